What follows belongs to an exercise in optimizing a design on an open flow for small area, a short achievable clock period and few clock cycles per item; a production flow would make more cautious choices.
At most, simulation tests tie the RTL to the original design; equivalence was not proved.
Order is by start time. A run may have started before the one above it ended, and the first run may already hold edits.
The series may have gaps, and a smaller design here may also do less where the tests do not look.
No functional check of the RTL was part of runs 7 to 17, 20, 22 and 23.
The clock port is modelled as an ideal driver; clocking choices that lean on that would not hold on a real chip.
Power and IR drop assume default switching activity.

**flow/design.v**
```verilog
`timescale 1ns / 1ps
package scit_pkg;
	localparam int NUM_SECTORS = 256;
	localparam int IDX_W       = $clog2(NUM_SECTORS);
	localparam int CNT_W       = $clog2(NUM_SECTORS + 1);
	localparam int CMD_W    = 2;
	localparam int SECTOR_W = 8;
	localparam int ID_W     = 32;
	typedef logic [CMD_W-1:0] cmd_code_t;
	localparam cmd_code_t CMD_SET   = 2'd0;
	localparam cmd_code_t CMD_QUERY = 2'd1;
	localparam cmd_code_t CMD_INIT  = 2'd2;
	typedef struct packed {
		logic capture;
		logic execute;
	} dp_ctl_t;
endpackage
`timescale 1ns / 1ps
module scit_ctrl
(
	input  logic             clk,
	input  logic             arst_n,
	input  logic             in_valid,
	output logic             in_stall,
	output logic             out_valid,
	input  logic             out_stall,
	output scit_pkg::dp_ctl_t ctl
);
	typedef enum logic {
		ST_IDLE,
		ST_EXEC
	} state_t;
	state_t state_q;
	logic   out_valid_q;
	always_comb begin
		in_stall    = (state_q != ST_IDLE);
		ctl.capture = in_valid && (state_q == ST_IDLE);
		ctl.execute = (state_q == ST_EXEC) && (!out_valid_q || !out_stall);
	end
	assign out_valid = out_valid_q;
	always_ff @(posedge clk or negedge arst_n) begin
		if (!arst_n) begin
			state_q     <= ST_IDLE;
			out_valid_q <= 1'b0;
		end else begin
			case (state_q)
				ST_IDLE: begin
					if (in_valid) begin
						state_q <= ST_EXEC;
					end
					if (out_valid_q && !out_stall) begin
						out_valid_q <= 1'b0;
					end
				end
				ST_EXEC: begin
					if (!out_valid_q || !out_stall) begin
						state_q     <= ST_IDLE;
						out_valid_q <= 1'b1;
					end
				end
				default: begin
					state_q <= ST_IDLE;
				end
			endcase
		end
	end
endmodule
`timescale 1ns / 1ps
module scit_dp
(
	input  logic                          clk,
	input  logic                          arst_n,
	input  scit_pkg::dp_ctl_t             ctl,
	input  logic                          cfg_we,
	input  logic [scit_pkg::ID_W-1:0]     cfg_wdata,
	input  logic [scit_pkg::CMD_W-1:0]    command,
	input  logic [scit_pkg::SECTOR_W-1:0] sector,
	input  logic [scit_pkg::ID_W-1:0]     change_id,
	output logic [scit_pkg::ID_W-1:0]     sector_id,
	output logic                          cleared,
	output logic                          all_done,
	output logic                          bad_sector
);
	scit_pkg::cmd_code_t             op_cmd_q;
	logic [scit_pkg::SECTOR_W-1:0]   op_sector_q;
	logic [scit_pkg::ID_W-1:0]       op_id_q;
	logic [scit_pkg::ID_W-1:0]        min_id_q;
	logic [scit_pkg::ID_W-1:0]        cur_id_q;
	logic [scit_pkg::NUM_SECTORS-1:0] pend_q;
	logic [scit_pkg::CNT_W-1:0]       pend_cnt_q;
	logic [scit_pkg::ID_W-1:0] sector_id_q;
	logic            cleared_q;
	logic            all_done_q;
	logic            bad_q;
	logic [31:0]            sec_ext;
	logic                   in_range;
	logic [scit_pkg::IDX_W-1:0]       idx;
	logic [scit_pkg::ID_W-1:0]        cur_id_d;
	logic [scit_pkg::NUM_SECTORS-1:0] pend_d;
	logic [scit_pkg::CNT_W-1:0]       pend_cnt_d;
	logic [scit_pkg::ID_W-1:0]        ans_d;
	logic                   clr_d;
	logic                   done_d;
	logic                   bad_d;
	assign sec_ext  = 32'(op_sector_q);
	assign in_range = (sec_ext < 32'(scit_pkg::NUM_SECTORS));
	assign idx      = sec_ext[scit_pkg::IDX_W-1:0];
	always_comb begin
		cur_id_d   = cur_id_q;
		pend_d     = pend_q;
		pend_cnt_d = pend_cnt_q;
		ans_d      = '0;
		clr_d      = 1'b0;
		done_d     = 1'b0;
		bad_d      = 1'b0;
		case (op_cmd_q)
			scit_pkg::CMD_SET: begin
				if (!in_range) begin
					bad_d = 1'b1;
				end else if (op_id_q > cur_id_q) begin
					cur_id_d    = op_id_q;
					pend_d      = '1;
					pend_d[idx] = 1'b0;
					pend_cnt_d  = scit_pkg::CNT_W'(scit_pkg::NUM_SECTORS - 1);
					clr_d       = 1'b1;
					done_d      = (scit_pkg::CNT_W'(scit_pkg::NUM_SECTORS - 1) == '0);
				end else if (op_id_q == cur_id_q && pend_q[idx]) begin
					pend_d[idx] = 1'b0;
					pend_cnt_d  = pend_cnt_q - scit_pkg::CNT_W'(1);
					clr_d       = 1'b1;
					done_d      = (pend_cnt_q == scit_pkg::CNT_W'(1));
				end
			end
			scit_pkg::CMD_QUERY: begin
				if (!in_range) begin
					bad_d = 1'b1;
				end else begin
					ans_d = pend_q[idx] ? '0 : cur_id_q;
				end
			end
			scit_pkg::CMD_INIT: begin
				if (cur_id_q <= min_id_q) begin
					cur_id_d   = min_id_q;
					pend_d     = '0;
					pend_cnt_d = '0;
				end
			end
			default: begin
			end
		endcase
	end
	always_ff @(posedge clk) begin
		if (ctl.capture) begin
			op_cmd_q    <= command;
			op_sector_q <= sector;
			op_id_q     <= change_id;
		end
		if (ctl.execute) begin
			sector_id_q <= ans_d;
			cleared_q   <= clr_d;
			all_done_q  <= done_d;
			bad_q       <= bad_d;
		end
	end
	always_ff @(posedge clk or negedge arst_n) begin
		if (!arst_n) begin
			min_id_q   <= '0;
			cur_id_q   <= '0;
			pend_q     <= '0;
			pend_cnt_q <= '0;
		end else begin
			if (cfg_we) begin
				min_id_q <= cfg_wdata;
			end
			if (ctl.execute) begin
				cur_id_q   <= cur_id_d;
				pend_q     <= pend_d;
				pend_cnt_q <= pend_cnt_d;
			end
		end
	end
	assign sector_id  = sector_id_q;
	assign cleared    = cleared_q;
	assign all_done   = all_done_q;
	assign bad_sector = bad_q;
endmodule
`timescale 1ns / 1ps
module sector_change_id_tracker
(
	input  logic                          clk,
	input  logic                          arst_n,
	input  logic                          cfg_we,
	input  logic [scit_pkg::ID_W-1:0]     cfg_wdata,
	input  logic                          in_valid,
	output logic                          in_stall,
	input  logic [scit_pkg::CMD_W-1:0]    command,
	input  logic [scit_pkg::SECTOR_W-1:0] sector,
	input  logic [scit_pkg::ID_W-1:0]     change_id,
	output logic                          out_valid,
	input  logic                          out_stall,
	output logic [scit_pkg::ID_W-1:0]     sector_id,
	output logic                          cleared,
	output logic                          all_done,
	output logic                          bad_sector
);
	scit_pkg::dp_ctl_t ctl;
	scit_ctrl u_ctrl (
		.clk       (clk),
		.arst_n    (arst_n),
		.in_valid  (in_valid),
		.in_stall  (in_stall),
		.out_valid (out_valid),
		.out_stall (out_stall),
		.ctl       (ctl)
	);
	scit_dp u_dp (
		.clk        (clk),
		.arst_n     (arst_n),
		.ctl        (ctl),
		.cfg_we     (cfg_we),
		.cfg_wdata  (cfg_wdata),
		.command    (command),
		.sector     (sector),
		.change_id  (change_id),
		.sector_id  (sector_id),
		.cleared    (cleared),
		.all_done   (all_done),
		.bad_sector (bad_sector)
	);
endmodule
```
**flow/run.sh**
```bash
#!/bin/bash
# synth_recipe.tcl (not shown) runs the flow's synth.tcl, then flattens the netlist and writes it again
# the make line also repeats each setting of config.mk as NAME=value (left out here)
make -C /OpenROAD-flow-scripts/flow DESIGN_CONFIG=/design/flow/config.mk WORK_HOME=/design/flow/orfs CLKGATE_MAP_FILE= SYNTH_SCRIPT=/design/flow/synth_recipe.tcl finish
```
**flow/config.mk**
```make
export PLATFORM = sky130hd
export DESIGN_NAME = sector_change_id_tracker
export DESIGN_NICKNAME = sector_change_id_tracker
export VERILOG_FILES = /design/flow/design.v
export SDC_FILE = /design/flow/constraint.sdc
export NUM_CORES = 4
export LEC_CHECK = 0
export CAP_MARGIN = 20
export CORE_MARGIN = 2
export CORE_UTILIZATION = 40
export SLEW_MARGIN = 20
```
**flow/constraint.sdc**
```tcl
create_clock -name core_clock -period 4.0 [get_ports {clk}]
set_input_delay 0.8000 -clock core_clock [delete_from_list [all_inputs] [get_ports {clk}]]
set_output_delay 0.8000 -clock core_clock [all_outputs]
set_load 0.01 [all_outputs]
```
==> qor.csv, run 1 <==
stage;metric;value;unit
layout;post-layout net count;2394;
cts;TritonCTS buffer count;47;
yosys;share of the synthesized area in the top cell type;39.5;%
critical_path;Critical R2R Launch;u_dp.cur_id_q[31];
outcome;run status;timing/DRC/antenna clean;
cts;CTS Sinks;407;
layout;Syn-to-layout area delta;18.0;%
floorplan;Row Count;83;
placement;GP Congestion;0.905;
cts;CTS tree;done;
routing;Pre-antenna DRT Iters;5;
global_route;Total Routing Usage GR;23.6;%
yosys;syn_nets;2298;
layout;Ant. Diodes;0;
critical_path;flop2flop setup slack;330;ps
power;LEAKAGE;10.1;nW
critical_path;worst-path fanout max;78;
global_route;antenna violations before repair;2;
sta;worst clock skew;18.8;ps
global_route;vias in the first global route;16800;
critical_path;Slowest-stage cell, CP;nor4_2;
yosys;predominant post-synthesis flop cell;dfrtp_1;
routing;DRT iter0 DRCs;1511;
floorplan;io pins;116;
yosys;Post-synth EDFFs;76;
critical_path;startpoint types;register;
layout;Filler Cell Count;4791;
yosys;Cell Area, Synth;21000;µm²
yosys;post-synth top area cell;dfrtp_1;
global_route;grt ovf;0;
sta;RSZ-0062 raised after global routing;no;
routing;final WL;63300;µm
sta;Final Cycle Share;91.7;%
critical_path;CP peak stage delay;490;ps
yosys;Synth area leaders;dfrtp_1 39%, edfxtp_1 11%, o21ai_0 6.8%;
power;Worst VDD drop;353;µV
floorplan;die height;233;µm
routing;wire per inst;21.4;µm
layout;share of layout cells above drive strength 1;13.8;%
sta;fmax;273;MHz
power;PwrDens;748;nW/µm²
placement;HPWL after detailed placement;41500;µm
cts;Skew-Pair Late Insertion Delay;590;ps
sta;Final Hold Vio Count;0;
yosys;Post-synth ARST share;81.3;%
min_path;worst min path class;input pin to async pin;
layout;most common cell after layout, fill and taps aside;dfrtp_1;
floorplan;die area;54300;µm²
global_route;first-pass GRT wire length;99000;µm
critical_path;worst path required time;4500;ps
yosys;Yosys cell types;63;
yosys;Syn Area/Cell;9.76;µm²
routing;Post-route DRC;0;
floorplan;core box area;51600;µm²
yosys;synthesis-stage register bit count;407;
cts;cts hold-fix bufs;0;
sta;Worst slew margin;39.9;%
run;max_cap viols;0;
floorplan;Starting Density;40.6;%
global_route;pin count of the biggest net entering global routing;113;
routing;vias;17000;
critical_path;reg2reg end;u_dp.pend_q[136];
cts;cts repair resizes;0;
cts;clock transition at the registers of the reported paths;60;ps
sta;setup violators final;0;
critical_path;crit end category;register;
yosys;Cells after Synth;2149;
floorplan;Die W;233;µm
sta;Slew @ Worst Pin;899;ps
sta;setup total negative slack;0;ps
cts;Root Buffer;clkbuf_16;
sta;Slew Limit Fails;0;
critical_path;crit-path cells;inv_1, ha_1, nand4_1, or2_2, nor4_2, o21ai_0, a31oi_1, o21ai_1, buf_4, nor2_4, buf_12, nor2_1, a21oi_1;
cts;Post-CTS Setup Inserts;0;
critical_path;cells on worst reg2reg path;13;
cts;Max Buffers Root-to-Sink;3;
routing;Post-DRT Antenna Nets;0;
sta;minimum clock period;3670;ps
critical_path;Crit path arrival time;4170;ps
critical_path;CP Class;register to register;
routing;average vias per placed instance;5.75;
yosys;Warnings, synthesis;2;
layout;most frequent cells in the layout;331 x dfrtp_1, 312 x nor2_1, 283 x o21ai_0, 203 x a21oi_1, 189 x nand2_1;
yosys;Seq/Total Area, Yosys;50.4;%
sta;hold slack final;284;ps
placement;# port buffers;114;
cts;H-tree Lvls;2;
==> report_power, final <==
group          internal [mW]  switching (mW)  leakage (nW)
clock network           2.84            1.76         0.815
registers               6.10            1.11          4.54
logic                   2.91            3.79          4.77
total                   11.8            6.66          10.1
==> layout make-up <==
class,instances,area (µm²),area share (%)
Clock buffer,66,1380,5.57
Clock inverter,18,265,1.07
Inverter,80,300,1.21
Multi-Input combinational cell,1506,9340,37.7
Sequential cell,407,10600,42.7
Tap cell,680,851,3.44
Timing Repair Buffer,203,2050,8.27
==> how the worst max path moves through the flow <==
| stage | depth (start not counted) | to | start | slack [ps] |
|---|---|---|---|---|
| after floorplan | 11 | u_dp.pend_q[112] | out_stall | 430 |
| after global placement | 13 | u_dp.pend_q[189] | u_dp.cur_id_q[31] | 240 |
| after detailed placement | 13 | u_dp.pend_q[173] | u_dp.cur_id_q[31] | 200 |
| after CTS | 13 | u_dp.pend_q[173] | u_dp.cur_id_q[31] | 170 |
| after global routing | 13 | u_dp.pend_q[136] | u_dp.cur_id_q[31] | 130 |
| final | 13 | u_dp.pend_q[136] | u_dp.cur_id_q[31] | 330 |
==> routing by layer <==
metal | part of all wire [%] | GRT usage (%) | up-vias
met4 | 3.0 | 8.22 | 2
li1 | - | - | 7765
met5 | 0.017 | 0 | -
met1 | 43 | 32.6 | 8462
met3 | 7.5 | 4.58 | 134
met2 | 46 | 37.1 | 659
==> critical path: cells and delay by family (launching register included) <==
kind	cells	cell delay, ps
AO/OA/AOI/OAI	4	620
adder cells (fa/ha/maj)	1	320
buffers and inverters	3	650
flip-flops	1	410
AND/OR/NAND/NOR	5	1500
==> flip-flops by register name, indices dropped and copies added, names as in the netlist <==
| register | count |
|---|---|
| u_dp.pend_q | 256 |
| u_dp.cur_id_q | 32 |
| u_ctrl.out_valid_q | 1 |
| u_ctrl.state_q | 1 |
| u_dp.op_id_q | 32 |
| u_dp.sector_id_q | 32 |
| u_dp.min_id_q | 32 |
| u_dp.all_done_q | 1 |
| u_dp.cleared_q | 1 |
| u_dp.pend_cnt_q | 9 |
| u_dp.op_cmd_q | 2 |
| u_dp.op_sector_q | 8 |
==> cell families after synthesis <==
| group | Yosys count | share of synthesized area, % |
|---|---|---|
| xor+xnor | 4 | 0.167 |
| flops | 407 | 50.4 |
| other cells | 1 | 0.0179 |
| fa+ha+maj | 70 | 4.18 |
| simple gates | 622 | 12.6 |
| buf+inv | 236 | 5.40 |
| mux | 93 | 7.15 |
| compound gates | 716 | 20.2 |
==> through the flow <==
step | cell area (µm²) | utilization, % | setup slack [ps] | cells | power (mW)
floorplan | 21000 | - | 431 | 2149 | 11.7
global placement | 23100 | 44.7 | 240 | 2876 | 13.7
detailed placement | 23100 | 44.7 | 196 | 2876 | 13.9
CTS | 24700 | 47.9 | 168 | 2960 | 18.6
global route | 24700 | 47.9 | 133 | 2960 | 19.7
finish | 24700 | 47.9 | 333 | 2960 | 18.5
==> synth_stat cells (3+ instances only) <==
master     number
a211oi_1       11
mux4_2         45
a311oi_1        6
nand2_1       189
nor2_2          3
nor2b_1        12
o31ai_1         6
a221oi_1        4
ha_1           70
nand2b_1        3
mux2i_1        44
nor3_1         11
buf_2          18
a22oi_1        28
nor2_1        313
a21oi_2        80
buf_6          28
a21oi_1       204
nand3_1        15
o21ai_1        11
and2_1         37
a31oi_1        34
buf_4           4
or3_1           4
o21ai_0       284
nor4_1          5
or2_2           3
a21o_1         12
clkbuf_1       99
edfxtp_1       76
buf_1           7
a2111oi_0       3
nand4_1        15
dfrtp_1       331
o211ai_1        7
o22ai_1         3
mux2_2          4
o21a_1          6
inv_1          80
Testbench counts, summed over its fixed seeds: cycles 65,544, items 32,768.
==> run 2: changes to the inputs <==
==> flow/design.v (replaced) <==
`timescale 1ns / 1ps
package scit_pkg;
	localparam int NUM_SECTORS = 256;
	localparam int IDX_W       = $clog2(NUM_SECTORS);
	localparam int CNT_W       = IDX_W;
	localparam int CMD_W    = 2;
	localparam int SECTOR_W = 8;
	localparam int ID_W     = 32;
	typedef logic [CMD_W-1:0] cmd_code_t;
	localparam cmd_code_t CMD_SET   = 2'd0;
	localparam cmd_code_t CMD_QUERY = 2'd1;
	localparam cmd_code_t CMD_INIT  = 2'd2;
endpackage
`timescale 1ns / 1ps
module scit_ctrl
(
	input  logic clk,
	input  logic arst_n,
	input  logic in_valid,
	output logic in_stall,
	output logic out_valid,
	input  logic out_stall,
	output logic load
);
	logic out_valid_q;
	assign in_stall  = out_valid_q && out_stall;
	assign load      = !in_stall;
	assign out_valid = out_valid_q;
	always_ff @(posedge clk or negedge arst_n) begin
		if (!arst_n)
			out_valid_q <= 1'b0;
		else
			out_valid_q <= in_valid || in_stall;
	end
endmodule
`timescale 1ns / 1ps
module scit_dp
(
	input  logic                          clk,
	input  logic                          arst_n,
	input  logic                          accept,
	input  logic                          load,
	input  logic                          cfg_we,
	input  logic [scit_pkg::ID_W-1:0]     cfg_wdata,
	input  logic [scit_pkg::CMD_W-1:0]    command,
	input  logic [scit_pkg::SECTOR_W-1:0] sector,
	input  logic [scit_pkg::ID_W-1:0]     change_id,
	output logic [scit_pkg::ID_W-1:0]     sector_id,
	output logic                          cleared,
	output logic                          all_done,
	output logic                          bad_sector
);
	localparam int NS = scit_pkg::NUM_SECTORS;
	logic [scit_pkg::ID_W-1:0]  min_id_q;
	logic [scit_pkg::ID_W-1:0]  cur_id_q;
	logic                       pend_v_q;
	logic [NS-1:0]              raw_q;
	logic [scit_pkg::CNT_W-1:0] cnt_q;
	logic qflag_q;
	logic cleared_q;
	logic all_done_q;
	logic is_set, is_query, is_init;
	logic newer, same, init_ok;
	logic pend_s;
	logic set_all, clr_en, hit;
	logic [15:0] dec_hi, dec_lo;
	assign is_set   = (command == scit_pkg::CMD_SET);
	assign is_query = (command == scit_pkg::CMD_QUERY);
	assign is_init  = (command == scit_pkg::CMD_INIT);
	assign newer   = (change_id > cur_id_q);
	assign same    = (change_id == cur_id_q);
	assign init_ok = (cur_id_q <= min_id_q);
	assign pend_s  = pend_v_q && raw_q[sector];
	assign set_all = accept && is_set && newer;
	assign clr_en  = accept && is_set && (newer || same);
	assign hit     = is_set && same && pend_s;
	always_comb begin
		dec_hi = '0;
		dec_lo = '0;
		dec_hi[sector[7:4]] = clr_en;
		dec_lo[sector[3:0]] = 1'b1;
	end
	always_ff @(posedge clk) begin
		for (int i = 0; i < NS; i++)
			raw_q[i] <= (set_all || raw_q[i]) && !(dec_hi[i/16] && dec_lo[i%16]);
		if (set_all)
			cnt_q <= '1;
		else if (accept && hit)
			cnt_q <= cnt_q - 1'b1;
		if (load) begin
			qflag_q    <= is_query && !pend_s;
			cleared_q  <= is_set && (newer || (same && pend_s));
			all_done_q <= hit && (cnt_q == scit_pkg::CNT_W'(1));
		end
	end
	always_ff @(posedge clk or negedge arst_n) begin
		if (!arst_n) begin
			min_id_q <= '0;
			cur_id_q <= '0;
			pend_v_q <= 1'b0;
		end else begin
			if (cfg_we)
				min_id_q <= cfg_wdata;
			if (set_all) begin
				cur_id_q <= change_id;
				pend_v_q <= 1'b1;
			end else if (accept && is_init && init_ok) begin
				cur_id_q <= min_id_q;
				pend_v_q <= 1'b0;
			end
		end
	end
	assign sector_id  = qflag_q ? cur_id_q : '0;
	assign cleared    = cleared_q;
	assign all_done   = all_done_q;
	assign bad_sector = 1'b0;
endmodule
`timescale 1ns / 1ps
module sector_change_id_tracker
(
	input  logic                          clk,
	input  logic                          arst_n,
	input  logic                          cfg_we,
	input  logic [scit_pkg::ID_W-1:0]     cfg_wdata,
	input  logic                          in_valid,
	output logic                          in_stall,
	input  logic [scit_pkg::CMD_W-1:0]    command,
	input  logic [scit_pkg::SECTOR_W-1:0] sector,
	input  logic [scit_pkg::ID_W-1:0]     change_id,
	output logic                          out_valid,
	input  logic                          out_stall,
	output logic [scit_pkg::ID_W-1:0]     sector_id,
	output logic                          cleared,
	output logic                          all_done,
	output logic                          bad_sector
);
	logic load;
	scit_ctrl u_ctrl (
		.clk       (clk),
		.arst_n    (arst_n),
		.in_valid  (in_valid),
		.in_stall  (in_stall),
		.out_valid (out_valid),
		.out_stall (out_stall),
		.load      (load)
	);
	scit_dp u_dp (
		.clk        (clk),
		.arst_n     (arst_n),
		.accept     (in_valid && load),
		.load       (load),
		.cfg_we     (cfg_we),
		.cfg_wdata  (cfg_wdata),
		.command    (command),
		.sector     (sector),
		.change_id  (change_id),
		.sector_id  (sector_id),
		.cleared    (cleared),
		.all_done   (all_done),
		.bad_sector (bad_sector)
	);
endmodule
==> qor.csv, run 2 <==
stage;metric;value;unit
placement;Cell Area, Placed;18000;µm²
critical_path;flop2flop setup slack;640;ps
layout;Top Registers;u_dp.raw_q (256), u_dp.cur_id_q (32), u_dp.min_id_q (32);
critical_path;reg2reg end;u_dp.cur_id_q[26];
yosys;leading cell types by count after synthesis;264 x dfxtp_1, 242 x a2bb2oi_1, 90 x inv_1;
placement;HPWL after detailed placement;31800;µm
floorplan;core box area;38600;µm²
routing;Pre-antenna DRT Iters;5;
yosys;Syn Area/Cell;10.7;µm²
global_route;vias in the first global route;12400;
floorplan;die height;202;µm
floorplan;Die W;202;µm
cts;Root Buffer;clkbuf_16;
sta;fmax;283;MHz
critical_path;worst path required time;4290;ps
yosys;predominant post-synthesis flop cell;dfxtp_1;
sta;Slew Limit Fails;0;
layout;most common cell after layout, fill and taps aside;dfxtp_1;
routing;Post-route DRC;0;
cts;Skew-Pair Late Insertion Delay;540;ps
placement;dpl cells;2069;
layout;max reg flops;256;
routing;Post-DRT Antenna Nets;0;
cts;Post-CTS Setup Inserts;0;
yosys;Synth area leaders;dfxtp_1 34%, a2bb2oi_1 14%, dfrtp_1 11%;
min_path;worst min path class;input pin to async pin;
layout;Filler Cell Count;3420;
yosys;share of the synthesized area in the top cell type;33.8;%
run;max_cap viols;0;
yosys;Cell Area, Synth;15700;µm²
routing;average vias per placed instance;5.79;
global_route;antenna violations before repair;0;
outcome;run status;timing/DRC/antenna clean;
routing;DRT iter0 DRCs;894;
layout;Finished Cell Area;19300;µm²
cts;H-tree Lvls;2;
sta;worst clock skew;13.5;ps
sta;setup total negative slack;0;ps
sta;Worst slew margin;33.2;%
yosys;Post-synth ARST share;19.8;%
routing;vias;12400;
global_route;first-pass GRT wire length;74500;µm
cts;CTS Sinks;333;
global_route;grt ovf;0;
sta;setup violators final;0;
yosys;Seq/Total Area, Yosys;44.9;%
global_route;pin count of the biggest net entering global routing;59;
yosys;Yosys cell types;69;
layout;post-layout net count;1740;
critical_path;startpoint types;input pin;
critical_path;worst-path fanout max;21;
yosys;post-synth top area cell;dfxtp_1;
placement;GP Congestion;0.926;
yosys;Post-synth EDFFs;3;
cts;cts hold-fix bufs;0;
cts;CTS tree;done;
critical_path;Critical R2R Launch;u_dp.cur_id_q[12];
yosys;Cells after Synth;1457;
floorplan;Starting Density;40.5;%
sta;Slew @ Worst Pin;1000;ps
yosys;synthesis-stage register bit count;333;
layout;fin cells;2136;
routing;final WL;47100;µm
layout;most frequent cells in the layout;264 x dfxtp_1, 242 x a2bb2oi_1, 110 x clkdlybuf4s50_1, 90 x inv_1, 78 x buf_4;
sta;minimum clock period;3540;ps
sta;Final Cycle Share;88.4;%
layout;Syn-to-layout area delta;23.3;%
power;PwrDens;706;nW/µm²
cts;clock transition at the registers of the reported paths;60;ps
layout;Top reg by flops;u_dp.raw_q;
sta;Final Hold Vio Count;0;
power;Worst VDD drop;447;µV
layout;share of layout cells above drive strength 1;16.2;%
global_route;Total Routing Usage GR;23.1;%
critical_path;CP Class;input pin to register;
yosys;syn_nets;1607;
layout;Ant. Diodes;0;
floorplan;io pins;116;
power;LEAKAGE;8.26;nW
floorplan;die area;40700;µm²
yosys;Warnings, synthesis;2;
cts;cts repair resizes;0;
placement;# port buffers;114;
cts;Max Buffers Root-to-Sink;3;
critical_path;Crit path arrival time;3820;ps
sta;RSZ-0062 raised after global routing;no;
cts;TritonCTS buffer count;37;
critical_path;cells on worst reg2reg path;9;
routing;wire per inst;22.0;µm
yosys;most numerous cell in the Yosys netlist;dfxtp_1;
critical_path;crit end category;register;
floorplan;Row Count;72;
==> run 2: critical path, cell delays in order <==
cell and delay [ps]:
buf_4 360, buf_4 250, mux4_2 500, a22o_1 230, o21ai_0 470, o21ai_0 250
a311o_1 410, o2111a_1 300, o21a_1 240
==> run 2: cell type report <==
cell class,count,area [µm²],area share (%)
multi-input combinational,918,7880,40.8
tap,518,648,3.36
inverter,91,342,1.77
clock inverter,13,219,1.13
sequential,333,7030,36.4
timing repair buffer,209,2080,10.8
clock buffer,54,1120,5.82
==> run 2: kinds of logic (layout without fill, tap and decap cells) <==
logic type | Yosys count | after routing | share of synthesized area, %
AO/OA/AOI/OAI | 448 | 448 | 22.3
XOR/XNOR | 3 | 3 | 0.168
buffers and inverters | 206 | 367 | 5.61
other | 1 | 1 | 0.0240
AND/OR/NAND/NOR | 246 | 246 | 7.98
multiplexers | 149 | 149 | 13.4
adder cells (fa/ha/maj) | 71 | 71 | 5.67
flip-flops | 333 | 333 | 44.9
==> run 2: how the worst max path moves through the flow <==
stage                   from              to
5_1_grt            sector[0]   u_dp.cnt_q[7]
3_3_place_gp       sector[0]   u_dp.cnt_q[3]
2_1_floorplan  change_id[20]  u_dp.raw_q[10]
6_report           sector[0]  u_dp.cleared_q
3_5_place_dp       sector[0]  u_dp.cleared_q
4_1_cts            sector[0]  u_dp.cleared_q
==> run 2: power breakdown <==
part / internal, mW / switching [mW]
Clock: 2.34 / 1.39
Combinational: 2.44 / 1.75
Sequential: 4.85 / 0.860
Total: 9.62 / 4.01
==> run 2: metal layers <==
| metal | vias to the layer above | global-route usage (%) | wire (µm) |
|---|---|---|---|
| li1 | 5765 | - | - |
| met1 | 6152 | 33.0 | 21900 |
| met2 | 385 | 36.2 | 21500 |
| met3 | 70 | 3.50 | 2570 |
| met4 | 0 | 6.83 | 1130 |
| met5 | - | 0 | 0 |
==> run 2: per-stage QoR <==
stage / hold WS (ps) / total power [mW] / utilization, % / setup WS [ps]
finish: 269 / 13.6 / 50.0 / 463
global route: 306 / 14.4 / 50.0 / 332
CTS: 440 / 13.7 / 50.0 / 503
detailed placement: 432 / 9.88 / 46.5 / -46.8
global placement: 425 / 9.78 / 46.5 / -7.68
floorplan: 416 / 8.49 / - / 780
Testbench counts for the RTL of run 2, summed over its fixed seeds: cycles 32,776, items 32,768.
==> run 3: changes to the inputs <==
--- a/flow/config.mk
+++ b/flow/config.mk
@@ -7,5 +7,7 @@
 export LEC_CHECK = 0
 export CAP_MARGIN = 20
 export CORE_MARGIN = 2
-export CORE_UTILIZATION = 40
+export CORE_UTILIZATION = 65
+export PLACE_DENSITY = 0.75
+export SETUP_SLACK_MARGIN = 1.5
 export SLEW_MARGIN = 20
==> qor.csv, run 3 <==
stage;metric;value;unit
outcome;run status;stopped before the end;
outcome;failing step;clock tree synthesis;
outcome;tool error;[ERROR DPL-0038] Utilization greater than 100%, impossible to legalize;
yosys;Yosys cell types;69;
yosys;Post-synth EDFFs;3;
cts;Max Buffers Root-to-Sink;3;
placement;pre-CTS setup slack;230;ps
floorplan;Die W;159;µm
cts;Post-CTS Setup Inserts;118;
yosys;leading cell types by count after synthesis;264 x dfxtp_1, 242 x a2bb2oi_1, 90 x inv_1;
placement;# port buffers;114;
floorplan;die height;159;µm
yosys;predominant post-synthesis flop cell;dfxtp_1;
yosys;Cells after Synth;1457;
yosys;syn_nets;1607;
yosys;Syn Area/Cell;10.7;µm²
placement;GP Congestion;0.957;
yosys;Synth area leaders;dfxtp_1 34%, a2bb2oi_1 14%, dfrtp_1 11%;
yosys;share of the synthesized area in the top cell type;33.8;%
yosys;most numerous cell in the Yosys netlist;dfxtp_1;
cts;TritonCTS buffer count;35;
yosys;Post-synth ARST share;19.8;%
cts;H-tree Lvls;2;
floorplan;Row Count;56;
yosys;post-synth top area cell;dfxtp_1;
floorplan;io pins;116;
cts;cts hold-fix bufs;0;
yosys;Warnings, synthesis;2;
yosys;Seq/Total Area, Yosys;44.9;%
floorplan;Starting Density;66.5;%
cts;Root Buffer;clkbuf_16;
yosys;Cell Area, Synth;15700;µm²
cts;cts repair resizes;584;
placement;HPWL after detailed placement;30100;µm
yosys;synthesis-stage register bit count;333;
cts;CTS Sinks;333;
[run 3: cell counts after synthesis]
No cell type changed its count.
[run 3: power by group through the flow]
stage / combinational [mW] / sequential [mW] / clock (mW)
after global placement: 4.14 / 5.69 / 0
after floorplan: 3.34 / 5.46 / 0
after detailed placement: 4.31 / 5.73 / 0
[run 3: cell families after synthesis]
| logic type | synth area share [%] |
|---|---|
| other cells | 0.0240 |
| simple gates | 7.98 |
| buf+inv | 5.61 |
| flops | 44.9 |
| xor+xnor | 0.168 |
| fa+ha+maj | 5.67 |
| mux | 13.4 |
| compound gates | 22.3 |
[run 3: metrics by stage]
stage / hold slack, ps / instances / instance area [µm²] / utilization [%]
2_1_floorplan: 418 / 1457 / 16600 / -
3_5_place_dp: 436 / 1853 / 17900 / 76.1
3_3_place_gp: 427 / 1853 / 17900 / 76.1
[run 3: worst min-delay path by stage]
stage / end / slack [ps] / start
floorplan: u_dp.raw_q[10] / 420 / u_dp.raw_q[10]
global placement: u_dp.raw_q[10] / 430 / u_dp.raw_q[10]
detailed placement: u_dp.raw_q[14] / 440 / u_dp.raw_q[14]
==> run 4: changes to the inputs <==
--- a/flow/config.mk
+++ b/flow/config.mk
@@ -5,9 +5,10 @@
 export SDC_FILE = /design/flow/constraint.sdc
 export NUM_CORES = 4
 export LEC_CHECK = 0
+export ABC_CLOCK_PERIOD_IN_PS = 1500
 export CAP_MARGIN = 20
 export CORE_MARGIN = 2
 export CORE_UTILIZATION = 65
 export PLACE_DENSITY = 0.75
-export SETUP_SLACK_MARGIN = 1.5
+export SETUP_SLACK_MARGIN = 2.2
 export SLEW_MARGIN = 20
==> qor.csv, run 4 <==
stage;metric;value;unit
cts;H-tree Lvls;2;
floorplan;Row Count;56;
yosys;synthesis-stage register bit count;333;
cts;Max Buffers Root-to-Sink;3;
yosys;predominant post-synthesis flop cell;dfxtp_1;
cts;Post-CTS Setup Inserts;99;
yosys;Post-synth EDFFs;3;
floorplan;Die W;159;µm
placement;HPWL after detailed placement;30600;µm
yosys;Seq/Total Area, Yosys;44.9;%
cts;TritonCTS buffer count;35;
yosys;syn_nets;1607;
placement;GP Congestion;0.998;
outcome;tool error;[ERROR DPL-0038] Utilization greater than 100%, impossible to legalize;
cts;Root Buffer;clkbuf_16;
yosys;Warnings, synthesis;2;
floorplan;Starting Density;66.5;%
yosys;Yosys cell types;69;
placement;Cell Area, Placed;17900;µm²
outcome;failing step;clock tree synthesis;
yosys;Synth area leaders;dfxtp_1 34%, a2bb2oi_1 14%, dfrtp_1 11%;
floorplan;die height;159;µm
yosys;leading cell types by count after synthesis;264 x dfxtp_1, 242 x a2bb2oi_1, 90 x inv_1;
yosys;Cells after Synth;1457;
cts;cts repair resizes;693;
cts;CTS Sinks;333;
yosys;post-synth top area cell;dfxtp_1;
yosys;Post-synth ARST share;19.8;%
yosys;most numerous cell in the Yosys netlist;dfxtp_1;
yosys;share of the synthesized area in the top cell type;33.8;%
placement;# port buffers;114;
placement;dpl cells;1846;
yosys;Syn Area/Cell;10.7;µm²
outcome;run status;stopped before the end;
floorplan;io pins;116;
cts;cts hold-fix bufs;0;
yosys;Cell Area, Synth;15700;µm²
-- run 4: cells by family after synthesis --
logic type               after synthesis  share of synthesized area (%)
multiplexers                         149                           13.4
other                                  1                         0.0240
adder cells (fa/ha/maj)               71                           5.67
buffers and inverters                206                           5.61
AO/OA/AOI/OAI                        448                           22.3
flip-flops                           333                           44.9
XOR/XNOR                               3                          0.168
AND/OR/NAND/NOR                      246                           7.98
-- run 4: power by group through the flow --
| stage | combinational (mW) | sequential (mW) | clock, mW |
|---|---|---|---|
| detailed placement | 4.34 | 5.73 | 0 |
| global placement | 4.19 | 5.68 | 0 |
| floorplan | 3.34 | 5.46 | 0 |
-- run 4: how the worst max path moves through the flow --
stage	cells past startpoint	endpoint
detailed placement	9	u_dp.cleared_q
global placement	9	u_dp.cleared_q
floorplan	9	u_dp.cleared_q
-- run 4: stage by stage --
step / utilization, % / hold WS (ps) / setup WS (ps)
after global placement: 76.0 / 426 / 134
after detailed placement: 76.0 / 439 / 105
after floorplan: - / 418 / 994
==> run 5: changes to the inputs <==
==> flow/config.mk (replaced) <==
export PLATFORM = sky130hd
export DESIGN_NAME = sector_change_id_tracker
export DESIGN_NICKNAME = sector_change_id_tracker
export VERILOG_FILES = /design/flow/design.v
export SDC_FILE = /design/flow/constraint.sdc
export NUM_CORES = 4
export LEC_CHECK = 0
export CAP_MARGIN = 20
export CORE_MARGIN = 2
export CORE_UTILIZATION = 55
export SETUP_SLACK_MARGIN = 1.5
export SLEW_MARGIN = 20
export TNS_END_PERCENT = 0
==> qor.csv, run 5 <==
stage;metric;value;unit
yosys;Seq/Total Area, Yosys;44.9;%
routing;Pre-antenna DRT Iters;6;
routing;Post-DRT Antenna Nets;0;
min_path;worst min path class;register to register;
floorplan;Die W;173;µm
yosys;most numerous cell in the Yosys netlist;dfxtp_1;
sta;Worst slew margin;32.1;%
yosys;syn_nets;1607;
yosys;post-synth top area cell;dfxtp_1;
critical_path;Critical R2R Launch;u_dp.cur_id_q[1];
floorplan;die height;173;µm
routing;Post-route DRC;0;
layout;fin cells;2044;
cts;CTS tree;done;
critical_path;Slowest-stage cell, CP;a311o_2;
routing;DRT iter0 DRCs;1069;
critical_path;CP Class;input pin to register;
yosys;Post-synth EDFFs;3;
cts;Root Buffer;clkbuf_16;
sta;Slew @ Worst Pin;1020;ps
global_route;first-pass GRT wire length;77400;µm
power;PwrDens;678;nW/µm²
sta;Final Cycle Share;74.7;%
critical_path;Critical Path Source;sector[2];
floorplan;die area;29800;µm²
sta;fmax;334;MHz
placement;# port buffers;114;
yosys;share of the synthesized area in the top cell type;33.8;%
global_route;vias in the first global route;13100;
yosys;predominant post-synthesis flop cell;dfxtp_1;
placement;GP Congestion;0.876;
critical_path;worst-path fanout max;18;
placement;dpl cells;1909;
critical_path;CP top delay family;compound AO/OA/AOI/OAI gates;
yosys;Post-synth ARST share;19.8;%
floorplan;core box area;27900;µm²
global_route;pin count of the biggest net entering global routing;67;
critical_path;Crit path top cell by count;o21ai_1;
layout;post-layout net count;1790;
routing;final WL;50400;µm
layout;max reg flops;256;
critical_path;Crit path arrival time;3410;ps
yosys;synthesis-stage register bit count;333;
critical_path;Worst path depth;10;
critical_path;crit-path cells;buf_2, buf_12, mux4_2, a22o_1, o21ai_1, o31ai_1, a311o_2, o2111a_2, a31oi_1, o21ai_1;
sta;setup violators final;0;
run;max_cap viols;0;
cts;TritonCTS buffer count;36;
layout;share of layout cells above drive strength 1;25.1;%
critical_path;crit end category;register;
critical_path;startpoint types;input pin;
power;total power;14.1;mW
sta;Final Hold Vio Count;0;
cts;H-tree Lvls;2;
power;Worst VDD drop;426;µV
sta;minimum clock period;2990;ps
critical_path;Setup crit end;u_dp.cnt_q[5];
routing;vias;13200;
critical_path;flop2flop setup slack;1020;ps
layout;Finished Cell Area;20800;µm²
critical_path;reg2reg end;u_dp.raw_q[40];
critical_path;cells on worst reg2reg path;17;
layout;Syn-to-layout area delta;32.9;%
layout;Filler Cell Count;1943;
global_route;grt ovf;0;
critical_path;worst path required time;4420;ps
sta;worst setup margin;1010;ps
routing;average vias per placed instance;6.45;
layout;Ant. Diodes;0;
cts;Max Buffers Root-to-Sink;3;
outcome;run status;timing/DRC/antenna clean;
global_route;Total Routing Usage GR;32.8;%
layout;most frequent cells in the layout;264 x dfxtp_1, 203 x a2bb2oi_1, 86 x inv_1, 79 x clkdlybuf4s50_1, 77 x buf_4;
floorplan;Row Count;61;
global_route;antenna violations before repair;0;
cts;cts hold-fix bufs;0;
power;LEAKAGE;8.92;nW
yosys;Syn Area/Cell;10.7;µm²
yosys;Cells after Synth;1457;
yosys;Cell Area, Synth;15700;µm²
cts;clock transition at the registers of the reported paths;70;ps
sta;RSZ-0062 raised after global routing;yes;
routing;wire per inst;24.6;µm
yosys;Warnings, synthesis;2;
placement;HPWL after detailed placement;29700;µm
sta;Slew Limit Fails;0;
yosys;Synth area leaders;dfxtp_1 34%, a2bb2oi_1 14%, dfrtp_1 11%;
cts;CTS Sinks;333;
layout;Top reg by flops;u_dp.raw_q;
sta;setup total negative slack;0;ps
placement;pre-CTS setup slack;197;ps
yosys;Yosys cell types;69;
floorplan;Starting Density;56.0;%
yosys;leading cell types by count after synthesis;264 x dfxtp_1, 242 x a2bb2oi_1, 90 x inv_1;
layout;Top Registers;u_dp.raw_q (256), u_dp.cur_id_q (32), u_dp.min_id_q (32);
critical_path;Bufs and invs on worst path;2;
sta;worst clock skew;23.9;ps
critical_path;CP peak stage delay;470;ps
floorplan;io pins;116;
cts;Skew-Pair Late Insertion Delay;530;ps
placement;Cell Area, Placed;17600;µm²
layout;most common cell after layout, fill and taps aside;dfxtp_1;
-- run 5: worst register-to-register path, delay by kind of cell (launching register included) --
| kind | cells | cell delay [ps] |
|---|---|---|
| AO/OA/AOI/OAI | 7 | 1140 |
| buffers and inverters | 8 | 1020 |
| adder cells (fa/ha/maj) | 1 | 210 |
| AND/OR/NAND/NOR | 1 | 120 |
| flip-flops | 1 | 380 |
-- run 5: where the power goes --
| group | total [mW] | switching [mW] | internal, mW |
|---|---|---|---|
| registers | 5.78 | 0.932 | 4.85 |
| clock network | 3.48 | 1.38 | 2.10 |
| logic | 4.83 | 2.01 | 2.83 |
| total | 14.1 | 4.32 | 9.78 |
-- run 5: cells by family (layout without fill, tap and decap cells) --
logic type / after synthesis / in the layout / share of synthesized area [%]
flops: 333 / 333 / 44.9
xor+xnor: 3 / 3 / 0.168
simple gates: 246 / 246 / 7.98
mux: 149 / 149 / 13.4
fa+ha+maj: 71 / 71 / 5.67
buf+inv: 206 / 414 / 5.61
compound gates: 448 / 449 / 22.3
other cells: 1 / 1 / 0.0240
-- run 5: what timing repair did --
action / CTS / global route
endpoints found under the setup margin: 333 / 333
cloned: 19 / 4
setup buffers: 45 / 3
pin swaps: 38 / 28
resized for setup: 135 / 73
-- run 5: worst min path at each step --
| stage | start | endpoint | cells past startpoint |
|---|---|---|---|
| after floorplan | u_dp.raw_q[14] | u_dp.raw_q[14] | 2 |
| after CTS | u_dp.raw_q[15] | u_dp.raw_q[15] | 2 |
| after global routing | u_dp.raw_q[9] | u_dp.raw_q[9] | 2 |
| final | u_dp.raw_q[15] | u_dp.raw_q[15] | 2 |
| after detailed placement | u_dp.raw_q[15] | u_dp.raw_q[15] | 2 |
| after global placement | u_dp.raw_q[15] | u_dp.raw_q[15] | 2 |
-- run 5: stage by stage --
step                hold WS (ps)  util, %
global route                 461     74.5
global placement             423     62.9
finish                       443     74.5
CTS                          439     72.7
detailed placement           430     62.9
floorplan                    416        -
-- run 5: area by class of cell --
type,instances,area [µm²],area share (%)
multi-input combinational,919,8610,41.4
sequential,333,7030,33.8
timing repair buffer,259,3110,15.0
clock buffer,54,1100,5.30
tap,378,473,2.27
inverter,91,345,1.66
clock inverter,10,136,0.655
-- run 5: routing by layer --
layer	GRT usage, %	routed length [µm]	vias to the layer above
met5	0	0	-
met2	52.6	23000	613
met1	44.0	21200	6518
met3	5.52	3920	154
li1	-	-	5893
met4	14.0	2260	0
==> run 6: changes to the inputs <==
--- a/flow/config.mk
+++ b/flow/config.mk
@@ -5,9 +5,10 @@
 export SDC_FILE = /design/flow/constraint.sdc
 export NUM_CORES = 4
 export LEC_CHECK = 0
+export ABC_CLOCK_PERIOD_IN_PS = 2500
 export CAP_MARGIN = 20
 export CORE_MARGIN = 2
 export CORE_UTILIZATION = 55
-export SETUP_SLACK_MARGIN = 1.5
+export SETUP_SLACK_MARGIN = 1.0
 export SLEW_MARGIN = 20
 export TNS_END_PERCENT = 0
==> qor.csv, run 6 <==
stage;metric;value;unit
outcome;run status;timing/DRC/antenna clean;
power;Gate power share;31.8;%
critical_path;startpoint types;input pin;
critical_path;Bufs and invs on worst path;3;
critical_path;reg2reg end;u_dp.cur_id_q[1];
layout;Ant. Diodes;0;
power;PwrDens;693;nW/µm²
routing;DRT iter0 DRCs;1051;
sta;RSZ-0062 raised after global routing;yes;
cts;TritonCTS buffer count;37;
critical_path;CP top delay family;compound AO/OA/AOI/OAI gates;
critical_path;Critical R2R Launch;u_dp.cur_id_q[29];
sta;fmax;320;MHz
power;Flop pwr share;42.4;%
layout;post-layout net count;1754;
global_route;vias in the first global route;12100;
critical_path;CP peak stage delay;490;ps
global_route;first-pass GRT wire length;70700;µm
yosys;Syn Area/Cell;10.7;µm²
power;Int Power;9.42;mW
placement;GP Congestion;0.938;
power;Worst VDD drop;501;µV
critical_path;crit-path cells;clkdlybuf4s50_1, buf_4, and2_1, a22o_1, o21ai_1, o21ai_0, a311o_1, buf_4, o2111a_1, and3_4, o21ai_2;
yosys;XOR/XNOR Fraction of Synth Area;0.168;%
critical_path;flop2flop setup slack;1060;ps
critical_path;Slowest-stage cell, CP;clkdlybuf4s50_1;
yosys;post-synth top area cell;dfxtp_1;
floorplan;core box area;27900;µm²
power;total power;13.5;mW
sta;setup total negative slack;0;ps
cts;CTS Sinks;333;
cts;CTS tree;done;
yosys;Synth area leaders;dfxtp_1 34%, a2bb2oi_1 14%, dfrtp_1 11%;
critical_path;CP Class;input pin to register;
routing;average vias per placed instance;6.28;
sta;worst clock skew;21.0;ps
floorplan;Starting Density;56.0;%
placement;HPWL after detailed placement;30400;µm
cts;clock transition at the registers of the reported paths;60;ps
yosys;predominant post-synthesis flop cell;dfxtp_1;
routing;Post-route DRC;0;
yosys;Seq/Total Area, Yosys;44.9;%
yosys;Post-synth ARST share;19.8;%
sta;setup violators final;0;
yosys;Yosys cell types;69;
floorplan;die height;173;µm
floorplan;Die W;173;µm
layout;most common cell after layout, fill and taps aside;dfxtp_1;
layout;fin util;69.6;%
critical_path;cells on worst reg2reg path;11;
layout;Top reg by flops;u_dp.raw_q;
cts;Skew-Pair Late Insertion Delay;520;ps
yosys;Warnings, synthesis;2;
sta;Final Cycle Share;78.2;%
global_route;grt ovf;0;
yosys;Adder-Cell Fraction of Synth Area;5.67;%
yosys;leading cell types by count after synthesis;264 x dfxtp_1, 242 x a2bb2oi_1, 90 x inv_1;
layout;Syn-to-layout area delta;24.2;%
routing;Pre-antenna DRT Iters;5;
yosys;syn_nets;1607;
global_route;antenna violations before repair;0;
power;LEAKAGE;8.39;nW
global_route;Total Routing Usage GR;29.6;%
yosys;synthesis-stage register bit count;333;
sta;Slew @ Worst Pin;660;ps
layout;max reg flops;256;
cts;Root Buffer;clkbuf_16;
yosys;Post-synth EDFFs;3;
yosys;Cells after Synth;1457;
power;Sw Pwr;4.05;mW
yosys;Cell Area, Synth;15700;µm²
cts;H-tree Lvls;2;
routing;vias;12600;
yosys;main combinational cell family by area after synthesis;compound AO/OA/AOI/OAI gates;
critical_path;Crit path arrival time;3570;ps
cts;Max Buffers Root-to-Sink;3;
critical_path;worst path required time;4450;ps
routing;Post-DRT Antenna Nets;0;
cts;cts hold-fix bufs;0;
layout;most frequent cells in the layout;264 x dfxtp_1, 242 x a2bb2oi_1, 108 x clkdlybuf4s50_1, 90 x inv_1, 76 x buf_4;
run;max_cap viols;0;
floorplan;Row Count;61;
routing;final WL;46300;µm
power;sw frac;30.0;%
routing;wire per inst;23.0;µm
placement;# port buffers;114;
yosys;most numerous cell in the Yosys netlist;dfxtp_1;
sta;Slew Limit Fails;0;
critical_path;worst-path fanout max;13;
sta;Worst slew margin;55.8;%
floorplan;die area;29800;µm²
yosys;Compound-Gate Fraction of Synth Area;22.3;%
yosys;simple-gate share of the synthesized area;7.98;%
layout;share of layout cells above drive strength 1;17.9;%
global_route;pin count of the biggest net entering global routing;48;
critical_path;Crit path top cell by count;buf_4;
power;clock network fraction of total power;25.7;%
critical_path;crit end category;register;
yosys;mux cell area share after synthesis;13.4;%
yosys;share of the synthesized area in the top cell type;33.8;%
floorplan;io pins;116;
min_path;worst min path class;input pin to async pin;
layout;Top Registers;u_dp.raw_q (256), u_dp.cur_id_q (32), u_dp.min_id_q (32);
sta;minimum clock period;3130;ps
sta;Final Hold Vio Count;0;
run 6: worst max path at each step:
stage | from | to | slack [ps] | cells after the start
5_1_grt | sector[3] | u_dp.cnt_q[1] | 850 | 11
6_report | sector[3] | u_dp.cnt_q[1] | 870 | 11
3_5_place_dp | sector[1] | u_dp.cnt_q[7] | 210 | 10
2_1_floorplan | change_id[31] | u_dp.raw_q[5] | 970 | 9
3_3_place_gp | sector[0] | u_dp.cleared_q | 200 | 10
4_1_cts | sector[1] | u_dp.cnt_q[2] | 820 | 10
run 6: per-stage QoR:
step | instance area, µm² | instances | hold WS (ps) | setup slack [ps]
3_5_place_dp | 17800 | 1929 | 432 | 210
3_3_place_gp | 17800 | 1929 | 425 | 199
4_1_cts | 19100 | 1997 | 283 | 819
5_1_grt | 19400 | 2010 | 300 | 847
2_1_floorplan | 15700 | 1457 | 416 | 968
6_report | 19400 | 2010 | 277 | 873
run 6: per-layer routing:
layer,routed length (µm),vias up,track usage (%)
li1,-,5802,-
met1,20600,6260,41.0
met5,0,-,0
met3,2640,108,4.33
met2,21400,455,47.5
met4,1660,0,10.9
run 6: final cells by class:
cell class / count / area, µm²
clock inverters: 15 / 163
inverters: 91 / 342
well taps: 378 / 473
multi-input cells: 919 / 7990
clock buffers: 52 / 1080
flip-flops and latches: 333 / 7030
repair buffers: 222 / 2370
fillers: 2119 / 8490
run 6: cell families after synthesis:
| family | count (synthesis) |
|---|---|
| AO/OA/AOI/OAI | 448 |
| flip-flops | 333 |
| AND/OR/NAND/NOR | 246 |
| buffers and inverters | 206 |
| multiplexers | 149 |
| adder cells (fa/ha/maj) | 71 |
| XOR/XNOR | 3 |
| other | 1 |
run 6: power groups by stage:
stage	clock network (mW)	logic (mW)	registers (mW)
after floorplan	0	3.06	5.46
after global placement	0	4.01	5.70
after detailed placement	0	4.12	5.71
after CTS	3.50	4.17	5.67
after global routing	3.66	4.66	5.86
final	3.47	4.29	5.72
run 6: what timing repair did:
| action | CTS | global route |
|---|---|---|
| cloned | 0 | 7 |
| endpoints found under the setup margin | 329 | 316 |
| setup buffers | 1 | 6 |
| pin swaps | 0 | 7 |
| resized for setup | 4 | 25 |
==> run 7: changes to the inputs <==
--- a/flow/design.v
+++ b/flow/design.v
@@ -56,6 +56,8 @@
 	logic                       pend_v_q;
 	logic [NS-1:0]              raw_q;
 	logic [scit_pkg::CNT_W-1:0] cnt_q;
+	logic                       hit_q;
+	logic                       last_q;
 	logic qflag_q;
 	logic cleared_q;
 	logic all_done_q;
@@ -64,6 +66,7 @@
 	logic pend_s;
 	logic set_all, clr_en, hit;
 	logic [15:0] dec_hi, dec_lo;
+	assign last_q = hit_q ? (cnt_q == scit_pkg::CNT_W'(2)) : (cnt_q == scit_pkg::CNT_W'(1));
 	assign is_set   = (command == scit_pkg::CMD_SET);
 	assign is_query = (command == scit_pkg::CMD_QUERY);
 	assign is_init  = (command == scit_pkg::CMD_INIT);
@@ -85,12 +88,13 @@
 			raw_q[i] <= (set_all || raw_q[i]) && !(dec_hi[i/16] && dec_lo[i%16]);
 		if (set_all)
 			cnt_q <= '1;
-		else if (accept && hit)
-			cnt_q <= cnt_q - 1'b1;
+		else
+			cnt_q <= cnt_q - scit_pkg::CNT_W'(hit_q);
+		hit_q <= accept && hit;
 		if (load) begin
 			qflag_q    <= is_query && !pend_s;
 			cleared_q  <= is_set && (newer || (same && pend_s));
-			all_done_q <= hit && (cnt_q == scit_pkg::CNT_W'(1));
+			all_done_q <= hit && last_q;
 		end
 	end
 	always_ff @(posedge clk or negedge arst_n) begin
--- a/flow/config.mk
+++ b/flow/config.mk
@@ -5,10 +5,9 @@
 export SDC_FILE = /design/flow/constraint.sdc
 export NUM_CORES = 4
 export LEC_CHECK = 0
-export ABC_CLOCK_PERIOD_IN_PS = 2500
 export CAP_MARGIN = 20
 export CORE_MARGIN = 2
 export CORE_UTILIZATION = 55
-export SETUP_SLACK_MARGIN = 1.0
+export SETUP_SLACK_MARGIN = 1.8
 export SLEW_MARGIN = 20
 export TNS_END_PERCENT = 0
==> qor.csv, run 7 <==
stage;metric;value;unit
outcome;run status;timing/DRC/antenna clean;
critical_path;worst-path fanout max;18;
yosys;Synth area leaders;dfxtp_1 34%, dfrtp_1 11%, o22a_1 7.1%;
yosys;post-synth top area cell;dfxtp_1;
critical_path;Crit path top cell by count;buf_16;
routing;Pre-antenna DRT Iters;6;
yosys;predominant post-synthesis flop cell;dfxtp_1;
floorplan;Die W;172;µm
yosys;Warnings, synthesis;2;
cts;Skew-Pair Late Insertion Delay;560;ps
floorplan;Row Count;61;
critical_path;Slowest-stage cell, CP;mux4_2;
critical_path;CP Class;input pin to register;
routing;wire per inst;24.3;µm
sta;setup violators final;0;
power;sw frac;31.5;%
cts;TritonCTS buffer count;36;
floorplan;core box area;27900;µm²
layout;Ant. Diodes;0;
critical_path;crit end category;register;
sta;Slew @ Worst Pin;890;ps
layout;most common cell after layout, fill and taps aside;dfxtp_1;
min_path;worst min path class;register to register;
placement;dpl cells;1999;
power;Worst VDD drop;468;µV
layout;most frequent cells in the layout;265 x dfxtp_1, 140 x nor2_1, 126 x o22a_1, 88 x nand2_1, 82 x a31oi_1;
power;PwrDens;667;nW/µm²
critical_path;Crit path arrival time;3050;ps
yosys;Seq/Total Area, Yosys;45.2;%
power;Gate power share;32.9;%
global_route;first-pass GRT wire length;73200;µm
power;Flop pwr share;40.5;%
yosys;Yosys cell types;63;
sta;hold slack final;469;ps
routing;DRT iter0 DRCs;1314;
layout;fin util;72.8;%
critical_path;CP top delay family;compound AO/OA/AOI/OAI gates;
sta;fmax;363;MHz
global_route;antenna violations before repair;1;
floorplan;Starting Density;56.0;%
layout;max reg flops;256;
floorplan;io pins;116;
layout;share of layout cells above drive strength 1;20.4;%
routing;vias;13500;
yosys;Cell Area, Synth;15600;µm²
power;clock network fraction of total power;26.7;%
layout;Top Registers;u_dp.raw_q (256), u_dp.cur_id_q (32), u_dp.min_id_q (32);
sta;Final Cycle Share;68.9;%
cts;CTS tree;done;
sta;Worst slew margin;40.6;%
yosys;most numerous cell in the Yosys netlist;dfxtp_1;
sta;RSZ-0062 raised after global routing;yes;
sta;minimum clock period;2750;ps
floorplan;die area;29700;µm²
routing;Post-DRT Antenna Nets;0;
layout;post-layout net count;1864;
yosys;Cells after Synth;1554;
run;max_cap viols;0;
critical_path;crit-path cells;buf_16, buf_16, mux4_2, nor3_1, nor4_1, o311a_1, a22oi_2, buf_6, nor4_4, a31o_1;
yosys;Post-synth EDFFs;3;
sta;setup total negative slack;0;ps
cts;clock transition at the registers of the reported paths;60;ps
power;Sw Pwr;4.27;mW
placement;HPWL after detailed placement;30100;µm
yosys;syn_nets;1704;
yosys;leading cell types by count after synthesis;265 x dfxtp_1, 143 x nor2_1, 126 x o22a_1;
layout;fin cells;2117;
sta;Slew Limit Fails;0;
routing;Post-route DRC;0;
cts;Max Buffers Root-to-Sink;3;
layout;Top reg by flops;u_dp.raw_q;
critical_path;CP peak stage delay;510;ps
power;LEAKAGE;8.28;nW
critical_path;startpoint types;input pin;
placement;# port buffers;114;
power;Int Power;9.27;mW
yosys;share of the synthesized area in the top cell type;34.0;%
critical_path;Bufs and invs on worst path;3;
critical_path;worst path required time;4290;ps
cts;H-tree Lvls;2;
routing;average vias per placed instance;6.36;
placement;GP Congestion;0.961;
yosys;synthesis-stage register bit count;334;
sta;worst clock skew;39.9;ps
sta;Final Hold Vio Count;0;
floorplan;die height;172;µm
power;total power;13.5;mW
global_route;vias in the first global route;12500;
global_route;grt ovf;0;
yosys;Syn Area/Cell;10.0;µm²
routing;final WL;51400;µm
cts;CTS Sinks;334;
global_route;Total Routing Usage GR;32.6;%
layout;Syn-to-layout area delta;30.1;%
yosys;Post-synth ARST share;19.8;%
cts;Root Buffer;clkbuf_16;
cts;cts hold-fix bufs;0;
global_route;pin count of the biggest net entering global routing;67;
## run 7: cell families (layout without fill, tap and decap cells)
family	Yosys count	after routing	synth area share [%]
compound gates	430	430	20.9
xor+xnor	7	7	0.393
fa+ha+maj	71	71	5.70
buf+inv	194	378	5.16
flops	334	334	45.2
mux	90	90	9.48
other cells	1	1	0.0240
simple gates	427	428	13.1
## run 7: area by class of cell
cell class	count	area (µm²)
fillers	2078	7570
repair buffers	237	2850
clock buffers	52	1130
multi-input cells	1027	8320
inverters	78	293
flip-flops and latches	334	7050
clock inverters	11	183
well taps	378	473
## run 7: final timing paths
check,start,to,slack (ps),cells after the start
setup / recovery,sector[1],u_dp.cleared_q,1250,10
hold / removal,u_dp.raw_q[178],u_dp.raw_q[178],470,1
setup reg to reg,u_dp.cur_id_q[22],u_dp.raw_q[59],1330,12
hold reg to reg,u_dp.raw_q[178],u_dp.raw_q[178],470,1
max in group asynchronous,arst_n,u_dp.cur_id_q[10],2940,2
min in group asynchronous,arst_n,u_dp.min_id_q[22],480,2
## run 7: power by group through the flow
stage / Sequential [mW] / Clock, mW / Combinational [mW]
2_1_floorplan: 5.25 / 0 / 2.84
3_3_place_gp: 5.44 / 0 / 3.74
3_5_place_dp: 5.49 / 0 / 3.83
4_1_cts: 5.43 / 3.63 / 4.05
5_1_grt: 5.60 / 3.76 / 4.82
6_report: 5.48 / 3.61 / 4.45
## run 7: timing repair
item	4_1_cts	5_1_grt
setup endpoints to repair	336	337
setup buffers	14	21
gates cloned	10	10
pin swaps	23	31
resized for setup	64	110
## run 7: through the flow
stage | setup slack, ps | cell area [µm²]
2_1_floorplan | 1190 | 15700
3_3_place_gp | 85.1 | 17500
3_5_place_dp | -25.0 | 17500
4_1_cts | 1110 | 19400
5_1_grt | 1200 | 20300
6_report | 1250 | 20300
## run 7: worst register-to-register path, cell delays in order (launching register included)
cell and delay [ps]:
dfrtp_1 420, inv_1 110, ha_4 280, nand4_1 80, buf_4 170, nor4_4 400
o31ai_4 160, a21oi_4 250, buf_6 150, buf_12 160, clkbuf_16 190, nor2_1 70
a31oi_1 190
## run 7: per-layer routing
| layer | wire length (µm) | GRT usage, % | vias to the layer above |
|---|---|---|---|
| met4 | 2090 | 14.3 | 0 |
| met3 | 3860 | 4.05 | 120 |
| met5 | 0 | 0 | - |
| li1 | - | - | 6072 |
| met2 | 24800 | 54.7 | 571 |
| met1 | 20600 | 42.4 | 6693 |
==> run 8: changes to the inputs <==
--- a/flow/config.mk
+++ b/flow/config.mk
@@ -8,6 +8,6 @@
 export CAP_MARGIN = 20
 export CORE_MARGIN = 2
 export CORE_UTILIZATION = 55
-export SETUP_SLACK_MARGIN = 1.8
+export SETUP_SLACK_MARGIN = 1.0
 export SLEW_MARGIN = 20
 export TNS_END_PERCENT = 0
==> qor.csv, run 8 <==
stage;metric;value;unit
outcome;run status;timing/DRC/antenna clean;
floorplan;core box area;27900;µm²
sta;Final Hold Vio Count;0;
power;clock network fraction of total power;26.4;%
power;LEAKAGE;7.72;nW
sta;RSZ-0062 raised after global routing;yes;
floorplan;io pins;116;
yosys;Yosys cell types;63;
placement;GP Congestion;1.03;
layout;Ant. Diodes;0;
cts;Skew-Pair Late Insertion Delay;540;ps
routing;average vias per placed instance;6.30;
yosys;Post-synth EDFFs;3;
sta;Slew @ Worst Pin;1070;ps
cts;H-tree Lvls;2;
layout;post-layout net count;1840;
yosys;Synth area leaders;dfxtp_1 34%, dfrtp_1 11%, o22a_1 7.1%;
routing;DRT iter0 DRCs;1244;
layout;share of layout cells above drive strength 1;15.9;%
cts;CTS tree;done;
yosys;Seq/Total Area, Yosys;45.2;%
global_route;grt ovf;0;
power;Worst VDD drop;521;µV
sta;minimum clock period;3040;ps
routing;vias;13200;
sta;Final Cycle Share;76.1;%
placement;HPWL after detailed placement;31900;µm
routing;Post-DRT Antenna Nets;0;
routing;Pre-antenna DRT Iters;5;
power;Int Power;8.92;mW
power;Sw Pwr;4.14;mW
yosys;Syn Area/Cell;10.0;µm²
yosys;post-synth top area cell;dfxtp_1;
floorplan;Row Count;61;
yosys;Cell Area, Synth;15600;µm²
power;sw frac;31.7;%
global_route;vias in the first global route;12400;
cts;Root Buffer;clkbuf_16;
global_route;first-pass GRT wire length;70900;µm
layout;Syn-to-layout area delta;23.8;%
power;PwrDens;676;nW/µm²
sta;fmax;329;MHz
critical_path;Critical Path Source;sector[4];
placement;# port buffers;114;
sta;hold slack final;370;ps
global_route;pin count of the biggest net entering global routing;65;
routing;final WL;48500;µm
sta;setup total negative slack;0;ps
floorplan;Die W;172;µm
cts;TritonCTS buffer count;37;
floorplan;Starting Density;56.0;%
yosys;most numerous cell in the Yosys netlist;dfxtp_1;
critical_path;CP Class;input pin to register;
routing;wire per inst;23.2;µm
sta;Worst slew margin;28.5;%
routing;Post-route DRC;0;
floorplan;die height;172;µm
layout;Top Registers;u_dp.raw_q (256), u_dp.cur_id_q (32), u_dp.min_id_q (32);
layout;Filler Cell Count;2166;
global_route;Total Routing Usage GR;31.2;%
yosys;predominant post-synthesis flop cell;dfxtp_1;
layout;multi-input gate area in the final layout;7930;µm²
layout;most common cell after layout, fill and taps aside;dfxtp_1;
cts;Max Buffers Root-to-Sink;3;
floorplan;die area;29700;µm²
power;total power;13.1;mW
yosys;leading cell types by count after synthesis;265 x dfxtp_1, 143 x nor2_1, 126 x o22a_1;
yosys;synthesis-stage register bit count;334;
critical_path;Critical R2R Launch;u_dp.cur_id_q[15];
yosys;syn_nets;1704;
layout;max reg flops;256;
yosys;Warnings, synthesis;2;
sta;worst clock skew;25.9;ps
yosys;Post-synth ARST share;19.8;%
yosys;share of the synthesized area in the top cell type;34.0;%
power;Gate power share;31.7;%
layout;fin util;69.3;%
yosys;Cells after Synth;1554;
critical_path;startpoint types;input pin;
run;max_cap viols;0;
min_path;worst min path class;input pin to async pin;
critical_path;worst path required time;4420;ps
power;Flop pwr share;42.0;%
global_route;antenna violations before repair;1;
cts;cts hold-fix bufs;0;
critical_path;worst-path fanout max;9;
layout;most frequent cells in the layout;265 x dfxtp_1, 142 x nor2_1, 126 x o22a_1, 107 x clkdlybuf4s50_1, 96 x nand2_1;
critical_path;crit end category;register;
layout;Register Area;7050;µm²
layout;Top reg by flops;u_dp.raw_q;
cts;CTS Sinks;334;
sta;Slew Limit Fails;0;
cts;clock transition at the registers of the reported paths;60;ps
sta;setup violators final;0;
critical_path;Crit path arrival time;3470;ps
==> run 8: cell counts after synthesis <==
Identical to the previous run, type by type.
==> run 8: worst paths after layout <==
path | endpoint | slack [ps] | cells after the start
min reg2reg | u_dp.raw_q[66] | 470 | 1
min in group core_clock | u_dp.raw_q[66] | 470 | 1
min | u_dp.cur_id_q[22] | 370 | 1
max | u_dp.raw_q[100] | 960 | 9
max in group asynchronous | u_dp.cur_id_q[10] | 2670 | 2
max reg2reg | u_dp.cnt_q[6] | 1250 | 12
==> run 8: power by group through the flow <==
stage          clock (mW)  combinational (mW)  sequential, mW
2_1_floorplan           0                2.82            5.25
3_3_place_gp            0                3.83            5.45
3_5_place_dp            0                3.92            5.50
4_1_cts              3.48                3.98            5.44
5_1_grt              3.61                4.53            5.61
6_report             3.44                4.13            5.48
==> run 8: logic make-up (layout without fill, tap and decap cells) <==
group / count (synthesis) / after routing / synth area share, %
multiplexers: 90 / 90 / 9.48
AND/OR/NAND/NOR: 427 / 427 / 13.1
adder cells (fa/ha/maj): 71 / 71 / 5.70
XOR/XNOR: 7 / 7 / 0.393
other: 1 / 1 / 0.0240
buffers and inverters: 194 / 357 / 5.16
AO/OA/AOI/OAI: 430 / 430 / 20.9
flip-flops: 334 / 334 / 45.2
==> run 8: cell type report <==
type | count | share of cell area [%]
Multi-Input combinational cell | 1026 | 41.0
Clock buffer | 53 | 5.81
Tap cell | 378 | 2.45
Inverter | 78 | 1.52
Clock inverter | 13 | 0.648
Timing Repair Buffer | 213 | 12.1
Sequential cell | 334 | 36.5
==> run 8: timing repair <==
item                                    4_1_cts  5_1_grt
setup buffers                                 1        9
endpoints found under the setup margin      295      296
pin swaps                                     1       16
gates resized for setup                      14       25
gates cloned                                  0        9
==> run 8: per-stage QoR <==
step | cell area (µm²) | std cells | worst slack, ps
floorplan | 15600 | 1554 | 1030
global placement | 17600 | 2010 | 206
detailed placement | 17600 | 2010 | 175
CTS | 18900 | 2077 | 947
global route | 19300 | 2095 | 859
finish | 19300 | 2095 | 956
==> run 8: routing by layer <==
metal / wire length, µm / GRT usage [%] / vias up / share of wire (%)
met3: 3660 / 5.52 / 127 / 7.5
met2: 22900 / 51.8 / 567 / 47
li1: - / - / 6024 / -
met5: 0 / 0 / - / 0
met1: 20000 / 40.5 / 6487 / 41
met4: 1940 / 12.9 / 0 / 4.0
==> run 8: critical path, cell delays in order <==
cell and delay [ps]:
clkdlybuf4s50_1 520, inv_1 140, ha_1 240, nor2b_1 150, and2_1 230, nor2b_1 310, and2_1 360, nand2_1 320
o32a_1 390
==> run 9: changes to the inputs <==
==> flow/flow/run.sh (new file) <==
#!/bin/bash
# The standard layout (standard.sh, standard synthesis unchanged), with
# the port buffers made from buf_2 cells instead of the delay buffers that
# buffer_ports picks by default. The full make output goes to standard.log.
set -euo pipefail
bash standard.sh "BUFFER_PORTS_ARGS=-buffer_cell sky130_fd_sc_hd__buf_2" finish > standard.log 2>&1
==> flow/standard.sh (new file) <==
#!/bin/bash
# synth_recipe.tcl (not shown) runs the flow's synth.tcl, then flattens the netlist and writes it again
# the make line also repeats each setting of config.mk as NAME=value (left out here)
make -C /OpenROAD-flow-scripts/flow DESIGN_CONFIG=/design/flow/config.mk WORK_HOME=/design/flow/orfs CLKGATE_MAP_FILE= SYNTH_SCRIPT=/design/flow/synth_recipe.tcl "${@:-finish}"
--- a/flow/config.mk
+++ b/flow/config.mk
@@ -8,6 +8,6 @@
 export CAP_MARGIN = 20
 export CORE_MARGIN = 2
 export CORE_UTILIZATION = 55
-export SETUP_SLACK_MARGIN = 1.0
+export SETUP_SLACK_MARGIN = 1.8
 export SLEW_MARGIN = 20
 export TNS_END_PERCENT = 0
removed: flow/run.sh
==> qor.csv, run 9 <==
stage;metric;value;unit
outcome;run status;timing/DRC/antenna clean;
global_route;pin count of the biggest net entering global routing;61;
yosys;Post-synth EDFFs;3;
sta;Slew Limit Fails;0;
cts;cts hold-fix bufs;0;
sta;RSZ-0062 raised after global routing;yes;
global_route;antenna violations before repair;0;
sta;fmax;364;MHz
cts;Max Buffers Root-to-Sink;3;
floorplan;Row Count;61;
sta;minimum clock period;2750;ps
critical_path;startpoint types;input pin;
yosys;predominant post-synthesis flop cell;dfxtp_1;
global_route;Total Routing Usage GR;32.0;%
floorplan;die area;29700;µm²
routing;vias;13400;
layout;most common cell after layout, fill and taps aside;dfxtp_1;
layout;max reg flops;256;
critical_path;worst-path fanout max;19;
routing;wire per inst;23.5;µm
yosys;Synth area leaders;dfxtp_1 34%, dfrtp_1 11%, o22a_1 7.1%;
yosys;leading cell types by count after synthesis;265 x dfxtp_1, 143 x nor2_1, 126 x o22a_1;
min_path;worst min path class;input pin to async pin;
yosys;Seq/Total Area, Yosys;45.2;%
sta;Final Cycle Share;68.7;%
layout;Top Registers;u_dp.raw_q (256), u_dp.cur_id_q (32), u_dp.min_id_q (32);
power;PwrDens;688;nW/µm²
yosys;most numerous cell in the Yosys netlist;dfxtp_1;
sta;worst clock skew;25.4;ps
cts;clock transition at the registers of the reported paths;60;ps
yosys;Warnings, synthesis;2;
routing;Post-DRT Antenna Nets;0;
routing;final WL;49500;µm
floorplan;core box area;27900;µm²
floorplan;die height;172;µm
placement;HPWL after detailed placement;30400;µm
cts;Root Buffer;clkbuf_16;
floorplan;io pins;116;
yosys;syn_nets;1704;
yosys;share of the synthesized area in the top cell type;34.0;%
power;Worst VDD drop;466;µV
global_route;first-pass GRT wire length;72200;µm
yosys;Cells after Synth;1554;
layout;Syn-to-layout area delta;23.3;%
cts;TritonCTS buffer count;38;
cts;CTS tree;done;
yosys;Cell Area, Synth;15600;µm²
sta;worst setup margin;1250;ps
routing;Post-route DRC;0;
global_route;grt ovf;0;
routing;DRT iter0 DRCs;1307;
placement;# port buffers;114;
sta;Final Hold Vio Count;0;
cts;H-tree Lvls;2;
cts;Skew-Pair Late Insertion Delay;540;ps
routing;average vias per placed instance;6.33;
sta;setup total negative slack;0;ps
yosys;Yosys cell types;63;
placement;pre-CTS setup slack;248;ps
yosys;Post-synth ARST share;19.8;%
critical_path;worst path required time;4400;ps
run;max_cap viols;0;
routing;Pre-antenna DRT Iters;5;
yosys;Syn Area/Cell;10.0;µm²
yosys;synthesis-stage register bit count;334;
global_route;vias in the first global route;12500;
layout;post-layout net count;1855;
sta;setup violators final;0;
yosys;post-synth top area cell;dfxtp_1;
layout;Top reg by flops;u_dp.raw_q;
power;LEAKAGE;7.97;nW
sta;Slew @ Worst Pin;722;ps
layout;most frequent cells in the layout;265 x dfxtp_1, 139 x nor2_1, 126 x o22a_1, 110 x buf_2, 85 x nand2_1;
critical_path;crit end category;register;
sta;Worst slew margin;51.4;%
floorplan;Starting Density;56.0;%
cts;CTS Sinks;334;
layout;share of layout cells above drive strength 1;24.9;%
critical_path;CP Class;input pin to register;
critical_path;Crit path arrival time;3140;ps
placement;GP Congestion;0.935;
layout;Ant. Diodes;0;
floorplan;Die W;172;µm
==> run 9: metrics by stage <==
| stage | power [mW] | util [%] | cell area, µm² | instances | hold slack (ps) |
|---|---|---|---|---|---|
| finish | 13.2 | 69.0 | 19200 | 2110 | 149 |
| global route | 13.9 | 69.0 | 19200 | 2110 | 167 |
| detailed placement | 9.18 | 60.2 | 16800 | 1988 | 460 |
| floorplan | 8.08 | - | 15700 | 1554 | 441 |
| global placement | 9.05 | 60.2 | 16800 | 1988 | 448 |
| CTS | 12.9 | 67.2 | 18700 | 2085 | 150 |
==> run 9: where the power goes <==
| group | internal [mW] | leakage [nW] | switching [mW] | total, mW |
|---|---|---|---|---|
| clock network | 2.14 | 0.642 | 1.41 | 3.55 |
| logic | 2.24 | 4.34 | 1.97 | 4.21 |
| registers | 4.68 | 2.99 | 0.786 | 5.46 |
==> run 9: worst paths after layout <==
| path | startpoint | to | slack [ps] | cells after the start |
|---|---|---|---|---|
| max in group asynchronous | arst_n | u_dp.min_id_q[4] | 3020 | 2 |
| worst max-delay path | sector[2] | u_dp.all_done_q | 1250 | 10 |
| worst min register to register | u_dp.raw_q[244] | u_dp.raw_q[244] | 470 | 1 |
| worst max register to register | u_dp.cur_id_q[25] | u_dp.raw_q[68] | 1310 | 11 |
| worst min-delay path | arst_n | u_dp.cur_id_q[23] | 150 | 1 |
| min in group core_clock | u_dp.raw_q[244] | u_dp.raw_q[244] | 470 | 1 |
==> run 9: cell families after synthesis <==
| group | synth area share, % |
|---|---|
| other cells | 0.0240 |
| simple gates | 13.1 |
| flops | 45.2 |
| mux | 9.48 |
| compound gates | 20.9 |
| xor+xnor | 0.393 |
| buf+inv | 5.16 |
| fa+ha+maj | 5.70 |
==> run 9: area by class of cell <==
cell class / instances / area (µm²)
Clock inverter: 8 / 113
Fill cell: 2225 / 8630
Tap cell: 378 / 473
Timing Repair Buffer: 225 / 1990
Sequential cell: 334 / 7050
Inverter: 78 / 293
Multi-Input combinational cell: 1028 / 8120
Clock buffer: 59 / 1190
==> run 9: layer usage <==
| layer | up-vias | global-route usage [%] | wire [µm] |
|---|---|---|---|
| li1 | 6053 | - | - |
| met1 | 6553 | 41.4 | 20300 |
| met2 | 622 | 53.7 | 23300 |
| met3 | 134 | 4.69 | 3740 |
| met4 | 0 | 13.3 | 2160 |
| met5 | - | 0 | 0 |
==> run 9: worst max-delay path, stage by stage <==
cell	delay, ps
buf_4	230
buf_4	220
nand2_1	260
o22ai_1	170
nor4_1	660
a211o_1	200
a22oi_2	60
buf_6	140
nor4_4	180
and3_1	190
==> run 9: what timing repair did <==
item | 4_1_cts | 5_1_grt
endpoints found under the setup margin | 334 | 334
resized for setup | 61 | 46
pin swaps | 16 | 16
gates cloned | 5 | 8
setup buffers | 25 | 17
==> run 10: changes to the inputs <==
==> flow/run.sh (new file) <==
#!/bin/bash
# synth_recipe.tcl (not shown) runs the flow's synth.tcl, then flattens the netlist and writes it again
# the make line also repeats each setting of config.mk as NAME=value (left out here)
make -C /OpenROAD-flow-scripts/flow DESIGN_CONFIG=/design/flow/config.mk WORK_HOME=/design/flow/orfs CLKGATE_MAP_FILE= SYNTH_SCRIPT=/design/flow/synth_recipe.tcl finish
--- a/flow/config.mk
+++ b/flow/config.mk
@@ -8,6 +8,6 @@
 export CAP_MARGIN = 20
 export CORE_MARGIN = 2
 export CORE_UTILIZATION = 55
-export SETUP_SLACK_MARGIN = 1.8
+export SETUP_SLACK_MARGIN = 2.5
 export SLEW_MARGIN = 20
 export TNS_END_PERCENT = 0
removed: flow/flow/run.sh
removed: flow/standard.sh
==> qor.csv, run 10 <==
stage;metric;value;unit
sta;RSZ-0062 raised after global routing;yes;
global_route;antenna violations before repair;1;
routing;final WL;51400;µm
critical_path;Crit path top cell by count;buf_16;
cts;CTS tree;done;
critical_path;CP peak stage delay;510;ps
cts;Max Buffers Root-to-Sink;3;
global_route;vias in the first global route;12500;
global_route;first-pass GRT wire length;73200;µm
critical_path;worst-path fanout max;18;
sta;Worst slew margin;40.6;%
power;LEAKAGE;8.28;nW
yosys;syn_nets;1704;
yosys;post-synth top area cell;dfxtp_1;
cts;clock transition at the registers of the reported paths;60;ps
power;total power;13.5;mW
yosys;Warnings, synthesis;2;
critical_path;Worst path depth;10;
min_path;hold depth;1;
run;max_cap viols;0;
yosys;Yosys cell types;63;
sta;minimum clock period;2750;ps
yosys;Syn Area/Cell;10.0;µm²
critical_path;Slowest-stage cell, CP;mux4_2;
floorplan;die height;172;µm
floorplan;Die W;172;µm
layout;Top reg by flops;u_dp.raw_q;
critical_path;Crit path arrival time;3050;ps
cts;CTS Sinks;334;
routing;Post-route DRC;0;
yosys;Post-synth ARST share;19.8;%
sta;Slew Limit Fails;0;
routing;DRT iter0 DRCs;1314;
yosys;Post-synth EDFFs;3;
layout;max reg flops;256;
yosys;predominant post-synthesis flop cell;dfxtp_1;
placement;# port buffers;114;
sta;worst setup margin;1250;ps
routing;wire per inst;24.3;µm
layout;most frequent cells in the layout;265 x dfxtp_1, 140 x nor2_1, 126 x o22a_1, 88 x nand2_1, 82 x a31oi_1;
floorplan;Starting Density;56.0;%
layout;Ant. Diodes;0;
power;PwrDens;667;nW/µm²
min_path;worst min path class;register to register;
critical_path;Bufs and invs on worst path;3;
layout;post-layout net count;1864;
sta;setup total negative slack;0;ps
critical_path;CP top delay family;compound AO/OA/AOI/OAI gates;
yosys;Synth area leaders;dfxtp_1 34%, dfrtp_1 11%, o22a_1 7.1%;
placement;pre-CTS setup slack;-25.0;ps
cts;Root Buffer;clkbuf_16;
critical_path;CP Class;input pin to register;
routing;Pre-antenna DRT Iters;6;
sta;worst clock skew;39.9;ps
floorplan;Row Count;61;
layout;most common cell after layout, fill and taps aside;dfxtp_1;
yosys;Cell Area, Synth;15600;µm²
routing;vias;13500;
floorplan;core box area;27900;µm²
yosys;leading cell types by count after synthesis;265 x dfxtp_1, 143 x nor2_1, 126 x o22a_1;
cts;Skew-Pair Late Insertion Delay;560;ps
sta;Slew @ Worst Pin;890;ps
routing;average vias per placed instance;6.36;
yosys;Seq/Total Area, Yosys;45.2;%
critical_path;crit-path cells;buf_16, buf_16, mux4_2, nor3_1, nor4_1, o311a_1, a22oi_2, buf_6, nor4_4, a31o_1;
outcome;run status;timing/DRC/antenna clean;
critical_path;worst path required time;4290;ps
yosys;most numerous cell in the Yosys netlist;dfxtp_1;
layout;Syn-to-layout area delta;30.1;%
layout;Filler Cell Count;2078;
placement;HPWL after detailed placement;30100;µm
cts;TritonCTS buffer count;36;
critical_path;crit end category;register;
placement;GP Congestion;0.961;
global_route;Total Routing Usage GR;32.6;%
sta;Final Hold Vio Count;0;
sta;fmax;363;MHz
sta;Final Cycle Share;68.9;%
cts;H-tree Lvls;2;
critical_path;cells on worst reg2reg path;12;
global_route;pin count of the biggest net entering global routing;67;
floorplan;io pins;116;
routing;Post-DRT Antenna Nets;0;
yosys;Cells after Synth;1554;
yosys;synthesis-stage register bit count;334;
layout;share of layout cells above drive strength 1;20.4;%
floorplan;die area;29700;µm²
critical_path;startpoint types;input pin;
global_route;grt ovf;0;
yosys;share of the synthesized area in the top cell type;34.0;%
power;Worst VDD drop;468;µV
layout;Top Registers;u_dp.raw_q (256), u_dp.cur_id_q (32), u_dp.min_id_q (32);
sta;setup violators final;0;
-- run 10: cell counts after synthesis --
No cell type changed its count.
-- run 10: final timing paths --
kind                            slack, ps                 to         startpoint
worst max-delay path                 1250     u_dp.cleared_q          sector[1]
worst min register to register        470    u_dp.raw_q[178]    u_dp.raw_q[178]
max in group asynchronous            2940  u_dp.cur_id_q[10]             arst_n
worst min-delay path                  470    u_dp.raw_q[178]    u_dp.raw_q[178]
min in group asynchronous             480  u_dp.min_id_q[22]             arst_n
worst max register to register       1330     u_dp.raw_q[59]  u_dp.cur_id_q[22]
-- run 10: worst reg2reg max path, delay by kind of cell (launching register included) --
kind | cells | cell delay (ps)
AOI/OAI and AO/OA | 3 | 600
DFF | 1 | 420
buffers and inverters | 5 | 780
adders and majority gates | 1 | 280
and+or+nand+nor | 3 | 550
-- run 10: per-layer routing --
| layer | part of all wire [%] | track usage (%) | vias to the layer above |
|---|---|---|---|
| met5 | 0 | 0 | - |
| met4 | 4.1 | 14.3 | 0 |
| met3 | 7.5 | 4.05 | 120 |
| met2 | 48 | 54.7 | 571 |
| met1 | 40 | 42.4 | 6693 |
| li1 | - | - | 6072 |
-- run 10: area by class of cell --
type / instances / area (µm²) / share of cell area [%]
multi-input combinational: 1027 / 8320 / 41.0
tap: 378 / 473 / 2.33
timing repair buffer: 237 / 2850 / 14.0
inverter: 78 / 293 / 1.44
sequential: 334 / 7050 / 34.7
clock inverter: 11 / 183 / 0.901
clock buffer: 52 / 1130 / 5.56
-- run 10: per-stage QoR --
stage               util, %  hold WS, ps  cells  area, µm²
floorplan                 -          441   1554      15700
global placement       62.7          447   1999      17500
detailed placement     62.7          456   1999      17500
CTS                    69.7          470   2086      19400
global route           72.8          484   2117      20300
finish                 72.8          469   2117      20300
-- run 10: cell families (layout without fill, tap and decap cells) --
kind of cell / count (synthesis) / count (layout) / share of synthesized area (%)
AO/OA/AOI/OAI: 430 / 430 / 20.9
XOR/XNOR: 7 / 7 / 0.393
adder cells (fa/ha/maj): 71 / 71 / 5.70
buffers and inverters: 194 / 378 / 5.16
flip-flops: 334 / 334 / 45.2
multiplexers: 90 / 90 / 9.48
other: 1 / 1 / 0.0240
AND/OR/NAND/NOR: 427 / 428 / 13.1
-- run 10: where the power goes --
group,internal (mW),switching (mW)
clock,2.18,1.43
combinational,2.41,2.04
sequential,4.68,0.801
-- run 10: repair_timing --
action                                  in CTS  in global routing
gates cloned                                10                 10
endpoints found under the hold margin        0                  0
hold buffers                                 0                  0
endpoints found under the setup margin     338                353
resized for setup                           64                110
pin swaps                                   23                 31
setup buffers                               14                 21
==> run 11: changes to the inputs <==
==> flow/flow/run.sh (new file) <==
#!/bin/bash
# The standard layout (standard.sh, standard synthesis unchanged), with
# the port buffers made from buf_2 cells instead of the delay buffers that
# buffer_ports picks by default, repair not held to matching footprints, and
# extra setup repair after CTS (post_cts.tcl). Make's output goes to standard.log.
set -euo pipefail
here=$(pwd)
bash standard.sh "BUFFER_PORTS_ARGS=-buffer_cell sky130_fd_sc_hd__buf_2" \
	MATCH_CELL_FOOTPRINT=0 "POST_CTS_TCL=$here/flow/post_cts.tcl" finish > standard.log 2>&1
==> flow/flow/post_cts.tcl (new file) <==
# Extra setup repair after CTS, aimed at the worst path only, then legalise.
estimate_parasitics -placement
for {set i 0} {$i < 4} {incr i} {
  repair_timing -setup -setup_margin 2.0 -repair_tns 0 -verbose
}
detailed_placement
check_placement -verbose
report_worst_slack
==> flow/standard.sh (new file) <==
#!/bin/bash
# synth_recipe.tcl (not shown) runs the flow's synth.tcl, then flattens the netlist and writes it again
# the make line also repeats each setting of config.mk as NAME=value (left out here)
make -C /OpenROAD-flow-scripts/flow DESIGN_CONFIG=/design/flow/config.mk WORK_HOME=/design/flow/orfs CLKGATE_MAP_FILE= SYNTH_SCRIPT=/design/flow/synth_recipe.tcl "${@:-finish}"
--- a/flow/config.mk
+++ b/flow/config.mk
@@ -8,6 +8,6 @@
 export CAP_MARGIN = 20
 export CORE_MARGIN = 2
 export CORE_UTILIZATION = 55
-export SETUP_SLACK_MARGIN = 2.5
+export SETUP_SLACK_MARGIN = 1.8
 export SLEW_MARGIN = 20
 export TNS_END_PERCENT = 0
removed: flow/run.sh
==> qor.csv, run 11 <==
stage;metric;value;unit
outcome;run status;timing/DRC/antenna clean;
sta;worst clock skew;24.3;ps
global_route;pin count of the biggest net entering global routing;48;
routing;average vias per placed instance;6.31;
cts;Skew-Pair Late Insertion Delay;540;ps
power;LEAKAGE;8.27;nW
yosys;leading cell types by count after synthesis;265 x dfxtp_1, 143 x nor2_1, 126 x o22a_1;
yosys;Cell Area, Synth;15600;µm²
yosys;Post-synth EDFFs;3;
layout;max reg flops;256;
critical_path;Critical Path Source;sector[0];
routing;Post-route DRC;0;
placement;GP Congestion;0.960;
floorplan;die area;29700;µm²
critical_path;startpoint types;input pin;
placement;Cell Area, Placed;16800;µm²
critical_path;cells on worst reg2reg path;12;
routing;wire per inst;24.2;µm
critical_path;CP Class;input pin to register;
sta;minimum clock period;2650;ps
floorplan;io pins;116;
global_route;Total Routing Usage GR;33.9;%
yosys;Cells after Synth;1554;
placement;HPWL after detailed placement;31000;µm
min_path;worst min path class;input pin to async pin;
layout;post-layout net count;1901;
sta;Worst slew margin;52.1;%
cts;CTS tree;done;
power;total power;13.7;mW
global_route;antenna violations before repair;3;
routing;Pre-antenna DRT Iters;6;
sta;RSZ-0062 raised after global routing;yes;
yosys;Warnings, synthesis;2;
layout;Top Registers;u_dp.raw_q (256), u_dp.cur_id_q (32), u_dp.min_id_q (32);
placement;dpl cells;1999;
layout;most frequent cells in the layout;265 x dfxtp_1, 130 x nor2_1, 126 x o22a_1, 108 x buf_2, 100 x buf_4;
critical_path;reg2reg end;u_dp.cur_id_q[14];
yosys;syn_nets;1704;
sta;Slew @ Worst Pin;718;ps
layout;Finished Cell Area;20000;µm²
routing;Post-DRT Antenna Nets;0;
global_route;vias in the first global route;12900;
floorplan;core box area;27900;µm²
sta;fmax;377;MHz
critical_path;Setup crit end;u_dp.cleared_q;
power;Worst VDD drop;558;µV
critical_path;worst path required time;4280;ps
sta;Final Hold Vio Count;0;
run;max_cap viols;0;
yosys;Syn Area/Cell;10.0;µm²
layout;Top reg by flops;u_dp.raw_q;
cts;CTS Sinks;334;
floorplan;Die W;172;µm
floorplan;die height;172;µm
placement;pre-CTS setup slack;257;ps
sta;worst setup margin;1350;ps
layout;share of layout cells above drive strength 1;29.1;%
yosys;predominant post-synthesis flop cell;dfxtp_1;
layout;most common cell after layout, fill and taps aside;dfxtp_1;
yosys;share of the synthesized area in the top cell type;34.0;%
layout;Syn-to-layout area delta;28.5;%
yosys;Synth area leaders;dfxtp_1 34%, dfrtp_1 11%, o22a_1 7.1%;
floorplan;Starting Density;56.0;%
yosys;Yosys cell types;63;
power;PwrDens;682;nW/µm²
placement;# port buffers;114;
sta;setup violators final;0;
yosys;Seq/Total Area, Yosys;45.2;%
sta;Final Cycle Share;66.3;%
routing;vias;13600;
sta;Slew Limit Fails;0;
sta;hold slack final;282;ps
critical_path;Crit path arrival time;2930;ps
layout;fin cells;2160;
layout;Filler Cell Count;2088;
critical_path;worst-path fanout max;7;
global_route;first-pass GRT wire length;75900;µm
critical_path;crit end category;register;
sta;setup total negative slack;0;ps
critical_path;Critical R2R Launch;u_dp.cur_id_q[28];
layout;fin util;72.0;%
cts;clock transition at the registers of the reported paths;60;ps
global_route;grt ovf;0;
routing;final WL;52200;µm
routing;DRT iter0 DRCs;1209;
critical_path;flop2flop setup slack;1360;ps
yosys;synthesis-stage register bit count;334;
yosys;Post-synth ARST share;19.8;%
floorplan;Row Count;61;
yosys;most numerous cell in the Yosys netlist;dfxtp_1;
yosys;post-synth top area cell;dfxtp_1;
-- run 11: kinds of logic after synthesis --
logic type / count (synthesis) / share of synthesized area, %
compound gates: 430 / 20.9
flops: 334 / 45.2
simple gates: 427 / 13.1
xor+xnor: 7 / 0.393
mux: 90 / 9.48
other cells: 1 / 0.0240
buf+inv: 194 / 5.16
fa+ha+maj: 71 / 5.70
-- run 11: layout make-up --
class	instances	area, µm²	area share (%)
Antenna cell	3	7.51	0.0375
Clock buffer	51	1040	5.18
Clock inverter	15	156	0.780
Inverter	78	293	1.46
Multi-Input combinational cell	1027	8400	41.9
Sequential cell	334	7050	35.2
Tap cell	378	473	2.36
Timing Repair Buffer	274	2630	13.1
-- run 11: worst min path at each step --
stage | from | to | slack (ps) | cells after the start
6_report | arst_n | u_dp.min_id_q[23] | 280 | 1
5_1_grt | arst_n | u_dp.min_id_q[23] | 330 | 1
3_5_place_dp | u_dp.raw_q[244] | u_dp.raw_q[244] | 460 | 1
3_3_place_gp | u_dp.raw_q[180] | u_dp.raw_q[180] | 450 | 1
2_1_floorplan | u_dp.raw_q[178] | u_dp.raw_q[178] | 440 | 1
-- run 11: per-layer routing --
layer | global-route usage (%) | vias to the layer above | wire [µm]
met5 | 0 | - | 0
met4 | 15.9 | 0 | 2380
li1 | - | 6156 | -
met3 | 6.45 | 170 | 4130
met2 | 55.3 | 610 | 24500
met1 | 43.5 | 6697 | 21200
-- run 11: power breakdown --
group / switching, mW / internal [mW] / leakage (nW)
registers: 0.813 / 4.68 / 2.99
clock network: 1.41 / 1.96 / 0.598
logic: 2.22 / 2.58 / 4.68
total: 4.44 / 9.22 / 8.27
-- run 11: critical path, cell delays in order --
cell     delay (ps)
buf_16          120
buf_16          140
mux4_2          500
a22oi_1         320
a21oi_2         110
o311a_1         350
a22oi_2         170
buf_4           170
nor4_4           40
a31o_1          180
==> run 12: changes to the inputs <==
==> flow/flow/run.sh (replaced) <==
#!/bin/bash
# The standard layout (standard.sh, standard synthesis unchanged), with
# the port buffers made from buf_2 cells instead of the delay buffers that
# buffer_ports picks by default. The full make output goes to standard.log.
set -euo pipefail
bash standard.sh "BUFFER_PORTS_ARGS=-buffer_cell sky130_fd_sc_hd__buf_2" finish > standard.log 2>&1
--- a/flow/config.mk
+++ b/flow/config.mk
@@ -8,6 +8,7 @@
 export CAP_MARGIN = 20
 export CORE_MARGIN = 2
 export CORE_UTILIZATION = 55
+export CTS_BUF_LIST = sky130_fd_sc_hd__clkbuf_8
 export SETUP_SLACK_MARGIN = 1.8
 export SLEW_MARGIN = 20
 export TNS_END_PERCENT = 0
removed: flow/flow/post_cts.tcl
==> qor.csv, run 12 <==
stage;metric;value;unit
yosys;Seq/Total Area, Yosys;45.2;%
global_route;grt ovf;0;
critical_path;worst-path fanout max;19;
yosys;mux cell area share after synthesis;9.48;%
sta;Slew @ Worst Pin;699;ps
yosys;leading cell types by count after synthesis;265 x dfxtp_1, 143 x nor2_1, 126 x o22a_1;
critical_path;CP Class;input pin to register;
sta;minimum clock period;2750;ps
power;PwrDens;662;nW/µm²
power;LEAKAGE;8.13;nW
cts;clock transition at the registers of the reported paths;60;ps
floorplan;io pins;116;
min_path;worst min path class;input pin to async pin;
sta;worst setup margin;1250;ps
yosys;predominant post-synthesis flop cell;dfxtp_1;
yosys;main combinational cell family by area after synthesis;compound AO/OA/AOI/OAI gates;
power;Worst VDD drop;394;µV
yosys;Cell Area, Synth;15600;µm²
cts;CTS tree;done;
cts;Root Buffer;clkbuf_8;
sta;Final Cycle Share;68.7;%
floorplan;die height;172;µm
sta;setup violators final;0;
sta;RSZ-0062 raised after global routing;yes;
routing;average vias per placed instance;6.30;
layout;post-layout net count;1887;
layout;Register Area;7050;µm²
cts;H-tree Lvls;2;
yosys;simple-gate share of the synthesized area;13.1;%
critical_path;flop2flop setup slack;1380;ps
yosys;Post-synth EDFFs;3;
layout;Ant. Diodes;0;
yosys;Syn Area/Cell;10.0;µm²
layout;Filler Cell Count;2179;
floorplan;Die W;172;µm
critical_path;crit end category;register;
yosys;syn_nets;1704;
routing;Post-route DRC;0;
outcome;run status;timing/DRC/antenna clean;
yosys;Compound-Gate Fraction of Synth Area;20.9;%
sta;hold slack final;70.3;ps
sta;Slew Limit Fails;0;
layout;Syn-to-layout area delta;24.5;%
routing;vias;13600;
yosys;most numerous cell in the Yosys netlist;dfxtp_1;
layout;max reg flops;256;
yosys;Post-synth ARST share;19.8;%
layout;multi-input gate area in the final layout;8180;µm²
yosys;Warnings, synthesis;2;
global_route;pin count of the biggest net entering global routing;72;
critical_path;Setup crit end;u_dp.all_done_q;
placement;pre-CTS setup slack;248;ps
run;max_cap viols;0;
floorplan;Row Count;61;
global_route;first-pass GRT wire length;74400;µm
layout;most common cell after layout, fill and taps aside;dfxtp_1;
yosys;Cells after Synth;1554;
yosys;XOR/XNOR Fraction of Synth Area;0.393;%
routing;Pre-antenna DRT Iters;5;
global_route;vias in the first global route;12900;
placement;# port buffers;114;
yosys;Adder-Cell Fraction of Synth Area;5.70;%
sta;fmax;364;MHz
critical_path;worst path required time;4460;ps
critical_path;reg2reg end;u_dp.raw_q[147];
floorplan;die area;29700;µm²
routing;DRT iter0 DRCs;1343;
power;total power;12.9;mW
yosys;Yosys cell types;63;
critical_path;cells on worst reg2reg path;13;
cts;TritonCTS buffer count;54;
layout;Top reg by flops;u_dp.raw_q;
cts;CTS Sinks;334;
routing;final WL;51000;µm
global_route;antenna violations before repair;0;
yosys;post-synth top area cell;dfxtp_1;
yosys;synthesis-stage register bit count;334;
sta;worst clock skew;23.2;ps
sta;setup total negative slack;0;ps
sta;Final Hold Vio Count;0;
yosys;share of the synthesized area in the top cell type;34.0;%
critical_path;Critical R2R Launch;u_dp.cur_id_q[27];
placement;GP Congestion;0.935;
cts;Max Buffers Root-to-Sink;3;
critical_path;startpoint types;input pin;
critical_path;Crit path arrival time;3200;ps
layout;most frequent cells in the layout;265 x dfxtp_1, 137 x nor2_1, 126 x o22a_1, 111 x buf_2, 97 x inv_1;
routing;wire per inst;23.6;µm
layout;Top Registers;u_dp.raw_q (256), u_dp.cur_id_q (32), u_dp.min_id_q (32);
placement;HPWL after detailed placement;30400;µm
cts;Skew-Pair Late Insertion Delay;600;ps
critical_path;Critical Path Source;sector[2];
sta;Worst slew margin;52.9;%
floorplan;Starting Density;56.0;%
global_route;Total Routing Usage GR;33.0;%
routing;Post-DRT Antenna Nets;0;
layout;share of layout cells above drive strength 1;26.9;%
yosys;Synth area leaders;dfxtp_1 34%, dfrtp_1 11%, o22a_1 7.1%;
floorplan;core box area;27900;µm²
run 12: metrics by stage:
| step | cells | utilization, % | area, µm² |
|---|---|---|---|
| detailed placement | 1988 | 60.2 | 16800 |
| finish | 2158 | 69.7 | 19400 |
| global placement | 1988 | 60.2 | 16800 |
| floorplan | 1554 | - | 15700 |
| CTS | 2137 | 68.1 | 19000 |
| global route | 2158 | 69.7 | 19400 |
run 12: what timing repair did:
item / 4_1_cts / 5_1_grt
setup buffers: 39 / 10
endpoints found under the hold margin: 0 / 0
hold buffers: 0 / 0
setup endpoints to repair: 334 / 334
pin swaps: 23 / 11
cloned: 11 / 11
gates resized for setup: 103 / 38
run 12: per-layer routing:
metal | track usage (%) | up-vias | share of wire [%]
li1 | - | 6142 | -
met1 | 42.7 | 6688 | 41
met2 | 55.1 | 614 | 47
met3 | 4.99 | 143 | 7.3
met4 | 14.0 | 0 | 4.4
met5 | 0 | - | 0
run 12: layout make-up:
cell class | instances | share of cell area, %
Inverter | 78 | 1.51
Timing Repair Buffer | 241 | 11.9
Sequential cell | 334 | 36.3
Tap cell | 378 | 2.44
Clock inverter | 29 | 0.748
Clock buffer | 70 | 4.96
Multi-Input combinational cell | 1028 | 42.1
run 12: kinds of logic after synthesis:
group | count (synthesis)
and+or+nand+nor | 427
AOI/OAI and AO/OA | 430
DFF | 334
adders and majority gates | 71
other | 1
muxes | 90
xor gates and xnor gates | 7
buffers and inverters | 194
run 12: power breakdown:
part	switching (mW)	leakage (nW)	total, mW	internal (mW)
logic	2.04	4.48	4.41	2.37
clock network	1.37	0.654	3.00	1.62
registers	0.775	2.99	5.45	4.68
total	4.19	8.13	12.9	8.67
run 12: worst min-delay path by stage:
stage / from / endpoint / slack, ps / cells past startpoint
finish: arst_n / u_dp.cur_id_q[23] / 70 / 1
global route: arst_n / u_dp.cur_id_q[23] / 80 / 1
CTS: arst_n / u_dp.cur_id_q[23] / 70 / 1
detailed placement: u_dp.raw_q[212] / u_dp.raw_q[212] / 460 / 1
global placement: u_dp.raw_q[242] / u_dp.raw_q[242] / 450 / 1
floorplan: u_dp.raw_q[178] / u_dp.raw_q[178] / 440 / 1
run 12: worst max-delay path, cell delays in order:
cell and delay, ps:
buf_4 230, buf_4 210, nand2_1 240, o22ai_1 170, nor4_1 650, o311a_1 280
a22oi_2 90, buf_6 130, nor4_4 190, and3_1 190
==> run 13: changes to the inputs <==
--- a/flow/design.v
+++ b/flow/design.v
@@ -58,6 +58,11 @@
 	logic [scit_pkg::CNT_W-1:0] cnt_q;
 	logic                       hit_q;
 	logic                       last_q;
+	logic                       upd_set_q;
+	logic                       upd_clr_q;
+	logic [scit_pkg::SECTOR_W-1:0] upd_sec_q;
+	logic                       rd_raw;
+	logic                       rd_fwd;
 	logic qflag_q;
 	logic cleared_q;
 	logic all_done_q;
@@ -73,19 +78,24 @@
 	assign newer   = (change_id > cur_id_q);
 	assign same    = (change_id == cur_id_q);
 	assign init_ok = (cur_id_q <= min_id_q);
-	assign pend_s  = pend_v_q && raw_q[sector];
+	assign rd_raw  = raw_q[sector];
+	assign rd_fwd  = (upd_set_q || rd_raw) && !(upd_clr_q && (sector == upd_sec_q));
+	assign pend_s  = pend_v_q && rd_fwd;
 	assign set_all = accept && is_set && newer;
 	assign clr_en  = accept && is_set && (newer || same);
 	assign hit     = is_set && same && pend_s;
 	always_comb begin
 		dec_hi = '0;
 		dec_lo = '0;
-		dec_hi[sector[7:4]] = clr_en;
-		dec_lo[sector[3:0]] = 1'b1;
+		dec_hi[upd_sec_q[7:4]] = upd_clr_q;
+		dec_lo[upd_sec_q[3:0]] = 1'b1;
 	end
 	always_ff @(posedge clk) begin
 		for (int i = 0; i < NS; i++)
-			raw_q[i] <= (set_all || raw_q[i]) && !(dec_hi[i/16] && dec_lo[i%16]);
+			raw_q[i] <= (upd_set_q || raw_q[i]) && !(dec_hi[i/16] && dec_lo[i%16]);
+		upd_set_q <= set_all;
+		upd_clr_q <= clr_en;
+		upd_sec_q <= sector;
 		if (set_all)
 			cnt_q <= '1;
 		else
--- a/flow/config.mk
+++ b/flow/config.mk
@@ -8,7 +8,6 @@
 export CAP_MARGIN = 20
 export CORE_MARGIN = 2
 export CORE_UTILIZATION = 55
-export CTS_BUF_LIST = sky130_fd_sc_hd__clkbuf_8
 export SETUP_SLACK_MARGIN = 1.8
 export SLEW_MARGIN = 20
 export TNS_END_PERCENT = 0
==> qor.csv, run 13 <==
stage;metric;value;unit
cts;H-tree Lvls;2;
global_route;GR Util met1;34.7;%
floorplan;Starting Density;55.7;%
cts;TritonCTS buffer count;38;
sta;Worst slew margin;27.5;%
yosys;Warnings, synthesis;2;
yosys;syn_nets;1574;
power;PwrDens;725;nW/µm²
global_route;vias in the first global route;11600;
cts;Max Buffers Root-to-Sink;3;
cts;CTS tree;done;
outcome;run status;timing/DRC/antenna clean;
global_route;antenna violations before repair;0;
sta;fmax;369;MHz
run;max_cap viols;0;
critical_path;Crit path arrival time;3120;ps
placement;HPWL after detailed placement;25500;µm
floorplan;core box area;28600;µm²
cts;Skew-Pair Late Insertion Delay;530;ps
yosys;Cell Area, Synth;15900;µm²
yosys;predominant post-synthesis flop cell;dfxtp_1;
floorplan;die area;30400;µm²
floorplan;Row Count;62;
placement;# port buffers;114;
routing;Pre-antenna DRT Iters;5;
sta;Final Cycle Share;67.7;%
placement;Cell Area, Placed;16500;µm²
global_route;pin count of the biggest net entering global routing;221;
layout;fin util;64.0;%
floorplan;die height;174;µm
yosys;Yosys cell types;64;
sta;worst setup margin;1290;ps
critical_path;CP Class;register to register;
global_route;GR Util met2;46.5;%
layout;post-layout net count;1652;
yosys;Cells after Synth;1424;
yosys;share of the synthesized area in the top cell type;34.5;%
routing;vias;11700;
power;total power;13.3;mW
yosys;leading cell types by count after synthesis;275 x dfxtp_1, 256 x o22a_1, 84 x clkbuf_1;
critical_path;crit end category;register;
routing;Post-route DRC;0;
min_path;worst min path class;input pin to async pin;
layout;fin cells;1913;
power;Worst VDD drop;454;µV
floorplan;Die W;174;µm
cts;CTS Sinks;344;
routing;final WL;40900;µm
routing;average vias per placed instance;6.09;
layout;Top reg by flops;u_dp.raw_q;
global_route;first-pass GRT wire length;64200;µm
global_route;GR met3 Demand/Resource;3.13;%
critical_path;worst-path fanout max;5;
layout;Finished Cell Area;18300;µm²
layout;most frequent cells in the layout;274 x dfxtp_1, 256 x o22a_1, 109 x buf_2, 78 x inv_1, 74 x nand2_1;
yosys;synthesis-stage register bit count;344;
routing;Post-DRT Antenna Nets;0;
yosys;Syn Area/Cell;11.2;µm²
placement;dpl cells;1825;
placement;pre-CTS setup slack;369;ps
yosys;Seq/Total Area, Yosys;45.4;%
routing;DRT iter0 DRCs;731;
cts;clock transition at the registers of the reported paths;60;ps
global_route;GRT Max-Usage Layer;met2;
global_route;Total Routing Usage GR;26.7;%
critical_path;worst path required time;4410;ps
layout;Top Registers;u_dp.raw_q (256), u_dp.cur_id_q (32), u_dp.min_id_q (32);
sta;Final Hold Vio Count;0;
layout;Syn-to-layout area delta;14.8;%
floorplan;io pins;116;
placement;GP Congestion;0.895;
layout;max reg flops;256;
sta;setup total negative slack;0;ps
sta;RSZ-0062 raised after global routing;yes;
sta;setup violators final;0;
sta;minimum clock period;2710;ps
yosys;post-synth top area cell;dfxtp_1;
sta;hold slack final;304;ps
yosys;most numerous cell in the Yosys netlist;dfxtp_1;
yosys;Post-synth ARST share;19.2;%
critical_path;startpoint types;register;
yosys;Synth area leaders;dfxtp_1 35%, o22a_1 14%, dfrtp_1 10%;
layout;Ant. Diodes;0;
global_route;grt ovf;0;
routing;wire per inst;21.4;µm
sta;Slew Limit Fails;0;
sta;Slew @ Worst Pin;1080;ps
layout;most common cell after layout, fill and taps aside;dfxtp_1;
cts;Root Buffer;clkbuf_16;
yosys;Post-synth EDFFs;3;
sta;worst clock skew;18.2;ps
layout;share of layout cells above drive strength 1;21.1;%
power;LEAKAGE;7.50;nW
-- run 13: cell types whose count changed in the layout (fill, tap and decap cells not counted), sizes merged, moves of 21 or more --
cell,before,now
buf,229,146
nand2,102,79
o32a,30,0
o22a,126,256
a21oi,50,22
mux2i,42,70
mux2,2,36
nor2,143,33
nand2b,43,6
clkbuf,78,57
a31oi,84,1
o221a,30,0
-- run 13: worst max-delay path, stage by stage (launching register included) --
cell       delay [ps]
dfrtp_1           430
ha_4              290
nand3_4            70
or4_4             580
nor2_4            150
o211ai_1          170
o21ai_2           130
o21ai_4            70
buf_6             150
clkbuf_16         170
mux2i_1           120
mux2_2            260
-- run 13: path summary, 6_finish.rpt --
kind,startpoint,to,slack (ps),depth (start not counted)
worst min register to register,u_dp.raw_q[238],u_dp.raw_q[238],470,1
min in group core_clock,cfg_wdata[3],u_dp.min_id_q[3],470,3
worst min-delay path,arst_n,u_dp.min_id_q[14],300,1
worst max-delay path,u_dp.cur_id_q[29],u_dp.cur_id_q[16],1290,11
max in group asynchronous,arst_n,u_dp.cur_id_q[1],2930,2
worst max register to register,u_dp.cur_id_q[29],u_dp.cur_id_q[16],1290,11
-- run 13: routing by layer --
layer  part of all wire, %  vias up  routed length [µm]
met5                     0        -                   0
met3                   4.1       69                1660
li1                      -     5498                   -
met4                   2.6        0                1040
met2                    50      288               20400
met1                    43     5803               17800
-- run 13: timing repair --
| action | 4_1_cts | 5_1_grt |
|---|---|---|
| endpoints found under the hold margin | 0 | 0 |
| pin swaps | 9 | 9 |
| hold buffers | 0 | 0 |
| endpoints found under the setup margin | 313 | 332 |
| setup buffers | 10 | 4 |
| gates resized for setup | 34 | 29 |
| gates cloned | 4 | 3 |
-- run 13: cells by family after synthesis --
group | after synthesis | share of synthesized area (%)
other cells | 1 | 0.0235
xor+xnor | 21 | 1.15
buf+inv | 191 | 5.83
mux | 158 | 14.5
simple gates | 246 | 7.96
fa+ha+maj | 71 | 5.57
flops | 344 | 45.4
compound gates | 392 | 19.5
-- run 13: final cells by class --
type                    count  area (µm²)
clock buffers              54        1120
clock inverters            13        86.3
fillers                  2325       10300
inverters                  78         293
multi-input cells         890        7960
flip-flops and latches    344        7250
well taps                 384         480
repair buffers            150        1120
-- run 13: report_power, final --
part / internal [mW] / total (mW) / switching (mW) / leakage (nW)
clock network: 1.96 / 3.37 / 1.41 / 0.604
logic: 2.48 / 4.04 / 1.56 / 3.77
registers: 5.02 / 5.85 / 0.833 / 3.13
total: 9.46 / 13.3 / 3.81 / 7.50
==> run 14: changes to the inputs <==
==> flow/flow/run.sh (replaced) <==
#!/bin/bash
# The standard layout (standard.sh, standard synthesis unchanged), with
# the port buffers made from buf_2 cells instead of the delay buffers that
# buffer_ports picks by default, repair not held to matching footprints, and
# extra setup repair after CTS (post_cts.tcl). Make's output goes to standard.log.
set -euo pipefail
here=$(pwd)
bash standard.sh "BUFFER_PORTS_ARGS=-buffer_cell sky130_fd_sc_hd__buf_2" \
	MATCH_CELL_FOOTPRINT=0 "POST_CTS_TCL=$here/flow/post_cts.tcl" finish > standard.log 2>&1
==> flow/flow/post_cts.tcl (new file) <==
# Extra setup repair after CTS, aimed at the worst path only, then legalise.
estimate_parasitics -placement
for {set i 0} {$i < 4} {incr i} {
  repair_timing -setup -setup_margin 2.0 -repair_tns 0 -verbose
}
detailed_placement
check_placement -verbose
report_worst_slack
==> qor.csv, run 14 <==
stage;metric;value;unit
yosys;Cell Area, Synth;15900;µm²
floorplan;Die W;174;µm
layout;Register Area;7250;µm²
sta;setup violators final;0;
sta;Worst slew margin;27.2;%
floorplan;io pins;116;
global_route;Total Routing Usage GR;26.7;%
placement;# port buffers;114;
floorplan;die area;30400;µm²
layout;Syn-to-layout area delta;14.7;%
yosys;Cells after Synth;1424;
yosys;Yosys cell types;64;
layout;Top Registers;u_dp.raw_q (256), u_dp.cur_id_q (32), u_dp.min_id_q (32);
critical_path;worst-path fanout max;5;
critical_path;CP Class;register to register;
routing;average vias per placed instance;6.09;
yosys;syn_nets;1574;
yosys;Syn Area/Cell;11.2;µm²
routing;vias;11600;
power;Worst VDD drop;451;µV
critical_path;Crit path arrival time;3120;ps
layout;post-layout net count;1651;
sta;Slew Limit Fails;0;
global_route;first-pass GRT wire length;64100;µm
outcome;run status;timing/DRC/antenna clean;
layout;Ant. Diodes;0;
cts;clock transition at the registers of the reported paths;60;ps
power;LEAKAGE;7.48;nW
yosys;Post-synth ARST share;19.2;%
floorplan;core box area;28600;µm²
critical_path;crit end category;register;
run;max_cap viols;0;
layout;multi-input gate area in the final layout;7960;µm²
cts;CTS tree;done;
routing;wire per inst;21.4;µm
sta;Final Hold Vio Count;0;
floorplan;die height;174;µm
sta;minimum clock period;2710;ps
yosys;most numerous cell in the Yosys netlist;dfxtp_1;
yosys;share of the synthesized area in the top cell type;34.5;%
sta;Final Cycle Share;67.8;%
layout;most common cell after layout, fill and taps aside;dfxtp_1;
floorplan;Starting Density;55.7;%
yosys;Post-synth EDFFs;3;
sta;fmax;369;MHz
routing;DRT iter0 DRCs;703;
global_route;vias in the first global route;11600;
min_path;worst min path class;input pin to async pin;
routing;final WL;40900;µm
yosys;leading cell types by count after synthesis;275 x dfxtp_1, 256 x o22a_1, 84 x clkbuf_1;
yosys;Synth area leaders;dfxtp_1 35%, o22a_1 14%, dfrtp_1 10%;
layout;Top reg by flops;u_dp.raw_q;
routing;Post-route DRC;0;
cts;CTS Sinks;344;
cts;Skew-Pair Late Insertion Delay;530;ps
routing;Post-DRT Antenna Nets;0;
global_route;pin count of the biggest net entering global routing;221;
yosys;Warnings, synthesis;2;
placement;HPWL after detailed placement;25500;µm
global_route;grt ovf;0;
critical_path;worst path required time;4410;ps
layout;Finished Cell Area;18300;µm²
yosys;synthesis-stage register bit count;344;
sta;Slew @ Worst Pin;1090;ps
sta;worst clock skew;17.5;ps
global_route;antenna violations before repair;0;
power;PwrDens;725;nW/µm²
layout;Filler Cell Count;2332;
yosys;predominant post-synthesis flop cell;dfxtp_1;
sta;setup total negative slack;0;ps
routing;Pre-antenna DRT Iters;5;
layout;share of layout cells above drive strength 1;21.0;%
yosys;Seq/Total Area, Yosys;45.4;%
yosys;post-synth top area cell;dfxtp_1;
critical_path;startpoint types;register;
placement;GP Congestion;0.895;
layout;most frequent cells in the layout;274 x dfxtp_1, 256 x o22a_1, 109 x buf_2, 78 x inv_1, 74 x nand2_1;
layout;max reg flops;256;
floorplan;Row Count;62;
sta;RSZ-0062 raised after global routing;yes;
placement;Cell Area, Placed;16500;µm²
## run 14: cell counts after synthesis
Identical to the previous run, type by type.
## run 14: path summary, 6_finish.rpt
kind                       cells past startpoint              start           endpoint  slack [ps]
setup / recovery                              11  u_dp.cur_id_q[31]  u_dp.cur_id_q[16]        1290
hold / removal                                 1             arst_n  u_dp.min_id_q[14]         310
setup reg to reg                              11  u_dp.cur_id_q[31]  u_dp.cur_id_q[16]        1290
hold reg to reg                                1    u_dp.raw_q[238]    u_dp.raw_q[238]         480
max in group asynchronous                      2             arst_n   u_dp.cur_id_q[1]        2930
min in group core_clock                        1    u_dp.raw_q[238]    u_dp.raw_q[238]         480
## run 14: routing by layer
layer	wire, µm	GRT usage, %	vias to the layer above	share of wire, %
li1	-	-	5490	-
met1	18000	34.6	5797	44
met2	20200	46.2	289	49
met3	1650	3.17	69	4.0
met4	1050	9.03	0	2.6
met5	0	0	-	0
## run 14: per-stage QoR
| stage | setup WS (ps) | total power, mW | instances | hold slack [ps] | util, % |
|---|---|---|---|---|---|
| floorplan | 1110 | 8.82 | 1424 | 450 | - |
| global placement | 416 | 9.62 | 1825 | 455 | 57.8 |
| detailed placement | 369 | 9.76 | 1825 | 465 | 57.8 |
| global route | 1220 | 14.1 | 1912 | 337 | 63.9 |
| finish | 1290 | 13.3 | 1912 | 306 | 63.9 |
## run 14: cells by family after synthesis
family | share of synthesized area (%)
and+or+nand+nor | 7.96
xor gates and xnor gates | 1.15
AOI/OAI and AO/OA | 19.5
muxes | 14.5
buffers and inverters | 5.83
DFF | 45.4
adders and majority gates | 5.57
other | 0.0235
## run 14: report_power, final
part | internal, mW | total [mW] | leakage [nW] | switching (mW)
registers | 5.02 | 5.85 | 3.13 | 0.830
logic | 2.48 | 4.04 | 3.75 | 1.56
clock network | 1.96 | 3.37 | 0.604 | 1.41
## run 14: final cells by class
| type | instances | area share (%) |
|---|---|---|
| inverters | 78 | 1.60 |
| multi-input cells | 890 | 43.5 |
| repair buffers | 149 | 5.99 |
| flip-flops and latches | 344 | 39.7 |
| well taps | 384 | 2.63 |
| clock buffers | 54 | 6.14 |
| clock inverters | 13 | 0.472 |
## run 14: worst max-delay path: stages, from the launching register on
cell	delay (ps)
dfrtp_1	430
ha_4	310
nand3_4	60
or4_4	580
nor2_4	150
o211ai_1	170
o21ai_2	130
o21ai_4	70
buf_6	150
clkbuf_16	170
mux2i_1	120
mux2_2	260
==> run 15: changes to the inputs <==
--- a/flow/design.v
+++ b/flow/design.v
@@ -53,6 +53,11 @@
 	localparam int NS = scit_pkg::NUM_SECTORS;
 	logic [scit_pkg::ID_W-1:0]  min_id_q;
 	logic [scit_pkg::ID_W-1:0]  cur_id_q;
+	logic [scit_pkg::ID_W-1:0]  last_id_q;
+	logic [scit_pkg::ID_W-1:0]  cur_eff;
+	logic                       upd_new_q;
+	logic                       upd_init_q;
+	logic                       init_go;
 	logic                       pend_v_q;
 	logic [NS-1:0]              raw_q;
 	logic [scit_pkg::CNT_W-1:0] cnt_q;
@@ -75,9 +80,11 @@
 	assign is_set   = (command == scit_pkg::CMD_SET);
 	assign is_query = (command == scit_pkg::CMD_QUERY);
 	assign is_init  = (command == scit_pkg::CMD_INIT);
-	assign newer   = (change_id > cur_id_q);
-	assign same    = (change_id == cur_id_q);
-	assign init_ok = (cur_id_q <= min_id_q);
+	assign cur_eff = upd_new_q ? last_id_q : (upd_init_q ? min_id_q : cur_id_q);
+	assign newer   = (change_id > cur_eff);
+	assign same    = (change_id == cur_eff);
+	assign init_ok = (cur_eff <= min_id_q);
+	assign init_go = accept && is_init && init_ok;
 	assign rd_raw  = raw_q[sector];
 	assign rd_fwd  = (upd_set_q || rd_raw) && !(upd_clr_q && (sector == upd_sec_q));
 	assign pend_s  = pend_v_q && rd_fwd;
@@ -96,6 +103,7 @@
 		upd_set_q <= set_all;
 		upd_clr_q <= clr_en;
 		upd_sec_q <= sector;
+		last_id_q <= change_id;
 		if (set_all)
 			cnt_q <= '1;
 		else
@@ -110,18 +118,20 @@
 	always_ff @(posedge clk or negedge arst_n) begin
 		if (!arst_n) begin
 			min_id_q <= '0;
-			cur_id_q <= '0;
-			pend_v_q <= 1'b0;
+			cur_id_q   <= '0;
+			upd_new_q  <= 1'b0;
+			upd_init_q <= 1'b0;
+			pend_v_q   <= 1'b0;
 		end else begin
 			if (cfg_we)
 				min_id_q <= cfg_wdata;
-			if (set_all) begin
-				cur_id_q <= change_id;
+			cur_id_q   <= cur_eff;
+			upd_new_q  <= set_all;
+			upd_init_q <= init_go;
+			if (set_all)
 				pend_v_q <= 1'b1;
-			end else if (accept && is_init && init_ok) begin
-				cur_id_q <= min_id_q;
+			else if (init_go)
 				pend_v_q <= 1'b0;
-			end
 		end
 	end
 	assign sector_id  = qflag_q ? cur_id_q : '0;
==> flow/flow/run.sh (replaced) <==
#!/bin/bash
# The standard layout (standard.sh, standard synthesis unchanged), with
# the port buffers made from buf_2 cells instead of the delay buffers that
# buffer_ports picks by default. The full make output goes to standard.log.
set -euo pipefail
bash standard.sh "BUFFER_PORTS_ARGS=-buffer_cell sky130_fd_sc_hd__buf_2" finish > standard.log 2>&1
--- a/flow/config.mk
+++ b/flow/config.mk
@@ -10,4 +10,4 @@
 export CORE_UTILIZATION = 55
 export SETUP_SLACK_MARGIN = 1.8
 export SLEW_MARGIN = 20
-export TNS_END_PERCENT = 0
+export TNS_END_PERCENT = 20
removed: flow/flow/post_cts.tcl
==> qor.csv, run 15 <==
stage;metric;value;unit
layout;max reg flops;256;
layout;Ant. Diodes;0;
floorplan;die height;177;µm
power;clock network fraction of total power;28.4;%
yosys;Cells after Synth;1465;
floorplan;Row Count;63;
critical_path;Setup crit end;u_dp.cnt_q[7];
placement;GP Congestion;0.898;
global_route;vias in the first global route;11900;
critical_path;crit end category;register;
yosys;leading cell types by count after synthesis;307 x dfxtp_1, 256 x o22a_1, 104 x nand2_1;
yosys;Post-synth EDFFs;3;
global_route;pin count of the biggest net entering global routing;98;
sta;setup violators final;0;
power;Flop pwr share;43.1;%
yosys;Warnings, synthesis;2;
floorplan;io pins;116;
sta;hold slack final;287;ps
cts;clock transition at the registers of the reported paths;60;ps
yosys;syn_nets;1615;
layout;Top reg by flops;u_dp.raw_q;
power;sw frac;28.2;%
critical_path;worst path required time;4400;ps
routing;Pre-antenna DRT Iters;5;
routing;final WL;43500;µm
critical_path;flop2flop setup slack;940;ps
outcome;run status;timing/DRC/antenna clean;
routing;DRT iter0 DRCs;899;
routing;Post-DRT Antenna Nets;0;
global_route;antenna violations before repair;0;
sta;setup total negative slack;0;ps
critical_path;Crit path arrival time;3450;ps
layout;share of layout cells above drive strength 1;24.7;%
cts;Max Buffers Root-to-Sink;3;
routing;vias;12100;
global_route;grt ovf;0;
yosys;predominant post-synthesis flop cell;dfxtp_1;
placement;HPWL after detailed placement;26500;µm
cts;CTS Sinks;378;
cts;CTS tree;done;
power;Int Power;9.45;mW
layout;Syn-to-layout area delta;20.6;%
routing;Post-route DRC;0;
sta;Final Hold Vio Count;0;
routing;wire per inst;21.8;µm
sta;fmax;327;MHz
sta;minimum clock period;3060;ps
yosys;Post-synth ARST share;18.0;%
cts;Skew-Pair Late Insertion Delay;540;ps
sta;worst clock skew;25.2;ps
sta;RSZ-0062 raised after global routing;yes;
yosys;synthesis-stage register bit count;378;
layout;most frequent cells in the layout;305 x dfxtp_1, 256 x o22a_1, 82 x nand2_1, 79 x buf_2, 75 x inv_1;
yosys;post-synth top area cell;dfxtp_1;
critical_path;Critical Path Source;u_dp.upd_init_q;
floorplan;core box area;29600;µm²
critical_path;worst-path fanout max;8;
yosys;Synth area leaders;dfxtp_1 37%, o22a_1 14%, dfrtp_1 10%;
layout;post-layout net count;1721;
critical_path;cells on worst reg2reg path;14;
sta;Final Cycle Share;76.4;%
min_path;worst min path class;input pin to async pin;
run;max_cap viols;0;
cts;H-tree Lvls;2;
critical_path;reg2reg end;u_dp.cnt_q[7];
floorplan;die area;31400;µm²
placement;pre-CTS setup slack;204;ps
critical_path;Critical R2R Launch;u_dp.upd_init_q;
floorplan;Die W;177;µm
yosys;Cell Area, Synth;16500;µm²
layout;Filler Cell Count;2288;
layout;most common cell after layout, fill and taps aside;dfxtp_1;
layout;multi-input gate area in the final layout;8220;µm²
routing;average vias per placed instance;6.10;
yosys;share of the synthesized area in the top cell type;37.3;%
power;Worst VDD drop;587;µV
global_route;Total Routing Usage GR;27.6;%
power;Gate power share;28.6;%
sta;Slew @ Worst Pin;866;ps
yosys;Seq/Total Area, Yosys;48.1;%
sta;worst setup margin;944;ps
floorplan;Starting Density;55.8;%
cts;TritonCTS buffer count;41;
layout;fin util;67.3;%
power;LEAKAGE;8.00;nW
critical_path;startpoint types;register;
layout;Register Area;7950;µm²
critical_path;CP Class;register to register;
cts;Root Buffer;clkbuf_16;
placement;# port buffers;114;
power;Sw Pwr;3.72;mW
yosys;Syn Area/Cell;11.3;µm²
yosys;Yosys cell types;67;
power;PwrDens;662;nW/µm²
sta;Worst slew margin;42.3;%
global_route;first-pass GRT wire length;67200;µm
cts;cts hold-fix bufs;0;
yosys;most numerous cell in the Yosys netlist;dfxtp_1;
sta;Slew Limit Fails;0;
## run 15: power by group through the flow
stage	registers [mW]	clock network, mW	logic (mW)
after detailed placement	5.73	0	3.29
after CTS	5.65	3.80	3.69
after floorplan	5.50	0	2.65
final	5.67	3.73	3.76
after global routing	5.81	3.97	4.15
after global placement	5.71	0	3.21
## run 15: critical path, cell delays in order (launching register included)
cell and delay (ps):
dfrtp_2 440, buf_12 160, mux2i_1 120, o21a_1 190, ha_1 290, a21o_1 160
a21o_1 160, a221o_1 330, a221o_1 350, a21oi_4 190, a21oi_2 40, nor3_1 130
buf_4 170, buf_12 120, o21ai_0 60
## run 15: per-layer routing
metal	vias up	track usage [%]	routed length [µm]
met5	-	0	0
met4	0	8.33	1080
met3	74	4.19	2490
met2	350	46.2	21100
met1	6036	37.0	18800
li1	5684	-	-
## run 15: how the worst min path moves through the flow
stage / startpoint / endpoint / slack (ps) / cells after the start
6_report: arst_n / u_dp.min_id_q[25] / 290 / 1
5_1_grt: arst_n / u_dp.cur_id_q[25] / 320 / 1
3_5_place_dp: u_dp.raw_q[51] / u_dp.raw_q[51] / 450 / 1
2_1_floorplan: u_dp.raw_q[115] / u_dp.raw_q[115] / 440 / 1
3_3_place_gp: u_dp.raw_q[94] / u_dp.raw_q[94] / 450 / 1
4_1_cts: arst_n / u_dp.cur_id_q[25] / 290 / 1
## run 15: layout make-up
type                            instances  area share (%)
Multi-Input combinational cell        896            41.3
Inverter                               77            1.45
Clock inverter                         14           0.667
Timing Repair Buffer                  177            8.08
Sequential cell                       378            40.0
Tap cell                              390            2.45
Clock buffer                           59            6.05
## run 15: metrics by stage
step,instance area (µm²),std cells,total power [mW]
finish,19900,1991,13.2
global route,19900,1991,13.9
CTS,19400,1976,13.1
detailed placement,17300,1879,9.01
global placement,17200,1878,8.92
floorplan,16600,1465,8.15
## run 15: repair_timing
item,CTS,global route
endpoints found under the setup margin,293,302
cloned,5,2
gates resized for setup,117,78
setup buffers,19,13
pin swaps,35,11
## run 15: cells by family after synthesis
family	Yosys count	share of synthesized area (%)
flip-flops	378	48.1
buffers and inverters	191	4.96
XOR/XNOR	20	1.06
adder cells (fa/ha/maj)	71	5.39
AO/OA/AOI/OAI	434	20.9
AND/OR/NAND/NOR	254	7.64
other	1	0.0227
multiplexers	116	12.0
==> run 16: changes to the inputs <==
--- a/flow/config.mk
+++ b/flow/config.mk
@@ -8,6 +8,6 @@
 export CAP_MARGIN = 20
 export CORE_MARGIN = 2
 export CORE_UTILIZATION = 55
-export SETUP_SLACK_MARGIN = 1.8
+export SETUP_SLACK_MARGIN = 1.5
 export SLEW_MARGIN = 20
-export TNS_END_PERCENT = 20
+export TNS_END_PERCENT = 100
==> qor.csv, run 16 <==
stage;metric;value;unit
power;Int Power;9.46;mW
layout;Top reg by flops;u_dp.raw_q;
yosys;syn_nets;1615;
power;Gate power share;27.7;%
layout;share of layout cells above drive strength 1;24.0;%
routing;vias;12100;
global_route;grt ovf;0;
global_route;pin count of the biggest net entering global routing;93;
sta;setup total negative slack;0;ps
routing;average vias per placed instance;6.07;
critical_path;CP Class;register to register;
global_route;Total Routing Usage GR;26.9;%
routing;wire per inst;21.4;µm
routing;Pre-antenna DRT Iters;5;
yosys;predominant post-synthesis flop cell;dfxtp_1;
layout;Filler Cell Count;2321;
yosys;Seq/Total Area, Yosys;48.1;%
power;clock network fraction of total power;29.4;%
routing;final WL;42700;µm
yosys;Cell Area, Synth;16500;µm²
yosys;Syn Area/Cell;11.3;µm²
power;Sw Pwr;3.75;mW
layout;Syn-to-layout area delta;19.1;%
placement;HPWL after detailed placement;26600;µm
yosys;Warnings, synthesis;2;
sta;worst clock skew;27.7;ps
yosys;Post-synth EDFFs;3;
min_path;worst min path class;input pin to async pin;
global_route;vias in the first global route;11900;
yosys;leading cell types by count after synthesis;307 x dfxtp_1, 256 x o22a_1, 104 x nand2_1;
layout;post-layout net count;1726;
sta;Worst slew margin;37.9;%
power;total power;13.2;mW
sta;Slew @ Worst Pin;932;ps
yosys;Cells after Synth;1465;
layout;multi-input gate area in the final layout;8050;µm²
routing;DRT iter0 DRCs;864;
cts;Max Buffers Root-to-Sink;3;
critical_path;Critical R2R Launch;u_dp.upd_init_q;
power;LEAKAGE;7.79;nW
power;Flop pwr share;42.9;%
cts;clock transition at the registers of the reported paths;60;ps
layout;max reg flops;256;
floorplan;Die W;177;µm
sta;RSZ-0062 raised after global routing;yes;
critical_path;reg2reg end;u_dp.cleared_q;
critical_path;startpoint types;register;
yosys;Post-synth ARST share;18.0;%
run;max_cap viols;0;
yosys;post-synth top area cell;dfxtp_1;
cts;CTS tree;done;
sta;fmax;320;MHz
routing;Post-DRT Antenna Nets;0;
sta;Final Hold Vio Count;0;
sta;Final Cycle Share;78.2;%
critical_path;worst-path fanout max;6;
critical_path;cells on worst reg2reg path;12;
floorplan;core box area;29600;µm²
critical_path;crit end category;register;
layout;most frequent cells in the layout;306 x dfxtp_1, 256 x o22a_1, 109 x buf_2, 89 x nand2_1, 73 x inv_1;
critical_path;Crit path arrival time;3400;ps
global_route;first-pass GRT wire length;66100;µm
yosys;Yosys cell types;67;
power;sw frac;28.4;%
placement;GP Congestion;0.829;
floorplan;die area;31400;µm²
floorplan;io pins;116;
placement;# port buffers;114;
routing;Post-route DRC;0;
yosys;share of the synthesized area in the top cell type;37.3;%
critical_path;flop2flop setup slack;870;ps
layout;most common cell after layout, fill and taps aside;dfxtp_1;
layout;Register Area;7950;µm²
floorplan;Row Count;63;
cts;Root Buffer;clkbuf_16;
critical_path;worst path required time;4280;ps
cts;cts hold-fix bufs;0;
cts;TritonCTS buffer count;41;
yosys;most numerous cell in the Yosys netlist;dfxtp_1;
power;PwrDens;673;nW/µm²
yosys;Synth area leaders;dfxtp_1 37%, o22a_1 14%, dfrtp_1 10%;
power;Worst VDD drop;339;µV
global_route;antenna violations before repair;0;
yosys;synthesis-stage register bit count;378;
floorplan;die height;177;µm
cts;H-tree Lvls;2;
sta;Slew Limit Fails;0;
floorplan;Starting Density;55.8;%
cts;CTS Sinks;378;
layout;Ant. Diodes;0;
sta;minimum clock period;3130;ps
cts;Skew-Pair Late Insertion Delay;550;ps
outcome;run status;timing/DRC/antenna clean;
sta;setup violators final;0;
==> run 16: cell count changes in the layout (fill, tap and decap cells not counted), moves of 10 or more <==
cell     before  now
and2_4       30    0
nand2_4      17    0
buf_6        39   10
buf_2        79  109
nand2_2       5   15
and2_1        2   33
==> run 16: area by class of cell <==
| type | instances | area share (%) |
|---|---|---|
| inverters | 77 | 1.47 |
| clock inverters | 20 | 1.20 |
| repair buffers | 182 | 7.42 |
| multi-input cells | 896 | 41.0 |
| clock buffers | 54 | 5.98 |
| flip-flops and latches | 378 | 40.5 |
| well taps | 390 | 2.48 |
==> run 16: through the flow <==
stage | utilization (%) | hold slack [ps] | cell area (µm²) | setup slack, ps | instances
after floorplan | - | 440 | 16600 | 970 | 1465
after global placement | 58.5 | 446 | 17300 | 370 | 1884
after detailed placement | 58.5 | 454 | 17300 | 274 | 1884
after CTS | 65.1 | 284 | 19200 | 873 | 1980
after global routing | 66.4 | 305 | 19600 | 773 | 1997
final | 66.4 | 284 | 19600 | 874 | 1997
==> run 16: power by group through the flow <==
stage	clock [mW]	combinational [mW]	sequential, mW
final	3.88	3.66	5.67
after global routing	4.10	4.05	5.81
after CTS	3.94	3.57	5.64
after detailed placement	0	3.31	5.72
after global placement	0	3.24	5.71
after floorplan	0	2.67	5.50
==> run 16: worst max-delay path, cell delays in order (launching register included) <==
cell     delay (ps)
dfrtp_4         570
mux2i_1         150
o21a_1          210
ha_1            310
a21o_1          160
a21o_1          150
a221o_1         330
a221o_1         390
a21oi_4         210
a21oi_2          60
nor3_2          110
buf_4           170
o31ai_1          70
==> run 16: cells by family (layout without fill, tap and decap cells) <==
logic type	after synthesis	count (layout)	synth area share, %
xor gates and xnor gates	20	20	1.06
muxes	116	116	12.0
adders and majority gates	71	71	5.39
and+or+nand+nor	254	254	7.64
buffers and inverters	191	333	4.96
other	1	1	0.0227
AOI/OAI and AO/OA	434	434	20.9
DFF	378	378	48.1
==> run 16: timing repair <==
item | 4_1_cts | 5_1_grt
pin swaps | 19 | 15
hold endpoints to repair | 0 | 0
setup endpoints to repair | 83 | 215
gates resized for setup | 57 | 63
cloned | 4 | 3
setup buffers | 18 | 14
==> run 16: layer usage <==
metal	GRT usage, %	vias to the layer above	wire length [µm]
met1	36.3	6059	19000
met2	45.2	319	20500
met3	3.63	69	2120
li1	-	5679	-
met5	0	-	0
met4	8.09	0	985
==> run 16: how the worst max path moves through the flow <==
| stage | depth (start not counted) | from | endpoint | slack (ps) |
|---|---|---|---|---|
| after floorplan | 10 | sector[0] | u_dp.all_done_q | 970 |
| after global placement | 11 | sector[0] | u_dp.all_done_q | 370 |
| after detailed placement | 11 | sector[0] | u_dp.all_done_q | 270 |
| after CTS | 12 | u_dp.upd_init_q | u_dp.cleared_q | 870 |
| after global routing | 13 | u_dp.upd_init_q | u_dp.cnt_q[1] | 770 |
| final | 12 | u_dp.upd_init_q | u_dp.cleared_q | 870 |
==> run 17: changes to the inputs <==
--- a/flow/design.v
+++ b/flow/design.v
@@ -81,9 +81,10 @@
 	assign is_query = (command == scit_pkg::CMD_QUERY);
 	assign is_init  = (command == scit_pkg::CMD_INIT);
 	assign cur_eff = upd_new_q ? last_id_q : (upd_init_q ? min_id_q : cur_id_q);
-	assign newer   = (change_id > cur_eff);
-	assign same    = (change_id == cur_eff);
-	assign init_ok = (cur_eff <= min_id_q);
+	logic min_gt, min_eq;
+	scit_cmp u_cmp_new (.a(change_id), .b(cur_eff), .gt(newer),  .eq(same));
+	scit_cmp u_cmp_min (.a(min_id_q),  .b(cur_eff), .gt(min_gt), .eq(min_eq));
+	assign init_ok = min_gt || min_eq;
 	assign init_go = accept && is_init && init_ok;
 	assign rd_raw  = raw_q[sector];
 	assign rd_fwd  = (upd_set_q || rd_raw) && !(upd_clr_q && (sector == upd_sec_q));
@@ -139,6 +140,16 @@
 	assign all_done   = all_done_q;
 	assign bad_sector = 1'b0;
 endmodule
+module scit_cmp
+(
+	input  logic [scit_pkg::ID_W-1:0] a,
+	input  logic [scit_pkg::ID_W-1:0] b,
+	output logic                      gt,
+	output logic                      eq
+);
+	assign gt = (a > b);
+	assign eq = (a == b);
+endmodule
 `timescale 1ns / 1ps
 module sector_change_id_tracker
 (
--- a/flow/config.mk
+++ b/flow/config.mk
@@ -8,6 +8,7 @@
 export CAP_MARGIN = 20
 export CORE_MARGIN = 2
 export CORE_UTILIZATION = 55
-export SETUP_SLACK_MARGIN = 1.5
+export SETUP_SLACK_MARGIN = 1.8
 export SLEW_MARGIN = 20
-export TNS_END_PERCENT = 100
+export SYNTH_HIERARCHICAL = 1
+export TNS_END_PERCENT = 0
==> qor.csv, run 17 <==
stage;metric;value;unit
outcome;run status;timing/DRC/antenna clean;
routing;DRT iter0 DRCs;741;
layout;Top reg by flops;u_dp.raw_q;
cts;clock transition at the registers of the reported paths;60;ps
sta;hold slack final;398;ps
critical_path;startpoint types;register;
routing;wire per inst;21.1;µm
power;clock network fraction of total power;29.1;%
yosys;predominant post-synthesis flop cell;dfxtp_1;
layout;fin util;64.0;%
power;Flop pwr share;43.7;%
floorplan;Die W;177;µm
yosys;Cells after Synth;1466;
power;PwrDens;692;nW/µm²
critical_path;Crit path arrival time;3210;ps
routing;WL met2;19500;µm
cts;Root Buffer;clkbuf_16;
sta;RSZ-0062 raised after global routing;yes;
cts;CTS tree;done;
sta;worst clock skew;21.9;ps
yosys;synthesis-stage register bit count;378;
critical_path;worst path required time;4350;ps
cts;H-tree Lvls;2;
routing;Pre-antenna DRT Iters;5;
yosys;Post-synth ARST share;18.0;%
routing;average vias per placed instance;6.07;
yosys;leading cell types by count after synthesis;307 x dfxtp_1, 256 x o22a_1, 102 x nand2_1;
sta;Final Cycle Share;71.6;%
global_route;Total Routing Usage GR;26.2;%
yosys;Cell Area, Synth;16500;µm²
routing;Post-DRT Antenna Nets;0;
floorplan;die height;177;µm
global_route;first-pass GRT wire length;64100;µm
layout;post-layout net count;1678;
layout;most frequent cells in the layout;306 x dfxtp_1, 256 x o22a_1, 111 x buf_2, 102 x nand2_1, 81 x inv_1;
sta;Slew @ Worst Pin;1090;ps
layout;Syn-to-layout area delta;14.7;%
routing;final WL;41000;µm
placement;# port buffers;114;
critical_path;CP Class;register to register;
routing;vias;11800;
sta;Slew Limit Fails;0;
routing;Post-route DRC;0;
global_route;grt ovf;0;
sta;setup violators final;0;
layout;max reg flops;256;
critical_path;crit end category;register;
sta;setup total negative slack;0;ps
placement;dpl cells;1861;
placement;Cell Area, Placed;17200;µm²
layout;share of layout cells above drive strength 1;22.0;%
placement;HPWL after detailed placement;25500;µm
cts;Max Buffers Root-to-Sink;3;
floorplan;Starting Density;55.8;%
layout;Finished Cell Area;18900;µm²
run;max_cap viols;0;
yosys;share of the synthesized area in the top cell type;37.2;%
cts;cts hold-fix bufs;0;
global_route;vias in the first global route;11400;
floorplan;core box area;29600;µm²
placement;pre-CTS setup slack;522;ps
floorplan;die area;31400;µm²
sta;fmax;349;MHz
placement;GP Congestion;0.813;
power;sw frac;28.4;%
power;Int Power;9.38;mW
layout;fin cells;1948;
yosys;Post-synth EDFFs;3;
yosys;Synth area leaders;dfxtp_1 37%, o22a_1 14%, dfrtp_1 10%;
routing;Routed met1 length;18500;µm
layout;Filler Cell Count;2429;
sta;minimum clock period;2860;ps
cts;TritonCTS buffer count;42;
power;LEAKAGE;7.43;nW
layout;multi-input gate area in the final layout;7940;µm²
layout;most common cell after layout, fill and taps aside;dfxtp_1;
layout;Register Area;7950;µm²
power;Sw Pwr;3.73;mW
global_route;antenna violations before repair;1;
yosys;Syn Area/Cell;11.3;µm²
sta;Worst slew margin;27.4;%
global_route;pin count of the biggest net entering global routing;217;
power;Worst VDD drop;453;µV
sta;worst setup margin;1140;ps
floorplan;Row Count;63;
routing;Highest Signal Layer;met4;
yosys;Seq/Total Area, Yosys;48.1;%
sta;Final Hold Vio Count;0;
yosys;Yosys cell types;64;
yosys;syn_nets;1616;
yosys;Warnings, synthesis;8;
yosys;post-synth top area cell;dfxtp_1;
power;Gate power share;27.2;%
critical_path;worst-path fanout max;21;
floorplan;io pins;116;
routing;WL met3;1910;µm
cts;Skew-Pair Late Insertion Delay;540;ps
min_path;worst min path class;input pin to register;
yosys;most numerous cell in the Yosys netlist;dfxtp_1;
cts;CTS Sinks;378;
power;total power;13.1;mW
-- run 17: critical path, cell delays in order, from the launching register on --
cell     delay (ps)
dfrtp_4         510
buf_12          190
mux2i_1         140
o21ai_1         210
inv_1            70
ha_1            270
and4_1          260
nand3_1         150
nor4_4          300
nand2_1         100
or2_4           260
o31ai_2         220
-- run 17: final cells by class --
type | count | area share (%)
sequential | 378 | 42.0
multi-input combinational | 886 | 42.0
clock buffer | 66 | 6.83
timing repair buffer | 138 | 4.53
tap | 390 | 2.58
inverter | 82 | 1.63
clock inverter | 7 | 0.469
antenna | 1 | 0.0132
-- run 17: cell families after synthesis --
family                     share of synthesized area [%]
AOI/OAI and AO/OA                                   18.4
adders and majority gates                           5.38
other                                             0.0227
xor gates and xnor gates                           0.796
buffers and inverters                               4.91
DFF                                                 48.1
and+or+nand+nor                                     8.51
muxes                                               13.9
-- run 17: power groups by stage --
| stage | Combinational (mW) | Sequential [mW] | Clock, mW |
|---|---|---|---|
| CTS | 3.55 | 5.71 | 3.90 |
| floorplan | 2.72 | 5.58 | 0 |
| global route | 3.97 | 5.87 | 4.07 |
| detailed placement | 3.34 | 5.79 | 0 |
| global placement | 3.27 | 5.76 | 0 |
| finish | 3.56 | 5.73 | 3.82 |
-- run 17: metal layers --
metal	global-route usage (%)	vias up
met2	44.0	279
met5	0	-
met1	35.3	5930
li1	-	5533
met4	7.61	0
met3	3.61	74
-- run 17: per-module statistics from Yosys (local to each module, per instance) --
| module | area [µm²] | cells | flip-flops and latches | copies in the design |
|---|---|---|---|---|
| sector_change_id_tracker | 6.26 | 1 | 0 | 1 |
| scit_dp | 14700 | 1231 | 377 | 1 |
| scit_ctrl | 42.5 | 4 | 1 | 1 |
| scit_cmp | 870 | 115 | 0 | 2 |
-- run 17: what timing repair did --
item,in CTS,in global routing
setup endpoints to repair,302,302
pin swaps,16,4
setup buffers,12,1
endpoints found under the hold margin,0,0
gates resized for setup,33,16
-- run 17: final timing paths --
kind	startpoint	endpoint	slack [ps]	cells after the start
min in group asynchronous	arst_n	u_dp.cur_id_q[22]	410	1
min reg2reg	u_dp.raw_q[246]	u_dp.raw_q[246]	470	1
max	u_dp.upd_init_q	u_dp.cleared_q	1140	11
min	change_id[19]	u_dp.last_id_q[19]	400	1
max in group asynchronous	arst_n	u_dp.upd_new_q	2910	1
max reg2reg	u_dp.upd_init_q	u_dp.cleared_q	1140	11
==> run 18: changes to the inputs <==
--- a/flow/design.v
+++ b/flow/design.v
@@ -53,11 +53,6 @@
 	localparam int NS = scit_pkg::NUM_SECTORS;
 	logic [scit_pkg::ID_W-1:0]  min_id_q;
 	logic [scit_pkg::ID_W-1:0]  cur_id_q;
-	logic [scit_pkg::ID_W-1:0]  last_id_q;
-	logic [scit_pkg::ID_W-1:0]  cur_eff;
-	logic                       upd_new_q;
-	logic                       upd_init_q;
-	logic                       init_go;
 	logic                       pend_v_q;
 	logic [NS-1:0]              raw_q;
 	logic [scit_pkg::CNT_W-1:0] cnt_q;
@@ -80,12 +75,10 @@
 	assign is_set   = (command == scit_pkg::CMD_SET);
 	assign is_query = (command == scit_pkg::CMD_QUERY);
 	assign is_init  = (command == scit_pkg::CMD_INIT);
-	assign cur_eff = upd_new_q ? last_id_q : (upd_init_q ? min_id_q : cur_id_q);
 	logic min_gt, min_eq;
-	scit_cmp u_cmp_new (.a(change_id), .b(cur_eff), .gt(newer),  .eq(same));
-	scit_cmp u_cmp_min (.a(min_id_q),  .b(cur_eff), .gt(min_gt), .eq(min_eq));
+	scit_cmp u_cmp_new (.a(change_id), .b(cur_id_q), .gt(newer),  .eq(same));
+	scit_cmp u_cmp_min (.a(min_id_q),  .b(cur_id_q), .gt(min_gt), .eq(min_eq));
 	assign init_ok = min_gt || min_eq;
-	assign init_go = accept && is_init && init_ok;
 	assign rd_raw  = raw_q[sector];
 	assign rd_fwd  = (upd_set_q || rd_raw) && !(upd_clr_q && (sector == upd_sec_q));
 	assign pend_s  = pend_v_q && rd_fwd;
@@ -104,7 +97,6 @@
 		upd_set_q <= set_all;
 		upd_clr_q <= clr_en;
 		upd_sec_q <= sector;
-		last_id_q <= change_id;
 		if (set_all)
 			cnt_q <= '1;
 		else
@@ -119,20 +111,18 @@
 	always_ff @(posedge clk or negedge arst_n) begin
 		if (!arst_n) begin
 			min_id_q <= '0;
-			cur_id_q   <= '0;
-			upd_new_q  <= 1'b0;
-			upd_init_q <= 1'b0;
-			pend_v_q   <= 1'b0;
+			cur_id_q <= '0;
+			pend_v_q <= 1'b0;
 		end else begin
 			if (cfg_we)
 				min_id_q <= cfg_wdata;
-			cur_id_q   <= cur_eff;
-			upd_new_q  <= set_all;
-			upd_init_q <= init_go;
-			if (set_all)
+			if (set_all) begin
+				cur_id_q <= change_id;
 				pend_v_q <= 1'b1;
-			else if (init_go)
+			end else if (accept && is_init && init_ok) begin
+				cur_id_q <= min_id_q;
 				pend_v_q <= 1'b0;
+			end
 		end
 	end
 	assign sector_id  = qflag_q ? cur_id_q : '0;
==> qor.csv, run 18 <==
stage;metric;value;unit
yosys;Cell Area, Synth;15600;µm²
floorplan;die area;29800;µm²
global_route;pin count of the biggest net entering global routing;111;
yosys;Yosys cell types;63;
global_route;first-pass GRT wire length;64400;µm
global_route;Total Routing Usage GR;27.2;%
yosys;Synth area leaders;dfxtp_1 35%, o22a_1 14%, dfrtp_1 11%;
yosys;Seq/Total Area, Yosys;46.3;%
layout;post-layout net count;1656;
critical_path;Crit path arrival time;3060;ps
layout;Syn-to-layout area delta;16.1;%
placement;# port buffers;114;
yosys;post-synth top area cell;dfxtp_1;
layout;most common cell after layout, fill and taps aside;dfxtp_1;
yosys;leading cell types by count after synthesis;275 x dfxtp_1, 256 x o22a_1, 146 x nand2_1;
sta;worst setup margin;1360;ps
placement;HPWL after detailed placement;25700;µm
routing;final WL;41400;µm
cts;clock transition at the registers of the reported paths;60;ps
critical_path;Critical Path Source;u_dp.upd_sec_q[1];
sta;setup violators final;0;
layout;Ant. Diodes;0;
sta;Final Cycle Share;65.9;%
layout;share of layout cells above drive strength 1;22.7;%
routing;vias;11700;
yosys;Warnings, synthesis;8;
power;sw frac;29.0;%
cts;cts hold-fix bufs;0;
layout;most frequent cells in the layout;274 x dfxtp_1, 256 x o22a_1, 138 x nand2_1, 112 x buf_2, 80 x inv_1;
sta;worst clock skew;19.3;ps
cts;TritonCTS buffer count;38;
power;clock network fraction of total power;29.7;%
critical_path;worst path required time;4420;ps
cts;H-tree Lvls;2;
global_route;grt ovf;0;
min_path;worst min path class;input pin to async pin;
floorplan;Row Count;61;
critical_path;crit end category;register;
power;Sw Pwr;3.60;mW
yosys;predominant post-synthesis flop cell;dfxtp_1;
yosys;Post-synth ARST share;19.2;%
yosys;Syn Area/Cell;11.0;µm²
sta;Final Hold Vio Count;0;
power;LEAKAGE;7.43;nW
routing;Pre-antenna DRT Iters;5;
routing;DRT iter0 DRCs;808;
routing;average vias per placed instance;6.12;
power;Gate power share;27.4;%
yosys;most numerous cell in the Yosys netlist;dfxtp_1;
floorplan;Starting Density;56.1;%
yosys;share of the synthesized area in the top cell type;35.2;%
critical_path;Critical R2R Launch;u_dp.upd_sec_q[1];
layout;Top Registers;u_dp.raw_q (256), u_dp.cur_id_q (32), u_dp.min_id_q (32);
cts;CTS Sinks;344;
cts;Max Buffers Root-to-Sink;3;
floorplan;core box area;27900;µm²
sta;minimum clock period;2640;ps
sta;Worst slew margin;24.0;%
placement;pre-CTS setup slack;545;ps
critical_path;worst-path fanout max;16;
layout;max reg flops;256;
floorplan;io pins;116;
global_route;antenna violations before repair;0;
yosys;synthesis-stage register bit count;344;
yosys;Post-synth EDFFs;3;
cts;Root Buffer;clkbuf_16;
critical_path;CP Class;register to register;
run;max_cap viols;0;
routing;Post-route DRC;0;
yosys;syn_nets;1576;
power;Int Power;8.81;mW
routing;wire per inst;21.6;µm
placement;GP Congestion;0.813;
yosys;Cells after Synth;1426;
outcome;run status;timing/DRC/antenna clean;
power;Flop pwr share;42.9;%
sta;setup total negative slack;0;ps
floorplan;Die W;173;µm
power;PwrDens;683;nW/µm²
sta;Slew Limit Fails;0;
floorplan;die height;173;µm
critical_path;startpoint types;register;
sta;RSZ-0062 raised after global routing;yes;
routing;Post-DRT Antenna Nets;0;
sta;fmax;379;MHz
sta;Slew @ Worst Pin;1140;ps
critical_path;cells on worst reg2reg path;5;
layout;Top reg by flops;u_dp.raw_q;
power;Worst VDD drop;553;µV
cts;Skew-Pair Late Insertion Delay;540;ps
cts;CTS tree;done;
global_route;vias in the first global route;11400;
==> run 18: cell count changes in the layout (fill, tap and decap cells not counted), moves of 10 or more <==
cell | previous run | this run
o21ai_1 | 18 | 4
mux2i_1 | 70 | 40
dfxtp_1 | 306 | 274
o21ai_2 | 10 | 0
a22oi_1 | 7 | 39
nand2_1 | 102 | 138
==> run 18: area by class of cell <==
type,count,area (µm²)
inverter,83,324
clock buffer,58,1150
tap,378,473
clock inverter,11,206
multi-input combinational,891,7810
timing repair buffer,148,953
sequential,344,7250
fill,2275,9700
==> run 18: final timing paths <==
path,to,slack [ps]
max in group asynchronous,u_ctrl.out_valid_q,2860
worst min-delay path,u_dp.cur_id_q[21],360
worst max-delay path,u_dp.raw_q[193],1360
worst min register to register,u_dp.raw_q[156],480
worst max register to register,u_dp.raw_q[193],1360
min in group core_clock,u_ctrl.out_valid_q,470
==> run 18: power groups by stage <==
stage          clock network, mW  logic (mW)  registers, mW
5_1_grt                     3.88        3.77           5.46
3_5_place_dp                   0        3.17           5.39
2_1_floorplan                  0        2.59           5.15
4_1_cts                     3.75        3.37           5.30
3_3_place_gp                   0        3.08           5.34
6_report                    3.69        3.39           5.32
==> run 18: kinds of logic after synthesis <==
group                    count (synthesis)  synth area share, %
flip-flops                             344                 46.3
other                                    1               0.0240
XOR/XNOR                                15                0.840
multiplexers                           128                 12.6
buffers and inverters                  191                 4.91
adder cells (fa/ha/maj)                 71                 5.68
AND/OR/NAND/NOR                        295                 9.72
AO/OA/AOI/OAI                          381                 19.8
==> run 18: per-stage QoR <==
stage | area (µm²) | hold WS (ps) | instances | util [%] | power (mW)
2_1_floorplan | 15700 | 453 | 1426 | - | 7.74
6_report | 18200 | 360 | 1913 | 65.2 | 12.4
5_1_grt | 18200 | 415 | 1913 | 65.2 | 13.1
3_3_place_gp | 16400 | 458 | 1830 | 59.0 | 8.42
3_5_place_dp | 16400 | 465 | 1830 | 59.0 | 8.56
4_1_cts | 18100 | 375 | 1911 | 64.9 | 12.4
==> run 18: timing repair <==
item | in CTS | in global routing
pin swaps | 7 | 7
setup buffers | 11 | 0
cloned | 1 | 2
endpoints found under the setup margin | 325 | 335
hold endpoints to repair | 0 | 0
gates resized for setup | 33 | 10
==> run 18: critical path, stage by stage, from the launching register on <==
cell and delay [ps]:
dfxtp_1 440, inv_1 120, ha_1 290, o31ai_1 740
nand2_2 580, o22a_1 320
==> run 18: layer usage <==
metal	up-vias	routed length, µm	global-route usage (%)
met5	-	0	0
li1	5488	-	-
met2	271	20000	46.4
met1	5885	18400	36.3
met4	0	1080	7.94
met3	64	1950	3.56
==> run 18: per-module statistics from Yosys (local to each module, per instance) <==
| module | cell area (µm²) | cells inside | flops+latches | copies in the design |
|---|---|---|---|---|
| scit_ctrl | 42.5 | 4 | 1 | 1 |
| scit_dp | 13800 | 1191 | 343 | 1 |
| scit_cmp | 870 | 115 | 0 | 2 |
| sector_change_id_tracker | 6.26 | 1 | 0 | 1 |
Testbench counts for the RTL of run 18, summed over its fixed seeds: cycles 32,776, items 32,768.
==> run 19: changes to the inputs <==
--- a/flow/config.mk
+++ b/flow/config.mk
@@ -7,7 +7,7 @@
 export LEC_CHECK = 0
 export CAP_MARGIN = 20
 export CORE_MARGIN = 2
-export CORE_UTILIZATION = 55
+export CORE_UTILIZATION = 70
 export SETUP_SLACK_MARGIN = 1.8
 export SLEW_MARGIN = 20
 export SYNTH_HIERARCHICAL = 1
==> qor.csv, run 19 <==
stage;metric;value;unit
outcome;run status;timing/DRC/antenna clean;
sta;Slew @ Worst Pin;1140;ps
routing;Post-route DRC;0;
global_route;antenna violations before repair;1;
global_route;GR Util met2;58.9;%
sta;setup violators final;0;
yosys;Seq/Total Area, Yosys;46.3;%
power;PwrDens;681;nW/µm²
cts;Skew-Pair Late Insertion Delay;530;ps
floorplan;Row Count;54;
layout;Top reg by flops;u_dp.raw_q;
yosys;Syn Area/Cell;11.0;µm²
critical_path;Bufs and invs on worst path;5;
critical_path;CP Class;register to register;
yosys;synthesis-stage register bit count;344;
yosys;post-synth top area cell;dfxtp_1;
yosys;predominant post-synthesis flop cell;dfxtp_1;
placement;# port buffers;114;
routing;final WL;41600;µm
yosys;Yosys cell types;63;
yosys;most numerous cell in the Yosys netlist;dfxtp_1;
sta;minimum clock period;2670;ps
floorplan;die height;153;µm
critical_path;Crit path top cell by count;buf_4;
critical_path;worst-path fanout max;17;
sta;setup total negative slack;0;ps
critical_path;Crit path arrival time;3140;ps
yosys;syn_nets;1576;
yosys;Post-synth EDFFs;3;
floorplan;core box area;21900;µm²
critical_path;worst path required time;4470;ps
layout;post-layout net count;1665;
placement;dpl cells;1728;
power;LEAKAGE;7.48;nW
cts;cts hold-fix bufs;0;
layout;Ant. Diodes;0;
layout;Finished Cell Area;18200;µm²
layout;most common cell after layout, fill and taps aside;dfxtp_1;
critical_path;CP peak stage delay;390;ps
yosys;Cell Area, Synth;15600;µm²
yosys;leading cell types by count after synthesis;275 x dfxtp_1, 256 x o22a_1, 146 x nand2_1;
sta;Worst slew margin;24.0;%
global_route;Total Routing Usage GR;35.2;%
sta;fmax;374;MHz
floorplan;Starting Density;71.4;%
cts;TritonCTS buffer count;35;
floorplan;io pins;116;
cts;Max Buffers Root-to-Sink;3;
floorplan;Die W;153;µm
routing;average vias per placed instance;6.73;
sta;worst clock skew;10.9;ps
routing;wire per inst;22.8;µm
routing;DRT iter0 DRCs;1115;
critical_path;crit-path cells;inv_1, ha_4, nand4_4, nor4_4, buf_4, a221oi_2, o21a_2, a21oi_2, nor2_2, nor3_4, buf_4, buf_6, buf_16, a22oi_1, nand2_1;
global_route;first-pass GRT wire length;65700;µm
global_route;vias in the first global route;12200;
layout;share of layout cells above drive strength 1;24.1;%
yosys;Post-synth ARST share;19.2;%
global_route;GRT Max-Usage Layer;met2;
cts;clock transition at the registers of the reported paths;60;ps
yosys;share of the synthesized area in the top cell type;35.2;%
critical_path;crit end category;register;
min_path;worst min path class;input pin to async pin;
placement;Cell Area, Placed;16300;µm²
yosys;Cells after Synth;1426;
sta;RSZ-0062 raised after global routing;yes;
layout;Top Registers;u_dp.raw_q (256), u_dp.cur_id_q (32), u_dp.min_id_q (32);
yosys;Warnings, synthesis;8;
sta;Final Cycle Share;66.8;%
sta;worst setup margin;1330;ps
critical_path;Slowest-stage cell, CP;dfrtp_1;
global_route;GR met3 Demand/Resource;5.78;%
cts;CTS tree;done;
cts;Root Buffer;clkbuf_16;
layout;Syn-to-layout area delta;16.6;%
critical_path;startpoint types;register;
routing;Post-DRT Antenna Nets;0;
cts;CTS Sinks;344;
layout;most frequent cells in the layout;274 x dfxtp_1, 256 x o22a_1, 138 x nand2_1, 112 x buf_2, 79 x inv_1;
sta;Slew Limit Fails;0;
run;max_cap viols;0;
critical_path;CP top delay family;simple AND/OR/NAND/NOR gates;
power;Worst VDD drop;506;µV
sta;Final Hold Vio Count;0;
global_route;grt ovf;0;
placement;pre-CTS setup slack;671;ps
placement;GP Congestion;0.835;
global_route;pin count of the biggest net entering global routing;183;
routing;Pre-antenna DRT Iters;5;
cts;H-tree Lvls;2;
floorplan;die area;23600;µm²
yosys;Synth area leaders;dfxtp_1 35%, o22a_1 14%, dfrtp_1 11%;
layout;max reg flops;256;
global_route;GR Util met1;45.7;%
placement;HPWL after detailed placement;24100;µm
routing;vias;12300;
layout;fin cells;1821;
run 19: cell count changes in the layout (fill, tap and decap cells not counted), sizes merged:
cell,previous run,this run
buf,146,160
clkbuf,60,49
clkinv,7,6
clkinvlp,0,2
inv,83,85
run 19: worst register-to-register path, stage by stage, from the launching register on:
cell and delay (ps):
dfrtp_1 390, inv_1 100, ha_4 290, nand4_4 130
nor4_4 310, buf_4 170, a221oi_2 50, o21a_2 170
a21oi_2 190, nor2_2 70, nor3_4 170, buf_4 160
buf_6 110, buf_16 160, a22oi_1 90, nand2_1 70
run 19: layout make-up:
class                      instances  area, µm²
fill                            1245       3660
clock buffer                      49       1020
tap                              280        350
sequential                       344       7250
timing repair buffer             160       1170
multi-input combinational        891       7910
clock inverter                    14        210
inverter                          83        313
run 19: cells by family (layout without fill, tap and decap cells):
logic type	Yosys count	in the layout	share of synthesized area, %
AOI/OAI and AO/OA	381	381	19.8
xor gates and xnor gates	15	15	0.840
adders and majority gates	71	71	5.68
buffers and inverters	191	306	4.91
DFF	344	344	46.3
muxes	128	128	12.6
other	1	1	0.0240
and+or+nand+nor	295	295	9.72
run 19: layer usage:
layer / vias up / share of wire, %
met5: - / 0.031
met4: 2 / 3.5
met3: 109 / 8.1
met2: 590 / 49
met1: 6051 / 40
li1: 5510 / -
run 19: path summary, 6_finish.rpt:
check	from	end	slack, ps	cells after the start
hold reg to reg	u_dp.raw_q[196]	u_dp.raw_q[196]	480	1
max in group asynchronous	arst_n	u_dp.min_id_q[2]	2680	2
hold / removal	arst_n	u_dp.min_id_q[21]	380	1
setup / recovery	u_dp.cur_id_q[31]	u_dp.cur_id_q[27]	1330	15
min in group core_clock	in_valid	u_ctrl.out_valid_q	460	2
setup reg to reg	u_dp.cur_id_q[31]	u_dp.cur_id_q[27]	1330	15
run 19: power breakdown:
| group | total (mW) | internal [mW] | switching (mW) | leakage [nW] |
|---|---|---|---|---|
| sequential | 5.36 | 4.62 | 0.733 | 3.09 |
| combinational | 3.59 | 2.00 | 1.59 | 3.79 |
| clock | 3.46 | 2.07 | 1.39 | 0.601 |
run 19: what timing repair did:
action / CTS / global route
endpoints found under the setup margin: 330 / 335
setup buffers: 23 / 1
gates cloned: 6 / 0
pin swaps: 25 / 2
gates resized for setup: 63 / 5
run 19: through the flow:
step / total power [mW] / hold WS, ps / utilization (%)
after global placement: 8.35 / 458 / 74.5
after floorplan: 7.74 / 453 / -
after global routing: 13.0 / 455 / 83.3
final: 12.4 / 382 / 83.3
after detailed placement: 8.56 / 465 / 74.5
after CTS: 12.3 / 411 / 83.2
run 19: Yosys stat by module, one instance, submodules excluded:
module / area [µm²] / flip-flops and latches / copies in the design / cells
scit_cmp: 870 / 0 / 2 / 115
scit_ctrl: 42.5 / 1 / 1 / 4
scit_dp: 13800 / 343 / 1 / 1191
sector_change_id_tracker: 6.26 / 0 / 1 / 1
==> run 20: changes to the inputs <==
--- a/flow/design.v
+++ b/flow/design.v
@@ -75,10 +75,11 @@
 	assign is_set   = (command == scit_pkg::CMD_SET);
 	assign is_query = (command == scit_pkg::CMD_QUERY);
 	assign is_init  = (command == scit_pkg::CMD_INIT);
-	logic min_gt, min_eq;
+	logic le_q, le_cfg, le_new;
 	scit_cmp u_cmp_new (.a(change_id), .b(cur_id_q), .gt(newer),  .eq(same));
-	scit_cmp u_cmp_min (.a(min_id_q),  .b(cur_id_q), .gt(min_gt), .eq(min_eq));
-	assign init_ok = min_gt || min_eq;
+	scit_le  u_le_cfg  (.a(cur_id_q),  .b(cfg_wdata), .le(le_cfg));
+	scit_le  u_le_new  (.a(change_id), .b(min_id_q),  .le(le_new));
+	assign init_ok = le_q;
 	assign rd_raw  = raw_q[sector];
 	assign rd_fwd  = (upd_set_q || rd_raw) && !(upd_clr_q && (sector == upd_sec_q));
 	assign pend_s  = pend_v_q && rd_fwd;
@@ -113,9 +114,16 @@
 			min_id_q <= '0;
 			cur_id_q <= '0;
 			pend_v_q <= 1'b0;
+			le_q     <= 1'b1;
 		end else begin
 			if (cfg_we)
 				min_id_q <= cfg_wdata;
+			if (cfg_we)
+				le_q <= le_cfg;
+			else if (set_all)
+				le_q <= le_new;
+			else if (accept && is_init && init_ok)
+				le_q <= 1'b1;
 			if (set_all) begin
 				cur_id_q <= change_id;
 				pend_v_q <= 1'b1;
@@ -139,6 +147,24 @@
 );
 	assign gt = (a > b);
 	assign eq = (a == b);
+endmodule
+module scit_le
+(
+	input  logic [scit_pkg::ID_W-1:0] a,
+	input  logic [scit_pkg::ID_W-1:0] b,
+	output logic                      le
+);
+	logic [scit_pkg::ID_W-1:0] g, p;
+	always_comb begin
+		g = a & ~b;
+		p = a | ~b;
+		for (int w = 1; w < scit_pkg::ID_W; w = w * 2)
+			for (int i = 0; i < scit_pkg::ID_W; i = i + 2 * w) begin
+				g[i] = g[i + w] | (p[i + w] & g[i]);
+				p[i] = p[i + w] & p[i];
+			end
+	end
+	assign le = !g[0];
 endmodule
 `timescale 1ns / 1ps
 module sector_change_id_tracker
--- a/flow/config.mk
+++ b/flow/config.mk
@@ -7,7 +7,7 @@
 export LEC_CHECK = 0
 export CAP_MARGIN = 20
 export CORE_MARGIN = 2
-export CORE_UTILIZATION = 70
+export CORE_UTILIZATION = 55
 export SETUP_SLACK_MARGIN = 1.8
 export SLEW_MARGIN = 20
 export SYNTH_HIERARCHICAL = 1
==> qor.csv, run 20 <==
stage;metric;value;unit
sta;setup total negative slack;0;ps
cts;CTS Sinks;345;
min_path;worst min path class;input pin to async pin;
routing;Post-DRT Antenna Nets;0;
sta;fmax;396;MHz
critical_path;startpoint types;register;
critical_path;Slowest-stage cell, CP;nand2_1;
critical_path;worst-path fanout max;16;
yosys;most numerous cell in the Yosys netlist;dfxtp_1;
sta;Final Cycle Share;63.2;%
yosys;Seq/Total Area, Yosys;44.7;%
layout;share of layout cells above drive strength 1;21.7;%
critical_path;Critical R2R Launch;u_dp.upd_sec_q[4];
placement;HPWL after detailed placement;27900;µm
power;LEAKAGE;7.90;nW
yosys;Yosys cell types;83;
floorplan;core box area;28900;µm²
critical_path;reg2reg end;u_dp.raw_q[194];
critical_path;crit-path cells;inv_1, ha_1, nor3b_1, nand2_1, o22a_1;
routing;average vias per placed instance;6.15;
yosys;Post-synth EDFFs;3;
routing;vias;12600;
yosys;Cells after Synth;1536;
global_route;antenna violations before repair;1;
floorplan;io pins;116;
routing;Post-route DRC;0;
placement;GP Congestion;0.849;
routing;Pre-antenna DRT Iters;5;
layout;most common cell after layout, fill and taps aside;dfxtp_1;
cts;Skew-Pair Late Insertion Delay;540;ps
sta;Final Hold Vio Count;0;
routing;DRT iter0 DRCs;960;
layout;post-layout net count;1751;
yosys;Synth area leaders;dfxtp_1 34%, o22a_1 14%, dfrtp_1 10%;
yosys;synthesis-stage register bit count;345;
cts;Root Buffer;clkbuf_16;
sta;RSZ-0062 raised after global routing;yes;
critical_path;Crit path arrival time;2940;ps
yosys;Cell Area, Synth;16300;µm²
cts;CTS tree;done;
layout;max reg flops;256;
cts;TritonCTS buffer count;38;
sta;minimum clock period;2530;ps
layout;fin util;65.5;%
yosys;Syn Area/Cell;10.6;µm²
global_route;grt ovf;0;
critical_path;worst path required time;4410;ps
floorplan;die height;176;µm
sta;setup violators final;0;
sta;Slew Limit Fails;0;
floorplan;die area;31000;µm²
sta;worst clock skew;24.4;ps
global_route;first-pass GRT wire length;66500;µm
sta;hold slack final;295;ps
layout;Ant. Diodes;0;
critical_path;CP Class;register to register;
yosys;syn_nets;1654;
placement;# port buffers;114;
power;PwrDens;683;nW/µm²
global_route;pin count of the biggest net entering global routing;112;
critical_path;cells on worst reg2reg path;5;
critical_path;CP peak stage delay;590;ps
floorplan;Die W;176;µm
layout;Top Registers;u_dp.raw_q (256), u_dp.cur_id_q (32), u_dp.min_id_q (32);
yosys;Post-synth ARST share;19.4;%
global_route;vias in the first global route;11900;
yosys;post-synth top area cell;dfxtp_1;
cts;Max Buffers Root-to-Sink;3;
routing;final WL;43500;µm
yosys;Warnings, synthesis;9;
layout;Syn-to-layout area delta;16.5;%
cts;cts hold-fix bufs;0;
power;Worst VDD drop;510;µV
layout;most frequent cells in the layout;274 x dfxtp_1, 257 x o22a_1, 111 x buf_2, 109 x mux2i_1, 85 x nand2_1;
outcome;run status;timing/DRC/antenna clean;
floorplan;Row Count;62;
cts;clock transition at the registers of the reported paths;60;ps
yosys;share of the synthesized area in the top cell type;33.8;%
yosys;leading cell types by count after synthesis;275 x dfxtp_1, 257 x o22a_1, 110 x mux2i_1;
critical_path;crit end category;register;
cts;H-tree Lvls;2;
critical_path;flop2flop setup slack;1470;ps
layout;Top reg by flops;u_dp.raw_q;
yosys;predominant post-synthesis flop cell;dfxtp_1;
sta;Worst slew margin;32.7;%
sta;Slew @ Worst Pin;1010;ps
routing;wire per inst;21.2;µm
run;max_cap viols;0;
global_route;Total Routing Usage GR;27.3;%
floorplan;Starting Density;56.2;%
## run 20: cell count changes in the layout (fill, tap and decap cells not counted), moves of 10 or more
cell and change:
nor2_1 +13, nand2b_1 +28, mux4_2 -23, nor2b_1 +17, nand2_1 -53, ha_1 -28, maj3_1 +10, buf_4 +13
mux2i_1 +69, o21ai_0 +37
## run 20: per-layer routing
metal	GRT usage, %	share of wire [%]	vias to the layer above	routed length (µm)
li1	-	-	5916	-
met1	37.6	45	6213	19700
met2	44.8	46	365	20200
met3	3.55	4.8	93	2080
met4	9.09	3.3	2	1420
met5	0	0.037	-	16
## run 20: cells by family (layout without fill, tap and decap cells)
family / Yosys count / count (layout) / share of synthesized area, %
flops: 345 / 345 / 44.7
xor+xnor: 19 / 19 / 1.02
compound gates: 443 / 443 / 21.8
mux: 174 / 174 / 13.4
simple gates: 307 / 307 / 10.3
buf+inv: 198 / 324 / 5.15
fa+ha+maj: 49 / 49 / 3.61
other cells: 1 / 1 / 0.0231
## run 20: modules after synthesis (local to each module, per instance)
module / area [µm²] / cells
scit_le: 618 / 95
scit_cmp: 870 / 115
sector_change_id_tracker: 6.26 / 1
scit_ctrl: 42.5 / 4
scit_dp: 14100 / 1226
## run 20: repair_timing
item,4_1_cts,5_1_grt
pin swaps,2,9
gates resized for setup,20,37
endpoints found under the setup margin,325,328
cloned,1,3
setup buffers,9,18
## run 20: metrics by stage
stage | power (mW) | setup slack [ps] | cell area [µm²] | cells
5_1_grt | 13.7 | 1360 | 19000 | 2046
3_5_place_dp | 9.16 | 503 | 17100 | 1945
2_1_floorplan | 8.24 | 1280 | 16300 | 1536
4_1_cts | 12.9 | 1400 | 18600 | 2024
3_3_place_gp | 9.02 | 554 | 17100 | 1945
6_report | 12.9 | 1470 | 19000 | 2046
## run 20: worst max-delay path by stage
stage                            startpoint           endpoint  slack, ps  depth (start not counted)
after floorplan                   sector[0]    u_dp.all_done_q       1280                         10
after global placement        change_id[30]  u_dp.cur_id_q[25]        550                         11
after detailed placement      change_id[30]   u_dp.cur_id_q[6]        500                         11
after CTS                 u_dp.cur_id_q[29]   u_dp.cur_id_q[6]       1400                         11
after global routing      u_dp.upd_sec_q[4]    u_dp.raw_q[194]       1360                          5
final                     u_dp.upd_sec_q[4]    u_dp.raw_q[194]       1470                          5
## run 20: critical path: cells and delay by family (launching register included)
family	cells	cell delay, ps
AND/OR/NAND/NOR	2	1150
flip-flops	1	460
adder cells (fa/ha/maj)	1	360
AO/OA/AOI/OAI	1	320
buffers and inverters	1	100
## run 20: area by class of cell
cell class,instances,area [µm²]
Fill cell,2350,9980
Multi-Input combinational cell,993,8310
Sequential cell,345,7280
Timing Repair Buffer,169,1210
Clock buffer,56,1150
Tap cell,384,480
Inverter,86,340
Clock inverter,13,175
## run 20: power by group
group / switching [mW] / internal (mW) / leakage, nW
Clock: 1.43 / 2.20 / 0.656
Combinational: 1.50 / 2.11 / 4.13
Sequential: 0.831 / 4.86 / 3.12
==> run 21: changes to the inputs <==
--- a/flow/design.v
+++ b/flow/design.v
@@ -75,11 +75,10 @@
 	assign is_set   = (command == scit_pkg::CMD_SET);
 	assign is_query = (command == scit_pkg::CMD_QUERY);
 	assign is_init  = (command == scit_pkg::CMD_INIT);
-	logic le_q, le_cfg, le_new;
+	logic min_gt, min_eq;
 	scit_cmp u_cmp_new (.a(change_id), .b(cur_id_q), .gt(newer),  .eq(same));
-	scit_le  u_le_cfg  (.a(cur_id_q),  .b(cfg_wdata), .le(le_cfg));
-	scit_le  u_le_new  (.a(change_id), .b(min_id_q),  .le(le_new));
-	assign init_ok = le_q;
+	scit_cmp u_cmp_min (.a(min_id_q),  .b(cur_id_q), .gt(min_gt), .eq(min_eq));
+	assign init_ok = min_gt || min_eq;
 	assign rd_raw  = raw_q[sector];
 	assign rd_fwd  = (upd_set_q || rd_raw) && !(upd_clr_q && (sector == upd_sec_q));
 	assign pend_s  = pend_v_q && rd_fwd;
@@ -114,16 +113,9 @@
 			min_id_q <= '0;
 			cur_id_q <= '0;
 			pend_v_q <= 1'b0;
-			le_q     <= 1'b1;
 		end else begin
 			if (cfg_we)
 				min_id_q <= cfg_wdata;
-			if (cfg_we)
-				le_q <= le_cfg;
-			else if (set_all)
-				le_q <= le_new;
-			else if (accept && is_init && init_ok)
-				le_q <= 1'b1;
 			if (set_all) begin
 				cur_id_q <= change_id;
 				pend_v_q <= 1'b1;
@@ -147,24 +139,6 @@
 );
 	assign gt = (a > b);
 	assign eq = (a == b);
-endmodule
-module scit_le
-(
-	input  logic [scit_pkg::ID_W-1:0] a,
-	input  logic [scit_pkg::ID_W-1:0] b,
-	output logic                      le
-);
-	logic [scit_pkg::ID_W-1:0] g, p;
-	always_comb begin
-		g = a & ~b;
-		p = a | ~b;
-		for (int w = 1; w < scit_pkg::ID_W; w = w * 2)
-			for (int i = 0; i < scit_pkg::ID_W; i = i + 2 * w) begin
-				g[i] = g[i + w] | (p[i + w] & g[i]);
-				p[i] = p[i + w] & p[i];
-			end
-	end
-	assign le = !g[0];
 endmodule
 `timescale 1ns / 1ps
 module sector_change_id_tracker
--- a/flow/config.mk
+++ b/flow/config.mk
@@ -8,6 +8,8 @@
 export CAP_MARGIN = 20
 export CORE_MARGIN = 2
 export CORE_UTILIZATION = 55
+export CTS_CLUSTER_DIAMETER = 60
+export CTS_CLUSTER_SIZE = 24
 export SETUP_SLACK_MARGIN = 1.8
 export SLEW_MARGIN = 20
 export SYNTH_HIERARCHICAL = 1
==> qor.csv, run 21 <==
stage;metric;value;unit
layout;max reg flops;256;
layout;most common cell after layout, fill and taps aside;dfxtp_1;
global_route;first-pass GRT wire length;64700;µm
critical_path;flop2flop setup slack;1300;ps
power;LEAKAGE;7.29;nW
sta;worst clock skew;16.6;ps
global_route;antenna violations before repair;1;
yosys;synthesis-stage register bit count;344;
yosys;most numerous cell in the Yosys netlist;dfxtp_1;
sta;Slew @ Worst Pin;1160;ps
sta;fmax;370;MHz
sta;Final Cycle Share;67.6;%
sta;Final Hold Vio Count;0;
yosys;Cell Area, Synth;15600;µm²
cts;Max Buffers Root-to-Sink;3;
routing;Post-route DRC;0;
cts;CTS Sinks;344;
routing;Routed met1 length;18200;µm
sta;minimum clock period;2700;ps
cts;Root Buffer;clkbuf_16;
cts;cts hold-fix bufs;0;
routing;WL met3;2070;µm
layout;Top Registers;u_dp.raw_q (256), u_dp.cur_id_q (32), u_dp.min_id_q (32);
yosys;Post-synth EDFFs;3;
critical_path;cells on worst reg2reg path;5;
sta;Slew Limit Fails;0;
critical_path;Crit path arrival time;3170;ps
layout;Top reg by flops;u_dp.raw_q;
yosys;Cells after Synth;1426;
cts;Skew-Pair Late Insertion Delay;580;ps
yosys;Seq/Total Area, Yosys;46.3;%
yosys;syn_nets;1576;
critical_path;CP top delay family;compound AO/OA/AOI/OAI gates;
layout;Finished Cell Area;17900;µm²
critical_path;Critical R2R Launch;u_dp.upd_sec_q[1];
sta;setup violators final;0;
sta;Worst slew margin;22.7;%
floorplan;io pins;116;
routing;vias;11600;
routing;WL met2;19800;µm
layout;post-layout net count;1649;
critical_path;worst path required time;4470;ps
global_route;Total Routing Usage GR;27.2;%
floorplan;Starting Density;56.1;%
critical_path;crit end category;register;
cts;TritonCTS buffer count;29;
routing;Pre-antenna DRT Iters;7;
critical_path;Setup crit end;u_dp.raw_q[51];
yosys;Yosys cell types;63;
yosys;predominant post-synthesis flop cell;dfxtp_1;
cts;clock transition at the registers of the reported paths;80;ps
critical_path;crit-path cells;inv_1, ha_1, o31ai_1, nand2_1, o22a_1;
critical_path;CP peak stage delay;790;ps
power;Worst VDD drop;414;µV
placement;HPWL after detailed placement;25700;µm
routing;average vias per placed instance;6.12;
floorplan;die height;173;µm
placement;GP Congestion;0.813;
floorplan;Die W;173;µm
routing;Post-DRT Antenna Nets;0;
cts;CTS tree;done;
critical_path;CP Class;register to register;
critical_path;Critical Path Source;u_dp.upd_sec_q[1];
min_path;worst min path class;input pin to async pin;
layout;most frequent cells in the layout;274 x dfxtp_1, 256 x o22a_1, 138 x nand2_1, 112 x buf_2, 80 x inv_1;
floorplan;core box area;27900;µm²
placement;pre-CTS setup slack;545;ps
sta;setup total negative slack;0;ps
routing;Highest Signal Layer;met4;
placement;# port buffers;114;
power;total power;11.8;mW
global_route;vias in the first global route;11300;
layout;Syn-to-layout area delta;14.3;%
yosys;Syn Area/Cell;11.0;µm²
run;max_cap viols;0;
critical_path;worst-path fanout max;16;
sta;RSZ-0062 raised after global routing;yes;
yosys;leading cell types by count after synthesis;275 x dfxtp_1, 256 x o22a_1, 146 x nand2_1;
yosys;post-synth top area cell;dfxtp_1;
critical_path;startpoint types;register;
routing;final WL;41100;µm
placement;Cell Area, Placed;16400;µm²
outcome;run status;timing/DRC/antenna clean;
critical_path;Bufs and invs on worst path;1;
sta;worst setup margin;1300;ps
yosys;Post-synth ARST share;19.2;%
global_route;grt ovf;0;
critical_path;reg2reg end;u_dp.raw_q[51];
critical_path;Slowest-stage cell, CP;nand2_1;
critical_path;Worst path depth;5;
routing;DRT iter0 DRCs;805;
routing;wire per inst;21.6;µm
yosys;Synth area leaders;dfxtp_1 35%, o22a_1 14%, dfrtp_1 11%;
global_route;pin count of the biggest net entering global routing;111;
floorplan;die area;29800;µm²
power;PwrDens;662;nW/µm²
yosys;Warnings, synthesis;8;
floorplan;Row Count;61;
cts;H-tree Lvls;1;
yosys;share of the synthesized area in the top cell type;35.2;%
layout;share of layout cells above drive strength 1;22.4;%
run 21: changes by cell type after synthesis, moves of 23 or more:
cell and delta:
mux4_2 +23, ha_1 +32, mux2i_1 -70, o21ai_0 -38, nand2_1 +50, nand2b_1 -28
run 21: Yosys stat by module, one instance, submodules excluded:
| module | cells inside | times used | flip-flops and latches | cell area (µm²) |
|---|---|---|---|---|
| scit_dp | 1191 | 1 | 343 | 13800 |
| scit_cmp | 115 | 2 | 0 | 870 |
| scit_ctrl | 4 | 1 | 1 | 42.5 |
| sector_change_id_tracker | 1 | 1 | 0 | 6.26 |
run 21: through the flow:
step / utilization (%) / std cells / hold WS, ps
floorplan: - / 1426 / 453
global placement: 59.0 / 1830 / 458
detailed placement: 59.0 / 1830 / 465
CTS: 64.1 / 1899 / 318
global route: 64.1 / 1901 / 375
finish: 64.1 / 1901 / 309
run 21: where the power goes:
part	internal [mW]	switching, mW	total [mW]
registers	4.62	0.698	5.31
logic	1.93	1.46	3.40
clock network	1.61	1.51	3.12
total	8.16	3.67	11.8
run 21: final cells by class:
class / count / area, µm²
Antenna cell: 1 / 2.50
Clock buffer: 30 / 751
Clock inverter: 24 / 310
Fill cell: 2276 / 9990
Inverter: 83 / 324
Multi-Input combinational cell: 891 / 7780
Sequential cell: 344 / 7250
Tap cell: 378 / 473
Timing Repair Buffer: 150 / 975
run 21: routing by layer:
layer  vias up  track usage, %
met2       279            46.7
met1      5826            36.7
met5         -               0
met4         0            6.94
li1       5463               -
met3        59            3.28
run 21: what timing repair did:
action | in CTS | in global routing
endpoints found under the setup margin | 326 | 335
cloned | 3 | 0
pin swaps | 18 | 0
setup buffers | 12 | 1
gates resized for setup | 32 | 0
run 21: worst register-to-register path: stages (launching register included):
cell,delay [ps]
dfxtp_1,450
inv_1,120
ha_1,290
o31ai_1,530
nand2_1,790
o22a_1,420
run 21: kinds of logic (layout without fill, tap and decap cells):
group,count (synthesis),count (layout),share of synthesized area [%]
adders and majority gates,71,71,5.68
AOI/OAI and AO/OA,381,381,19.8
xor gates and xnor gates,15,15,0.840
muxes,128,128,12.6
other,1,2,0.0240
buffers and inverters,191,287,4.91
DFF,344,344,46.3
and+or+nand+nor,295,295,9.72
run 21: worst min path at each step:
| stage | start | to | slack, ps |
|---|---|---|---|
| final | arst_n | u_dp.cur_id_q[21] | 310 |
| after global placement | u_dp.raw_q[111] | u_dp.raw_q[111] | 460 |
| after detailed placement | u_dp.raw_q[156] | u_dp.raw_q[156] | 460 |
| after floorplan | u_dp.raw_q[100] | u_dp.raw_q[100] | 450 |
| after CTS | arst_n | u_dp.cur_id_q[28] | 320 |
| after global routing | arst_n | u_dp.cur_id_q[21] | 380 |
Testbench counts for the RTL of run 21, summed over its fixed seeds: cycles 32,776, items 32,768.
==> run 22: changes to the inputs <==
--- a/flow/design.v
+++ b/flow/design.v
@@ -59,8 +59,8 @@
 	logic                       hit_q;
 	logic                       last_q;
 	logic                       upd_set_q;
-	logic                       upd_clr_q;
-	logic [scit_pkg::SECTOR_W-1:0] upd_sec_q;
+	logic [3:0]                 upd_lo_q;
+	logic [15:0]                upd_hi_q;
 	logic                       rd_raw;
 	logic                       rd_fwd;
 	logic qflag_q;
@@ -80,7 +80,7 @@
 	scit_cmp u_cmp_min (.a(min_id_q),  .b(cur_id_q), .gt(min_gt), .eq(min_eq));
 	assign init_ok = min_gt || min_eq;
 	assign rd_raw  = raw_q[sector];
-	assign rd_fwd  = (upd_set_q || rd_raw) && !(upd_clr_q && (sector == upd_sec_q));
+	assign rd_fwd  = (upd_set_q || rd_raw) && !(upd_hi_q[sector[7:4]] && (sector[3:0] == upd_lo_q));
 	assign pend_s  = pend_v_q && rd_fwd;
 	assign set_all = accept && is_set && newer;
 	assign clr_en  = accept && is_set && (newer || same);
@@ -88,15 +88,16 @@
 	always_comb begin
 		dec_hi = '0;
 		dec_lo = '0;
-		dec_hi[upd_sec_q[7:4]] = upd_clr_q;
-		dec_lo[upd_sec_q[3:0]] = 1'b1;
+		dec_hi = upd_hi_q;
+		dec_lo[upd_lo_q] = 1'b1;
 	end
 	always_ff @(posedge clk) begin
 		for (int i = 0; i < NS; i++)
 			raw_q[i] <= (upd_set_q || raw_q[i]) && !(dec_hi[i/16] && dec_lo[i%16]);
 		upd_set_q <= set_all;
-		upd_clr_q <= clr_en;
-		upd_sec_q <= sector;
+		upd_lo_q <= sector[3:0];
+		upd_hi_q <= '0;
+		upd_hi_q[sector[7:4]] <= clr_en;
 		if (set_all)
 			cnt_q <= '1;
 		else
--- a/flow/config.mk
+++ b/flow/config.mk
@@ -8,8 +8,6 @@
 export CAP_MARGIN = 20
 export CORE_MARGIN = 2
 export CORE_UTILIZATION = 55
-export CTS_CLUSTER_DIAMETER = 60
-export CTS_CLUSTER_SIZE = 24
 export SETUP_SLACK_MARGIN = 1.8
 export SLEW_MARGIN = 20
 export SYNTH_HIERARCHICAL = 1
==> qor.csv, run 22 <==
stage;metric;value;unit
sta;Final Hold Vio Count;0;
routing;Post-route DRC;0;
routing;Pre-antenna DRT Iters;5;
cts;cts hold-fix bufs;0;
global_route;pin count of the biggest net entering global routing;131;
routing;final WL;43400;µm
critical_path;Critical Path Source;u_dp.cur_id_q[15];
floorplan;core box area;28600;µm²
placement;pre-CTS setup slack;467;ps
yosys;Syn Area/Cell;9.61;µm²
cts;Skew-Pair Late Insertion Delay;540;ps
yosys;Post-synth ARST share;18.6;%
yosys;most numerous cell in the Yosys netlist;nor2_1;
critical_path;crit end category;register;
outcome;run status;timing/DRC/antenna clean;
sta;setup violators final;0;
layout;most frequent cells in the layout;291 x nor2_1, 285 x dfxtp_1, 279 x a21oi_1, 112 x buf_2, 90 x nand2_1;
cts;clock transition at the registers of the reported paths;60;ps
critical_path;worst path required time;4410;ps
global_route;antenna violations before repair;0;
global_route;GR Util met2;47.1;%
sta;worst setup margin;1340;ps
yosys;syn_nets;1809;
yosys;predominant post-synthesis flop cell;dfxtp_1;
sta;setup total negative slack;0;ps
layout;post-layout net count;1885;
sta;fmax;376;MHz
placement;GP Congestion;0.864;
yosys;Yosys cell types;59;
layout;Filler Cell Count;2338;
global_route;grt ovf;0;
floorplan;die area;30400;µm²
global_route;GRT Max-Usage Layer;met2;
global_route;first-pass GRT wire length;67300;µm
floorplan;Row Count;62;
cts;Max Buffers Root-to-Sink;3;
power;PwrDens;663;nW/µm²
yosys;Synth area leaders;dfxtp_1 36%, dfrtp_1 10%, mux4_2 9.2%;
layout;multi-input gate area in the final layout;8040;µm²
global_route;vias in the first global route;11900;
cts;Root Buffer;clkbuf_16;
floorplan;die height;174;µm
yosys;synthesis-stage register bit count;355;
layout;most common cell after layout, fill and taps aside;nor2_1;
sta;hold slack final;336;ps
yosys;leading cell types by count after synthesis;292 x nor2_1, 286 x dfxtp_1, 280 x a21oi_1;
cts;CTS Sinks;355;
layout;Syn-to-layout area delta;17.6;%
cts;TritonCTS buffer count;39;
cts;H-tree Lvls;2;
layout;max reg flops;256;
layout;Top Registers;u_dp.raw_q (256), u_dp.cur_id_q (32), u_dp.min_id_q (32);
routing;DRT iter0 DRCs;1007;
routing;wire per inst;20.2;µm
sta;minimum clock period;2660;ps
yosys;post-synth top area cell;dfxtp_1;
power;Worst VDD drop;630;µV
global_route;GR met3 Demand/Resource;4.09;%
yosys;share of the synthesized area in the top cell type;35.9;%
critical_path;worst-path fanout max;16;
sta;Slew Limit Fails;0;
global_route;Total Routing Usage GR;28.3;%
yosys;Seq/Total Area, Yosys;46.8;%
yosys;Cells after Synth;1659;
routing;average vias per placed instance;5.78;
critical_path;Crit path arrival time;3070;ps
routing;Post-DRT Antenna Nets;0;
sta;RSZ-0062 raised after global routing;yes;
placement;HPWL after detailed placement;26800;µm
power;total power;12.4;mW
run;max_cap viols;0;
sta;Worst slew margin;33.8;%
layout;Top reg by flops;u_dp.raw_q;
critical_path;flop2flop setup slack;1340;ps
critical_path;CP Class;register to register;
cts;CTS tree;done;
layout;Ant. Diodes;0;
critical_path;Critical R2R Launch;u_dp.cur_id_q[15];
min_path;worst min path class;input pin to async pin;
floorplan;io pins;116;
placement;# port buffers;114;
yosys;Cell Area, Synth;15900;µm²
sta;worst clock skew;24.1;ps
sta;Final Cycle Share;66.5;%
sta;Slew @ Worst Pin;993;ps
power;LEAKAGE;7.85;nW
yosys;Warnings, synthesis;8;
critical_path;startpoint types;register;
floorplan;Die W;174;µm
routing;vias;12400;
global_route;GR Util met1;38.6;%
yosys;Post-synth EDFFs;3;
layout;share of layout cells above drive strength 1;23.3;%
layout;Register Area;7470;µm²
critical_path;cells on worst reg2reg path;15;
floorplan;Starting Density;55.7;%
critical_path;reg2reg end;u_dp.cur_id_q[18];
==> run 22: cell types whose count changed in the layout (fill, tap and decap cells not counted), moves of 11 or more <==
cell | before | now
nor2_1 | 17 | 291
ha_1 | 67 | 52
a21oi_1 | 28 | 279
buf_4 | 26 | 44
inv_1 | 80 | 63
nand2_1 | 138 | 90
mux2i_1 | 40 | 14
mux4_2 | 52 | 70
dfxtp_1 | 274 | 285
o22a_1 | 256 | 0
ha_4 | 4 | 19
nand2_2 | 12 | 0
==> run 22: cell type report <==
type                    instances  area share, %
repair buffers                171           6.52
clock buffers                  54           5.83
flip-flops and latches        355           39.8
inverters                      75           1.51
multi-input cells            1093           42.9
well taps                     384           2.56
clock inverters                15          0.867
==> run 22: modules after synthesis (local to each module, per instance) <==
module	flip-flops and latches	times used	cells inside
scit_ctrl	1	1	4
scit_cmp	0	2	110
sector_change_id_tracker	0	1	1
scit_dp	354	1	1434
==> run 22: timing repair <==
item	4_1_cts	5_1_grt
gates cloned	5	0
resized for setup	33	33
pin swaps	18	15
endpoints found under the setup margin	283	342
setup buffers	17	7
==> run 22: report_power, final <==
group | internal (mW) | switching (mW)
Sequential | 4.74 | 0.731
Combinational | 1.77 | 1.68
Clock | 2.06 | 1.46
Total | 8.58 | 3.87
==> run 22: logic make-up (layout without fill, tap and decap cells) <==
family	after synthesis	count (layout)	share of synthesized area [%]
xor+xnor	14	14	0.769
simple gates	514	514	14.3
compound gates	369	369	13.3
fa+ha+maj	71	71	5.57
mux	124	124	13.9
flops	355	355	46.8
other cells	1	1	0.0235
buf+inv	211	315	5.34
==> run 22: worst max path at each step <==
stage	end	slack, ps	cells after the start
6_report	u_dp.cur_id_q[18]	1340	15
3_5_place_dp	u_dp.cleared_q	470	8
2_1_floorplan	u_dp.cleared_q	1230	8
3_3_place_gp	u_dp.cleared_q	480	8
4_1_cts	u_dp.cur_id_q[23]	1410	15
5_1_grt	u_dp.cur_id_q[24]	1160	15
==> run 22: critical path, cell delays in order, from the launching register on <==
cell	delay [ps]
dfrtp_1	410
inv_1	100
ha_4	290
nand4_4	130
nor3_4	210
a21boi_4	230
o41ai_4	100
a31oi_1	200
nor2_1	70
nor3_2	210
buf_6	140
nor2_4	40
buf_12	120
buf_16	150
nand2_1	70
nand2_1	50
==> run 22: per-stage QoR <==
stage	utilization, %	cell area, µm²	cells
final	65.5	18800	2147
after global routing	65.5	18800	2147
after CTS	64.5	18500	2140
after detailed placement	58.4	16700	2049
after global placement	58.4	16700	2049
after floorplan	-	16000	1659
==> run 22: layer usage <==
metal	part of all wire (%)	routed length (µm)	vias to the layer above
met4	2.6	1120	0
li1	-	-	5909
met5	0	0	-
met1	43	18700	6033
met2	48	20900	397
met3	6.3	2720	72
==> run 23: changes to the inputs <==
--- a/flow/design.v
+++ b/flow/design.v
@@ -75,10 +75,11 @@
 	assign is_set   = (command == scit_pkg::CMD_SET);
 	assign is_query = (command == scit_pkg::CMD_QUERY);
 	assign is_init  = (command == scit_pkg::CMD_INIT);
-	logic min_gt, min_eq;
+	logic le_q, le_cfg, le_new;
 	scit_cmp u_cmp_new (.a(change_id), .b(cur_id_q), .gt(newer),  .eq(same));
-	scit_cmp u_cmp_min (.a(min_id_q),  .b(cur_id_q), .gt(min_gt), .eq(min_eq));
-	assign init_ok = min_gt || min_eq;
+	scit_le  u_le_cfg  (.a(cur_id_q),  .b(cfg_wdata), .le(le_cfg));
+	scit_le  u_le_new  (.a(change_id), .b(min_id_q),  .le(le_new));
+	assign init_ok = le_q;
 	assign rd_raw  = raw_q[sector];
 	assign rd_fwd  = (upd_set_q || rd_raw) && !(upd_hi_q[sector[7:4]] && (sector[3:0] == upd_lo_q));
 	assign pend_s  = pend_v_q && rd_fwd;
@@ -114,9 +115,16 @@
 			min_id_q <= '0;
 			cur_id_q <= '0;
 			pend_v_q <= 1'b0;
+			le_q     <= 1'b1;
 		end else begin
 			if (cfg_we)
 				min_id_q <= cfg_wdata;
+			if (cfg_we)
+				le_q <= le_cfg;
+			else if (set_all)
+				le_q <= le_new;
+			else if (accept && is_init && init_ok)
+				le_q <= 1'b1;
 			if (set_all) begin
 				cur_id_q <= change_id;
 				pend_v_q <= 1'b1;
@@ -140,6 +148,24 @@
 );
 	assign gt = (a > b);
 	assign eq = (a == b);
+endmodule
+module scit_le
+(
+	input  logic [scit_pkg::ID_W-1:0] a,
+	input  logic [scit_pkg::ID_W-1:0] b,
+	output logic                      le
+);
+	logic [scit_pkg::ID_W-1:0] g, p;
+	always_comb begin
+		g = a & ~b;
+		p = a | ~b;
+		for (int w = 1; w < scit_pkg::ID_W; w = w * 2)
+			for (int i = 0; i < scit_pkg::ID_W; i = i + 2 * w) begin
+				g[i] = g[i + w] | (p[i + w] & g[i]);
+				p[i] = p[i + w] & p[i];
+			end
+	end
+	assign le = !g[0];
 endmodule
 `timescale 1ns / 1ps
 module sector_change_id_tracker
==> qor.csv, run 23 <==
stage;metric;value;unit
yosys;post-synth top area cell;dfxtp_1;
global_route;antenna violations before repair;0;
power;Gate power share;28.6;%
min_path;worst min path class;input pin to async pin;
layout;Register Area;7500;µm²
routing;Post-DRT Antenna Nets;0;
critical_path;crit-path cells;buf_2, buf_4, mux4_2, o211ai_1, and4_1, a31oi_1, a32oi_4, o21ai_1;
critical_path;startpoint types;input pin;
placement;# port buffers;114;
sta;RSZ-0062 raised after global routing;yes;
routing;wire per inst;20.0;µm
critical_path;Slowest-stage cell, CP;buf_2;
cts;Max Buffers Root-to-Sink;3;
placement;GP Congestion;0.875;
floorplan;die height;178;µm
critical_path;Critical Path Source;sector[3];
global_route;grt ovf;0;
sta;setup violators final;0;
layout;multi-input gate area in the final layout;8460;µm²
power;Worst VDD drop;410;µV
yosys;leading cell types by count after synthesis;298 x nor2_1, 286 x a21oi_1, 286 x dfxtp_1;
sta;Slew Limit Fails;0;
layout;Syn-to-layout area delta;15.8;%
sta;fmax;386;MHz
power;sw frac;31.1;%
layout;Top reg by flops;u_dp.raw_q;
yosys;Warnings, synthesis;9;
sta;Slew @ Worst Pin;959;ps
cts;clock transition at the registers of the reported paths;60;ps
power;Flop pwr share;44.5;%
layout;post-layout net count;1988;
yosys;Syn Area/Cell;9.26;µm²
layout;Ant. Diodes;0;
routing;DRT iter0 DRCs;1224;
power;PwrDens;674;nW/µm²
cts;cts hold-fix bufs;0;
sta;Final Cycle Share;64.8;%
routing;vias;13300;
layout;max reg flops;256;
global_route;first-pass GRT wire length;71600;µm
yosys;syn_nets;1911;
yosys;Cell Area, Synth;16600;µm²
layout;Filler Cell Count;2514;
cts;H-tree Lvls;2;
outcome;run status;timing/DRC/antenna clean;
yosys;Cells after Synth;1793;
floorplan;Row Count;63;
critical_path;worst path required time;4270;ps
yosys;Post-synth ARST share;18.8;%
sta;minimum clock period;2590;ps
power;clock network fraction of total power;26.9;%
layout;most frequent cells in the layout;297 x nor2_1, 285 x a21oi_1, 285 x dfxtp_1, 110 x buf_2, 82 x mux2i_1;
floorplan;io pins;116;
layout;share of layout cells above drive strength 1;19.8;%
critical_path;reg2reg end;u_dp.upd_hi_q[7];
cts;CTS Sinks;356;
run;max_cap viols;0;
layout;most common cell after layout, fill and taps aside;nor2_1;
critical_path;Crit path arrival time;2860;ps
yosys;Post-synth EDFFs;3;
critical_path;cells on worst reg2reg path;11;
critical_path;CP Class;input pin to register;
yosys;Synth area leaders;dfxtp_1 34%, dfrtp_1 9.9%, a21oi_1 8.6%;
floorplan;core box area;29700;µm²
cts;CTS tree;done;
sta;setup total negative slack;0;ps
power;Sw Pwr;4.04;mW
cts;Root Buffer;clkbuf_16;
critical_path;flop2flop setup slack;1420;ps
global_route;pin count of the biggest net entering global routing;175;
yosys;share of the synthesized area in the top cell type;34.5;%
layout;Top Registers;u_dp.raw_q (256), u_dp.cur_id_q (32), u_dp.min_id_q (32);
power;Int Power;8.93;mW
sta;Worst slew margin;36.1;%
global_route;Total Routing Usage GR;29.1;%
critical_path;Critical R2R Launch;u_dp.cur_id_q[3];
global_route;vias in the first global route;12800;
cts;Skew-Pair Late Insertion Delay;540;ps
floorplan;die area;31600;µm²
routing;Post-route DRC;0;
yosys;most numerous cell in the Yosys netlist;nor2_1;
power;LEAKAGE;8.17;nW
yosys;Yosys cell types;79;
yosys;Seq/Total Area, Yosys;45.1;%
critical_path;Setup crit end;u_dp.cleared_q;
routing;Pre-antenna DRT Iters;5;
critical_path;crit end category;register;
routing;average vias per placed instance;5.82;
yosys;predominant post-synthesis flop cell;dfxtp_1;
placement;HPWL after detailed placement;29100;µm
routing;final WL;45700;µm
critical_path;CP peak stage delay;380;ps
cts;TritonCTS buffer count;39;
floorplan;Starting Density;55.9;%
layout;fin util;64.7;%
sta;worst clock skew;17.3;ps
floorplan;Die W;178;µm
critical_path;worst-path fanout max;17;
yosys;synthesis-stage register bit count;356;
sta;Final Hold Vio Count;0;
-- run 23: changes by cell type in the layout (fill, tap and decap cells not counted), sizes merged, moves of 20 or more --
cell	change
mux2i	+68
o21ai	+42
nand2b	+39
ha	-32
a22oi	-26
nand2	-24
mux4	-21
nor2b	+20
-- run 23: area by class of cell --
| cell class | instances | share of cell area, % |
|---|---|---|
| repair buffers | 176 | 6.56 |
| inverters | 79 | 1.55 |
| multi-input cells | 1218 | 44.0 |
| well taps | 390 | 2.54 |
| flip-flops and latches | 356 | 39.0 |
| clock inverters | 10 | 0.618 |
| clock buffers | 58 | 5.76 |
-- run 23: layer usage --
metal	wire length, µm	share of wire [%]	track usage [%]
met5	0	0	0
met4	1560	3.4	10.1
met3	2430	5.3	3.62
met2	21800	48	49.0
met1	19900	44	38.7
-- run 23: cell families after synthesis --
group                    count (synthesis)  share of synthesized area (%)
AND/OR/NAND/NOR                        565                           16.1
AO/OA/AOI/OAI                          423                           14.8
flip-flops                             356                           45.1
buffers and inverters                  219                           5.52
multiplexers                           169                           14.3
adder cells (fa/ha/maj)                 49                           3.54
XOR/XNOR                                11                          0.580
other                                    1                         0.0226
-- run 23: metrics by stage --
step	cell area [µm²]	total power [mW]	hold slack (ps)	setup slack, ps	std cells
2_1_floorplan	16700	8.23	461	1310	1793
3_3_place_gp	17400	9.04	471	400	2186
3_5_place_dp	17400	9.15	474	413	2186
4_1_cts	19200	13.0	424	1480	2287
5_1_grt	19200	13.8	457	1270	2287
6_report	19200	13.0	402	1410	2287
-- run 23: worst max-delay path: cells and delay by family --
family,cells,cell delay (ps)
muxes,1,340
and+or+nand+nor,1,210
AOI/OAI and AO/OA,4,750
buffers and inverters,2,750
-- run 23: worst min path at each step --
stage                        end  slack (ps)  depth (start not counted)
3_5_place_dp      u_dp.raw_q[54]         470                          2
3_3_place_gp     u_dp.raw_q[105]         470                          2
4_1_cts        u_dp.cur_id_q[13]         420                          1
6_report       u_dp.cur_id_q[13]         400                          1
2_1_floorplan    u_dp.raw_q[232]         460                          2
5_1_grt        u_dp.min_id_q[18]         460                          1
-- run 23: Yosys stat by module (local to each module, per instance) --
module,cell area [µm²],cells,copies in the design,flip-flops and latches
scit_dp,14500,1488,1,355
scit_cmp,840,110,1,0
scit_le,618,95,2,0
scit_ctrl,42.5,4,1,1
sector_change_id_tracker,6.26,1,1,0
-- run 23: power groups by stage --
stage          combinational, mW  sequential [mW]  clock (mW)
3_3_place_gp                3.14             5.90           0
4_1_cts                     3.70             5.75        3.55
3_5_place_dp                3.24             5.91           0
2_1_floorplan               2.63             5.60           0
6_report                    3.71             5.77        3.49
5_1_grt                     4.18             5.92        3.69
-- run 23: repair_timing --
item | 4_1_cts | 5_1_grt
setup buffers | 30 | 0
resized for setup | 45 | 4
pin swaps | 11 | 0
endpoints found under the setup margin | 274 | 294
gates cloned | 3 | 0
==> run 24: changes to the inputs <==
==> flow/design.v: back to that of run 18 <==
--- a/flow/config.mk
+++ b/flow/config.mk
@@ -7,7 +7,8 @@
 export LEC_CHECK = 0
 export CAP_MARGIN = 20
 export CORE_MARGIN = 2
-export CORE_UTILIZATION = 55
+export CORE_UTILIZATION = 50
+export PLACE_DENSITY = 0.65
 export SETUP_SLACK_MARGIN = 1.8
 export SLEW_MARGIN = 20
 export SYNTH_HIERARCHICAL = 1
==> qor.csv, run 24 <==
stage;metric;value;unit
outcome;run status;timing/DRC/antenna clean;
critical_path;crit end category;register;
critical_path;Crit path top cell by count;nand2_1;
routing;wire per inst;21.7;µm
sta;fmax;385;MHz
yosys;share of the synthesized area in the top cell type;35.2;%
layout;Filler Cell Count;2556;
global_route;vias in the first global route;11700;
yosys;Seq/Total Area, Yosys;46.3;%
min_path;hold depth;1;
cts;Max Buffers Root-to-Sink;3;
critical_path;Critical R2R Launch;u_dp.cur_id_q[14];
layout;fin cells;1951;
yosys;Cell Area, Synth;15600;µm²
critical_path;reg2reg end;u_dp.cur_id_q[23];
global_route;pin count of the biggest net entering global routing;196;
floorplan;die area;32700;µm²
routing;WL met2;20100;µm
sta;Final Cycle Share;64.9;%
layout;post-layout net count;1675;
sta;minimum clock period;2600;ps
critical_path;CP Class;register to register;
floorplan;die height;181;µm
layout;most common cell after layout, fill and taps aside;dfxtp_1;
critical_path;crit-path cells;inv_1, ha_4, and4_4, nand3_2, a211o_1, a31o_1, a21oi_2, nor2_2, nor3_2, buf_6, nor2_4, clkbuf_16, nand2_1, nand2_1;
routing;Highest Signal Layer;met4;
routing;WL met3;2660;µm
cts;CTS tree;done;
global_route;grt ovf;0;
power;Int Power;8.82;mW
sta;worst clock skew;14.4;ps
sta;Final Hold Vio Count;0;
routing;DRT iter0 DRCs;900;
yosys;XOR/XNOR Fraction of Synth Area;0.840;%
power;Gate power share;29.3;%
power;Sw Pwr;3.68;mW
critical_path;CP top delay family;simple AND/OR/NAND/NOR gates;
critical_path;worst-path fanout max;8;
layout;Syn-to-layout area delta;18.4;%
yosys;predominant post-synthesis flop cell;dfxtp_1;
sta;setup total negative slack;0;ps
floorplan;core box area;30700;µm²
routing;Post-DRT Antenna Nets;0;
yosys;simple-gate share of the synthesized area;9.72;%
cts;H-tree Lvls;2;
cts;Skew-Pair Late Insertion Delay;530;ps
placement;GP Congestion;0.831;
power;Worst VDD drop;487;µV
global_route;antenna violations before repair;1;
yosys;syn_nets;1576;
critical_path;cells on worst reg2reg path;14;
critical_path;Slowest-stage cell, CP;dfrtp_1;
critical_path;CP peak stage delay;390;ps
yosys;Warnings, synthesis;8;
cts;Root Buffer;clkbuf_16;
routing;Pre-antenna DRT Iters;5;
placement;dpl cells;1843;
critical_path;worst path required time;4400;ps
yosys;most numerous cell in the Yosys netlist;dfxtp_1;
layout;fin util;60.4;%
yosys;Yosys cell types;63;
routing;average vias per placed instance;6.13;
sta;RSZ-0062 raised after global routing;yes;
floorplan;Die W;181;µm
critical_path;startpoint types;register;
floorplan;io pins;116;
yosys;main combinational cell family by area after synthesis;compound AO/OA/AOI/OAI gates;
global_route;first-pass GRT wire length;65200;µm
layout;Top reg by flops;u_dp.raw_q;
power;sw frac;29.5;%
yosys;Synth area leaders;dfxtp_1 35%, o22a_1 14%, dfrtp_1 11%;
cts;clock transition at the registers of the reported paths;60;ps
routing;final WL;42400;µm
power;clock network fraction of total power;28.1;%
yosys;synthesis-stage register bit count;344;
min_path;worst min path class;register to register;
layout;most frequent cells in the layout;274 x dfxtp_1, 256 x o22a_1, 136 x nand2_1, 112 x buf_2, 75 x inv_1;
yosys;Compound-Gate Fraction of Synth Area;19.8;%
placement;# port buffers;114;
yosys;Adder-Cell Fraction of Synth Area;5.68;%
yosys;mux cell area share after synthesis;12.6;%
layout;share of layout cells above drive strength 1;24.8;%
cts;CTS Sinks;344;
sta;Worst slew margin;25.9;%
routing;Routed met1 length;18600;µm
sta;Slew @ Worst Pin;1110;ps
sta;setup violators final;0;
critical_path;flop2flop setup slack;1400;ps
critical_path;Bufs and invs on worst path;3;
yosys;Cells after Synth;1426;
routing;Post-route DRC;0;
layout;Ant. Diodes;0;
yosys;post-synth top area cell;dfxtp_1;
power;LEAKAGE;7.55;nW
power;PwrDens;675;nW/µm²
yosys;Post-synth ARST share;19.2;%
yosys;leading cell types by count after synthesis;275 x dfxtp_1, 256 x o22a_1, 146 x nand2_1;
routing;vias;12000;
power;Flop pwr share;42.6;%
min_path;sink of the worst hold path;u_dp.raw_q[108];
run;max_cap viols;0;
yosys;Syn Area/Cell;11.0;µm²
sta;Slew Limit Fails;0;
layout;max reg flops;256;
critical_path;Crit path arrival time;3000;ps
global_route;Total Routing Usage GR;25.0;%
cts;TritonCTS buffer count;38;
min_path;Hold Path Origin;u_dp.raw_q[108];
floorplan;Starting Density;51.0;%
placement;HPWL after detailed placement;25400;µm
layout;Top Registers;u_dp.raw_q (256), u_dp.cur_id_q (32), u_dp.min_id_q (32);
floorplan;Row Count;64;
yosys;Post-synth EDFFs;3;
[run 24: cell count changes after synthesis, sizes merged, moves of 27 or more]
| cell | delta |
|---|---|
| nand2b | -30 |
| o21ai | -31 |
| nor2b | -33 |
| a22oi | +27 |
| nand2 | +86 |
| ha | +32 |
| nor2 | -282 |
| o22a | +256 |
| mux2i | -42 |
| a21oi | -257 |
[run 24: power groups by stage]
stage / clock [mW] / sequential (mW) / combinational (mW)
2_1_floorplan: 0 / 5.15 / 2.59
3_3_place_gp: 0 / 5.35 / 3.06
3_5_place_dp: 0 / 5.38 / 3.17
4_1_cts: 3.56 / 5.30 / 3.41
5_1_grt: 3.71 / 5.46 / 4.03
6_report: 3.52 / 5.32 / 3.66
[run 24: area by class of cell]
cell class	count	area [µm²]	area share, %
clock buffers	63	1190	6.41
clock inverters	7	86.3	0.466
inverters	83	314	1.70
multi-input cells	891	7960	43.0
flip-flops and latches	344	7250	39.2
well taps	396	495	2.68
repair buffers	167	1220	6.60
[run 24: modules after synthesis, one instance, submodules excluded]
module	cell area [µm²]	cells	copies in the design
scit_cmp	870	115	2
scit_ctrl	42.5	4	1
scit_dp	13800	1191	1
sector_change_id_tracker	6.26	1	1
[run 24: stage by stage]
step | instance area (µm²) | hold WS, ps | setup WS [ps] | total power [mW]
5_1_grt | 18500 | 485 | 1290 | 13.2
2_1_floorplan | 15700 | 453 | 1160 | 7.74
3_5_place_dp | 16500 | 466 | 633 | 8.55
4_1_cts | 18200 | 479 | 1460 | 12.3
6_report | 18500 | 475 | 1400 | 12.5
3_3_place_gp | 16500 | 458 | 700 | 8.41
[run 24: kinds of logic (layout without fill, tap and decap cells)]
group / count (synthesis) / after routing
DFF: 344 / 344
other: 1 / 1
and+or+nand+nor: 295 / 295
xor gates and xnor gates: 15 / 15
AOI/OAI and AO/OA: 381 / 381
buffers and inverters: 191 / 320
muxes: 128 / 128
adders and majority gates: 71 / 71
[run 24: repair_timing]
action | in CTS | in global routing
setup buffers | 21 | 11
gates resized for setup | 41 | 27
hold buffers | 0 | 0
setup endpoints to repair | 318 | 334
cloned | 3 | 3
pin swaps | 9 | 17
[run 24: routing by layer]
metal  global-route usage [%]  vias to the layer above
met5                        0                        -
met4                     6.32                        0
met3                     3.69                       65
met2                     41.8                      375
met1                     34.0                     6006
li1                         -                     5519
[run 24: how the worst max path moves through the flow]
stage / slack, ps / start / to / cells after the start
after floorplan: 1160 / sector[0] / u_dp.cleared_q / 8
after global placement: 700 / change_id[30] / u_dp.cur_id_q[27] / 13
after detailed placement: 630 / change_id[30] / u_dp.cur_id_q[24] / 12
after CTS: 1460 / u_dp.cur_id_q[31] / u_dp.cur_id_q[14] / 14
after global routing: 1290 / u_dp.cur_id_q[15] / u_dp.cur_id_q[7] / 14
final: 1400 / u_dp.cur_id_q[14] / u_dp.cur_id_q[23] / 14
Testbench counts for the RTL of run 24, summed over its fixed seeds: cycles 32,776, items 32,768.
==> run 25: changes to the inputs <==
--- a/flow/config.mk
+++ b/flow/config.mk
@@ -7,8 +7,9 @@
 export LEC_CHECK = 0
 export CAP_MARGIN = 20
 export CORE_MARGIN = 2
-export CORE_UTILIZATION = 50
-export PLACE_DENSITY = 0.65
+export CORE_UTILIZATION = 55
+export CTS_CLUSTER_DIAMETER = 50
+export CTS_CLUSTER_SIZE = 30
 export SETUP_SLACK_MARGIN = 1.8
 export SLEW_MARGIN = 20
 export SYNTH_HIERARCHICAL = 1
==> qor.csv, run 25 <==
stage;metric;value;unit
yosys;Post-synth EDFFs;3;
placement;GP Congestion;0.813;
yosys;most numerous cell in the Yosys netlist;dfxtp_1;
yosys;Seq/Total Area, Yosys;46.3;%
cts;cts hold-fix bufs;0;
sta;fmax;362;MHz
routing;Post-route DRC;0;
outcome;run status;timing/DRC/antenna clean;
global_route;Total Routing Usage GR;27.3;%
layout;post-layout net count;1657;
yosys;leading cell types by count after synthesis;275 x dfxtp_1, 256 x o22a_1, 146 x nand2_1;
cts;Root Buffer;clkbuf_16;
sta;minimum clock period;2760;ps
routing;vias;11700;
global_route;grt ovf;0;
critical_path;reg2reg end;u_dp.raw_q[193];
global_route;vias in the first global route;11400;
layout;fin cells;1912;
yosys;syn_nets;1576;
placement;# port buffers;114;
floorplan;die height;173;µm
critical_path;worst path required time;4400;ps
yosys;share of the synthesized area in the top cell type;35.2;%
critical_path;CP top delay family;compound AO/OA/AOI/OAI gates;
critical_path;flop2flop setup slack;1240;ps
routing;Pre-antenna DRT Iters;5;
floorplan;Starting Density;56.1;%
sta;Worst slew margin;25.7;%
routing;DRT iter0 DRCs;802;
power;Flop pwr share;43.7;%
layout;max reg flops;256;
power;sw frac;30.3;%
cts;clock transition at the registers of the reported paths;70;ps
sta;Final Cycle Share;69.0;%
placement;dpl cells;1830;
sta;setup violators final;0;
power;Worst VDD drop;579;µV
sta;Slew Limit Fails;0;
layout;most common cell after layout, fill and taps aside;dfxtp_1;
critical_path;CP Class;register to register;
yosys;Cells after Synth;1426;
routing;wire per inst;21.5;µm
placement;Cell Area, Placed;16400;µm²
cts;CTS Sinks;344;
critical_path;startpoint types;register;
sta;worst setup margin;1240;ps
power;PwrDens;674;nW/µm²
cts;TritonCTS buffer count;35;
placement;HPWL after detailed placement;25700;µm
floorplan;Row Count;61;
cts;H-tree Lvls;2;
yosys;Syn Area/Cell;11.0;µm²
floorplan;core box area;27900;µm²
sta;Slew @ Worst Pin;1110;ps
layout;Top Registers;u_dp.raw_q (256), u_dp.cur_id_q (32), u_dp.min_id_q (32);
critical_path;Bufs and invs on worst path;1;
sta;Final Hold Vio Count;0;
layout;share of layout cells above drive strength 1;23.0;%
global_route;antenna violations before repair;1;
layout;most frequent cells in the layout;274 x dfxtp_1, 256 x o22a_1, 136 x nand2_1, 112 x buf_2, 79 x inv_1;
layout;Top reg by flops;u_dp.raw_q;
routing;average vias per placed instance;6.13;
power;Int Power;8.49;mW
sta;RSZ-0062 raised after global routing;yes;
sta;worst clock skew;32.4;ps
critical_path;crit end category;register;
yosys;Yosys cell types;63;
floorplan;io pins;116;
critical_path;Slowest-stage cell, CP;nand2_1;
cts;Max Buffers Root-to-Sink;3;
cts;CTS tree;done;
critical_path;CP peak stage delay;790;ps
floorplan;Die W;173;µm
routing;final WL;41000;µm
critical_path;Critical R2R Launch;u_dp.upd_sec_q[1];
cts;Skew-Pair Late Insertion Delay;540;ps
critical_path;worst-path fanout max;16;
critical_path;cells on worst reg2reg path;5;
run;max_cap viols;0;
yosys;Synth area leaders;dfxtp_1 35%, o22a_1 14%, dfrtp_1 11%;
yosys;Warnings, synthesis;8;
layout;Finished Cell Area;18100;µm²
routing;Post-DRT Antenna Nets;0;
power;Gate power share;27.9;%
power;LEAKAGE;7.39;nW
yosys;predominant post-synthesis flop cell;dfxtp_1;
placement;pre-CTS setup slack;545;ps
yosys;Post-synth ARST share;19.2;%
floorplan;die area;29800;µm²
min_path;worst min path class;input pin to async pin;
critical_path;Crit path arrival time;3160;ps
power;Sw Pwr;3.69;mW
yosys;Cell Area, Synth;15600;µm²
yosys;synthesis-stage register bit count;344;
power;clock network fraction of total power;28.4;%
yosys;post-synth top area cell;dfxtp_1;
critical_path;crit-path cells;inv_1, ha_1, o31ai_1, nand2_1, o22a_1;
global_route;first-pass GRT wire length;64500;µm
sta;setup total negative slack;0;ps
global_route;pin count of the biggest net entering global routing;111;
layout;Syn-to-layout area delta;15.6;%
==> run 25: cell counts after synthesis <==
Identical to the previous run, type by type.
==> run 25: cells by family after synthesis <==
kind of cell	synth area share (%)
AO/OA/AOI/OAI	19.8
XOR/XNOR	0.840
flip-flops	46.3
multiplexers	12.6
AND/OR/NAND/NOR	9.72
buffers and inverters	4.91
adder cells (fa/ha/maj)	5.68
other	0.0240
==> run 25: per-layer routing <==
layer	global-route usage (%)	part of all wire (%)	routed length (µm)
met4	7.66	2.3	949
met3	3.89	4.9	1990
met1	36.6	45	18300
met2	46.3	48	19700
met5	0	0	0
==> run 25: worst max-delay path by stage <==
stage | startpoint | end | slack, ps | cells past startpoint
floorplan | sector[0] | u_dp.cleared_q | 1160 | 8
global placement | change_id[30] | u_dp.cur_id_q[27] | 590 | 13
detailed placement | change_id[30] | u_dp.cur_id_q[4] | 550 | 13
CTS | u_dp.min_id_q[31] | u_dp.cur_id_q[23] | 1340 | 14
global route | u_dp.cur_id_q[10] | u_dp.cur_id_q[12] | 1150 | 14
finish | u_dp.upd_sec_q[1] | u_dp.raw_q[193] | 1240 | 5
==> run 25: per-module statistics from Yosys, one instance, submodules excluded <==
module / flip-flops and latches / cell area, µm² / copies in the design / cells inside
scit_cmp: 0 / 870 / 2 / 115
scit_ctrl: 1 / 42.5 / 1 / 4
sector_change_id_tracker: 0 / 6.26 / 1 / 1
scit_dp: 343 / 13800 / 1 / 1191
==> run 25: final cells by class <==
type	count	area, µm²
Multi-Input combinational cell	891	7780
Tap cell	378	473
Antenna cell	1	2.50
Inverter	83	324
Timing Repair Buffer	152	996
Sequential cell	344	7250
Clock buffer	40	957
Fill cell	2265	9790
Clock inverter	23	285
==> run 25: through the flow <==
| step | hold slack (ps) | utilization (%) | total power [mW] |
|---|---|---|---|
| final | 383 | 64.9 | 12.2 |
| after detailed placement | 465 | 59.0 | 8.56 |
| after global routing | 431 | 64.9 | 12.9 |
| after global placement | 458 | 59.0 | 8.42 |
| after CTS | 390 | 64.8 | 12.2 |
| after floorplan | 453 | - | 7.74 |
==> run 25: repair_timing <==
item | in CTS | in global routing
setup endpoints to repair | 324 | 335
setup buffers | 15 | 0
resized for setup | 37 | 2
pin swaps | 17 | 3
cloned | 3 | 0
==> run 25: worst register-to-register path: stages (launching register included) <==
cell and delay, ps:
dfxtp_1 460, inv_1 120, ha_1 290, o31ai_1 550, nand2_1 790, o22a_1 410
==> run 25: power groups by stage <==
stage	clock network [mW]	registers (mW)	logic, mW
floorplan	0	5.15	2.59
global placement	0	5.34	3.08
finish	3.47	5.32	3.40
global route	3.66	5.47	3.78
CTS	3.51	5.30	3.42
detailed placement	0	5.39	3.17
==> run 26: changes to the inputs <==
--- a/flow/config.mk
+++ b/flow/config.mk
@@ -7,9 +7,10 @@
 export LEC_CHECK = 0
 export CAP_MARGIN = 20
 export CORE_MARGIN = 2
-export CORE_UTILIZATION = 55
-export CTS_CLUSTER_DIAMETER = 50
-export CTS_CLUSTER_SIZE = 30
+export CORE_UTILIZATION = 50
+export CTS_CLUSTER_DIAMETER = 60
+export CTS_CLUSTER_SIZE = 24
+export PLACE_DENSITY = 0.65
 export SETUP_SLACK_MARGIN = 1.8
 export SLEW_MARGIN = 20
 export SYNTH_HIERARCHICAL = 1
==> qor.csv, run 26 <==
stage;metric;value;unit
critical_path;Bufs and invs on worst path;4;
sta;worst clock skew;24.4;ps
layout;Syn-to-layout area delta;15.3;%
layout;most common cell after layout, fill and taps aside;dfxtp_1;
sta;minimum clock period;2670;ps
yosys;synthesis-stage register bit count;344;
yosys;Seq/Total Area, Yosys;46.3;%
yosys;syn_nets;1576;
yosys;Post-synth ARST share;19.2;%
placement;HPWL after detailed placement;25400;µm
yosys;Warnings, synthesis;8;
critical_path;worst path required time;4460;ps
layout;Top Registers;u_dp.raw_q (256), u_dp.cur_id_q (32), u_dp.min_id_q (32);
global_route;grt ovf;0;
cts;Root Buffer;clkbuf_16;
layout;fin util;58.8;%
layout;most frequent cells in the layout;274 x dfxtp_1, 256 x o22a_1, 119 x nand2_1, 112 x buf_2, 76 x inv_1;
routing;DRT iter0 DRCs;948;
critical_path;Critical R2R Launch;u_dp.cur_id_q[13];
critical_path;Critical Path Source;u_dp.cur_id_q[13];
critical_path;CP peak stage delay;420;ps
yosys;Syn Area/Cell;11.0;µm²
global_route;antenna violations before repair;1;
routing;Post-route DRC;0;
sta;Slew @ Worst Pin;1110;ps
power;total power;11.8;mW
critical_path;CP Class;register to register;
floorplan;die area;32700;µm²
critical_path;Crit path arrival time;3130;ps
run;max_cap viols;0;
sta;Final Cycle Share;66.8;%
sta;Slew Limit Fails;0;
cts;CTS Sinks;344;
layout;fin cells;1919;
cts;CTS tree;done;
critical_path;crit-path cells;inv_2, ha_4, and4_4, nand3_2, a211o_1, a31o_1, a21oi_2, nor2_2, nor3_2, buf_6, nor2_4, buf_12, clkbuf_16, nand2_2, nand2_1;
yosys;post-synth top area cell;dfxtp_1;
critical_path;flop2flop setup slack;1330;ps
power;Worst VDD drop;534;µV
sta;setup violators final;0;
sta;fmax;374;MHz
yosys;share of the synthesized area in the top cell type;35.2;%
global_route;pin count of the biggest net entering global routing;196;
routing;wire per inst;21.5;µm
critical_path;Slowest-stage cell, CP;dfrtp_1;
cts;Skew-Pair Late Insertion Delay;590;ps
min_path;hold depth;1;
power;PwrDens;655;nW/µm²
routing;average vias per placed instance;6.15;
layout;Top reg by flops;u_dp.raw_q;
sta;RSZ-0062 raised after global routing;yes;
critical_path;reg2reg end;u_dp.cur_id_q[28];
outcome;run status;timing/DRC/antenna clean;
placement;GP Congestion;0.831;
cts;cts hold-fix bufs;0;
layout;Ant. Diodes;0;
layout;share of layout cells above drive strength 1;24.7;%
floorplan;Die W;181;µm
routing;Pre-antenna DRT Iters;5;
sta;setup total negative slack;0;ps
floorplan;Starting Density;51.0;%
power;LEAKAGE;7.30;nW
yosys;most numerous cell in the Yosys netlist;dfxtp_1;
layout;post-layout net count;1652;
routing;vias;11800;
min_path;worst min path class;input pin to register;
min_path;sink of the worst hold path;u_dp.upd_sec_q[7];
sta;worst setup margin;1330;ps
floorplan;core box area;30700;µm²
cts;Max Buffers Root-to-Sink;3;
min_path;Hold Path Origin;sector[7];
critical_path;CP top delay family;simple AND/OR/NAND/NOR gates;
cts;H-tree Lvls;1;
yosys;Cell Area, Synth;15600;µm²
global_route;Total Routing Usage GR;24.5;%
yosys;Post-synth EDFFs;3;
yosys;Cells after Synth;1426;
layout;max reg flops;256;
sta;Worst slew margin;25.7;%
yosys;leading cell types by count after synthesis;275 x dfxtp_1, 256 x o22a_1, 146 x nand2_1;
floorplan;die height;181;µm
yosys;predominant post-synthesis flop cell;dfxtp_1;
routing;final WL;41300;µm
critical_path;worst-path fanout max;8;
cts;TritonCTS buffer count;28;
floorplan;Row Count;64;
critical_path;startpoint types;register;
global_route;first-pass GRT wire length;64100;µm
placement;# port buffers;114;
sta;Final Hold Vio Count;0;
floorplan;io pins;116;
global_route;vias in the first global route;11400;
critical_path;cells on worst reg2reg path;15;
placement;pre-CTS setup slack;633;ps
critical_path;crit end category;register;
yosys;Yosys cell types;63;
placement;dpl cells;1843;
yosys;Synth area leaders;dfxtp_1 35%, o22a_1 14%, dfrtp_1 11%;
cts;clock transition at the registers of the reported paths;90;ps
routing;Post-DRT Antenna Nets;0;
==> run 26: metal layers <==
metal	routed length, µm	up-vias	global-route usage [%]
li1	-	5478	-
met1	18300	5923	33.9
met2	19600	336	40.4
met3	2390	69	3.57
met4	1050	0	6.32
met5	0	-	0
==> run 26: cell families (layout without fill, tap and decap cells) <==
family / after synthesis / count (layout) / share of synthesized area, %
muxes: 128 / 128 / 12.6
DFF: 344 / 344 / 46.3
adders and majority gates: 71 / 71 / 5.68
AOI/OAI and AO/OA: 381 / 381 / 19.8
buffers and inverters: 191 / 288 / 4.91
xor gates and xnor gates: 15 / 15 / 0.840
other: 1 / 1 / 0.0240
and+or+nand+nor: 295 / 295 / 9.72
==> run 26: worst max path at each step <==
stage | endpoint | slack (ps) | cells after the start
global route | u_dp.cur_id_q[3] | 1200 | 15
global placement | u_dp.cur_id_q[27] | 700 | 13
finish | u_dp.cur_id_q[28] | 1330 | 15
detailed placement | u_dp.cur_id_q[24] | 630 | 12
CTS | u_dp.cur_id_q[1] | 1380 | 14
floorplan | u_dp.cleared_q | 1160 | 8
==> run 26: what timing repair did <==
item,CTS,global route
setup buffers,12,10
gates cloned,2,1
setup endpoints to repair,321,335
pin swaps,6,14
resized for setup,27,41
==> run 26: power breakdown <==
part / internal (mW) / total [mW] / switching [mW]
sequential: 4.62 / 5.32 / 0.705
clock: 1.44 / 2.93 / 1.48
combinational: 2.04 / 3.57 / 1.53
==> run 26: metrics by stage <==
step           hold WS (ps)  cell area [µm²]
2_1_floorplan           453            15700
3_3_place_gp            458            16500
3_5_place_dp            466            16500
4_1_cts                 407            17800
5_1_grt                 401            18000
6_report                422            18000
==> run 26: worst reg2reg max path: stages, from the launching register on <==
cell and delay, ps:
dfrtp_1 420, inv_2 70, ha_4 270, and4_4 250
nand3_2 70, a211o_1 270, a31o_1 220, a21oi_2 130
nor2_2 60, nor3_2 220, buf_6 140, nor2_4 40
buf_12 130, clkbuf_16 170, nand2_2 70, nand2_1 40
==> run 26: area by class of cell <==
| type | instances | area [µm²] |
|---|---|---|
| clock buffer | 28 | 701 |
| inverter | 83 | 313 |
| tap | 396 | 495 |
| timing repair buffer | 154 | 1050 |
| clock inverter | 23 | 290 |
| sequential | 344 | 7250 |
| multi-input combinational | 891 | 7920 |
| fill | 2612 | 12600 |
==> run 26: Yosys stat by module, one instance, submodules excluded <==
module	times used	cells inside	flops+latches	area, µm²
sector_change_id_tracker	1	1	0	6.26
scit_cmp	2	115	0	870
scit_ctrl	1	4	1	42.5
scit_dp	1	1191	343	13800

## afterwards: timing with drivers on the ports
No port has a modelled driver above. Below, the same layouts with a new extraction and two added sets of constraints. Step 1 (the two cells are an assumption about what drives the block):
set clk [get_ports {clk}]
set_driving_cell -lib_cell sky130_fd_sc_hd__clkbuf_16 $clk
set_driving_cell -lib_cell sky130_fd_sc_hd__buf_2 [delete_from_list [all_inputs] $clk]
Step 2 times the ports against the registers' clock, not the clock port: input delays grow and output delays shrink by t, the midpoint of the rising clock arrivals with the driver on. Slacks: ideal ports / drivers / drivers and shift; pairs: ideal ports / drivers.
run	t, ns	setup slack, ns	clock arrival spread, ns	worst data-port slew with drivers (ns)
run 1	0.631	0.333 / 0.333 / 0.333	0.018 / 0.019	0.06
run 2	0.580	0.463 / 0.485 / -0.095	0.013 / 0.014	0.07
run 5	0.575	1.010 / 1.021 / 0.456	0.024 / 0.025	0.06
run 6	0.566	0.873 / 0.901 / 0.336	0.021 / 0.021	0.07
run 7	0.590	1.245 / 1.096 / 0.506	0.040 / 0.040	0.22
run 8	0.578	0.956 / 0.974 / 0.396	0.026 / 0.026	0.06
run 9	0.579	1.251 / 1.193 / 0.614	0.026 / 0.025	0.17
run 10	0.590	1.245 / 1.096 / 0.506	0.040 / 0.040	0.22
run 11	0.575	1.350 / 1.152 / 0.577	0.024 / 0.024	0.26
run 12	0.642	1.254 / 1.187 / 0.545	0.023 / 0.024	0.19
run 13	0.578	1.292 / 1.286 / 0.708	0.024 / 0.024	0.08
run 14	0.577	1.289 / 1.289 / 0.735	0.021 / 0.021	0.08
run 15	0.587	0.944 / 0.944 / 0.448	0.025 / 0.025	0.18
run 16	0.590	0.874 / 0.874 / 0.435	0.033 / 0.034	0.21
run 17	0.578	1.138 / 1.138 / 0.601	0.022 / 0.022	0.06
run 18	0.583	1.363 / 1.357 / 0.774	0.023 / 0.022	0.10
run 19	0.575	1.328 / 1.328 / 0.810	0.011 / 0.011	0.08
run 20	0.579	1.472 / 1.402 / 0.823	0.031 / 0.030	0.20
run 21	0.623	1.296 / 1.296 / 0.682	0.017 / 0.017	0.09
run 22	0.582	1.339 / 1.336 / 0.754	0.024 / 0.024	0.17
run 23	0.581	1.407 / 1.356 / 0.776	0.017 / 0.017	0.15
run 24	0.570	1.402 / 1.402 / 0.867	0.018 / 0.018	0.09
run 25	0.575	1.239 / 1.239 / 0.756	0.038 / 0.037	0.09
run 26	0.622	1.329 / 1.329 / 0.803	0.027 / 0.028	0.08
Met with ideal ports but missed after step 2: setup timing in run 2. For run 11, which loses most, drivers alone change the setup slack by -0.198 ns; drivers and shift together by -0.773 ns.
